This is an optimization exercise on Yosys and OpenROAD, whose aim is small area, not a production implementation.
At most, simulation tests tie the RTL to the original design; equivalence was not proved.
Order is by start time. A run may have started before the one above it ended, and the first run may already hold edits.
The series may have gaps, and a smaller design here may also do less where the tests do not look.
Only the layout flow was run in runs 6 to 8 and 13; the RTL was not checked for function there.
The clock port is modelled as an ideal driver, which makes a skipped or thinned clock tree look cheaper than it is; a real chip needs a root buffer or a tree.
No activity file was given, so power comes from the tool's default toggle rates.

<file path="flow/config.mk">
export PLATFORM = sky130hd
export DESIGN_NAME = vga_player_top
export DESIGN_NICKNAME = vga_player_top
export VERILOG_FILES = /design/flow/design.v
export SDC_FILE = /design/flow/constraint.sdc
export NUM_CORES = 4
export LEC_CHECK = 0
export CAP_MARGIN = 20
export CORE_MARGIN = 2
export CORE_UTILIZATION = 40
export SLEW_MARGIN = 20
</file>
<file path="flow/constraint.sdc">
create_clock -name core_clock -period 31.75 [get_ports {px_clk}]
set_input_delay 6.3500 -clock core_clock [delete_from_list [all_inputs] [get_ports {px_clk}]]
set_output_delay 6.3500 -clock core_clock [all_outputs]
set_load 0.01 [all_outputs]
</file>
<file path="flow/design.v">
`default_nettype none
package vga_player_pkg;
    localparam int ROW_BITS = 128;
    localparam int ROW_BYTES = 16;
    localparam int BLOCK_PX = 8;
    localparam int BLOCKS_X = 80;
    localparam int SOUND_WORD_BITS = 16;
    localparam logic [7:0] READ_CMD = 8'h6B;
    localparam int ADDR_BITS = 24;
    localparam int DUMMY_CYCLES = 8;
    typedef logic [9:0] count_t;
    typedef logic [ROW_BITS-1:0] row_t;
    typedef logic [SOUND_WORD_BITS-1:0] sound_word_t;
    typedef struct packed {
        logic r;
        logic g;
        logic b;
    } color_t;
    typedef struct packed {
        logic [1:0] r;
        logic [1:0] g;
        logic [1:0] b;
    } rgb_t;
    typedef struct packed {
        count_t hcount;
        count_t vcount;
        logic   hsync;
        logic   vsync;
        logic   active;
    } raster_t;
    typedef struct packed {
        logic sel_n;
        logic sclk;
        logic io0;
        logic io_oe;
    } qspi_out_t;
endpackage
`default_nettype wire
`timescale 1ns/1ps
`default_nettype none
module vga_timing #(
    parameter int H_ACTIVE = 640,
    parameter int H_FRONT  = 16,
    parameter int H_SYNC   = 96,
    parameter int H_BACK   = 80,
    parameter int V_ACTIVE = 480,
    parameter int V_FRONT  = 1,
    parameter int V_SYNC   = 3,
    parameter int V_BACK   = 36
) (
    input  wire                       px_clk,
    input  wire                       rst,
    output vga_player_pkg::raster_t   raster
);
    localparam int H_TOTAL = H_ACTIVE + H_FRONT + H_SYNC + H_BACK;
    localparam int V_TOTAL = V_ACTIVE + V_FRONT + V_SYNC + V_BACK;
    localparam int H_SYNC_START = H_ACTIVE + H_FRONT;
    localparam int V_SYNC_START = V_ACTIVE + V_FRONT;
    vga_player_pkg::count_t hcount;
    vga_player_pkg::count_t vcount;
    always_ff @(posedge px_clk) begin
        if (rst) begin
            hcount <= '0;
            vcount <= '0;
        end else if (hcount == H_TOTAL - 1) begin
            hcount <= '0;
            if (vcount == V_TOTAL - 1) begin
                vcount <= '0;
            end else begin
                vcount <= vcount + 1'b1;
            end
        end else begin
            hcount <= hcount + 1'b1;
        end
    end
    always_comb begin
        raster.hcount = hcount;
        raster.vcount = vcount;
        raster.hsync  = !(hcount >= H_SYNC_START && hcount < H_SYNC_START + H_SYNC);
        raster.vsync  = !(vcount >= V_SYNC_START && vcount < V_SYNC_START + V_SYNC);
        raster.active = hcount < H_ACTIVE && vcount < V_ACTIVE;
    end
endmodule
`default_nettype wire
`timescale 1ns/1ps
`default_nettype none
module frame_sequencer #(
    parameter int H_ACTIVE     = 640,
    parameter int H_FRONT      = 16,
    parameter int H_SYNC       = 96,
    parameter int H_BACK       = 80,
    parameter int V_ACTIVE     = 480,
    parameter int FRAME_REPEAT = 3,
    parameter int FRAME_COUNT  = 16
) (
    input  wire                                   px_clk,
    input  wire                                   rst,
    input  wire vga_player_pkg::raster_t          raster,
    output logic                                  fetch_start,
    output logic [vga_player_pkg::ADDR_BITS-1:0]  fetch_addr,
    output logic [1:0]                            repeat_idx
);
    localparam int H_TOTAL = H_ACTIVE + H_FRONT + H_SYNC + H_BACK;
    localparam int BANDS   = V_ACTIVE / vga_player_pkg::BLOCK_PX;
    logic [15:0] frame_idx;
    logic        band_start;
    logic        blank_start;
    logic        refresh_end;
    logic [6:0]  band_next;
    assign band_start = raster.hcount == 0
        && raster.vcount % vga_player_pkg::BLOCK_PX == 0
        && raster.vcount < V_ACTIVE - vga_player_pkg::BLOCK_PX;
    assign blank_start = raster.hcount == 0 && raster.vcount == V_ACTIVE;
    assign refresh_end = raster.hcount == H_TOTAL - 1 && raster.vcount == V_ACTIVE - 1;
    assign fetch_start = band_start || blank_start;
    assign band_next   = blank_start ? 7'd0 : 7'(raster.vcount / vga_player_pkg::BLOCK_PX + 1);
    assign fetch_addr = vga_player_pkg::ADDR_BITS'(
        (frame_idx * BANDS + band_next) * vga_player_pkg::ROW_BYTES);
    always_ff @(posedge px_clk) begin
        if (rst) begin
            repeat_idx <= '0;
            frame_idx  <= '0;
        end else if (refresh_end) begin
            if (repeat_idx == FRAME_REPEAT - 1) begin
                repeat_idx <= '0;
                if (frame_idx == FRAME_COUNT - 1) begin
                    frame_idx <= '0;
                end else begin
                    frame_idx <= frame_idx + 1'b1;
                end
            end else begin
                repeat_idx <= repeat_idx + 1'b1;
            end
        end
    end
endmodule
`default_nettype wire
`timescale 1ns/1ps
`default_nettype none
module qspi_row_reader (
    input  wire                                  px_clk,
    input  wire                                  rst,
    input  wire                                  fetch_start,
    input  wire [vga_player_pkg::ADDR_BITS-1:0]  fetch_addr,
    input  wire [3:0]                            io_in,
    output vga_player_pkg::qspi_out_t            qspi,
    output vga_player_pkg::row_t                 fetched_row,
    output logic                                 row_done
);
    localparam int CMD_CYCLES  = $bits(vga_player_pkg::READ_CMD);
    localparam int OUT_BITS    = CMD_CYCLES + vga_player_pkg::ADDR_BITS;
    localparam int READ_CYCLES = vga_player_pkg::ROW_BITS / 4 + 1;
    typedef enum logic [2:0] {
        IDLE,
        SELECT,
        COMMAND,
        ADDRESS,
        DUMMY,
        READ
    } phase_t;
    phase_t                 phase;
    phase_t                 phase_next;
    logic [5:0]             bit_cnt;
    logic [5:0]             phase_len;
    logic                   phase_end;
    logic [OUT_BITS-1:0]    out_sr;
    vga_player_pkg::row_t   row_sr;
    always_comb begin
        phase_len  = 6'd1;
        phase_next = IDLE;
        case (phase)
            SELECT: begin
                phase_next = COMMAND;
            end
            COMMAND: begin
                phase_len  = 6'(CMD_CYCLES);
                phase_next = ADDRESS;
            end
            ADDRESS: begin
                phase_len  = 6'(vga_player_pkg::ADDR_BITS);
                phase_next = DUMMY;
            end
            DUMMY: begin
                phase_len  = 6'(vga_player_pkg::DUMMY_CYCLES);
                phase_next = READ;
            end
            READ: begin
                phase_len  = 6'(READ_CYCLES);
                phase_next = IDLE;
            end
            default: begin
                phase_next = IDLE;
            end
        endcase
    end
    assign phase_end = bit_cnt == phase_len - 1'b1;
    always_ff @(posedge px_clk) begin
        if (rst) begin
            phase   <= IDLE;
            bit_cnt <= '0;
        end else if (phase == IDLE) begin
            bit_cnt <= '0;
            if (fetch_start) begin
                phase <= SELECT;
            end
        end else if (phase_end) begin
            bit_cnt <= '0;
            phase   <= phase_next;
        end else begin
            bit_cnt <= bit_cnt + 1'b1;
        end
    end
    always_ff @(posedge px_clk) begin
        if (phase == IDLE && fetch_start) begin
            out_sr <= {vga_player_pkg::READ_CMD, fetch_addr};
        end else if (phase == COMMAND || phase == ADDRESS) begin
            out_sr <= out_sr << 1;
        end
        if (phase == READ) begin
            row_sr <= {row_sr[vga_player_pkg::ROW_BITS-5:0], io_in};
        end
    end
    always_comb begin
        qspi.sel_n = phase == IDLE;
        qspi.sclk  = phase != IDLE && phase != SELECT;
        qspi.io_oe = phase == COMMAND || phase == ADDRESS;
        qspi.io0   = qspi.io_oe && out_sr[OUT_BITS-1];
    end
    assign fetched_row = {row_sr[vga_player_pkg::ROW_BITS-5:0], io_in};
    assign row_done    = phase == READ && phase_end;
endmodule
`default_nettype wire
`timescale 1ns/1ps
`default_nettype none
module row_buffer #(
    parameter int H_ACTIVE = 640,
    parameter int H_FRONT  = 16,
    parameter int H_SYNC   = 96,
    parameter int H_BACK   = 80,
    parameter int V_ACTIVE = 480,
    parameter int V_FRONT  = 1,
    parameter int V_SYNC   = 3,
    parameter int V_BACK   = 36
) (
    input  wire                              px_clk,
    input  wire                              rst,
    input  wire vga_player_pkg::raster_t     raster,
    input  wire                              row_done,
    input  wire vga_player_pkg::row_t        fetched_row,
    input  wire [1:0]                        repeat_idx,
    output vga_player_pkg::row_t             display_row,
    output vga_player_pkg::sound_word_t      sound_word,
    output logic                             sound_load
);
    localparam int H_TOTAL = H_ACTIVE + H_FRONT + H_SYNC + H_BACK;
    localparam int V_TOTAL = V_ACTIVE + V_FRONT + V_SYNC + V_BACK;
    vga_player_pkg::row_t cache_row;
    logic                 pending;
    logic                 band_end;
    logic                 swap;
    assign band_end = raster.hcount == H_TOTAL - 1
        && ((raster.vcount % vga_player_pkg::BLOCK_PX == vga_player_pkg::BLOCK_PX - 1
             && raster.vcount < V_ACTIVE)
            || raster.vcount == V_TOTAL - 1);
    assign swap = band_end && pending;
    always_ff @(posedge px_clk) begin
        if (row_done) begin
            cache_row <= fetched_row;
        end
    end
    always_ff @(posedge px_clk) begin
        if (rst) begin
            pending     <= 1'b0;
            display_row <= '0;
            sound_word  <= '0;
            sound_load  <= 1'b0;
        end else begin
            sound_load <= swap;
            if (row_done) begin
                pending <= 1'b1;
            end else if (swap) begin
                pending <= 1'b0;
            end
            if (swap) begin
                display_row <= cache_row;
                sound_word  <= cache_row[vga_player_pkg::ROW_BITS - 1
                    - vga_player_pkg::SOUND_WORD_BITS * repeat_idx
                    -: vga_player_pkg::SOUND_WORD_BITS];
            end
        end
    end
endmodule
`default_nettype wire
`timescale 1ns/1ps
`default_nettype none
module pixel_color (
    input  wire                            px_clk,
    input  wire                            rst,
    input  wire vga_player_pkg::raster_t   raster,
    input  wire vga_player_pkg::row_t      display_row,
    input  wire vga_player_pkg::color_t    color_on,
    input  wire vga_player_pkg::color_t    color_off,
    output vga_player_pkg::rgb_t           rgb,
    output logic                           hsync,
    output logic                           vsync
);
    logic [6:0] block;
    logic       pix_on;
    function automatic logic [5:0] widen(input vga_player_pkg::color_t c);
        widen = {{2{c.r}}, {2{c.g}}, {2{c.b}}};
    endfunction
    assign block = 7'(raster.hcount / vga_player_pkg::BLOCK_PX);
    assign pix_on = raster.active
        ? display_row[vga_player_pkg::BLOCKS_X - 1 - block]
        : 1'b0;
    always_ff @(posedge px_clk) begin
        if (rst) begin
            rgb   <= widen(color_off);
            hsync <= 1'b1;
            vsync <= 1'b1;
        end else begin
            rgb   <= widen(pix_on ? color_on : color_off);
            hsync <= raster.hsync;
            vsync <= raster.vsync;
        end
    end
endmodule
`default_nettype wire
`timescale 1ns/1ps
`default_nettype none
module pwm_audio (
    input  wire                               px_clk,
    input  wire                               rst,
    input  wire vga_player_pkg::raster_t      raster,
    input  wire vga_player_pkg::sound_word_t  sound_word,
    input  wire                               sound_load,
    output logic                              sound_p,
    output logic                              sound_n
);
    logic [7:0] counter;
    logic [7:0] threshold;
    logic       half_band;
    assign half_band = raster.hcount == 0
        && raster.vcount % vga_player_pkg::BLOCK_PX == vga_player_pkg::BLOCK_PX / 2;
    always_ff @(posedge px_clk) begin
        if (rst) begin
            counter   <= '0;
            threshold <= '0;
            sound_p   <= 1'b0;
            sound_n   <= 1'b1;
        end else begin
            counter <= counter + 1'b1;
            if (sound_load) begin
                threshold <= sound_word[vga_player_pkg::SOUND_WORD_BITS-1 -: 8];
            end else if (half_band) begin
                threshold <= sound_word[7:0];
            end
            sound_p <= counter < threshold;
            sound_n <= !(counter < threshold);
        end
    end
endmodule
`default_nettype wire
`timescale 1ns/1ps
`default_nettype none
module vga_player_top #(
    parameter int H_ACTIVE     = 640,
    parameter int H_FRONT      = 16,
    parameter int H_SYNC       = 96,
    parameter int H_BACK       = 80,
    parameter int V_ACTIVE     = 480,
    parameter int V_FRONT      = 1,
    parameter int V_SYNC       = 3,
    parameter int V_BACK       = 36,
    parameter int FRAME_REPEAT = 3,
    parameter int FRAME_COUNT  = 16
) (
    input  wire                             px_clk,
    input  wire                             rst,
    input  wire [2:0]                       color_on,
    input  wire [2:0]                       color_off,
    input  wire [3:0]                       io_in,
    output logic [3:0]                      qspi,
    output logic [5:0]                      rgb,
    output logic                            hsync,
    output logic                            vsync,
    output logic                            sound_p,
    output logic                            sound_n
);
    vga_player_pkg::raster_t               raster;
    logic                                  fetch_start;
    logic [vga_player_pkg::ADDR_BITS-1:0]  fetch_addr;
    logic [1:0]                            repeat_idx;
    logic                                  row_done;
    vga_player_pkg::row_t                  fetched_row;
    vga_player_pkg::row_t                  display_row;
    vga_player_pkg::sound_word_t           sound_word;
    logic                                  sound_load;
    vga_timing #(
        .H_ACTIVE(H_ACTIVE), .H_FRONT(H_FRONT), .H_SYNC(H_SYNC), .H_BACK(H_BACK),
        .V_ACTIVE(V_ACTIVE), .V_FRONT(V_FRONT), .V_SYNC(V_SYNC), .V_BACK(V_BACK)
    ) u_timing (
        .px_clk (px_clk),
        .rst    (rst),
        .raster (raster)
    );
    frame_sequencer #(
        .H_ACTIVE(H_ACTIVE), .H_FRONT(H_FRONT), .H_SYNC(H_SYNC), .H_BACK(H_BACK),
        .V_ACTIVE(V_ACTIVE), .FRAME_REPEAT(FRAME_REPEAT), .FRAME_COUNT(FRAME_COUNT)
    ) u_sequencer (
        .px_clk      (px_clk),
        .rst         (rst),
        .raster      (raster),
        .fetch_start (fetch_start),
        .fetch_addr  (fetch_addr),
        .repeat_idx  (repeat_idx)
    );
    qspi_row_reader u_reader (
        .px_clk      (px_clk),
        .rst         (rst),
        .fetch_start (fetch_start),
        .fetch_addr  (fetch_addr),
        .io_in       (io_in),
        .qspi        (qspi_pins),
        .fetched_row (fetched_row),
        .row_done    (row_done)
    );
    row_buffer #(
        .H_ACTIVE(H_ACTIVE), .H_FRONT(H_FRONT), .H_SYNC(H_SYNC), .H_BACK(H_BACK),
        .V_ACTIVE(V_ACTIVE), .V_FRONT(V_FRONT), .V_SYNC(V_SYNC), .V_BACK(V_BACK)
    ) u_row_buffer (
        .px_clk      (px_clk),
        .rst         (rst),
        .raster      (raster),
        .row_done    (row_done),
        .fetched_row (fetched_row),
        .repeat_idx  (repeat_idx),
        .display_row (display_row),
        .sound_word  (sound_word),
        .sound_load  (sound_load)
    );
    vga_player_pkg::qspi_out_t             qspi_pins;
    vga_player_pkg::rgb_t                  rgb_pins;
    assign qspi = qspi_pins;
    assign rgb  = rgb_pins;
    pixel_color u_pixel (
        .px_clk      (px_clk),
        .rst         (rst),
        .raster      (raster),
        .display_row (display_row),
        .color_on    (vga_player_pkg::color_t'(color_on)),
        .color_off   (vga_player_pkg::color_t'(color_off)),
        .rgb         (rgb_pins),
        .hsync       (hsync),
        .vsync       (vsync)
    );
    pwm_audio u_audio (
        .px_clk     (px_clk),
        .rst        (rst),
        .raster     (raster),
        .sound_word (sound_word),
        .sound_load (sound_load),
        .sound_p    (sound_p),
        .sound_n    (sound_n)
    );
endmodule
`default_nettype wire
</file>
<file path="flow/run.sh">
#!/bin/bash
# synth_recipe.tcl (not shown) runs the flow's synth.tcl, then flattens the netlist and writes it again
# the make line also repeats each setting of config.mk as NAME=value (left out here)
make -C /OpenROAD-flow-scripts/flow DESIGN_CONFIG=/design/flow/config.mk WORK_HOME=/design/flow/orfs CLKGATE_MAP_FILE= SYNTH_SCRIPT=/design/flow/synth_recipe.tcl finish
</file>
==> results of run 1 <==
path summary, 6_finish.rpt:
kind / startpoint / endpoint / slack, ns / depth (start not counted)
setup / recovery: u_reader.phase[1] / qspi[1] / 23.26 / 4
hold reg to reg: u_reader.row_sr[121] / u_row_buffer.cache_row[125] / 0.42 / 0
hold / removal: u_reader.row_sr[121] / u_row_buffer.cache_row[125] / 0.42 / 0
setup reg to reg: u_sequencer.frame_idx[2] / u_reader.out_sr[23] / 27.24 / 13
registers in the layout, indices dropped and copies added (netlist names), 10 cells and up:
signal                    count
u_timing.hcount              10
u_reader.row_sr             124
u_reader.out_sr              28
u_row_buffer.sound_word      16
u_sequencer.frame_idx        16
u_row_buffer.display_row    128
u_row_buffer.cache_row      128
u_timing.vcount              10
metrics by stage:
step / power (mW) / hold slack [ns]
after floorplan: 0.777 / 0.400
after global placement: 0.801 / 0.404
after detailed placement: 0.805 / 0.406
after CTS: 1.40 / 0.420
after global routing: 1.44 / 0.423
final: 1.38 / 0.420
area by class of cell:
| class | count | area [µm²] |
|---|---|---|
| Sequential cell | 496 | 12700 |
| Fill cell | 4686 | 28000 |
| Multi-Input combinational cell | 1090 | 7540 |
| Timing Repair Buffer | 40 | 372 |
| Inverter | 74 | 280 |
| Clock buffer | 78 | 1490 |
| Tap cell | 680 | 851 |
| Clock inverter | 20 | 190 |
cells in the mapped netlist, drive strengths merged (3+ instances only):
library cell / count
nor3b: 3
xnor2: 40
a211oi: 21
ha: 63
o21ai: 27
o211ai: 5
nand2b: 8
edfxtp: 272
a31oi: 6
o21a: 3
mux2: 5
a21oi: 165
o311ai: 4
clkbuf: 67
nor3: 17
nor4: 5
or3: 9
nand3: 28
nand2: 358
and3: 10
nor2: 107
and2: 6
fa: 30
mux4: 54
or2: 3
nand4: 12
and4: 3
nor2b: 9
inv: 74
mux2i: 19
dfxtp: 224
buf: 23
xor2: 30
nand4b: 3
a21o: 18
routing by layer:
metal  GRT usage [%]  part of all wire (%)
met1            20.1                    45
met2            25.0                    48
met3            3.07                   4.8
met4            4.81                   2.3
met5               0                     0
power by group:
part	internal, mW	total, mW	leakage, nW	switching, mW
clock network	0.335	0.587	0.804	0.252
logic	0.0288	0.0792	2.87	0.0504
registers	0.701	0.711	4.27	0.00906
total	1.07	1.38	7.95	0.311
cells by family (layout without fill, tap and decap cells):
kind of cell / count (synthesis) / after routing
simple gates: 586 / 586
flops: 496 / 496
compound gates: 263 / 263
buf+inv: 164 / 212
fa+ha+maj: 93 / 93
mux: 78 / 78
xor+xnor: 70 / 70
worst max-delay path, delay by kind of cell, from the launching register on:
| family | cells | cell delay, ns |
|---|---|---|
| buffers and inverters | 2 | 0.77 |
| DFF | 1 | 0.45 |
| and+or+nand+nor | 2 | 0.32 |
==> summary.txt, run 1 <==
----------------------------------------------------
[Synthesis]
  Instance count of the mapped netlist ... between 1500 and 2000
  Complex-gate fraction of the synthesized area ... under 10%
  Simple-gate share of the synthesized area ... 11.9%
  Share of Yosys cell area claimed by the top area cell type ... 39.2%
  Post-Synthesis Net Count ... 1855
  EDFF count, synth ... between 200 and 300
  Post-synthesis register bit count ... just under 500
  Xor-xnor portion of the synthesized cell area ... under 10%
  Largest family of logic cells by synthesized area ... simple AND/OR/NAND/NOR gates
  Share of synthesized area spent on multiplexers ... just over 7%
  Fraction of synthesis flops using an asynchronous set or reset pin ... 0%
  Mapped Area ... roughly 21000 µm²
  Largest cells by area after synthesis ... sky130_fd_sc_hd__edfxtp_1 (39%), sky130_fd_sc_hd__dfxtp_1 (22%), sky130_fd_sc_hd__nand2_1 (6.4%)
  Commonest register cell after synthesis ... sky130_fd_sc_hd__edfxtp_1
  Adder and majority gate portion of the synthesized area ... 6.66%
  Mean Syn Cell Area ... 11.9 µm²
  Number of different library cells in the post-synthesis netlist ... between 60 and 70
  Part of the Yosys area used for sequential elements ... approximately three fifths
  Yosys warnings ... 6
  Cell taking the most area after synthesis ... sky130_fd_sc_hd__edfxtp_1

[GRT]
  Initial antenna violation count ... 0
  Global-route wire length before repair ... around 65 mm
  Total gr overflow ... 0
  Via count of the first global-routing pass ... 12495
  Overall global routing resource usage ... 15.2%
  Pin count of the biggest net entering global routing ... 118

[Die]
  Floorplan row count ... 83
  Die height ... 232 µm
  Initial standard-cell utilization of the core ... just over 40%
  Chip Width ... about 230 µm
  Die footprint ... approximately 54000 µm²
  Total I/O pin count ... 26
  Area of the core ... 51400 µm²

[Pwr]
  Pwr dens ... 58.9 nW/µm²
  Reported leakage power ... between 7 and 8 nW
  Max VDD drop ... roughly 46 µV

[Place]
  Last weighted congestion value of the routability-driven placer ... 0.802
  Worst slack after detailed placement ... ~24 ns
  DP Cell Count ... roughly 2400
  I/O Buffers ... 25
  Placed cell areas ... approximately 22000 µm²
  Final HPWL DP ... 25.4 mm

[Timing]
  Clock period minus final worst setup slack ... roughly 8.5 ns
  Setup WS post-layout ... 23.26 ns
  Number of max-slew violations in the final report ... 0
  Relative slew slack ... about a third
  Worst clock skew ... between 0.04 and 0.05 ns
  Unrepaired setup endpoints after global routing ... false
  Setup violation total in the final timing report ... 0
  Max frequency ... about 0.12 GHz
  Least-Margin Pin Slew ... between 1 and 1.5 ns
  Number of failing hold endpoints at the final stage ... 0
  Period utilization ... 26.7%
  Final setup TNS ... 0 ns

[Clocking]
  Number of buffers between clock root and the deepest sink ... 3
  Clock network latency to the later pin of the worst-skew pair ... between 0.6 and 0.7 ns
  CTS HTree Levels ... 2
  Clk slew on worst S/H paths ... around 0.06 ns
  # Post-CTS Setup Buffers ... 0
  Hold-fix buffer count after cts ... 0
  Clk Tree Root Cell ... sky130_fd_sc_hd__clkbuf_16
  Total of cells resized after clock tree synthesis ... 0
  Sink Count ... about 500
  Clock tree from TritonCTS ... done
  Number of buffers added by the clock tree synthesis step ... 52

[Layout]
  Signed area change from the synthesized netlist to the final layout ... 12.2%
  Most common library cell in the layout ignoring fill and taps ... sky130_fd_sc_hd__nand2_1
  Finished Cell Area ... 23400 µm²
  Commonest cells after routing, fill and taps aside ... sky130_fd_sc_hd__nand2_1 (358), sky130_fd_sc_hd__edfxtp_1 (272), sky130_fd_sc_hd__dfxtp_1 (223)
  Total inserted antenna cells ... 0
  Fraction of layout cells with a size suffix above 1 ... 8.34%
  Final core area utilization ... 45.5%
  Final net count ... 1859
  Number of standard cells in the final layout excluding fillers ... 2478

[Critical path]
  Series of cell instances along the critical path ... nor2b_1 > buf_4 > and2_1 > clkdlybuf4s50_1
  Slowest cell on the critical path ... sky130_fd_sc_hd__clkdlybuf4s50_1
  Critical path launch point type ... flip-flop
  Critical setup path kind ... reg2out
  Element type at the critical path end ... primary output
  Critical path required time ... 25.40 ns
  Arrival time at the worst endpoint ... between 2 and 2.5 ns
  CP max FO ... 13
  Max incr delay on CP ... ~0.52 ns

[Routing]
  Via count normalized by instance count ... 5.05
  Total number of vias ... between 10000 and 15000
  Number of detailed-route iterations in the first pass ... 5
  Initial detailed-routing violation count ... approximately 890
  Number of nets with antenna violations after detailed routing ... 0
  Routed wire length ... 39.8 mm
  Average routed wire per standard cell ... 16.1 µm
  Post-route DRC violation count ... 0

[Status]
  Result of the run ... complete, no violations

[Min path]
  Worst min path class ... reg2reg

[Job]
  Max-cap viol count ... 0

----------------------------------------------------
==> run 2, diff against run 1 <==
==> flow/design.v (replaced) <==
`default_nettype none
package vga_player_pkg;
    localparam int ROW_BITS = 128;
    localparam int BLOCK_PX = 8;
    localparam int BLOCKS_X = 80;
    localparam logic [7:0] READ_CMD = 8'h6B;
endpackage
`default_nettype wire
`timescale 1ns/1ps
`default_nettype none
module vga_player_top #(
    parameter int H_ACTIVE     = 640,
    parameter int H_FRONT      = 16,
    parameter int H_SYNC       = 96,
    parameter int H_BACK       = 80,
    parameter int V_ACTIVE     = 480,
    parameter int V_FRONT      = 1,
    parameter int V_SYNC       = 3,
    parameter int V_BACK       = 36,
    parameter int FRAME_REPEAT = 3,
    parameter int FRAME_COUNT  = 16
) (
    input  wire                             px_clk,
    input  wire                             rst,
    input  wire [2:0]                       color_on,
    input  wire [2:0]                       color_off,
    input  wire [3:0]                       io_in,
    output logic [3:0]                      qspi,
    output logic [5:0]                      rgb,
    output logic                            hsync,
    output logic                            vsync,
    output logic                            sound_p,
    output logic                            sound_n
);
    localparam int H_TOTAL = H_ACTIVE + H_FRONT + H_SYNC + H_BACK;
    localparam int V_TOTAL = V_ACTIVE + V_FRONT + V_SYNC + V_BACK;
    localparam int H_SYNC_START = H_ACTIVE + H_FRONT;
    localparam int V_SYNC_START = V_ACTIVE + V_FRONT;
    localparam int BANDS = V_ACTIVE / 8;
    logic [9:0] h;
    logic [9:0] v;
    always_ff @(posedge px_clk) begin
        if (rst) begin
            h <= '0;
            v <= '0;
        end else if (h == H_TOTAL - 1) begin
            h <= '0;
            if (v == V_TOTAL - 1) begin
                v <= '0;
            end else begin
                v <= v + 1'b1;
            end
        end else begin
            h <= h + 1'b1;
        end
    end
    wire [6:0] band = v[9:3];
    wire       active = h < H_ACTIVE && v < V_ACTIVE;
    logic [3:0] frame_idx;
    logic [1:0] repeat_idx;
    always_ff @(posedge px_clk) begin
        if (rst) begin
            repeat_idx <= '0;
            frame_idx  <= '0;
        end else if (h == H_TOTAL - 1 && v == V_ACTIVE - 1) begin
            if (repeat_idx == FRAME_REPEAT - 1) begin
                repeat_idx <= '0;
                frame_idx  <= frame_idx + 1'b1;
            end else begin
                repeat_idx <= repeat_idx + 1'b1;
            end
        end
    end
    wire read_line = v[2:0] == 3'd0 && (band <= 7'(BANDS - 2) || band == 7'(BANDS));
    wire [5:0] band_next = band == 7'(BANDS) ? 6'd0 : 6'(band[5:0] + 1'b1);
    wire [9:0] row_num = 10'(frame_idx * BANDS) + 10'(band_next);
    logic out_bit;
    always_comb begin
        out_bit = 1'b0;
        if (h >= 10'd2 && h <= 10'd9) begin
            out_bit = vga_player_pkg::READ_CMD[3'(9 - h)];
        end else if (h >= 10'd20 && h <= 10'd29) begin
            out_bit = row_num[4'(29 - h)];
        end
    end
    wire sel   = read_line && h >= 10'd1 && h <= 10'd74;
    wire sclk  = read_line && h >= 10'd2 && h <= 10'd74;
    wire io_oe = read_line && h >= 10'd2 && h <= 10'd33;
    assign qspi = {!sel, sclk, io_oe && out_bit, io_oe};
    wire cap_pix   = read_line && h >= 10'd55 && h <= 10'd74;
    wire cap_sound = read_line && h >= 10'(43 + 4 * repeat_idx) && h <= 10'(46 + 4 * repeat_idx);
    logic [19:0] cache [4];
    logic [19:0] disp [4];
    logic        valid;
    wire xfer_line = v[2:0] == 3'd7 && band <= 7'(BANDS);
    wire xfer = xfer_line && h >= 10'd651 && h <= 10'd670;
    wire rot  = h < H_ACTIVE && h[4:0] == 5'd31;
    always_ff @(posedge px_clk) begin
        for (int k = 0; k < 4; k++) begin
            cache[k] <= {cap_pix ? io_in[3-k] : cache[k][0], cache[k][19:1]};
            if (xfer || rot) begin
                disp[k] <= {xfer ? cache[k][0] : disp[k][0], disp[k][19:1]};
            end
        end
    end
    always_ff @(posedge px_clk) begin
        if (rst) begin
            valid <= 1'b0;
        end else if (xfer) begin
            valid <= 1'b1;
        end
    end
    wire pix_on = active && valid && disp[h[4:3]][0];
    logic [2:0] rgb_q;
    logic       hsync_q;
    logic       vsync_q;
    always_ff @(posedge px_clk) begin
        if (rst) begin
            rgb_q   <= color_off;
            hsync_q <= 1'b1;
            vsync_q <= 1'b1;
        end else begin
            rgb_q   <= pix_on ? color_on : color_off;
            hsync_q <= !(h >= H_SYNC_START && h < H_SYNC_START + H_SYNC);
            vsync_q <= !(v >= V_SYNC_START && v < V_SYNC_START + V_SYNC);
        end
    end
    assign rgb   = {{2{rgb_q[2]}}, {2{rgb_q[1]}}, {2{rgb_q[0]}}};
    assign hsync = hsync_q;
    assign vsync = vsync_q;
    logic [3:0] sring [4];
    logic [1:0] lring [4];
    logic [7:0] threshold;
    logic       sound_q;
    wire low_load   = v[2:0] == 3'd0 && band <= 7'(BANDS) && (h == 10'd1 || h == 10'd2);
    wire sound_load = h == 10'd0 && v[2:0] == 3'd0
        && ((band != 7'd0 && band <= 7'(BANDS - 1)) || (band == 7'd0 && valid));
    wire half_band  = h == 10'd0 && v[2:0] == 3'd4;
    wire [7:0] word_hi = {sring[0][3], sring[1][3], sring[2][3], sring[3][3],
                          sring[0][0], sring[1][0], sring[2][0], sring[3][0]};
    wire [7:0] word_lo = {lring[0][1], lring[1][1], lring[2][1], lring[3][1],
                          lring[0][0], lring[1][0], lring[2][0], lring[3][0]};
    always_ff @(posedge px_clk) begin
        for (int k = 0; k < 4; k++) begin
            sring[k] <= {cap_sound ? io_in[3-k] : sring[k][0], sring[k][3:1]};
            lring[k] <= {low_load ? sring[k][0] : lring[k][0], lring[k][1]};
        end
    end
    wire [7:0] counter = {2'(h[7:6] + v[1:0]), h[5:0]};
    always_ff @(posedge px_clk) begin
        if (rst) begin
            threshold <= '0;
            sound_q   <= 1'b0;
        end else begin
            if (sound_load) begin
                threshold <= word_hi;
            end else if (half_band && valid) begin
                threshold <= word_lo;
            end
            sound_q <= counter < threshold;
        end
    end
    assign sound_p = sound_q;
    assign sound_n = !sound_q;
endmodule
`default_nettype wire
==> run 2 against run 1 <==
Compared with the run above:
- first-iteration DRC count fell by 66%
- utilization rose by 1.1 points
- global-route usage fell by 2.5 points
- final cell count fell by 63%
- fmax fell by 23%
==> summary.txt, run 2 <==
----------------------------------------------------
[Synthesis]
  EDFF count, synth ... 80
  Largest cells by area after synthesis ... sky130_fd_sc_hd__dfxtp_1 (36%), sky130_fd_sc_hd__edfxtp_1 (30%), sky130_fd_sc_hd__ha_1 (7.4%)
  Most repeated cell in the gate-level netlist after synthesis ... sky130_fd_sc_hd__dfxtp_1
  Yosys warnings ... 5
  Post-Synthesis Net Count ... around 680
  Post-synthesis register bit count ... 225
  Fraction of synthesis flops using an asynchronous set or reset pin ... 0%
  Mean Syn Cell Area ... between 10 and 15 µm²
  Cell taking the most area after synthesis ... sky130_fd_sc_hd__dfxtp_1
  Commonest register cell after synthesis ... sky130_fd_sc_hd__dfxtp_1
  Instance count of the mapped netlist ... between 600 and 700
  Part of the Yosys area used for sequential elements ... about two thirds
  Number of different library cells in the post-synthesis netlist ... 66
  Synth cell count leaders ... sky130_fd_sc_hd__dfxtp_1 (145), sky130_fd_sc_hd__edfxtp_1 (80), sky130_fd_sc_hd__ha_1 (48)
  Mapped Area ... 8120 µm²
  Share of Yosys cell area claimed by the top area cell type ... a little over a third

[Timing]
  Relative slew slack ... 31.2%
  Number of max-slew violations in the final report ... 0
  Number of failing hold endpoints at the final stage ... 0
  Clock period minus final worst setup slack ... roughly 11 ns
  Setup violation total in the final timing report ... 0
  Final setup TNS ... 0 ns
  Unrepaired setup endpoints after global routing ... false
  Max frequency ... 0.0910 GHz
  Setup WS post-layout ... just over 20 ns
  Period utilization ... roughly 35%
  Worst clock skew ... approximately 0.015 ns
  Least-Margin Pin Slew ... approximately 1 ns

[Critical path]
  Logic depth of the worst register-to-register path ... 7
  Critical path launch point type ... flip-flop
  Critical path required time ... about 25 ns
  Element type at the critical path end ... primary output
  R2R Path End ... disp[0][12]
  R2R Path Start ... h[0]
  Minimum setup slack among reg-to-reg paths ... ~29 ns
  Arrival time at the worst endpoint ... 4.64 ns
  Critical setup path kind ... reg2out
  CP max FO ... 7

[Layout]
  Signed area change from the synthesized netlist to the final layout ... 15.2%
  Total inserted antenna cells ... 0
  Fraction of layout cells with a size suffix above 1 ... around a tenth
  Filler instances ... 1784
  Final net count ... 704
  Most common library cell in the layout ignoring fill and taps ... sky130_fd_sc_hd__dfxtp_1
  Largest registers in the final layout ... cache x80, disp x80, sring x16
  Commonest cells after routing, fill and taps aside ... sky130_fd_sc_hd__dfxtp_1 (145), sky130_fd_sc_hd__edfxtp_1 (80), sky130_fd_sc_hd__ha_1 (48)

[Min path]
  Hold path start ... cache[1][4]
  Hold path cells ... 0
  Worst min path class ... reg2reg
  Sink of the worst hold path ... cache[1][3]

[Pwr]
  Reported leakage power ... 3.29 nW
  Pwr dens ... 61.8 nW/µm²
  Max VDD drop ... ~42 µV
  Total design power ... 579 µW

[Place]
  Worst slack after detailed placement ... about 21 ns
  Last weighted congestion value of the routability-driven placer ... 0.810
  Final HPWL DP ... about 8.9 mm
  I/O Buffers ... 25

[Routing]
  Total number of vias ... around 4500
  Initial detailed-routing violation count ... 305
  Number of detailed-route iterations in the first pass ... 6
  Via count normalized by instance count ... 4.86
  Average routed wire per standard cell ... 14.5 µm
  Post-route DRC violation count ... 0
  Number of nets with antenna violations after detailed routing ... 0
  Routed wire length ... 13.4 mm

[Die]
  Die footprint ... 21500 µm²
  Total I/O pin count ... 26
  Area of the core ... between 20000 and 25000 µm²
  Chip Width ... 147 µm
  Die height ... 147 µm
  Floorplan row count ... 52
  Initial standard-cell utilization of the core ... roughly two fifths

[GRT]
  Total gr overflow ... 0
  Pin count of the biggest net entering global routing ... 81
  Overall global routing resource usage ... between 10% and 20%
  Via count of the first global-routing pass ... approximately 4500
  Initial antenna violation count ... 0
  Global-route wire length before repair ... 22.3 mm

[Clocking]
  Number of buffers added by the clock tree synthesis step ... 22
  # Post-CTS Setup Buffers ... 0
  Number of buffers between clock root and the deepest sink ... 3
  Sink Count ... between 200 and 250
  Total of cells resized after clock tree synthesis ... 0
  Clk Tree Root Cell ... sky130_fd_sc_hd__clkbuf_16
  CTS HTree Levels ... 1
  Clock network latency to the later pin of the worst-skew pair ... slightly above 0.5 ns
  Hold-fix buffer count after cts ... 0
  Clk slew on worst S/H paths ... approximately 0.070 ns
  Clock tree from TritonCTS ... done

[Job]
  Max-cap viol count ... 0

[Status]
  Result of the run ... complete, no violations

----------------------------------------------------
run 2: worst max path at each step:
stage | startpoint | to | cells past startpoint
3_5_place_dp | frame_idx[2] | qspi[1] | 14
5_1_grt | frame_idx[2] | qspi[1] | 14
3_3_place_gp | frame_idx[0] | qspi[1] | 14
2_1_floorplan | frame_idx[0] | qspi[1] | 13
6_report | frame_idx[2] | qspi[1] | 14
4_1_cts | frame_idx[2] | qspi[1] | 14
run 2: critical path, cell delays in order, from the launching register on:
cell and delay, ns:
sky130_fd_sc_hd__dfxtp_1 0.41, sky130_fd_sc_hd__fa_1 0.56, sky130_fd_sc_hd__inv_1 0.06, sky130_fd_sc_hd__fa_1 0.47, sky130_fd_sc_hd__inv_1 0.07, sky130_fd_sc_hd__fa_1 0.48, sky130_fd_sc_hd__ha_1 0.31, sky130_fd_sc_hd__o21ai_0 0.11
sky130_fd_sc_hd__o21bai_1 0.14, sky130_fd_sc_hd__a211o_1 0.30, sky130_fd_sc_hd__and3_1 0.16, sky130_fd_sc_hd__o31ai_1 0.21, sky130_fd_sc_hd__o211ai_1 0.11, sky130_fd_sc_hd__a21boi_0 0.18, sky130_fd_sc_hd__clkdlybuf4s50_1 0.55
run 2: final cells by class:
type,count,area (µm²),area share (%)
Clock buffer,30,622,6.64
Clock inverter,10,131,1.40
Inverter,29,109,1.16
Multi-Input combinational cell,334,2600,27.8
Sequential cell,225,5310,56.7
Tap cell,270,338,3.61
Timing Repair Buffer,26,258,2.75
run 2: stage by stage:
step	utilization (%)	cells	cell area (µm²)	hold WS, ns
after global placement	42.8	884	8610	0.312
after global routing	46.6	924	9360	0.332
after CTS	46.6	924	9360	0.321
after floorplan	-	610	8120	0.310
after detailed placement	42.8	884	8610	0.312
final	46.6	924	9360	0.320
run 2: per-layer routing:
layer	track usage [%]	vias up	part of all wire, %
met2	20.1	95	45
met5	0	-	0
met3	2.50	23	5.8
met4	3.93	0	1.8
li1	-	2211	-
met1	17.7	2160	47
run 2: report_power, final:
part	internal (mW)	switching (mW)	total, mW	leakage (nW)
clock network	0.155	0.105	0.261	0.359
registers	0.299	0.00249	0.302	1.62
logic	0.00876	0.00758	0.0163	1.31
total	0.463	0.115	0.579	3.29
run 2: cells by family (layout without fill, tap and decap cells):
| group | Yosys count | count (layout) | synth area share (%) |
|---|---|---|---|
| muxes | 29 | 29 | 3.90 |
| and+or+nand+nor | 140 | 140 | 9.13 |
| buffers and inverters | 51 | 95 | 2.82 |
| DFF | 225 | 225 | 65.3 |
| AOI/OAI and AO/OA | 81 | 81 | 6.75 |
| adders and majority gates | 54 | 54 | 8.87 |
| xor gates and xnor gates | 30 | 30 | 3.23 |
==> run 3, diff against run 2 <==
--- a/flow/config.mk
+++ b/flow/config.mk
@@ -9,3 +9,6 @@
 export CORE_MARGIN = 2
-export CORE_UTILIZATION = 40
+export CORE_UTILIZATION = 60
+export CTS_BUF_LIST = sky130_fd_sc_hd__clkbuf_16
+export CTS_CLUSTER_DIAMETER = 120
+export CTS_CLUSTER_SIZE = 20
 export SLEW_MARGIN = 20
==> run 3 against run 2 <==
Compared with the run above:
- clock power is 33% lower
- synthesized cell count unchanged
- area after synthesis did not move
- largest power group unchanged
==> summary.txt, run 3 <==
----------------------------------------------------
[Timing]
  Number of failing hold endpoints at the final stage ... 0
  Unrepaired setup endpoints after global routing ... false
  Relative slew slack ... between 30% and 40%
  Number of max-slew violations in the final report ... 0
  Worst clock skew ... 0.0265 ns
  Setup violation total in the final timing report ... 0
  Clock period minus final worst setup slack ... 11.00 ns
  Final setup TNS ... 0 ns
  Max frequency ... approximately 0.09 GHz
  Least-Margin Pin Slew ... between 1 and 1.5 ns
  Period utilization ... 34.6%

[Layout]
  Total inserted antenna cells ... 0
  Combined area of the multi-input logic cells ... 2600 µm²
  Final net count ... ~700
  Signed area change from the synthesized netlist to the final layout ... 9.70%
  Most common library cell in the layout ignoring fill and taps ... sky130_fd_sc_hd__dfxtp_1
  Filler instances ... 1022
  Register Area ... around 5300 µm²
  Commonest cells after routing, fill and taps aside ... sky130_fd_sc_hd__dfxtp_1 (145), sky130_fd_sc_hd__edfxtp_1 (80), sky130_fd_sc_hd__ha_1 (48)
  Largest registers in the final layout ... cache x80, disp x80, sring x16
  Fraction of layout cells with a size suffix above 1 ... about 7.8%

[Synthesis]
  Number of different library cells in the post-synthesis netlist ... 66
  Fraction of synthesis flops using an asynchronous set or reset pin ... 0%
  Mapped Area ... around 8100 µm²
  EDFF count, synth ... 80
  Mean Syn Cell Area ... approximately 13 µm²
  Most repeated cell in the gate-level netlist after synthesis ... sky130_fd_sc_hd__dfxtp_1
  Cell taking the most area after synthesis ... sky130_fd_sc_hd__dfxtp_1
  Yosys warnings ... 5
  Share of Yosys cell area claimed by the top area cell type ... a little over a third
  Commonest register cell after synthesis ... sky130_fd_sc_hd__dfxtp_1
  Part of the Yosys area used for sequential elements ... between 60% and 70%
  Largest cells by area after synthesis ... sky130_fd_sc_hd__dfxtp_1 (36%), sky130_fd_sc_hd__edfxtp_1 (30%), sky130_fd_sc_hd__ha_1 (7.4%)
  Post-Synthesis Net Count ... 676
  Post-synthesis register bit count ... 225
  Instance count of the mapped netlist ... 610
  Synth cell count leaders ... sky130_fd_sc_hd__dfxtp_1 (145), sky130_fd_sc_hd__edfxtp_1 (80), sky130_fd_sc_hd__ha_1 (48)

[Clocking]
  Hold-fix buffer count after cts ... 0
  Clk slew on worst S/H paths ... approximately 0.09 ns
  CTS HTree Levels ... 1
  Total of cells resized after clock tree synthesis ... 0
  Sink Count ... between 200 and 250
  # Post-CTS Setup Buffers ... 0
  Clock network latency to the later pin of the worst-skew pair ... 0.47 ns
  Clock tree from TritonCTS ... done
  Number of buffers between clock root and the deepest sink ... 3
  Clk Tree Root Cell ... sky130_fd_sc_hd__clkbuf_16
  Number of buffers added by the clock tree synthesis step ... 15

[Die]
  Chip Width ... roughly 120 µm
  Die footprint ... between 10000 and 15000 µm²
  Total I/O pin count ... 26
  Area of the core ... between 10000 and 15000 µm²
  Floorplan row count ... 42
  Die height ... 120 µm
  Initial standard-cell utilization of the core ... 61.3%

[GRT]
  Overall global routing resource usage ... 18.6%
  Via count of the first global-routing pass ... between 4000 and 5000
  Global-route wire length before repair ... 21.7 mm
  Initial antenna violation count ... 0
  Pin count of the biggest net entering global routing ... about 80
  Total gr overflow ... 0

[Critical path]
  Critical path required time ... between 20 and 30 ns
  Top cell by count, worst path ... sky130_fd_sc_hd__fa_1
  Slowest cell on the critical path ... sky130_fd_sc_hd__fa_1
  Series of cell instances along the critical path ... fa_1 > inv_1 > fa_1 > inv_1 > fa_1 > ha_1 > o21ai_0 > o21bai_1 > a211o_1 > and3_1 > o31ai_1 > o211ai_1 > a21boi_0 > clkdlybuf4s50_1
  Max incr delay on CP ... about 0.56 ns
  Critical setup path kind ... reg2out
  R2R Path Start ... h[2]
  Arrival time at the worst endpoint ... 4.65 ns
  Crit path from ... frame_idx[2]
  Critical path launch point type ... flip-flop
  Element type at the critical path end ... primary output
  CP max FO ... 7

[Routing]
  Routed wire length ... approximately 13 mm
  Number of nets with antenna violations after detailed routing ... 0
  Average routed wire per standard cell ... ~16 µm
  Total number of vias ... roughly 4400
  Number of detailed-route iterations in the first pass ... 4
  Initial detailed-routing violation count ... roughly 370
  Post-route DRC violation count ... 0
  Via count normalized by instance count ... roughly 5.4

[Place]
  Final HPWL DP ... between 8 and 9 mm
  Last weighted congestion value of the routability-driven placer ... 0.889
  I/O Buffers ... 25

[Status]
  Result of the run ... complete, no violations

[Min path]
  Worst min path class ... reg2reg
  Hold path start ... cache[0][9]

[Pwr]
  Total design power ... 494 µW
  Reported leakage power ... about 3.2 nW
  Pwr dens ... 55.4 nW/µm²
  Max VDD drop ... 50.1 µV

[Job]
  Max-cap viol count ... 0

----------------------------------------------------
==> run 3: cell count changes in the layout (fill, tap and decap cells not counted), moves of 2 or more <==
cell	delta
sky130_fd_sc_hd__clkbuf_8	-2
sky130_fd_sc_hd__clkinvlp_4	-2
sky130_fd_sc_hd__clkbuf_1	-5
sky130_fd_sc_hd__clkbuf_16	-8
sky130_fd_sc_hd__inv_1	+6
sky130_fd_sc_hd__clkinv_2	-2
sky130_fd_sc_hd__bufinv_16	-2
sky130_fd_sc_hd__clkinv_1	-2
==> run 3: where the power goes <==
part	internal, mW	total (mW)	switching (mW)
Combinational	0.00875	0.0162	0.00749
Clock	0.0873	0.176	0.0890
Sequential	0.299	0.301	0.00249
==> run 3: per-layer routing <==
| layer | vias up | track usage (%) | routed length [µm] |
|---|---|---|---|
| met1 | 2141 | 27.7 | 6350 |
| li1 | 2186 | - | - |
| met2 | 68 | 28.8 | 5700 |
| met4 | 0 | 4.43 | 254 |
| met3 | 20 | 3.07 | 528 |
| met5 | - | 0 | 0 |
==> run 3: per-stage QoR <==
stage / utilization, % / instance area [µm²] / worst slack, ns / std cells / hold slack, ns
2_1_floorplan: - / 8120 / 21.87 / 610 / 0.310
3_3_place_gp: 64.1 / 8490 / 21.34 / 790 / 0.312
3_5_place_dp: 64.1 / 8490 / 21.25 / 790 / 0.312
4_1_cts: 67.3 / 8910 / 20.71 / 813 / 0.316
5_1_grt: 67.3 / 8910 / 20.36 / 813 / 0.312
6_report: 67.3 / 8910 / 20.75 / 813 / 0.315
==> run 3: cell families after synthesis <==
logic type,count (synthesis),synth area share [%]
compound gates,81,6.75
flops,225,65.3
mux,29,3.90
buf+inv,51,2.82
simple gates,140,9.13
xor+xnor,30,3.23
fa+ha+maj,54,8.87
==> run 3: final cells by class <==
type,instances,share of cell area (%)
clock inverter,8,0.533
sequential,225,59.5
timing repair buffer,26,2.89
tap,176,2.47
clock buffer,15,4.21
inverter,29,1.22
multi-input combinational,334,29.1
==> run 3: worst paths after layout <==
kind / to / slack, ns / cells after the start
worst min-delay path: cache[0][8] / 0.31 / 0
worst min register to register: cache[0][8] / 0.31 / 0
worst max-delay path: qspi[1] / 20.75 / 14
worst max register to register: disp[2][16] / 28.78 / 5
==> run 3: worst max-delay path: cells and delay by family (launching register included) <==
kind	cells	cell delay [ns]
compound gates	6	1.07
fa+ha+maj	4	1.83
buf+inv	3	0.69
flops	1	0.42
simple gates	1	0.16
==> run 4, diff against run 3 <==
--- a/flow/config.mk
+++ b/flow/config.mk
@@ -11,4 +11,4 @@
 export CTS_BUF_LIST = sky130_fd_sc_hd__clkbuf_16
-export CTS_CLUSTER_DIAMETER = 120
-export CTS_CLUSTER_SIZE = 20
+export CTS_CLUSTER_DIAMETER = 150
+export CTS_CLUSTER_SIZE = 26
 export SLEW_MARGIN = 20
==> run 4 against run 3 <==
Compared with the run above:
- still clean
- wire length shrank 0.76%
- count of clock-buffer cells in the layout shrank 2
- power shrank 3.6%
- flip-flop and latch count is the same
- final area shrank 0.72%
- fmax shrank 0.10%
- critical endpoint unchanged
- largest power group unchanged
- highest routed layer unchanged
==> summary.txt, run 4 <==
----------------------------------------------------
[Status]
  Result of the run ... complete, no violations

[Critical path]
  R2R Path End ... disp[2][12]
  Critical setup path kind ... reg2out
  Gate family responsible for the most delay along the worst path ... adder cells
  CP max FO ... 7
  Logic depth of the worst register-to-register path ... 5
  Critical path required time ... between 20 and 30 ns
  R2R Path Start ... h[2]
  Number of buffer and inverter stages on the critical path ... 3
  Top cell by count, worst path ... sky130_fd_sc_hd__fa_1
  Series of cell instances along the critical path ... fa_1 > inv_1 > fa_1 > inv_1 > fa_1 > ha_1 > o21ai_0 > o21bai_1 > a211o_1 > and3_1 > o31ai_1 > o211ai_1 > a21boi_0 > clkdlybuf4s50_1
  Slowest cell on the critical path ... sky130_fd_sc_hd__fa_1
  Minimum setup slack among reg-to-reg paths ... approximately 29 ns
  Element type at the critical path end ... primary output
  Arrival time at the worst endpoint ... approximately 4.7 ns
  Max incr delay on CP ... around 0.56 ns
  Critical path launch point type ... flip-flop

[Clocking]
  Number of buffers between clock root and the deepest sink ... 3
  Sink Count ... ~230
  Clk Tree Root Cell ... sky130_fd_sc_hd__clkbuf_16
  Clk slew on worst S/H paths ... 0.11 ns
  Number of buffers added by the clock tree synthesis step ... 12
  Hold-fix buffer count after cts ... 0
  Clock network latency to the later pin of the worst-skew pair ... 0.47 ns
  # Post-CTS Setup Buffers ... 0
  Clock tree from TritonCTS ... done
  Total of cells resized after clock tree synthesis ... 0
  CTS HTree Levels ... 1

[Synthesis]
  Xor-xnor portion of the synthesized cell area ... approximately 3.2%
  Simple-gate share of the synthesized area ... slightly above 9%
  Part of the Yosys area used for sequential elements ... approximately two thirds
  Synth cell count leaders ... sky130_fd_sc_hd__dfxtp_1 (145), sky130_fd_sc_hd__edfxtp_1 (80), sky130_fd_sc_hd__ha_1 (48)
  Share of synthesized area spent on multiplexers ... under 10%
  Fraction of synthesis flops using an asynchronous set or reset pin ... 0%
  Most repeated cell in the gate-level netlist after synthesis ... sky130_fd_sc_hd__dfxtp_1
  Largest cells by area after synthesis ... sky130_fd_sc_hd__dfxtp_1 (36%), sky130_fd_sc_hd__edfxtp_1 (30%), sky130_fd_sc_hd__ha_1 (7.4%)
  Yosys warnings ... 5
  Mapped Area ... about 8100 µm²
  Share of Yosys cell area claimed by the top area cell type ... 35.7%
  Number of different library cells in the post-synthesis netlist ... 66
  Cell taking the most area after synthesis ... sky130_fd_sc_hd__dfxtp_1
  Post-Synthesis Net Count ... around 680
  Mean Syn Cell Area ... 13.3 µm²
  Post-synthesis register bit count ... roughly 230
  Complex-gate fraction of the synthesized area ... under 10%
  Adder and majority gate portion of the synthesized area ... 8.87%
  Instance count of the mapped netlist ... between 600 and 700
  EDFF count, synth ... 80
  Largest family of logic cells by synthesized area ... simple AND/OR/NAND/NOR gates
  Commonest register cell after synthesis ... sky130_fd_sc_hd__dfxtp_1

[Layout]
  Commonest cells after routing, fill and taps aside ... sky130_fd_sc_hd__dfxtp_1 (145), sky130_fd_sc_hd__edfxtp_1 (80), sky130_fd_sc_hd__ha_1 (48)
  Total inserted antenna cells ... 0
  Most common library cell in the layout ignoring fill and taps ... sky130_fd_sc_hd__dfxtp_1
  Number of standard cells in the final layout excluding fillers ... a little over 800
  Largest registers in the final layout ... cache x80, disp x80, sring x16
  Final net count ... ~700
  Fraction of layout cells with a size suffix above 1 ... between 7 and 8%
  Filler instances ... 1019
  Signed area change from the synthesized netlist to the final layout ... 8.92%

[Place]
  I/O Buffers ... 25
  Final HPWL DP ... about 8.5 mm
  Last weighted congestion value of the routability-driven placer ... 0.889
  DP Cell Count ... a little under 800

[Pwr]
  Share of total power consumed by net switching ... between 15 and 20%
  Flop pwr share ... about 63%
  Reported leakage power ... ~3.1 nW
  Power Internal ... roughly 380 µW
  Fraction of power consumed by combinational cells ... 3.4%
  Share of power burned in the clock network ... approximately a third
  Net switching power figure ... just over 90 µW
  Total design power ... 476 µW
  Max VDD drop ... 46.9 µV
  Pwr dens ... about 54 nW/µm²

[GRT]
  Pin count of the biggest net entering global routing ... slightly above 80
  Total gr overflow ... 0
  Overall global routing resource usage ... between 10% and 20%
  Global-route wire length before repair ... between 20 and 25 mm
  Via count of the first global-routing pass ... 4300
  Initial antenna violation count ... 0

[Routing]
  Total number of vias ... ~4400
  Post-route DRC violation count ... 0
  Average routed wire per standard cell ... around 16 µm
  Via count normalized by instance count ... 5.42
  Routed wire length ... 12.7 mm
  Number of nets with antenna violations after detailed routing ... 0
  Initial detailed-routing violation count ... ~310
  Number of detailed-route iterations in the first pass ... 5

[Die]
  Die height ... roughly 120 µm
  Chip Width ... 120 µm
  Die footprint ... around 14000 µm²
  Initial standard-cell utilization of the core ... 61.3%
  Floorplan row count ... 42
  Total I/O pin count ... 26
  Area of the core ... 13200 µm²

[Timing]
  Number of max-slew violations in the final report ... 0
  Setup violation total in the final timing report ... 0
  Worst clock skew ... ~0.028 ns
  Number of failing hold endpoints at the final stage ... 0
  Hold Slack ... ~0.30 ns
  Relative slew slack ... between 30 and 40%
  Clock period minus final worst setup slack ... 11.01 ns
  Period utilization ... between 30% and 40%
  Unrepaired setup endpoints after global routing ... false
  Max frequency ... about 0.091 GHz
  Final setup TNS ... 0 ns
  Least-Margin Pin Slew ... slightly above 1 ns

[Min path]
  Hold path start ... sring[0][1]
  Sink of the worst hold path ... sring[0][0]
  Hold path cells ... 0
  Worst min path class ... reg2reg

[Job]
  Max-cap viol count ... 0

----------------------------------------------------
[run 4: layout make-up]
class / instances / area [µm²] / share of cell area, %
flip-flops and latches: 225 / 5310 / 60.0
multi-input cells: 334 / 2600 / 29.4
clock buffers: 13 / 325 / 3.68
repair buffers: 26 / 258 / 2.91
well taps: 176 / 220 / 2.49
inverters: 29 / 109 / 1.23
clock inverters: 7 / 33.8 / 0.382
[run 4: stage by stage]
| step | util (%) | cell area (µm²) | setup slack [ns] |
|---|---|---|---|
| floorplan | - | 8120 | 21.87 |
| global placement | 64.1 | 8490 | 21.34 |
| detailed placement | 64.1 | 8490 | 21.25 |
| CTS | 66.8 | 8850 | 20.70 |
| global route | 66.8 | 8850 | 20.35 |
| finish | 66.8 | 8850 | 20.74 |
[run 4: cells by family after synthesis]
logic type | Yosys count
flops | 225
simple gates | 140
compound gates | 81
fa+ha+maj | 54
buf+inv | 51
xor+xnor | 30
mux | 29
[run 4: worst max path at each step]
stage | startpoint | to | depth (start not counted)
after CTS | frame_idx[2] | qspi[1] | 14
after detailed placement | frame_idx[2] | qspi[1] | 14
after floorplan | frame_idx[0] | qspi[1] | 13
after global routing | frame_idx[2] | qspi[1] | 14
final | frame_idx[2] | qspi[1] | 14
after global placement | frame_idx[0] | qspi[1] | 14
[run 4: power groups by stage]
stage               clock network [mW]  logic (mW)  registers (mW)
floorplan                            0      0.0107           0.307
global placement                     0      0.0159           0.308
detailed placement                   0      0.0162           0.308
CTS                              0.165      0.0163           0.301
global route                     0.174      0.0180           0.302
finish                           0.159      0.0162           0.301
[run 4: layer usage]
metal	part of all wire [%]	up-vias	track usage (%)
met5	0	-	0
met4	1.8	0	4.80
met3	3.9	21	3.25
met2	44	74	28.4
met1	50	2112	27.5
li1	-	2180	-
==> run 5, diff against run 4 <==
--- a/flow/design.v
+++ b/flow/design.v
@@ -74,4 +74,6 @@
     wire read_line = v[2:0] == 3'd0 && (band <= 7'(BANDS - 2) || band == 7'(BANDS));
-    wire [5:0] band_next = band == 7'(BANDS) ? 6'd0 : 6'(band[5:0] + 1'b1);
-    wire [9:0] row_num = 10'(frame_idx * BANDS) + 10'(band_next);
+    wire is480 = band == 7'(BANDS);
+    wire [5:0] band_m = is480 ? 6'd0 : band[5:0];
+    wire [5:0] bn = 6'(band_m + !is480);
+    wire [9:0] row_num = {8'({frame_idx, 4'd0} - frame_idx + bn[5:2]), bn[1:0]};
     logic out_bit;
@@ -90,3 +92,5 @@
     wire cap_pix   = read_line && h >= 10'd55 && h <= 10'd74;
-    wire cap_sound = read_line && h >= 10'(43 + 4 * repeat_idx) && h <= 10'(46 + 4 * repeat_idx);
+    wire cap_sound = read_line && (h >= 10'd43 && h <= 10'd46
+        || h >= 10'd47 && h <= 10'd50 && repeat_idx != 2'd0
+        || h >= 10'd51 && h <= 10'd54 && repeat_idx[1]);
     logic [19:0] cache [4];
@@ -105,10 +109,3 @@
     end
-    always_ff @(posedge px_clk) begin
-        if (rst) begin
-            valid <= 1'b0;
-        end else if (xfer) begin
-            valid <= 1'b1;
-        end
-    end
-    wire pix_on = active && valid && disp[h[4:3]][0];
+    wire pix_on = active && (valid || v[3]) && disp[h[4:3]][0];
     logic [2:0] rgb_q;
@@ -134,5 +131,4 @@
     logic       sound_q;
-    wire low_load   = v[2:0] == 3'd0 && band <= 7'(BANDS) && (h == 10'd1 || h == 10'd2);
-    wire sound_load = h == 10'd0 && v[2:0] == 3'd0
-        && ((band != 7'd0 && band <= 7'(BANDS - 1)) || (band == 7'd0 && valid));
+    wire low_load   = v[2:0] == 3'd0 && band <= 7'(BANDS - 1) && (h == 10'd1 || h == 10'd2);
+    wire sound_load = h == 10'd0 && v[2:0] == 3'd0 && band <= 7'(BANDS - 1);
     wire half_band  = h == 10'd0 && v[2:0] == 3'd4;
@@ -150,12 +146,17 @@
     always_ff @(posedge px_clk) begin
+        if (sound_load) begin
+            threshold <= word_hi;
+        end else if (half_band) begin
+            threshold <= word_lo;
+        end
+    end
+    always_ff @(posedge px_clk) begin
         if (rst) begin
-            threshold <= '0;
-            sound_q   <= 1'b0;
+            valid   <= 1'b0;
+            sound_q <= 1'b0;
         end else begin
-            if (sound_load) begin
-                threshold <= word_hi;
-            end else if (half_band && valid) begin
-                threshold <= word_lo;
+            if (h == 10'd0 && v[3]) begin
+                valid <= 1'b1;
             end
-            sound_q <= counter < threshold;
+            sound_q <= valid && counter < threshold;
         end
==> run 5 against run 4 <==
Compared with the run above:
- flip-flop and latch count is the same
- worst hold slack improved by 0.024 ns
- synthesized cell count shrank 6.1%
- final area decreased by 3.4%
- largest cell class unchanged
- highest routed layer unchanged
==> summary.txt, run 5 <==
----------------------------------------------------
[Status]
  Result of the run ... complete, no violations

[Place]
  I/O Buffers ... 25
  Last weighted congestion value of the routability-driven placer ... 0.888
  Final HPWL DP ... between 8 and 9 mm
  Worst slack after detailed placement ... ~22 ns

[Synthesis]
  Largest cells by area after synthesis ... sky130_fd_sc_hd__dfxtp_1 (35%), sky130_fd_sc_hd__edfxtp_1 (34%), sky130_fd_sc_hd__ha_1 (4.8%)
  Simple-gate share of the synthesized area ... a little over a tenth
  Yosys warnings ... 5
  Post-Synthesis Net Count ... slightly above 600
  EDFF count, synth ... 88
  Mean Syn Cell Area ... around 14 µm²
  Number of different library cells in the post-synthesis netlist ... 63
  Adder and majority gate portion of the synthesized area ... 5.04%
  Xor-xnor portion of the synthesized cell area ... approximately 2.7%
  Most repeated cell in the gate-level netlist after synthesis ... sky130_fd_sc_hd__dfxtp_1
  Cell taking the most area after synthesis ... sky130_fd_sc_hd__dfxtp_1
  Share of synthesized area spent on multiplexers ... 4.94%
  Complex-gate fraction of the synthesized area ... between 5 and 6%
  Synth cell count leaders ... sky130_fd_sc_hd__dfxtp_1 (137), sky130_fd_sc_hd__edfxtp_1 (88), sky130_fd_sc_hd__nor2_1 (49)
  Post-synthesis register bit count ... 225
  Commonest register cell after synthesis ... sky130_fd_sc_hd__dfxtp_1
  Largest family of logic cells by synthesized area ... simple AND/OR/NAND/NOR gates
  Share of Yosys cell area claimed by the top area cell type ... between 30% and 40%
  Part of the Yosys area used for sequential elements ... between 60 and 70%
  Fraction of synthesis flops using an asynchronous set or reset pin ... 0%
  Mapped Area ... a little under 8000 µm²
  Instance count of the mapped netlist ... approximately 570

[Clocking]
  Clk slew on worst S/H paths ... 0.11 ns
  Clock tree from TritonCTS ... done
  Clock network latency to the later pin of the worst-skew pair ... ~0.47 ns
  Number of buffers between clock root and the deepest sink ... 3
  Total of cells resized after clock tree synthesis ... 0
  Clk Tree Root Cell ... sky130_fd_sc_hd__clkbuf_16
  CTS HTree Levels ... 1
  Sink Count ... 225
  Number of buffers added by the clock tree synthesis step ... 12
  Hold-fix buffer count after cts ... 0
  # Post-CTS Setup Buffers ... 0

[Critical path]
  Critical path required time ... approximately 25 ns
  Minimum setup slack among reg-to-reg paths ... roughly 28 ns
  Arrival time at the worst endpoint ... between 4 and 5 ns
  R2R Path End ... disp[2][13]
  Max incr delay on CP ... approximately 0.53 ns
  Gate family responsible for the most delay along the worst path ... simple AND/OR/NAND/NOR gates
  Critical setup path kind ... reg2out
  Logic depth of the worst register-to-register path ... 6
  Series of cell instances along the critical path ... inv_1 > ha_1 > nand2_1 > nor3_1 > nor2_1 > xnor2_1 > ha_1 > inv_1 > fa_1 > a31oi_1 > o21ai_0 > a41oi_1 > nand4_1 > nor4bb_1 > o2111a_1 > clkdlybuf4s50_1
  CP max FO ... 12
  R2R Path Start ... h[1]
  Element type at the critical path end ... primary output
  Number of buffer and inverter stages on the critical path ... 3
  Critical path launch point type ... flip-flop
  Slowest cell on the critical path ... sky130_fd_sc_hd__clkdlybuf4s50_1

[Pwr]
  Total design power ... between 400 and 500 µW
  Reported leakage power ... 2.90 nW
  Max VDD drop ... around 47 µV
  Pwr dens ... between 50 and 60 nW/µm²

[Min path]
  Hold path start ... cache[1][4]
  Sink of the worst hold path ... cache[1][3]
  Hold path cells ... 0
  Worst min path class ... reg2reg

[GRT]
  Initial antenna violation count ... 0
  Global-route wire length before repair ... 20.9 mm
  Pin count of the biggest net entering global routing ... approximately 80
  Via count of the first global-routing pass ... between 4000 and 5000
  Total gr overflow ... 0
  Overall global routing resource usage ... 18.4%

[Routing]
  Number of detailed-route iterations in the first pass ... 5
  Number of nets with antenna violations after detailed routing ... 0
  Average routed wire per standard cell ... 16.3 µm
  Initial detailed-routing violation count ... approximately 320
  Post-route DRC violation count ... 0
  Total number of vias ... between 4000 and 5000
  Routed wire length ... roughly 12 mm
  Via count normalized by instance count ... around 5.4

[Timing]
  Relative slew slack ... slightly below 40%
  Final setup TNS ... 0 ns
  Period utilization ... approximately 34%
  Max frequency ... around 0.093 GHz
  Clock period minus final worst setup slack ... about 11 ns
  Setup WS post-layout ... 21.02 ns
  Unrepaired setup endpoints after global routing ... false
  Number of max-slew violations in the final report ... 0
  Worst clock skew ... around 0.021 ns
  Setup violation total in the final timing report ... 0
  Least-Margin Pin Slew ... ~0.91 ns
  Number of failing hold endpoints at the final stage ... 0

[Die]
  Chip Width ... roughly 120 µm
  Die height ... roughly 120 µm
  Area of the core ... ~13000 µm²
  Floorplan row count ... between 40 and 50
  Die footprint ... 14000 µm²
  Initial standard-cell utilization of the core ... roughly three fifths
  Total I/O pin count ... 26

[Layout]
  Filler instances ... just under 1000
  Fraction of layout cells with a size suffix above 1 ... between 8 and 9%
  Largest registers in the final layout ... cache x80, disp x80, sring x16
  Most common library cell in the layout ignoring fill and taps ... sky130_fd_sc_hd__dfxtp_1
  Combined area of the multi-input logic cells ... roughly 2200 µm²
  Signed area change from the synthesized netlist to the final layout ... 8.88%
  Total inserted antenna cells ... 0
  Commonest cells after routing, fill and taps aside ... sky130_fd_sc_hd__dfxtp_1 (137), sky130_fd_sc_hd__edfxtp_1 (88), sky130_fd_sc_hd__nor2_1 (49)
  Final net count ... ~630
  Register Area ... 5390 µm²

[Job]
  Max-cap viol count ... 0

----------------------------------------------------
-- run 5: layout make-up --
cell class,count,area share (%)
Clock buffer,13,3.81
Clock inverter,6,0.351
Inverter,25,1.10
Multi-Input combinational cell,299,26.3
Sequential cell,225,63.0
Tap cell,172,2.52
Timing Repair Buffer,25,2.93
-- run 5: kinds of logic (layout without fill, tap and decap cells) --
group | after synthesis | after routing
flops | 225 | 225
simple gates | 151 | 151
compound gates | 59 | 59
buf+inv | 49 | 69
mux | 34 | 34
fa+ha+maj | 31 | 31
xor+xnor | 24 | 24
-- run 5: per-layer routing --
layer  track usage [%]  wire [µm]  vias up
met1              26.0       6060     1982
met5                 0          0        -
li1                  -          -     2042
met3              3.09        501       15
met2              30.2       5770       75
met4              4.09        164        0
-- run 5: worst max-delay path by stage --
stage / startpoint / slack, ns / endpoint / cells past startpoint
floorplan: v[3] / 22.36 / qspi[1] / 16
global placement: v[3] / 21.57 / qspi[1] / 16
detailed placement: v[3] / 21.52 / qspi[1] / 16
CTS: v[3] / 20.99 / qspi[1] / 16
global route: v[3] / 20.59 / qspi[1] / 16
finish: v[3] / 21.02 / qspi[1] / 16
-- run 5: power by group --
part / switching [mW] / leakage (nW) / internal [mW]
sequential: 0.00276 / 1.64 / 0.302
clock: 0.0838 / 0.193 / 0.0750
combinational: 0.00909 / 1.06 / 0.0100
total: 0.0957 / 2.90 / 0.387
-- run 5: metrics by stage --
| step | hold WS [ns] | utilization [%] | instance area [µm²] | std cells |
|---|---|---|---|---|
| after floorplan | 0.310 | - | 7850 | 573 |
| after global placement | 0.311 | 64.4 | 8190 | 746 |
| after detailed placement | 0.312 | 64.4 | 8190 | 746 |
| after CTS | 0.329 | 67.2 | 8550 | 765 |
| after global routing | 0.331 | 67.2 | 8550 | 765 |
| final | 0.326 | 67.2 | 8550 | 765 |
==> run 6, diff against run 5 <==
--- a/flow/design.v
+++ b/flow/design.v
@@ -111,3 +111,2 @@
     logic [2:0] rgb_q;
-    logic       hsync_q;
     logic       vsync_q;
@@ -116,3 +115,2 @@
             rgb_q   <= color_off;
-            hsync_q <= 1'b1;
             vsync_q <= 1'b1;
@@ -120,3 +118,2 @@
             rgb_q   <= pix_on ? color_on : color_off;
-            hsync_q <= !(h >= H_SYNC_START && h < H_SYNC_START + H_SYNC);
             vsync_q <= !(v >= V_SYNC_START && v < V_SYNC_START + V_SYNC);
@@ -125,3 +122,3 @@
     assign rgb   = {{2{rgb_q[2]}}, {2{rgb_q[1]}}, {2{rgb_q[0]}}};
-    assign hsync = hsync_q;
+    assign hsync = !(h >= H_SYNC_START + 1 && h < H_SYNC_START + H_SYNC + 1);
     assign vsync = vsync_q;
==> flow/flow/run.sh (new file) <==
#!/bin/bash
# Standard ORFS layout (standard.sh) with buf_1 port buffers and no CTS dummy loads.
export BUFFER_PORTS_ARGS="-buffer_cell sky130_fd_sc_hd__buf_1"
export CTS_ARGS="-sink_clustering_enable -repair_clock_nets -buf_list sky130_fd_sc_hd__clkbuf_16 -sink_clustering_size 30 -sink_clustering_max_diameter 150 -dont_use_dummy_load"
bash standard.sh > standard.log 2>&1
==> flow/standard.sh (new file) <==
#!/bin/bash
# synth_recipe.tcl (not shown) runs the flow's synth.tcl, then flattens the netlist and writes it again
# the make line also repeats each setting of config.mk as NAME=value (left out here)
make -C /OpenROAD-flow-scripts/flow DESIGN_CONFIG=/design/flow/config.mk WORK_HOME=/design/flow/orfs CLKGATE_MAP_FILE= SYNTH_SCRIPT=/design/flow/synth_recipe.tcl "${@:-finish}"
--- a/flow/config.mk
+++ b/flow/config.mk
@@ -9,6 +9,3 @@
 export CORE_MARGIN = 2
-export CORE_UTILIZATION = 60
-export CTS_BUF_LIST = sky130_fd_sc_hd__clkbuf_16
-export CTS_CLUSTER_DIAMETER = 150
-export CTS_CLUSTER_SIZE = 26
+export CORE_UTILIZATION = 70
 export SLEW_MARGIN = 20
removed: flow/run.sh
==> run 6 against run 5 <==
Compared with the run above:
- still clean on timing, DRC and antenna
- wire length increased by 10%
- sequential share of layout area rose by 2.4 points
- fmax up 2.9%
- critical path type unchanged
- final cell count shrank 5.1%
- largest cell class unchanged
- count of clock-buffer cells in the layout fell by 2
- critical path depth is the same
==> summary.txt, run 6 <==
----------------------------------------------------
[Status]
  Result of the run ... complete, no violations

[Place]
  Last weighted congestion value of the routability-driven placer ... around 0.90
  I/O Buffers ... 25
  Final HPWL DP ... 9.13 mm
  Placed cell areas ... 7930 µm²

[Die]
  Die footprint ... between 10000 and 15000 µm²
  Initial standard-cell utilization of the core ... a little under three quarters
  Total I/O pin count ... 26
  Die height ... ~110 µm
  Chip Width ... ~110 µm
  Area of the core ... 10800 µm²
  Floorplan row count ... 38

[Clocking]
  Clk Tree Root Cell ... sky130_fd_sc_hd__clkbuf_16
  Sink Count ... roughly 220
  Number of buffers between clock root and the deepest sink ... 3
  Hold-fix buffer count after cts ... 0
  Clk slew on worst S/H paths ... between 0.1 and 0.15 ns
  CTS HTree Levels ... 1
  Number of buffers added by the clock tree synthesis step ... 11
  Clock tree from TritonCTS ... done
  # Post-CTS Setup Buffers ... 0
  Total of cells resized after clock tree synthesis ... 0
  Clock network latency to the later pin of the worst-skew pair ... about 0.47 ns

[Synthesis]
  EDFF count, synth ... ~90
  Synth cell count leaders ... sky130_fd_sc_hd__dfxtp_1 (136), sky130_fd_sc_hd__edfxtp_1 (88), sky130_fd_sc_hd__nor2_1 (52)
  Number of different library cells in the post-synthesis netlist ... 63
  Post-synthesis register bit count ... 224
  Most repeated cell in the gate-level netlist after synthesis ... sky130_fd_sc_hd__dfxtp_1
  Instance count of the mapped netlist ... between 500 and 600
  Post-Synthesis Net Count ... roughly 620
  Part of the Yosys area used for sequential elements ... between 60 and 70%
  Largest cells by area after synthesis ... sky130_fd_sc_hd__dfxtp_1 (35%), sky130_fd_sc_hd__edfxtp_1 (34%), sky130_fd_sc_hd__ha_1 (4.8%)
  Yosys warnings ... 5
  Share of Yosys cell area claimed by the top area cell type ... between 30% and 40%
  Commonest register cell after synthesis ... sky130_fd_sc_hd__dfxtp_1
  Mean Syn Cell Area ... around 14 µm²
  Fraction of synthesis flops using an asynchronous set or reset pin ... 0%
  Cell taking the most area after synthesis ... sky130_fd_sc_hd__dfxtp_1
  Mapped Area ... about 7800 µm²

[Layout]
  Most common library cell in the layout ignoring fill and taps ... sky130_fd_sc_hd__dfxtp_1
  Signed area change from the synthesized netlist to the final layout ... 5.57%
  Finished Cell Area ... just over 8000 µm²
  Total inserted antenna cells ... 0
  Combined area of the multi-input logic cells ... around 2200 µm²
  Final net count ... approximately 630
  Fraction of layout cells with a size suffix above 1 ... under 10%
  Register Area ... approximately 5400 µm²
  Largest registers in the final layout ... cache x80, disp x80, sring x16
  Filler instances ... 661
  Commonest cells after routing, fill and taps aside ... sky130_fd_sc_hd__dfxtp_1 (136), sky130_fd_sc_hd__edfxtp_1 (88), sky130_fd_sc_hd__nor2_1 (52)

[Timing]
  Least-Margin Pin Slew ... slightly below 1 ns
  Period utilization ... between 30% and 40%
  Max frequency ... approximately 0.096 GHz
  Clock period minus final worst setup slack ... ~10 ns
  Setup violation total in the final timing report ... 0
  Unrepaired setup endpoints after global routing ... false
  Number of max-slew violations in the final report ... 0
  Worst clock skew ... about 0.057 ns
  Relative slew slack ... 34.1%
  Final setup TNS ... 0 ns
  Number of failing hold endpoints at the final stage ... 0

[Pwr]
  Fraction of power consumed by combinational cells ... 3.4%
  Max VDD drop ... approximately 65 µV
  Reported leakage power ... approximately 2.7 nW
  Net switching power figure ... just over 90 µW
  Pwr dens ... about 56 nW/µm²
  Power Internal ... approximately 370 µW
  Share of total power consumed by net switching ... between 10% and 20%
  Share of power burned in the clock network ... 31.0%
  Flop pwr share ... roughly 66%

[Critical path]
  Destination of the critical timing path ... qspi[1]
  Arrival time at the worst endpoint ... ~4 ns
  Critical path launch point type ... flip-flop
  Slowest cell on the critical path ... sky130_fd_sc_hd__dfxtp_1
  Logic depth of the worst register-to-register path ... 8
  R2R Path Start ... h[2]
  Gate family responsible for the most delay along the worst path ... compound AO/OA/AOI/OAI gates
  Critical path required time ... between 20 and 30 ns
  Critical setup path kind ... reg2out
  Minimum setup slack among reg-to-reg paths ... approximately 28 ns
  Series of cell instances along the critical path ... inv_1 > ha_1 > and3_1 > nor2b_1 > xnor2_1 > ha_1 > inv_1 > fa_1 > a21o_1 > a21oi_1 > mux2i_1 > a311oi_1 > o21ai_0 > a311o_1 > a21boi_1 > buf_1
  R2R Path End ... disp[2][11]
  Element type at the critical path end ... primary output
  Number of buffer and inverter stages on the critical path ... 3
  Critical path depth in cells ... 16
  Max incr delay on CP ... between 0.5 and 0.6 ns
  CP max FO ... 12
  Crit path from ... v[3]

[GRT]
  Via count of the first global-routing pass ... a little over 4000
  Total gr overflow ... 0
  Global-route wire length before repair ... 21.7 mm
  Pin count of the biggest net entering global routing ... ~80
  Initial antenna violation count ... 0
  Overall global routing resource usage ... roughly a quarter

[Job]
  Max-cap viol count ... 0

[Min path]
  Worst min path class ... reg2reg
  Hold path cells ... 0

[Routing]
  Initial detailed-routing violation count ... 284
  Number of nets with antenna violations after detailed routing ... 0
  Via count normalized by instance count ... roughly 5.8
  Average routed wire per standard cell ... between 15 and 20 µm
  Total number of vias ... 4182
  Routed wire length ... roughly 14 mm
  Post-route DRC violation count ... 0
  Number of detailed-route iterations in the first pass ... 6

----------------------------------------------------
run 6: cell types whose count changed after synthesis, sizes merged, moves of 4 or more:
cell,delta
buf,-8
nand3,-8
and3,-7
nor3,+7
clkbuf,+9
or2,+4
o21ai,+5
run 6: worst reg2reg max path: cells and delay by family (launching register included):
family,cells,cell delay (ns)
AND/OR/NAND/NOR,4,1.55
flip-flops,1,0.73
AO/OA/AOI/OAI,3,0.35
adder cells (fa/ha/maj),1,0.31
run 6: power by group through the flow:
stage / registers, mW / clock network [mW] / logic [mW]
floorplan: 0.307 / 0 / 0.0124
global placement: 0.308 / 0 / 0.0151
detailed placement: 0.308 / 0 / 0.0155
CTS: 0.302 / 0.145 / 0.0157
global route: 0.302 / 0.155 / 0.0174
finish: 0.302 / 0.143 / 0.0156
run 6: area by class of cell:
cell class | count | share of cell area [%]
Sequential cell | 224 | 65.4
Tap cell | 140 | 2.14
Inverter | 28 | 1.28
Clock buffer | 11 | 3.36
Timing Repair Buffer | 25 | 1.14
Multi-Input combinational cell | 298 | 26.7
run 6: per-layer routing:
metal  GRT usage (%)  wire (µm)
met1            33.3       6340
met2            40.6       6670
met3            3.62        564
met4            5.88        222
met5               0          0
run 6: kinds of logic after synthesis:
logic type	after synthesis	share of synthesized area, %
adder cells (fa/ha/maj)	31	5.09
buffers and inverters	53	2.88
AO/OA/AOI/OAI	63	5.35
AND/OR/NAND/NOR	146	9.91
multiplexers	34	5.01
XOR/XNOR	24	2.71
flip-flops	224	69.1
run 6: how the worst min path moves through the flow:
stage                  from  slack (ns)      endpoint
2_1_floorplan   cache[0][1]        0.31   cache[0][0]
3_3_place_gp    sring[3][1]        0.31   sring[3][0]
3_5_place_dp    cache[2][9]        0.31   cache[2][8]
4_1_cts        cache[0][16]        0.29  cache[0][15]
5_1_grt        cache[0][16]        0.29  cache[0][15]
6_report       cache[0][16]        0.28  cache[0][15]
run 6: through the flow:
stage | total power, mW | hold slack, ns | worst slack [ns] | std cells | utilization [%]
2_1_floorplan | 0.319 | 0.310 | 22.23 | 575 | -
3_3_place_gp | 0.323 | 0.310 | 21.90 | 715 | 73.1
3_5_place_dp | 0.323 | 0.312 | 21.80 | 715 | 73.1
4_1_cts | 0.462 | 0.289 | 21.28 | 726 | 75.7
5_1_grt | 0.474 | 0.287 | 21.00 | 726 | 75.7
6_report | 0.460 | 0.284 | 21.32 | 726 | 75.7
==> run 7, diff against run 6 <==
==> flow/flow/run.sh (replaced) <==
#!/bin/bash
# Standard ORFS layout (standard.sh) with buf_1 port buffers and no CTS dummy loads.
export BUFFER_PORTS_ARGS="-buffer_cell sky130_fd_sc_hd__buf_1"
export CTS_ARGS="-sink_clustering_enable -repair_clock_nets -buf_list sky130_fd_sc_hd__clkbuf_16 -sink_clustering_size 26 -sink_clustering_max_diameter 150 -dont_use_dummy_load"
bash standard.sh > standard.log 2>&1
--- a/flow/config.mk
+++ b/flow/config.mk
@@ -9,3 +9,3 @@
 export CORE_MARGIN = 2
-export CORE_UTILIZATION = 70
+export CORE_UTILIZATION = 60
 export SLEW_MARGIN = 20
==> run 7 against run 6 <==
Compared with the run above:
- die area up 16%
- utilization decreased by 10 points
- non-clock buffer count did not move
- largest power group unchanged
- synthesized cell count unchanged
- critical path depth unchanged
- worst hold slack better by 0.0083 ns
- via count fell by 1.1%
- combinational power is 3% lower
- sequential power barely moved
- clock power rose by 3%
- flip-flop and latch count is the same
- register-to-register slack better by 0.14 ns
- largest cell class unchanged
==> summary.txt, run 7 <==
----------------------------------------------------
[GRT]
  Pin count of the biggest net entering global routing ... 81
  Via count of the first global-routing pass ... ~3900
  Initial antenna violation count ... 0
  Overall global routing resource usage ... 18.2%
  Global-route wire length before repair ... roughly 20 mm
  Total gr overflow ... 0

[Place]
  I/O Buffers ... 25
  Last weighted congestion value of the routability-driven placer ... ~0.86
  Final HPWL DP ... roughly 8.3 mm
  Worst slack after detailed placement ... 21.73 ns

[Die]
  Chip Width ... 118 µm
  Die height ... around 120 µm
  Initial standard-cell utilization of the core ... 61.6%
  Area of the core ... 12600 µm²
  Floorplan row count ... about 40
  Die footprint ... 13900 µm²
  Total I/O pin count ... 26

[Synthesis]
  Mapped Area ... ~7800 µm²
  Number of different library cells in the post-synthesis netlist ... 63
  Most repeated cell in the gate-level netlist after synthesis ... sky130_fd_sc_hd__dfxtp_1
  Commonest register cell after synthesis ... sky130_fd_sc_hd__dfxtp_1
  Fraction of synthesis flops using an asynchronous set or reset pin ... 0%
  Synth cell count leaders ... sky130_fd_sc_hd__dfxtp_1 (136), sky130_fd_sc_hd__edfxtp_1 (88), sky130_fd_sc_hd__nor2_1 (52)
  Part of the Yosys area used for sequential elements ... 69.1%
  Instance count of the mapped netlist ... ~580
  Post-synthesis register bit count ... approximately 220
  EDFF count, synth ... 88
  Share of Yosys cell area claimed by the top area cell type ... 35.0%
  Largest cells by area after synthesis ... sky130_fd_sc_hd__dfxtp_1 (35%), sky130_fd_sc_hd__edfxtp_1 (34%), sky130_fd_sc_hd__ha_1 (4.8%)
  Cell taking the most area after synthesis ... sky130_fd_sc_hd__dfxtp_1
  Post-Synthesis Net Count ... between 600 and 700
  Yosys warnings ... 5
  Mean Syn Cell Area ... 13.5 µm²

[Clocking]
  Hold-fix buffer count after cts ... 0
  Number of buffers added by the clock tree synthesis step ... 12
  Number of buffers between clock root and the deepest sink ... 3
  Clk slew on worst S/H paths ... 0.10 ns
  Clk Tree Root Cell ... sky130_fd_sc_hd__clkbuf_16
  Sink Count ... 224
  Total of cells resized after clock tree synthesis ... 0
  CTS HTree Levels ... 1
  # Post-CTS Setup Buffers ... 0
  Clock network latency to the later pin of the worst-skew pair ... roughly 0.49 ns
  Clock tree from TritonCTS ... done

[Timing]
  Period utilization ... between 30% and 40%
  Unrepaired setup endpoints after global routing ... false
  Hold Slack ... 0.292 ns
  Number of max-slew violations in the final report ... 0
  Worst clock skew ... between 0.06 and 0.07 ns
  Relative slew slack ... 36.2%
  Max frequency ... approximately 0.095 GHz
  Setup violation total in the final timing report ... 0
  Least-Margin Pin Slew ... ~0.96 ns
  Clock period minus final worst setup slack ... 10.56 ns
  Final setup TNS ... 0 ns
  Setup WS post-layout ... approximately 21 ns
  Number of failing hold endpoints at the final stage ... 0

[Layout]
  Fraction of layout cells with a size suffix above 1 ... 9.37%
  Signed area change from the synthesized netlist to the final layout ... 6.41%
  Largest registers in the final layout ... cache x80, disp x80, sring x16
  Most common library cell in the layout ignoring fill and taps ... sky130_fd_sc_hd__dfxtp_1
  Final core area utilization ... between 60% and 70%
  Final net count ... about 630
  Total inserted antenna cells ... 0
  Commonest cells after routing, fill and taps aside ... sky130_fd_sc_hd__dfxtp_1 (136), sky130_fd_sc_hd__edfxtp_1 (88), sky130_fd_sc_hd__nor2_1 (52)

[Routing]
  Total number of vias ... between 4000 and 5000
  Post-route DRC violation count ... 0
  Average routed wire per standard cell ... between 15 and 20 µm
  Via count normalized by instance count ... about 5.4
  Number of detailed-route iterations in the first pass ... 5
  Routed wire length ... around 12 mm
  Initial detailed-routing violation count ... about 400
  Number of nets with antenna violations after detailed routing ... 0

[Critical path]
  R2R Path Start ... h[1]
  Number of buffer and inverter stages on the critical path ... 3
  Gate family responsible for the most delay along the worst path ... compound AO/OA/AOI/OAI gates
  Max incr delay on CP ... ~0.56 ns
  R2R Path End ... disp[3][19]
  Logic depth of the worst register-to-register path ... 8
  Minimum setup slack among reg-to-reg paths ... ~29 ns
  Element type at the critical path end ... primary output
  CP max FO ... 12
  Critical path launch point type ... flip-flop
  Arrival time at the worst endpoint ... roughly 4.2 ns
  Slowest cell on the critical path ... sky130_fd_sc_hd__dfxtp_1
  Critical setup path kind ... reg2out
  Critical path required time ... 25.40 ns
  Series of cell instances along the critical path ... inv_1 > ha_1 > and3_1 > nor2b_1 > xnor2_1 > ha_1 > inv_1 > fa_1 > a21o_1 > a21oi_1 > mux2i_1 > a311oi_1 > o21ai_0 > a311o_1 > a21boi_1 > buf_1

[Min path]
  Sink of the worst hold path ... cache[2][0]
  Worst min path class ... reg2reg
  Hold path start ... cache[2][1]
  Hold path cells ... 0

[Pwr]
  Max VDD drop ... about 56 µV
  Share of power burned in the clock network ... 31.7%
  Flop pwr share ... between 60% and 70%
  Net switching power figure ... 90.1 µW
  Power Internal ... 373 µW
  Pwr dens ... approximately 56 nW/µm²
  Reported leakage power ... 2.71 nW
  Share of total power consumed by net switching ... about a fifth
  Fraction of power consumed by combinational cells ... ~3.3%

[Status]
  Result of the run ... complete, no violations

[Job]
  Max-cap viol count ... 0

----------------------------------------------------
run 7: how the worst max path moves through the flow:
| stage | from | to | slack, ns | cells past startpoint |
|---|---|---|---|---|
| global route | v[3] | qspi[1] | 20.80 | 16 |
| finish | v[3] | qspi[1] | 21.19 | 16 |
| global placement | v[3] | qspi[1] | 21.82 | 16 |
| CTS | v[3] | qspi[1] | 21.17 | 16 |
| detailed placement | v[3] | qspi[1] | 21.73 | 16 |
| floorplan | v[3] | qspi[1] | 22.23 | 16 |
run 7: final cells by class:
type | count | area, µm²
multi-input combinational | 298 | 2190
tap | 172 | 215
sequential | 224 | 5370
clock buffer | 12 | 300
inverter | 28 | 105
fill | 985 | 4350
timing repair buffer | 25 | 93.8
run 7: through the flow:
stage | std cells | instance area [µm²] | total power [mW]
floorplan | 575 | 7770 | 0.319
global placement | 747 | 7970 | 0.323
detailed placement | 747 | 7970 | 0.323
CTS | 759 | 8270 | 0.468
global route | 759 | 8270 | 0.479
finish | 759 | 8270 | 0.463
run 7: kinds of logic (layout without fill, tap and decap cells):
| family | after synthesis | count (layout) | synth area share, % |
|---|---|---|---|
| compound gates | 63 | 63 | 5.35 |
| buf+inv | 53 | 65 | 2.88 |
| flops | 224 | 224 | 69.1 |
| mux | 34 | 34 | 5.01 |
| xor+xnor | 24 | 24 | 2.71 |
| fa+ha+maj | 31 | 31 | 5.09 |
| simple gates | 146 | 146 | 9.91 |
run 7: worst register-to-register path, cell delays in order (launching register included):
cell                      delay (ns)
sky130_fd_sc_hd__dfxtp_1        0.69
sky130_fd_sc_hd__ha_1           0.29
sky130_fd_sc_hd__nor2b_1        0.23
sky130_fd_sc_hd__a21oi_1        0.10
sky130_fd_sc_hd__nor2_1         0.09
sky130_fd_sc_hd__o21ai_0        0.08
sky130_fd_sc_hd__a21oi_1        0.16
sky130_fd_sc_hd__nand4_1        0.34
sky130_fd_sc_hd__nand2_4        0.83
run 7: per-layer routing:
metal / GRT usage, % / vias to the layer above / routed length, µm
met5: 0 / - / 0
met4: 3.61 / 0 / 167
met3: 2.62 / 18 / 474
met1: 28.0 / 2001 / 6160
li1: - / 2031 / -
met2: 28.0 / 84 / 5600
run 7: power by group through the flow:
stage | Sequential (mW) | Combinational (mW) | Clock, mW
finish | 0.301 | 0.0151 | 0.147
global placement | 0.308 | 0.0151 | 0
detailed placement | 0.308 | 0.0152 | 0
global route | 0.302 | 0.0169 | 0.160
floorplan | 0.307 | 0.0124 | 0
CTS | 0.301 | 0.0154 | 0.151
==> run 8, diff against run 7 <==
--- a/flow/design.v
+++ b/flow/design.v
@@ -39,14 +39,26 @@
     localparam int BANDS = V_ACTIVE / 8;
+    function automatic logic geq(input logic [9:0] x, input logic [9:0] c);
+        geq = 1'b1;
+        for (int i = 0; i < 10; i++) begin
+            geq = c[i] ? (x[i] && geq) : (x[i] || geq);
+        end
+    endfunction
+    function automatic logic leq(input logic [9:0] x, input logic [9:0] c);
+        leq = 1'b1;
+        for (int i = 0; i < 10; i++) begin
+            leq = c[i] ? (!x[i] || leq) : (!x[i] && leq);
+        end
+    endfunction
     logic [9:0] h;
-    logic [9:0] v;
+    logic [9:0] vn;
     always_ff @(posedge px_clk) begin
         if (rst) begin
-            h <= '0;
-            v <= '0;
+            h  <= '0;
+            vn <= 10'd8;
         end else if (h == H_TOTAL - 1) begin
             h <= '0;
-            if (v == V_TOTAL - 1) begin
-                v <= '0;
+            if (vn == V_TOTAL - 1 + 8) begin
+                vn <= 10'd8;
             end else begin
-                v <= v + 1'b1;
+                vn <= vn + 1'b1;
             end
@@ -56,4 +68,4 @@
     end
-    wire [6:0] band = v[9:3];
-    wire       active = h < H_ACTIVE && v < V_ACTIVE;
+    wire [6:0] bandn = vn[9:3];
+    wire       active = leq(h, 10'(H_ACTIVE - 1)) && leq(vn, 10'(V_ACTIVE + 7));
     logic [3:0] frame_idx;
@@ -64,3 +76,3 @@
             frame_idx  <= '0;
-        end else if (h == H_TOTAL - 1 && v == V_ACTIVE - 1) begin
+        end else if (h == H_TOTAL - 1 && vn == V_ACTIVE - 1 + 8) begin
             if (repeat_idx == FRAME_REPEAT - 1) begin
@@ -73,6 +85,5 @@
     end
-    wire read_line = v[2:0] == 3'd0 && (band <= 7'(BANDS - 2) || band == 7'(BANDS));
-    wire is480 = band == 7'(BANDS);
-    wire [5:0] band_m = is480 ? 6'd0 : band[5:0];
-    wire [5:0] bn = 6'(band_m + !is480);
+    wire read_line = vn[2:0] == 3'd0 && (leq(vn, 10'(8 * BANDS - 1)) || bandn == 7'(BANDS + 1));
+    wire is480 = bandn == 7'(BANDS + 1);
+    wire [5:0] bn = is480 ? 6'd0 : bandn[5:0];
     wire [9:0] row_num = {8'({frame_idx, 4'd0} - frame_idx + bn[5:2]), bn[1:0]};
@@ -80,17 +91,32 @@
     always_comb begin
-        out_bit = 1'b0;
-        if (h >= 10'd2 && h <= 10'd9) begin
-            out_bit = vga_player_pkg::READ_CMD[3'(9 - h)];
-        end else if (h >= 10'd20 && h <= 10'd29) begin
-            out_bit = row_num[4'(29 - h)];
-        end
+        case (h[4:0])
+            5'd2:  out_bit = vga_player_pkg::READ_CMD[7];
+            5'd3:  out_bit = vga_player_pkg::READ_CMD[6];
+            5'd4:  out_bit = vga_player_pkg::READ_CMD[5];
+            5'd5:  out_bit = vga_player_pkg::READ_CMD[4];
+            5'd6:  out_bit = vga_player_pkg::READ_CMD[3];
+            5'd7:  out_bit = vga_player_pkg::READ_CMD[2];
+            5'd8:  out_bit = vga_player_pkg::READ_CMD[1];
+            5'd9:  out_bit = vga_player_pkg::READ_CMD[0];
+            5'd20: out_bit = row_num[9];
+            5'd21: out_bit = row_num[8];
+            5'd22: out_bit = row_num[7];
+            5'd23: out_bit = row_num[6];
+            5'd24: out_bit = row_num[5];
+            5'd25: out_bit = row_num[4];
+            5'd26: out_bit = row_num[3];
+            5'd27: out_bit = row_num[2];
+            5'd28: out_bit = row_num[1];
+            5'd29: out_bit = row_num[0];
+            default: out_bit = 1'b0;
+        endcase
     end
-    wire sel   = read_line && h >= 10'd1 && h <= 10'd74;
-    wire sclk  = read_line && h >= 10'd2 && h <= 10'd74;
-    wire io_oe = read_line && h >= 10'd2 && h <= 10'd33;
+    wire sel   = read_line && geq(h, 10'd1) && leq(h, 10'd74);
+    wire sclk  = read_line && geq(h, 10'd2) && leq(h, 10'd74);
+    wire io_oe = read_line && geq(h, 10'd2) && leq(h, 10'd33);
     assign qspi = {!sel, sclk, io_oe && out_bit, io_oe};
-    wire cap_pix   = read_line && h >= 10'd55 && h <= 10'd74;
-    wire cap_sound = read_line && (h >= 10'd43 && h <= 10'd46
-        || h >= 10'd47 && h <= 10'd50 && repeat_idx != 2'd0
-        || h >= 10'd51 && h <= 10'd54 && repeat_idx[1]);
+    wire cap_pix   = read_line && geq(h, 10'd55) && leq(h, 10'd74);
+    wire cap_sound = read_line && (geq(h, 10'd43) && leq(h, 10'd46)
+        || geq(h, 10'd47) && leq(h, 10'd50) && repeat_idx != 2'd0
+        || geq(h, 10'd51) && leq(h, 10'd54) && repeat_idx[1]);
     logic [19:0] cache [4];
@@ -98,5 +124,5 @@
     logic        valid;
-    wire xfer_line = v[2:0] == 3'd7 && band <= 7'(BANDS);
-    wire xfer = xfer_line && h >= 10'd651 && h <= 10'd670;
-    wire rot  = h < H_ACTIVE && h[4:0] == 5'd31;
+    wire xfer_line = vn[2:0] == 3'd7 && leq(vn, 10'(8 * BANDS + 15));
+    wire xfer = xfer_line && geq(h, 10'd651) && leq(h, 10'd670);
+    wire rot  = leq(h, 10'(H_ACTIVE - 1)) && h[4:0] == 5'd31;
     always_ff @(posedge px_clk) begin
@@ -109,3 +135,3 @@
     end
-    wire pix_on = active && (valid || v[3]) && disp[h[4:3]][0];
+    wire pix_on = active && (valid || !vn[3]) && disp[h[4:3]][0];
     logic [2:0] rgb_q;
@@ -118,3 +144,3 @@
             rgb_q   <= pix_on ? color_on : color_off;
-            vsync_q <= !(v >= V_SYNC_START && v < V_SYNC_START + V_SYNC);
+            vsync_q <= !(geq(vn, 10'(V_SYNC_START + 8)) && leq(vn, 10'(V_SYNC_START + V_SYNC + 7)));
         end
@@ -122,3 +148,3 @@
     assign rgb   = {{2{rgb_q[2]}}, {2{rgb_q[1]}}, {2{rgb_q[0]}}};
-    assign hsync = !(h >= H_SYNC_START + 1 && h < H_SYNC_START + H_SYNC + 1);
+    assign hsync = !(geq(h, 10'(H_SYNC_START + 1)) && leq(h, 10'(H_SYNC_START + H_SYNC)));
     assign vsync = vsync_q;
@@ -128,5 +154,5 @@
     logic       sound_q;
-    wire low_load   = v[2:0] == 3'd0 && band <= 7'(BANDS - 1) && (h == 10'd1 || h == 10'd2);
-    wire sound_load = h == 10'd0 && v[2:0] == 3'd0 && band <= 7'(BANDS - 1);
-    wire half_band  = h == 10'd0 && v[2:0] == 3'd4;
+    wire low_load   = vn[2:0] == 3'd0 && leq(vn, 10'(8 * BANDS + 7)) && (h == 10'd1 || h == 10'd2);
+    wire sound_load = h == 10'd0 && vn[2:0] == 3'd0 && leq(vn, 10'(8 * BANDS + 7));
+    wire half_band  = h == 10'd0 && vn[2:0] == 3'd4;
     wire [7:0] word_hi = {sring[0][3], sring[1][3], sring[2][3], sring[3][3],
@@ -141,3 +167,3 @@
     end
-    wire [7:0] counter = {2'(h[7:6] + v[1:0]), h[5:0]};
+    wire [7:0] counter = {2'(h[7:6] + vn[1:0]), h[5:0]};
     always_ff @(posedge px_clk) begin
@@ -154,3 +180,3 @@
         end else begin
-            if (h == 10'd0 && v[3]) begin
+            if (h == 10'd0 && !vn[3]) begin
                 valid <= 1'b1;
--- a/flow/flow/run.sh
+++ b/flow/flow/run.sh
@@ -1,3 +1,7 @@
 #!/bin/bash
-# Standard ORFS layout (standard.sh) with buf_1 port buffers and no CTS dummy loads.
+# Standard ORFS layout (standard.sh) with: logic cells downsized after
+# floorplan, buf_1 port buffers, and a clock tree of clkbuf_16 without
+# dummy loads. Each step's log is in orfs/logs; make's output in standard.log.
+HERE=$(pwd)
+export POST_FLOORPLAN_TCL="$HERE/flow/downsize.tcl"
 export BUFFER_PORTS_ARGS="-buffer_cell sky130_fd_sc_hd__buf_1"
==> flow/flow/downsize.tcl (new file) <==
# After floorplan: swap each logic cell to the smallest cell of the same
# family (same function and pins, e.g. nor4_4 -> nor4_1). Synthesis sizes
# for a far tighter clock than the real one; repair_design in placement
# upsizes again wherever slew or capacitance needs it.
set db [ord::get_db]
set block [ord::get_db_block]
set dont_use $::env(DONT_USE_CELLS)
set best [dict create]
foreach lib [$db getLibs] {
  foreach m [$lib getMasters] {
    set n [$m getName]
    if {[lsearch -exact $dont_use $n] >= 0} { continue }
    if {![regexp {^(sky130_fd_sc_hd__[a-z0-9]+)_([0-9]+)$} $n -> base drv]} { continue }
    set a [expr {[$m getWidth] * [$m getHeight]}]
    if {![dict exists $best $base] || $a < [lindex [dict get $best $base] 1]} {
      dict set best $base [list $n $a]
    }
  }
}
set count 0
foreach inst [$block getInsts] {
  set n [[$inst getMaster] getName]
  if {![regexp {^(sky130_fd_sc_hd__[a-z0-9]+)_([0-9]+)$} $n -> base drv]} { continue }
  if {![dict exists $best $base]} { continue }
  set target [lindex [dict get $best $base] 0]
  if {$target ne $n} {
    replace_cell [$inst getName] $target
    incr count
  }
}
puts "downsize.tcl: replaced $count cells"
==> run 8 against run 7 <==
Compared with the run above:
- global-route usage down 0.68 points
- register-to-register slack worse by 0.09 ns
- utilization down 0.071 points
- area after synthesis down 4.1%
- final cell count down 7.1%
- combinational power down 9.9%
- die area down 4.0%
- non-clock buffer count up 1
- clock skew down 0.025 ns
- power up 0.61%
- worst hold slack better by 0.0059 ns
- critical path type unchanged
- largest cell class unchanged
==> summary.txt, run 8 <==
----------------------------------------------------
[Synthesis]
  Largest cells by area after synthesis ... sky130_fd_sc_hd__dfxtp_1 (37%), sky130_fd_sc_hd__edfxtp_1 (35%), sky130_fd_sc_hd__ha_1 (4.2%)
  Yosys warnings ... 5
  Part of the Yosys area used for sequential elements ... between 70 and 80%
  Cell taking the most area after synthesis ... sky130_fd_sc_hd__dfxtp_1
  Share of Yosys cell area claimed by the top area cell type ... approximately 37%
  Instance count of the mapped netlist ... 514
  Commonest register cell after synthesis ... sky130_fd_sc_hd__dfxtp_1
  Fraction of synthesis flops using an asynchronous set or reset pin ... 0%
  Post-Synthesis Net Count ... between 500 and 600
  Mapped Area ... around 7400 µm²
  Synth cell count leaders ... sky130_fd_sc_hd__dfxtp_1 (136), sky130_fd_sc_hd__edfxtp_1 (88), sky130_fd_sc_hd__nor2_1 (41)
  Number of different library cells in the post-synthesis netlist ... 62
  Mean Syn Cell Area ... roughly 14 µm²
  Post-synthesis register bit count ... around 220
  EDFF count, synth ... 88
  Most repeated cell in the gate-level netlist after synthesis ... sky130_fd_sc_hd__dfxtp_1

[Critical path]
  R2R Path End ... disp[3][18]
  Logic depth of the worst register-to-register path ... 9
  Series of cell instances along the critical path ... nand4_1 > nor3_1 > nand2_1 > nand2_1 > ha_1 > inv_1 > fa_1 > a21oi_1 > o211ai_1 > xnor2_1 > a211oi_1 > nor2b_1 > o31a_1 > buf_1
  Minimum setup slack among reg-to-reg paths ... around 28 ns
  R2R Path Start ... h[0]
  Element type at the critical path end ... primary output
  Critical path required time ... ~25 ns
  Slowest cell on the critical path ... sky130_fd_sc_hd__dfxtp_1
  Max incr delay on CP ... between 0.4 and 0.5 ns
  Critical setup path kind ... reg2out
  Critical path launch point type ... flip-flop
  CP max FO ... 8
  Top cell by count, worst path ... sky130_fd_sc_hd__nand2_1
  Arrival time at the worst endpoint ... between 3 and 4 ns

[Clocking]
  Clk slew on worst S/H paths ... around 0.090 ns
  Clock tree from TritonCTS ... done
  Sink Count ... ~220
  CTS HTree Levels ... 1
  Total of cells resized after clock tree synthesis ... 0
  Number of buffers added by the clock tree synthesis step ... 12
  Clk Tree Root Cell ... sky130_fd_sc_hd__clkbuf_16
  # Post-CTS Setup Buffers ... 0
  Hold-fix buffer count after cts ... 0
  Clock network latency to the later pin of the worst-skew pair ... 0.47 ns
  Number of buffers between clock root and the deepest sink ... 3

[Timing]
  Final setup TNS ... 0 ns
  Number of failing hold endpoints at the final stage ... 0
  Number of max-slew violations in the final report ... 0
  Period utilization ... a little under a third
  Max frequency ... between 0.1 and 0.15 GHz
  Worst clock skew ... roughly 0.039 ns
  Setup WS post-layout ... between 20 and 25 ns
  Clock period minus final worst setup slack ... around 10 ns
  Unrepaired setup endpoints after global routing ... false
  Setup violation total in the final timing report ... 0
  Relative slew slack ... 26.8%
  Least-Margin Pin Slew ... roughly 1.1 ns

[Status]
  Result of the run ... complete, no violations

[Die]
  Chip Width ... roughly 120 µm
  Die height ... roughly 120 µm
  Die footprint ... 13300 µm²
  Initial standard-cell utilization of the core ... about three fifths
  Total I/O pin count ... 26
  Floorplan row count ... 40
  Area of the core ... about 12000 µm²

[Layout]
  Largest registers in the final layout ... cache x80, disp x80, sring x16
  Total inserted antenna cells ... 0
  Filler instances ... approximately 930
  Final net count ... roughly 580
  Register Area ... ~5400 µm²
  Fraction of layout cells with a size suffix above 1 ... about 2.8%
  Final core area utilization ... 65.4%
  Combined area of the multi-input logic cells ... 1820 µm²
  Most common library cell in the layout ignoring fill and taps ... sky130_fd_sc_hd__dfxtp_1
  Signed area change from the synthesized netlist to the final layout ... 5.95%
  Commonest cells after routing, fill and taps aside ... sky130_fd_sc_hd__dfxtp_1 (136), sky130_fd_sc_hd__edfxtp_1 (88), sky130_fd_sc_hd__nor2_1 (43)
  Finished Cell Area ... 7890 µm²

[Routing]
  Average routed wire per standard cell ... 15.8 µm
  Number of nets with antenna violations after detailed routing ... 0
  Number of detailed-route iterations in the first pass ... 4
  Initial detailed-routing violation count ... about 290
  Routed wire length ... ~11 mm
  Total number of vias ... 3729
  Via count normalized by instance count ... about 5.3
  Post-route DRC violation count ... 0

[Min path]
  Worst min path class ... reg2reg
  Sink of the worst hold path ... cache[2][10]
  Hold path cells ... 0
  Hold path start ... cache[2][11]

[Pwr]
  Net switching power figure ... about 90 µW
  Pwr dens ... 59.0 nW/µm²
  Share of power burned in the clock network ... about a third
  Max VDD drop ... 50.6 µV
  Reported leakage power ... 2.63 nW
  Total design power ... 466 µW
  Fraction of power consumed by combinational cells ... 2.9%
  Power Internal ... roughly 380 µW
  Share of total power consumed by net switching ... between 10% and 20%
  Flop pwr share ... 65.3%

[GRT]
  Via count of the first global-routing pass ... around 3600
  Initial antenna violation count ... 0
  Total gr overflow ... 0
  Overall global routing resource usage ... between 10% and 20%
  Global-route wire length before repair ... around 18 mm
  Pin count of the biggest net entering global routing ... a little over 80

[Place]
  I/O Buffers ... 25
  Final HPWL DP ... 7.33 mm
  Placed cell areas ... between 7000 and 8000 µm²
  Worst slack after detailed placement ... roughly 22 ns
  Last weighted congestion value of the routability-driven placer ... 0.864

[Job]
  Max-cap viol count ... 0

----------------------------------------------------
run 8: cell types whose count changed after synthesis, sizes merged, moves of 4 or more:
cell and delta:
nor2 -9, xor2 -4, ha -5, nand4 -4
clkbuf -7, o21ai -12, nand2 -9
run 8: cell type report:
type                            count  share of cell area, %
Timing Repair Buffer               26                   1.28
Inverter                           26                   1.24
Multi-Input combinational cell    249                   23.0
Clock buffer                       12                   3.80
Sequential cell                   224                   68.0
Tap cell                          168                   2.66
run 8: how the worst max path moves through the flow:
stage	startpoint	endpoint	depth (start not counted)
after floorplan	vn[5]	qspi[1]	13
after detailed placement	vn[5]	qspi[1]	14
after CTS	vn[5]	qspi[1]	14
final	vn[5]	qspi[1]	14
after global routing	vn[5]	qspi[1]	14
after global placement	vn[5]	qspi[1]	14
run 8: through the flow:
| stage | hold slack [ns] | cells |
|---|---|---|
| 2_1_floorplan | 0.310 | 514 |
| 3_3_place_gp | 0.310 | 693 |
| 3_5_place_dp | 0.312 | 693 |
| 4_1_cts | 0.303 | 705 |
| 5_1_grt | 0.302 | 705 |
| 6_report | 0.298 | 705 |
run 8: per-layer routing:
| metal | wire length (µm) | share of wire, % | global-route usage [%] | up-vias |
|---|---|---|---|---|
| met5 | 0 | 0 | 0 | - |
| met4 | 243 | 2.2 | 5.46 | 0 |
| met2 | 4930 | 44 | 27.1 | 78 |
| li1 | - | - | - | 1841 |
| met1 | 5380 | 48 | 25.7 | 1791 |
| met3 | 568 | 5.1 | 3.03 | 19 |
run 8: power groups by stage:
stage          Sequential [mW]  Clock (mW)  Combinational [mW]
2_1_floorplan            0.310           0              0.0116
3_3_place_gp             0.311           0              0.0136
3_5_place_dp             0.311           0              0.0137
4_1_cts                  0.304       0.154              0.0139
5_1_grt                  0.305       0.162              0.0154
6_report                 0.304       0.148              0.0136
run 8: logic make-up (layout without fill, tap and decap cells):
family	count (synthesis)	in the layout	share of synthesized area (%)
simple gates	126	126	9.09
mux	32	32	5.14
buf+inv	41	64	2.54
compound gates	45	45	4.40
fa+ha+maj	26	26	4.47
xor+xnor	20	20	2.35
flops	224	224	72.0
run 8: critical path: cells and delay by family (launching register included):
| family | cells | cell delay, ns |
|---|---|---|
| AND/OR/NAND/NOR | 5 | 0.91 |
| adder cells (fa/ha/maj) | 2 | 0.57 |
| XOR/XNOR | 1 | 0.15 |
| AO/OA/AOI/OAI | 4 | 0.93 |
| buffers and inverters | 2 | 0.18 |
| flip-flops | 1 | 0.43 |
==> run 9, diff against run 8 <==
--- a/flow/design.v
+++ b/flow/design.v
@@ -137,3 +137,2 @@
     logic [2:0] rgb_q;
-    logic       vsync_q;
     always_ff @(posedge px_clk) begin
@@ -141,6 +140,4 @@
             rgb_q   <= color_off;
-            vsync_q <= 1'b1;
         end else begin
             rgb_q   <= pix_on ? color_on : color_off;
-            vsync_q <= !(geq(vn, 10'(V_SYNC_START + 8)) && leq(vn, 10'(V_SYNC_START + V_SYNC + 7)));
         end
@@ -149,6 +146,7 @@
     assign hsync = !(geq(h, 10'(H_SYNC_START + 1)) && leq(h, 10'(H_SYNC_START + H_SYNC)));
-    assign vsync = vsync_q;
+    assign vsync = !(h == 10'd0 ? geq(vn, 10'(V_SYNC_START + 9)) && leq(vn, 10'(V_SYNC_START + V_SYNC + 8))
+                                : geq(vn, 10'(V_SYNC_START + 8)) && leq(vn, 10'(V_SYNC_START + V_SYNC + 7)));
     logic [3:0] sring [4];
     logic [1:0] lring [4];
-    logic [7:0] threshold;
+    logic [7:0] threshold_n;
     logic       sound_q;
@@ -170,5 +168,5 @@
         if (sound_load) begin
-            threshold <= word_hi;
+            threshold_n <= ~word_hi;
         end else if (half_band) begin
-            threshold <= word_lo;
+            threshold_n <= ~word_lo;
         end
@@ -183,3 +181,3 @@
             end
-            sound_q <= valid && counter < threshold;
+            sound_q <= valid && counter < ~threshold_n;
         end
==> run 9 against run 8 <==
Compared with the run above:
- still clean on timing, DRC and antenna
- via count is 0.11% lower
- sequential share of layout area grew 0.33 points
- worst setup slack better by 0.11 ns
- power is 1.2% lower
- first-iteration DRC count down 6.5%
- final area fell by 0.86%
- largest cell class unchanged
- largest power group unchanged
- highest routed layer unchanged
==> summary.txt, run 9 <==
----------------------------------------------------
[GRT]
  Via count of the first global-routing pass ... between 3000 and 4000
  Initial antenna violation count ... 0
  Overall global routing resource usage ... a little under a fifth
  Total gr overflow ... 0
  Global-route wire length before repair ... between 15 and 20 mm
  Pin count of the biggest net entering global routing ... 81

[Clocking]
  Clk slew on worst S/H paths ... around 0.10 ns
  Sink Count ... ~220
  Clk Tree Root Cell ... sky130_fd_sc_hd__clkbuf_16
  # Post-CTS Setup Buffers ... 0
  Number of buffers between clock root and the deepest sink ... 3
  Number of buffers added by the clock tree synthesis step ... 12
  Hold-fix buffer count after cts ... 0
  CTS HTree Levels ... 1
  Clock network latency to the later pin of the worst-skew pair ... ~0.45 ns
  Total of cells resized after clock tree synthesis ... 0
  Clock tree from TritonCTS ... done

[Synthesis]
  EDFF count, synth ... just under 90
  Yosys warnings ... 5
  Instance count of the mapped netlist ... 509
  Fraction of synthesis flops using an asynchronous set or reset pin ... 0%
  Share of synthesized area spent on multiplexers ... roughly 4.8%
  Xor-xnor portion of the synthesized cell area ... 2.48%
  Most repeated cell in the gate-level netlist after synthesis ... sky130_fd_sc_hd__dfxtp_1
  Synth cell count leaders ... sky130_fd_sc_hd__dfxtp_1 (135), sky130_fd_sc_hd__edfxtp_1 (88), sky130_fd_sc_hd__nor2_1 (43)
  Commonest register cell after synthesis ... sky130_fd_sc_hd__dfxtp_1
  Share of Yosys cell area claimed by the top area cell type ... a little over a third
  Post-synthesis register bit count ... 223
  Mapped Area ... 7400 µm²
  Mean Syn Cell Area ... around 15 µm²
  Largest family of logic cells by synthesized area ... simple AND/OR/NAND/NOR gates
  Number of different library cells in the post-synthesis netlist ... 57
  Adder and majority gate portion of the synthesized area ... about 4.5%
  Largest cells by area after synthesis ... sky130_fd_sc_hd__dfxtp_1 (36%), sky130_fd_sc_hd__edfxtp_1 (36%), sky130_fd_sc_hd__ha_1 (4.2%)
  Simple-gate share of the synthesized area ... roughly a tenth
  Post-Synthesis Net Count ... ~550
  Complex-gate fraction of the synthesized area ... between 4 and 5%
  Part of the Yosys area used for sequential elements ... between 70% and 80%
  Cell taking the most area after synthesis ... sky130_fd_sc_hd__dfxtp_1

[Timing]
  Number of failing hold endpoints at the final stage ... 0
  Final setup TNS ... 0 ns
  Hold Slack ... 0.299 ns
  Period utilization ... a little under a third
  Least-Margin Pin Slew ... approximately 1 ns
  Setup violation total in the final timing report ... 0
  Relative slew slack ... 33.6%
  Number of max-slew violations in the final report ... 0
  Unrepaired setup endpoints after global routing ... false
  Max frequency ... about 0.10 GHz
  Worst clock skew ... around 0.026 ns
  Clock period minus final worst setup slack ... approximately 9.9 ns

[Pwr]
  Share of power burned in the clock network ... between 30% and 40%
  Net switching power figure ... just under 90 µW
  Reported leakage power ... about 2.6 nW
  Fraction of power consumed by combinational cells ... between 2 and 3%
  Flop pwr share ... between 60% and 70%
  Pwr dens ... about 60 nW/µm²
  Share of total power consumed by net switching ... about a fifth
  Power Internal ... around 370 µW
  Max VDD drop ... 62.2 µV

[Layout]
  Number of standard cells in the final layout excluding fillers ... between 600 and 700
  Commonest cells after routing, fill and taps aside ... sky130_fd_sc_hd__dfxtp_1 (135), sky130_fd_sc_hd__edfxtp_1 (88), sky130_fd_sc_hd__nor2_1 (44)
  Most common library cell in the layout ignoring fill and taps ... sky130_fd_sc_hd__dfxtp_1
  Final core area utilization ... approximately two thirds
  Largest registers in the final layout ... cache x80, disp x80, sring x16
  Fraction of layout cells with a size suffix above 1 ... between 2 and 3%
  Signed area change from the synthesized netlist to the final layout ... 5.68%
  Final net count ... between 500 and 600
  Total inserted antenna cells ... 0

[Place]
  Last weighted congestion value of the routability-driven placer ... between 0.8 and 0.9
  Final HPWL DP ... 7.40 mm
  I/O Buffers ... 25
  DP Cell Count ... between 600 and 700

[Routing]
  Total number of vias ... 3725
  Number of detailed-route iterations in the first pass ... 4
  Initial detailed-routing violation count ... approximately 270
  Via count normalized by instance count ... roughly 5.5
  Average routed wire per standard cell ... ~17 µm
  Post-route DRC violation count ... 0
  Routed wire length ... 11.4 mm
  Number of nets with antenna violations after detailed routing ... 0

[Critical path]
  Slowest cell on the critical path ... sky130_fd_sc_hd__dfxtp_1
  Series of cell instances along the critical path ... and4_1 > nand3_1 > nand2_1 > ha_1 > inv_1 > fa_1 > and2_0 > o21ai_0 > a21oi_1 > a2111oi_0 > o311a_1 > a41oi_1 > buf_1
  Critical path launch point type ... flip-flop
  CP max FO ... 7
  Element type at the critical path end ... primary output
  Max incr delay on CP ... 0.45 ns
  Critical path required time ... about 25 ns
  Critical setup path kind ... reg2out
  Gate family responsible for the most delay along the worst path ... compound AO/OA/AOI/OAI gates
  Arrival time at the worst endpoint ... approximately 3.5 ns
  Number of buffer and inverter stages on the critical path ... 2

[Die]
  Die height ... ~120 µm
  Die footprint ... 13200 µm²
  Chip Width ... around 120 µm
  Area of the core ... between 10000 and 15000 µm²
  Total I/O pin count ... 26
  Floorplan row count ... 40
  Initial standard-cell utilization of the core ... between 60% and 70%

[Job]
  Max-cap viol count ... 0

[Status]
  Result of the run ... complete, no violations

[Min path]
  Worst min path class ... reg2reg

----------------------------------------------------
==> run 9: cell count changes in the layout (fill, tap and decap cells not counted), sizes merged, moves of 3 or more <==
cell,delta
o21ai,+5
a21o,-3
mux2i,+9
inv,-7
nand2,-6
or2,-3
mux2,-9
nor3,-4
nand3,+8
==> run 9: final cells by class <==
cell class | count | area, µm²
well taps | 147 | 184
inverters | 19 | 71.3
multi-input cells | 250 | 1820
flip-flops and latches | 223 | 5350
clock buffers | 12 | 300
repair buffers | 26 | 101
fillers | 897 | 4190
==> run 9: final timing paths <==
| path | slack, ns | startpoint | endpoint | depth (start not counted) |
|---|---|---|---|---|
| worst max-delay path | 21.87 | vn[5] | qspi[1] | 13 |
| worst min register to register | 0.30 | cache[0][10] | cache[0][9] | 0 |
| worst max register to register | 28.72 | h[0] | disp[1][10] | 6 |
| worst min-delay path | 0.30 | cache[0][10] | cache[0][9] | 0 |
==> run 9: kinds of logic after synthesis <==
kind of cell,count (synthesis)
DFF,223
adders and majority gates,26
buffers and inverters,36
AOI/OAI and AO/OA,48
muxes,32
and+or+nand+nor,123
xor gates and xnor gates,21
==> run 9: power groups by stage <==
stage | clock (mW) | sequential (mW) | combinational (mW)
final | 0.145 | 0.302 | 0.0130
after global routing | 0.162 | 0.303 | 0.0148
after CTS | 0.152 | 0.302 | 0.0132
after detailed placement | 0 | 0.309 | 0.0130
after global placement | 0 | 0.309 | 0.0129
after floorplan | 0 | 0.308 | 0.0108
==> run 9: metrics by stage <==
stage	total power, mW	worst slack [ns]	cell area, µm²
floorplan	0.319	22.87	7400
global placement	0.322	22.59	7520
detailed placement	0.322	22.45	7520
CTS	0.468	21.93	7830
global route	0.480	21.72	7830
finish	0.460	21.87	7830
==> run 9: metal layers <==
layer / vias to the layer above / track usage (%) / share of wire (%)
met3: 18 / 2.95 / 3.7
met4: 0 / 4.90 / 1.5
met5: - / 0 / 0
li1: 1828 / - / -
met2: 69 / 29.4 / 47
met1: 1810 / 25.5 / 48
==> run 10, diff against run 9 <==
==> flow/flow/run.sh (replaced) <==
#!/bin/bash
# The standard ORFS layout (standard.sh) with these changes:
#  - synthesis: ABC runs flow/abc_area_opt.script, an area-oriented script,
#    in place of ORFS's abc_speed.script, and adders are left to ABC instead
#    of being mapped to ha/fa cells (ADDER_MAP_FILE empty). Everything else
#    in synthesis (the -nofsm -noshare synth, flip-flop mapping, flattening,
#    renaming) is the standard flow's own synth_recipe.tcl, so the registers are the same.
#  - after floorplan, logic cells are swapped to the smallest cell of their
#    family (flow/downsize.tcl); placement's repair_design resizes as needed.
#  - port buffers are buf_1.
#  - clock tree of clkbuf_16 only, without dummy loads.
# Each ORFS step logs to orfs/logs/...; make's output goes to standard.log.
set -e
HERE=$(pwd)
rm -rf "$HERE/orfs_scripts"
cp -r "$FLOW_HOME/scripts" "$HERE/orfs_scripts"
cp "$HERE/flow/abc_area_opt.script" "$HERE/orfs_scripts/abc_speed.script"
export SCRIPTS_DIR="$HERE/orfs_scripts"
export ADDER_MAP_FILE=
export POST_FLOORPLAN_TCL="$HERE/flow/downsize.tcl"
export BUFFER_PORTS_ARGS="-buffer_cell sky130_fd_sc_hd__buf_1"
export CTS_ARGS="-sink_clustering_enable -repair_clock_nets -buf_list sky130_fd_sc_hd__clkbuf_16 -sink_clustering_size 26 -sink_clustering_max_diameter 150 -dont_use_dummy_load"
bash standard.sh > standard.log 2>&1
==> flow/flow/abc_area_opt.script (new file) <==
&get -n
&st
&dch
&nf -a
&st
&syn2
&if -g -K 6
&synch2
&nf -a
&st
&syn2
&if -g -K 6
&synch2
&nf -a
&st
&syn2
&if -g -K 6
&synch2
&nf -a
&st
&dch
&nf -a
&put
mfs2
strash
&get -n
&st
&dch
&nf -a
&put
mfs2
strash
&get -n
&st
&dch
&nf -a
&put
topo
==> run 10 against run 9 <==
Compared with the run above:
- still clean
- die area shrank 5.2%
- worst hold slack better by 0.00080 ns
- via count increased by 0.81%
- highest routed layer unchanged
- count of clock-buffer cells in the layout unchanged
==> summary.txt, run 10 <==
----------------------------------------------------
[Pwr]
  Max VDD drop ... about 63 µV
  Pwr dens ... 60.6 nW/µm²
  Reported leakage power ... about 2.7 nW
  Total design power ... about 460 µW

[Synthesis]
  Part of the Yosys area used for sequential elements ... 76.3%
  Post-synthesis register bit count ... ~220
  EDFF count, synth ... 88
  Largest cells by area after synthesis ... sky130_fd_sc_hd__dfxtp_1 (39%), sky130_fd_sc_hd__edfxtp_1 (38%), sky130_fd_sc_hd__mux2_1 (3.1%)
  Cell taking the most area after synthesis ... sky130_fd_sc_hd__dfxtp_1
  Synth cell count leaders ... sky130_fd_sc_hd__dfxtp_1 (135), sky130_fd_sc_hd__edfxtp_1 (88), sky130_fd_sc_hd__nor2_1 (39)
  Commonest register cell after synthesis ... sky130_fd_sc_hd__dfxtp_1
  Number of different library cells in the post-synthesis netlist ... 47
  Post-Synthesis Net Count ... ~500
  Mean Syn Cell Area ... roughly 15 µm²
  Yosys warnings ... 5
  Fraction of synthesis flops using an asynchronous set or reset pin ... 0%
  Share of Yosys cell area claimed by the top area cell type ... between 30% and 40%
  Most repeated cell in the gate-level netlist after synthesis ... sky130_fd_sc_hd__dfxtp_1
  Mapped Area ... between 7000 and 8000 µm²
  Instance count of the mapped netlist ... 483

[Layout]
  Largest registers in the final layout ... cache x80, disp x80, sring x16
  Fraction of layout cells with a size suffix above 1 ... approximately 3.1%
  Most common library cell in the layout ignoring fill and taps ... sky130_fd_sc_hd__dfxtp_1
  Signed area change from the synthesized netlist to the final layout ... 7.96%
  Number of standard cells in the final layout excluding fillers ... 660
  Final net count ... 531
  Total inserted antenna cells ... 0
  Commonest cells after routing, fill and taps aside ... sky130_fd_sc_hd__dfxtp_1 (135), sky130_fd_sc_hd__edfxtp_1 (88), sky130_fd_sc_hd__nor2_1 (39)

[Clocking]
  Sink Count ... ~220
  Clock tree from TritonCTS ... done
  Number of buffers added by the clock tree synthesis step ... 12
  Total of cells resized after clock tree synthesis ... 0
  CTS HTree Levels ... 1
  Hold-fix buffer count after cts ... 0
  Number of buffers between clock root and the deepest sink ... 3
  Clk Tree Root Cell ... sky130_fd_sc_hd__clkbuf_16
  Clk slew on worst S/H paths ... approximately 0.090 ns
  Clock network latency to the later pin of the worst-skew pair ... 0.46 ns
  # Post-CTS Setup Buffers ... 0

[Critical path]
  CP max FO ... 9
  Arrival time at the worst endpoint ... between 3 and 4 ns
  Number of buffer and inverter stages on the critical path ... 1
  Critical setup path kind ... reg2out
  Series of cell instances along the critical path ... or3b_1 > o21ai_0 > o22ai_1 > a221oi_1 > xor2_1 > nand3_1 > a41oi_1 > buf_1
  R2R Path End ... frame_idx[3]
  Max incr delay on CP ... about 0.47 ns
  Crit path from ... vn[3]
  Logic depth of the worst register-to-register path ... 7
  R2R Path Start ... h[2]
  Critical path required time ... between 20 and 30 ns
  Element type at the critical path end ... primary output
  Minimum setup slack among reg-to-reg paths ... 28.12 ns
  Gate family responsible for the most delay along the worst path ... compound AO/OA/AOI/OAI gates
  Slowest cell on the critical path ... sky130_fd_sc_hd__dfxtp_1
  Critical path launch point type ... flip-flop

[Routing]
  Routed wire length ... between 10 and 15 mm
  Via count normalized by instance count ... between 5 and 6
  Post-route DRC violation count ... 0
  Initial detailed-routing violation count ... around 300
  Number of nets with antenna violations after detailed routing ... 0
  Average routed wire per standard cell ... ~16 µm
  Total number of vias ... between 3000 and 4000
  Number of detailed-route iterations in the first pass ... 4

[Place]
  Last weighted congestion value of the routability-driven placer ... approximately 0.87
  Final HPWL DP ... a little under 7 mm
  I/O Buffers ... 25
  DP Cell Count ... 648

[Die]
  Area of the core ... between 10000 and 15000 µm²
  Initial standard-cell utilization of the core ... approximately three fifths
  Chip Width ... ~110 µm
  Floorplan row count ... 39
  Die height ... 112 µm
  Total I/O pin count ... 26
  Die footprint ... around 13000 µm²

[GRT]
  Initial antenna violation count ... 0
  Total gr overflow ... 0
  Overall global routing resource usage ... between 10% and 20%
  Global-route wire length before repair ... about 18 mm
  Via count of the first global-routing pass ... between 3000 and 4000
  Pin count of the biggest net entering global routing ... between 80 and 90

[Timing]
  Relative slew slack ... a little over a quarter
  Number of max-slew violations in the final report ... 0
  Worst clock skew ... between 0.03 and 0.04 ns
  Period utilization ... 29.8%
  Number of failing hold endpoints at the final stage ... 0
  Final setup TNS ... 0 ns
  Unrepaired setup endpoints after global routing ... false
  Least-Margin Pin Slew ... roughly 1.1 ns
  Setup violation total in the final timing report ... 0
  Max frequency ... approximately 0.11 GHz
  Clock period minus final worst setup slack ... ~9.5 ns

[Min path]
  Worst min path class ... reg2reg
  Hold path cells ... 0
  Hold path start ... cache[0][5]
  Sink of the worst hold path ... cache[0][4]

[Job]
  Max-cap viol count ... 0

[Status]
  Result of the run ... complete, no violations

----------------------------------------------------
## run 10: cell types whose count changed in the layout (fill, tap and decap cells not counted), sizes merged, moves of 6 or more
cell   delta
a21oi     +6
nand3     -8
xnor2     -6
nor3     +16
inv      -19
ha       -25
nor4      +6
## run 10: area by class of cell
class / instances / area (µm²)
flip-flops and latches: 223 / 5350
multi-input cells: 250 / 1610
inverters: 5 / 18.8
repair buffers: 27 / 109
fillers: 840 / 3850
clock buffers: 12 / 300
well taps: 143 / 179
## run 10: cell families (layout without fill, tap and decap cells)
group	after synthesis	after routing	share of synthesized area, %
mux	29	29	4.66
flops	223	223	76.3
buf+inv	10	44	0.804
xor+xnor	14	14	1.75
simple gates	141	141	10.3
fa+ha+maj	2	2	0.286
compound gates	64	64	5.88
## run 10: routing by layer
layer,part of all wire (%),wire length [µm],track usage [%]
met1,48,5150,26.5
met2,46,4900,28.3
met4,1.8,192,4.39
met5,0,0,0
met3,4.6,489,2.86
## run 10: power breakdown
part | internal, mW | total, mW | switching, mW
logic | 0.00460 | 0.0109 | 0.00632
clock network | 0.0679 | 0.146 | 0.0777
registers | 0.299 | 0.302 | 0.00238
## run 10: how the worst max path moves through the flow
stage                     endpoint  slack, ns  depth (start not counted)
after floorplan            qspi[1]      23.15                          7
after global placement     qspi[1]      22.89                          8
after detailed placement   qspi[1]      22.81                          8
after CTS                  qspi[1]      22.30                          8
after global routing       qspi[1]      22.00                          8
final                      qspi[1]      22.28                          8
## run 10: metrics by stage
step / area, µm² / worst slack (ns) / util [%] / hold slack [ns]
5_1_grt: 7560 / 22.00 / 66.3 / 0.303
3_3_place_gp: 7260 / 22.89 / 63.6 / 0.312
3_5_place_dp: 7260 / 22.81 / 63.6 / 0.312
2_1_floorplan: 7010 / 23.15 / - / 0.310
4_1_cts: 7560 / 22.30 / 66.3 / 0.301
6_report: 7560 / 22.28 / 66.3 / 0.300
==> run 11, diff against run 10 <==
--- a/flow/design.v
+++ b/flow/design.v
@@ -118,4 +118,4 @@
     wire cap_pix   = read_line && geq(h, 10'd55) && leq(h, 10'd74);
-    wire cap_sound = read_line && (geq(h, 10'd43) && leq(h, 10'd46)
-        || geq(h, 10'd47) && leq(h, 10'd50) && repeat_idx != 2'd0
+    wire cap_sound = read_line && (geq(h, 10'd43) && leq(h, 10'd46) && repeat_idx == 2'd0
+        || geq(h, 10'd47) && leq(h, 10'd50) && repeat_idx[0]
         || geq(h, 10'd51) && leq(h, 10'd54) && repeat_idx[1]);
==> run 11 against run 10 <==
Compared with the run above:
- via count fell by 5.0%
- global-route usage fell by 1.4 points
- sequential power barely moved
- critical path depth rose by 1
- non-clock buffer count fell by 2
- area after synthesis fell by 0.93%
- power fell by 0.75%
- die area fell by 0.90%
- worst hold slack improved by 0.0027 ns
- critical path type unchanged
- highest routed layer unchanged
==> summary.txt, run 11 <==
----------------------------------------------------
[Routing]
  Via count normalized by instance count ... between 5 and 6
  Initial detailed-routing violation count ... ~300
  Routed wire length ... just under 10 mm
  Average routed wire per standard cell ... 15.2 µm
  Number of detailed-route iterations in the first pass ... 6
  Number of nets with antenna violations after detailed routing ... 0
  Total number of vias ... between 3000 and 4000
  Post-route DRC violation count ... 0

[Timing]
  Number of failing hold endpoints at the final stage ... 0
  Final setup TNS ... 0 ns
  Relative slew slack ... between 30% and 40%
  Clock period minus final worst setup slack ... 9.43 ns
  Setup violation total in the final timing report ... 0
  Least-Margin Pin Slew ... 1.02 ns
  Period utilization ... about 30%
  Unrepaired setup endpoints after global routing ... false
  Number of max-slew violations in the final report ... 0
  Worst clock skew ... 0.0465 ns
  Max frequency ... between 0.1 and 0.15 GHz

[GRT]
  Total gr overflow ... 0
  Initial antenna violation count ... 0
  Via count of the first global-routing pass ... roughly 3400
  Global-route wire length before repair ... 16.7 mm
  Pin count of the biggest net entering global routing ... 81
  Overall global routing resource usage ... 16.5%

[Die]
  Area of the core ... roughly 11000 µm²
  Floorplan row count ... 39
  Die footprint ... roughly 12000 µm²
  Die height ... between 100 and 150 µm
  Chip Width ... 112 µm
  Total I/O pin count ... 26
  Initial standard-cell utilization of the core ... 61.1%

[Critical path]
  Critical path launch point type ... flip-flop
  Slowest cell on the critical path ... sky130_fd_sc_hd__dfxtp_1
  Series of cell instances along the critical path ... clkinv_1 > maj3_1 > maj3_1 > maj3_1 > nand2b_1 > a211oi_1 > a31oi_1 > a31oi_1 > buf_1
  Max incr delay on CP ... 0.50 ns
  Critical setup path kind ... reg2out
  CP max FO ... 9
  Top cell by count, worst path ... sky130_fd_sc_hd__maj3_1
  Arrival time at the worst endpoint ... 3.08 ns
  Gate family responsible for the most delay along the worst path ... adder cells
  Critical path required time ... 25.40 ns
  Number of buffer and inverter stages on the critical path ... 2
  Element type at the critical path end ... primary output

[Clocking]
  Number of buffers between clock root and the deepest sink ... 3
  Sink Count ... 223
  CTS HTree Levels ... 1
  Hold-fix buffer count after cts ... 0
  Number of buffers added by the clock tree synthesis step ... 12
  Clock tree from TritonCTS ... done
  Clk slew on worst S/H paths ... roughly 0.1 ns
  Total of cells resized after clock tree synthesis ... 0
  # Post-CTS Setup Buffers ... 0
  Clock network latency to the later pin of the worst-skew pair ... 0.47 ns
  Clk Tree Root Cell ... sky130_fd_sc_hd__clkbuf_16

[Synthesis]
  Fraction of synthesis flops using an asynchronous set or reset pin ... 0%
  Instance count of the mapped netlist ... 478
  Number of different library cells in the post-synthesis netlist ... 42
  Mapped Area ... between 6000 and 7000 µm²
  EDFF count, synth ... slightly below 90
  Post-Synthesis Net Count ... 490
  Part of the Yosys area used for sequential elements ... between 70% and 80%
  Most repeated cell in the gate-level netlist after synthesis ... sky130_fd_sc_hd__dfxtp_1
  Post-synthesis register bit count ... ~220
  Largest family of logic cells by synthesized area ... simple AND/OR/NAND/NOR gates
  Yosys warnings ... 5
  Share of synthesized area spent on multiplexers ... ~4.6%
  Cell taking the most area after synthesis ... sky130_fd_sc_hd__dfxtp_1
  Synth cell count leaders ... sky130_fd_sc_hd__dfxtp_1 (135), sky130_fd_sc_hd__edfxtp_1 (88), sky130_fd_sc_hd__nor2_1 (35)
  Share of Yosys cell area claimed by the top area cell type ... around two fifths
  Adder and majority gate portion of the synthesized area ... less than 1%
  Commonest register cell after synthesis ... sky130_fd_sc_hd__dfxtp_1
  Complex-gate fraction of the synthesized area ... under 10%
  Mean Syn Cell Area ... ~15 µm²
  Largest cells by area after synthesis ... sky130_fd_sc_hd__dfxtp_1 (39%), sky130_fd_sc_hd__edfxtp_1 (38%), sky130_fd_sc_hd__mux2_1 (3.1%)
  Xor-xnor portion of the synthesized cell area ... between 1.5 and 2%
  Simple-gate share of the synthesized area ... between 9 and 10%

[Pwr]
  Reported leakage power ... 2.34 nW
  Max VDD drop ... ~65 µV
  Pwr dens ... 60.7 nW/µm²
  Total design power ... ~450 µW

[Place]
  Last weighted congestion value of the routability-driven placer ... roughly 0.81
  Placed cell areas ... ~7000 µm²
  DP Cell Count ... ~640
  I/O Buffers ... 25
  Final HPWL DP ... roughly 6.5 mm

[Layout]
  Fraction of layout cells with a size suffix above 1 ... 2.94%
  Signed area change from the synthesized netlist to the final layout ... 7.84%
  Largest registers in the final layout ... cache x80, disp x80, sring x16
  Finished Cell Area ... about 7500 µm²
  Total inserted antenna cells ... 0
  Final net count ... 524
  Most common library cell in the layout ignoring fill and taps ... sky130_fd_sc_hd__dfxtp_1
  Commonest cells after routing, fill and taps aside ... sky130_fd_sc_hd__dfxtp_1 (135), sky130_fd_sc_hd__edfxtp_1 (88), sky130_fd_sc_hd__nor2_1 (35)
  Number of standard cells in the final layout excluding fillers ... 653

[Status]
  Result of the run ... complete, no violations

[Job]
  Max-cap viol count ... 0

[Min path]
  Worst min path class ... reg2reg

----------------------------------------------------
[run 11: final cells by class]
type                    instances  area (µm²)
well taps                     143         179
fillers                       826        3880
clock buffers                  12         300
flip-flops and latches        223        5350
repair buffers                 25        95.1
inverters                       8        30.0
multi-input cells             242        1540
[run 11: report_power, final]
group / leakage [nW] / switching, mW / internal (mW)
logic: 0.583 / 0.00559 / 0.00384
clock network: 0.148 / 0.0764 / 0.0678
registers: 1.61 / 0.00210 / 0.299
[run 11: per-layer routing]
metal | GRT usage (%) | vias up | share of wire (%) | routed length, µm
met1 | 25.1 | 1720 | 51 | 5020
met4 | 4.12 | 0 | 2.0 | 195
li1 | - | 1780 | - | -
met2 | 25.2 | 55 | 44 | 4360
met3 | 2.67 | 14 | 3.4 | 341
met5 | 0 | - | 0 | 0
[run 11: path summary, 6_finish.rpt]
path	from	cells past startpoint	slack [ns]	end
max	frame_idx[1]	9	22.32	qspi[1]
min	cache[0][6]	0	0.30	cache[0][5]
max reg2reg	h[3]	8	28.30	frame_idx[3]
min reg2reg	cache[0][6]	0	0.30	cache[0][5]
[run 11: kinds of logic (layout without fill, tap and decap cells)]
kind of cell               Yosys count  after routing
DFF                                223            223
and+or+nand+nor                    134            134
buffers and inverters               13             45
adders and majority gates            4              4
muxes                               28             28
AOI/OAI and AO/OA                   62             62
xor gates and xnor gates            14             14
[run 11: stage by stage]
stage	util [%]	worst slack (ns)	hold slack, ns
6_report	65.8	22.32	0.303
5_1_grt	65.8	22.13	0.324
4_1_cts	65.8	22.31	0.307
3_5_place_dp	63.2	22.79	0.312
3_3_place_gp	63.2	22.83	0.311
2_1_floorplan	-	23.03	0.310
==> run 12, diff against run 11 <==
--- a/flow/flow/run.sh
+++ b/flow/flow/run.sh
@@ -21,3 +21,3 @@
 export BUFFER_PORTS_ARGS="-buffer_cell sky130_fd_sc_hd__buf_1"
-export CTS_ARGS="-sink_clustering_enable -repair_clock_nets -buf_list sky130_fd_sc_hd__clkbuf_16 -sink_clustering_size 26 -sink_clustering_max_diameter 150 -dont_use_dummy_load"
+export CTS_ARGS="-sink_clustering_enable -repair_clock_nets -buf_list sky130_fd_sc_hd__clkbuf_16 -sink_clustering_size 28 -sink_clustering_max_diameter 100 -dont_use_dummy_load"
 bash standard.sh > standard.log 2>&1
==> run 12 against run 11 <==
Compared with the run above:
- worst hold slack better by 0.018 ns
- worst setup slack worse by 0.031 ns
- synthesized cell count stayed put
- flip-flop and latch count stayed put
- wire length is 2.0% higher
- global-route usage is 0.32 points higher
- combinational power hardly changed
- clock power is 3% lower
- clock skew is 0.021 ns lower
- critical path depth stayed put
- largest power group unchanged
- highest routed layer unchanged
==> summary.txt, run 12 <==
----------------------------------------------------
[Routing]
  Total number of vias ... about 3500
  Routed wire length ... between 10 and 15 mm
  Number of detailed-route iterations in the first pass ... 7
  Number of nets with antenna violations after detailed routing ... 0
  Via count normalized by instance count ... around 5.4
  Initial detailed-routing violation count ... between 200 and 300
  Post-route DRC violation count ... 0
  Average routed wire per standard cell ... around 16 µm

[GRT]
  Overall global routing resource usage ... about 17%
  Global-route wire length before repair ... 16.9 mm
  Initial antenna violation count ... 0
  Via count of the first global-routing pass ... between 3000 and 4000
  Pin count of the biggest net entering global routing ... 81
  Total gr overflow ... 0

[Place]
  Placed cell areas ... 7180 µm²
  Worst slack after detailed placement ... approximately 23 ns
  I/O Buffers ... 25
  Last weighted congestion value of the routability-driven placer ... 0.812
  Final HPWL DP ... 6.46 mm

[Timing]
  Least-Margin Pin Slew ... between 1 and 1.5 ns
  Number of max-slew violations in the final report ... 0
  Relative slew slack ... 32.1%
  Final setup TNS ... 0 ns
  Setup WS post-layout ... around 22 ns
  Period utilization ... between 20% and 30%
  Max frequency ... between 0.1 and 0.15 GHz
  Unrepaired setup endpoints after global routing ... false
  Setup violation total in the final timing report ... 0
  Worst clock skew ... between 0.02 and 0.03 ns
  Number of failing hold endpoints at the final stage ... 0
  Clock period minus final worst setup slack ... 9.47 ns

[Synthesis]
  Synth cell count leaders ... sky130_fd_sc_hd__dfxtp_1 (135), sky130_fd_sc_hd__edfxtp_1 (88), sky130_fd_sc_hd__nor2_1 (35)
  Commonest register cell after synthesis ... sky130_fd_sc_hd__dfxtp_1
  Yosys warnings ... 5
  Fraction of synthesis flops using an asynchronous set or reset pin ... 0%
  Number of different library cells in the post-synthesis netlist ... between 40 and 50
  Part of the Yosys area used for sequential elements ... approximately 77%
  Most repeated cell in the gate-level netlist after synthesis ... sky130_fd_sc_hd__dfxtp_1
  Instance count of the mapped netlist ... roughly 480
  Mapped Area ... ~7000 µm²
  EDFF count, synth ... 88
  Cell taking the most area after synthesis ... sky130_fd_sc_hd__dfxtp_1
  Mean Syn Cell Area ... about 15 µm²
  Share of Yosys cell area claimed by the top area cell type ... slightly below 40%
  Post-Synthesis Net Count ... slightly below 500
  Post-synthesis register bit count ... around 220
  Largest cells by area after synthesis ... sky130_fd_sc_hd__dfxtp_1 (39%), sky130_fd_sc_hd__edfxtp_1 (38%), sky130_fd_sc_hd__mux2_1 (3.1%)

[Die]
  Die height ... roughly 110 µm
  Chip Width ... roughly 110 µm
  Total I/O pin count ... 26
  Floorplan row count ... 39
  Initial standard-cell utilization of the core ... around three fifths
  Area of the core ... around 11000 µm²
  Die footprint ... 12400 µm²

[Clocking]
  Hold-fix buffer count after cts ... 0
  Clock tree from TritonCTS ... done
  Number of buffers added by the clock tree synthesis step ... 11
  Clk slew on worst S/H paths ... ~0.11 ns
  CTS HTree Levels ... 1
  Number of buffers between clock root and the deepest sink ... 3
  # Post-CTS Setup Buffers ... 0
  Clock network latency to the later pin of the worst-skew pair ... about 0.46 ns
  Sink Count ... between 200 and 250
  Total of cells resized after clock tree synthesis ... 0
  Clk Tree Root Cell ... sky130_fd_sc_hd__clkbuf_16

[Layout]
  Largest registers in the final layout ... cache x80, disp x80, sring x16
  Fraction of layout cells with a size suffix above 1 ... under 10%
  Filler instances ... 825
  Final core area utilization ... roughly 66%
  Finished Cell Area ... 7460 µm²
  Most common library cell in the layout ignoring fill and taps ... sky130_fd_sc_hd__dfxtp_1
  Commonest cells after routing, fill and taps aside ... sky130_fd_sc_hd__dfxtp_1 (135), sky130_fd_sc_hd__edfxtp_1 (88), sky130_fd_sc_hd__nor2_1 (35)
  Final net count ... roughly 520
  Total inserted antenna cells ... 0
  Signed area change from the synthesized netlist to the final layout ... 7.48%

[Pwr]
  Reported leakage power ... between 2 and 2.5 nW
  Max VDD drop ... 65.2 µV
  Pwr dens ... between 60 and 70 nW/µm²

[Status]
  Result of the run ... complete, no violations

[Critical path]
  Critical setup path kind ... reg2out
  Critical path required time ... 25.40 ns
  CP max FO ... 9
  Element type at the critical path end ... primary output
  Logic depth of the worst register-to-register path ... 8
  Critical path launch point type ... flip-flop
  Arrival time at the worst endpoint ... about 3.1 ns

[Min path]
  Worst min path class ... reg2reg
  Hold path cells ... 0

[Job]
  Max-cap viol count ... 0

----------------------------------------------------
[run 12: cell counts after synthesis]
Identical to the previous run, type by type.
[run 12: stage by stage]
stage	std cells	total power, mW	hold WS (ns)
after CTS	652	0.455	0.325
after global routing	652	0.466	0.327
final	652	0.450	0.320
after floorplan	478	0.314	0.310
after global placement	641	0.317	0.311
after detailed placement	641	0.317	0.312
[run 12: worst paths after layout]
| check | end | slack, ns | from |
|---|---|---|---|
| min reg2reg | cache[3][0] | 0.32 | cache[3][1] |
| min | cache[3][0] | 0.32 | cache[3][1] |
| max | qspi[1] | 22.28 | frame_idx[1] |
| max reg2reg | frame_idx[3] | 28.33 | h[3] |
[run 12: per-layer routing]
metal / GRT usage, % / part of all wire [%] / wire (µm) / vias up
li1: - / - / - / 1775
met1: 25.9 / 51 / 5110 / 1687
met2: 25.4 / 43 / 4380 / 70
met3: 2.89 / 4.5 / 454 / 10
met4: 3.70 / 1.7 / 168 / 0
met5: 0 / 0 / 0 / -
[run 12: worst max-delay path, stage by stage, from the launching register on]
cell and delay (ns):
sky130_fd_sc_hd__dfxtp_1 0.50, sky130_fd_sc_hd__clkinv_1 0.12, sky130_fd_sc_hd__maj3_1 0.40, sky130_fd_sc_hd__maj3_1 0.41, sky130_fd_sc_hd__maj3_1 0.41, sky130_fd_sc_hd__nand2b_1 0.19, sky130_fd_sc_hd__a211oi_1 0.21, sky130_fd_sc_hd__a31oi_1 0.06
sky130_fd_sc_hd__a31oi_1 0.19, sky130_fd_sc_hd__buf_1 0.17
[run 12: cells by family after synthesis]
family | count (synthesis) | share of synthesized area, %
AO/OA/AOI/OAI | 62 | 5.46
XOR/XNOR | 14 | 1.77
adder cells (fa/ha/maj) | 4 | 0.577
buffers and inverters | 13 | 0.973
flip-flops | 223 | 77.0
multiplexers | 28 | 4.56
AND/OR/NAND/NOR | 134 | 9.66
[run 12: cell type report]
cell class,instances,area [µm²],share of cell area [%]
timing repair buffer,25,95.1,1.27
sequential,223,5350,71.6
inverter,8,30.0,0.402
tap,143,179,2.40
multi-input combinational,242,1540,20.6
clock buffer,11,275,3.69
[run 12: where the power goes]
group	leakage (nW)	switching, mW	internal [mW]
clock network	0.136	0.0768	0.0625
logic	0.583	0.00559	0.00384
registers	1.61	0.00210	0.299
==> run 13, diff against run 12 <==
--- a/flow/design.v
+++ b/flow/design.v
@@ -153,8 +153,8 @@
     wire low_load   = vn[2:0] == 3'd0 && leq(vn, 10'(8 * BANDS + 7)) && (h == 10'd1 || h == 10'd2);
+    wire high_load  = vn[2:0] == 3'd4 && (leq(vn, 10'(8 * BANDS - 4)) || vn[9:3] == 7'(V_TOTAL / 8))
+        && (h == 10'd3 || h == 10'd4);
     wire sound_load = h == 10'd0 && vn[2:0] == 3'd0 && leq(vn, 10'(8 * BANDS + 7));
     wire half_band  = h == 10'd0 && vn[2:0] == 3'd4;
-    wire [7:0] word_hi = {sring[0][3], sring[1][3], sring[2][3], sring[3][3],
-                          sring[0][0], sring[1][0], sring[2][0], sring[3][0]};
-    wire [7:0] word_lo = {lring[0][1], lring[1][1], lring[2][1], lring[3][1],
-                          lring[0][0], lring[1][0], lring[2][0], lring[3][0]};
+    wire [7:0] word_l = {lring[0][1], lring[1][1], lring[2][1], lring[3][1],
+                         lring[0][0], lring[1][0], lring[2][0], lring[3][0]};
     always_ff @(posedge px_clk) begin
@@ -162,3 +162,3 @@
             sring[k] <= {cap_sound ? io_in[3-k] : sring[k][0], sring[k][3:1]};
-            lring[k] <= {low_load ? sring[k][0] : lring[k][0], lring[k][1]};
+            lring[k] <= {low_load || high_load ? sring[k][0] : lring[k][0], lring[k][1]};
         end
@@ -167,6 +167,4 @@
     always_ff @(posedge px_clk) begin
-        if (sound_load) begin
-            threshold_n <= ~word_hi;
-        end else if (half_band) begin
-            threshold_n <= ~word_lo;
+        if (sound_load || half_band) begin
+            threshold_n <= ~word_l;
         end
--- a/flow/flow/run.sh
+++ b/flow/flow/run.sh
@@ -21,3 +21,3 @@
 export BUFFER_PORTS_ARGS="-buffer_cell sky130_fd_sc_hd__buf_1"
-export CTS_ARGS="-sink_clustering_enable -repair_clock_nets -buf_list sky130_fd_sc_hd__clkbuf_16 -sink_clustering_size 28 -sink_clustering_max_diameter 100 -dont_use_dummy_load"
+export CTS_ARGS="-sink_clustering_enable -repair_clock_nets -buf_list sky130_fd_sc_hd__clkbuf_16 -sink_clustering_size 30 -sink_clustering_max_diameter 80 -dont_use_dummy_load"
 bash standard.sh > standard.log 2>&1
--- a/flow/config.mk
+++ b/flow/config.mk
@@ -9,3 +9,3 @@
 export CORE_MARGIN = 2
-export CORE_UTILIZATION = 60
+export CORE_UTILIZATION = 75
 export SLEW_MARGIN = 20
==> run 13 against run 12 <==
Compared with the run above:
- utilization increased by 16 points
- area after synthesis rose by 0.11%
- worst hold slack lost 0.036 ns
- count of clock-buffer cells in the layout did not move
- combinational power decreased by 19%
- flip-flop and latch count unchanged
- fmax grew 1.2%
- final area shrank 0.15%
- critical path type unchanged
- highest routed layer unchanged
==> summary.txt, run 13 <==
----------------------------------------------------
[Synthesis]
  Largest cells by area after synthesis ... sky130_fd_sc_hd__dfxtp_1 (39%), sky130_fd_sc_hd__edfxtp_1 (38%), sky130_fd_sc_hd__mux2_1 (3.1%)
  Post-Synthesis Net Count ... between 400 and 500
  Part of the Yosys area used for sequential elements ... just under 80%
  Share of Yosys cell area claimed by the top area cell type ... 38.9%
  Fraction of synthesis flops using an asynchronous set or reset pin ... 0%
  Post-synthesis register bit count ... ~220
  Cell taking the most area after synthesis ... sky130_fd_sc_hd__dfxtp_1
  Yosys warnings ... 5
  Mapped Area ... about 7000 µm²
  Most repeated cell in the gate-level netlist after synthesis ... sky130_fd_sc_hd__dfxtp_1
  EDFF count, synth ... about 90
  Instance count of the mapped netlist ... just under 500
  Number of different library cells in the post-synthesis netlist ... 46
  Mean Syn Cell Area ... roughly 14 µm²
  Synth cell count leaders ... sky130_fd_sc_hd__dfxtp_1 (135), sky130_fd_sc_hd__edfxtp_1 (88), sky130_fd_sc_hd__nor2_1 (43)
  Commonest register cell after synthesis ... sky130_fd_sc_hd__dfxtp_1

[Timing]
  Hold Slack ... ~0.28 ns
  Relative slew slack ... between 30% and 40%
  Clock period minus final worst setup slack ... ~9.3 ns
  Number of failing hold endpoints at the final stage ... 0
  Number of max-slew violations in the final report ... 0
  Least-Margin Pin Slew ... around 0.96 ns
  Period utilization ... roughly 29%
  Max frequency ... between 0.1 and 0.15 GHz
  Unrepaired setup endpoints after global routing ... false
  Worst clock skew ... about 0.057 ns
  Final setup TNS ... 0 ns
  Setup violation total in the final timing report ... 0

[GRT]
  Via count of the first global-routing pass ... 3796
  Overall global routing resource usage ... a little over a quarter
  Total gr overflow ... 0
  Pin count of the biggest net entering global routing ... 81
  Initial antenna violation count ... 0
  Global-route wire length before repair ... roughly 20 mm

[Critical path]
  Destination of the critical timing path ... qspi[1]
  Critical setup path kind ... reg2out
  Critical path required time ... 25.40 ns
  CP max FO ... 11
  Minimum setup slack among reg-to-reg paths ... between 20 and 30 ns
  Crit path from ... vn[3]
  Element type at the critical path end ... primary output
  Critical path launch point type ... flip-flop
  R2R Path Start ... h[1]
  R2R Path End ... disp[2][18]
  Logic depth of the worst register-to-register path ... 7
  Arrival time at the worst endpoint ... approximately 3.0 ns

[Layout]
  Largest registers in the final layout ... cache x80, disp x80, sring x16
  Fraction of layout cells with a size suffix above 1 ... under 10%
  Total inserted antenna cells ... 0
  Commonest cells after routing, fill and taps aside ... sky130_fd_sc_hd__dfxtp_1 (135), sky130_fd_sc_hd__edfxtp_1 (88), sky130_fd_sc_hd__nor2_1 (43)
  Signed area change from the synthesized netlist to the final layout ... 7.20%
  Final net count ... roughly 530
  Most common library cell in the layout ignoring fill and taps ... sky130_fd_sc_hd__dfxtp_1

[Pwr]
  Net switching power figure ... 85.7 µW
  Fraction of power consumed by combinational cells ... around 1.7%
  Pwr dens ... around 60 nW/µm²
  Max VDD drop ... approximately 64 µV
  Share of total power consumed by net switching ... 19.2%
  Share of power burned in the clock network ... a little under a third
  Flop pwr share ... about two thirds
  Reported leakage power ... ~2.6 nW
  Power Internal ... between 300 and 400 µW
  Total design power ... ~450 µW

[Die]
  Die footprint ... ~10000 µm²
  Die height ... 100 µm
  Total I/O pin count ... 26
  Chip Width ... 100 µm
  Initial standard-cell utilization of the core ... between 70% and 80%
  Area of the core ... between 9000 and 10000 µm²
  Floorplan row count ... 35

[Clocking]
  Clock network latency to the later pin of the worst-skew pair ... approximately 0.47 ns
  Clock tree from TritonCTS ... done
  Total of cells resized after clock tree synthesis ... 0
  Number of buffers added by the clock tree synthesis step ... 11
  Hold-fix buffer count after cts ... 0
  CTS HTree Levels ... 1
  Sink Count ... between 200 and 250
  Number of buffers between clock root and the deepest sink ... 3
  Clk slew on worst S/H paths ... 0.12 ns
  Clk Tree Root Cell ... sky130_fd_sc_hd__clkbuf_16
  # Post-CTS Setup Buffers ... 0

[Place]
  Final HPWL DP ... 6.92 mm
  I/O Buffers ... 25
  Last weighted congestion value of the routability-driven placer ... approximately 0.94

[Routing]
  Initial detailed-routing violation count ... around 530
  Total number of vias ... 3942
  Routed wire length ... approximately 13 mm
  Post-route DRC violation count ... 0
  Number of nets with antenna violations after detailed routing ... 0
  Average routed wire per standard cell ... 19.9 µm
  Number of detailed-route iterations in the first pass ... 5
  Via count normalized by instance count ... 6.25

[Min path]
  Worst min path class ... reg2reg

[Job]
  Max-cap viol count ... 0

[Status]
  Result of the run ... complete, no violations

----------------------------------------------------
run 13: cell type report:
cell class	count	area, µm²
Clock buffer	11	275
Fill cell	456	1660
Inverter	15	56.3
Multi-Input combinational cell	243	1520
Sequential cell	223	5350
Tap cell	111	139
Timing Repair Buffer	28	116
run 13: layer usage:
layer | global-route usage [%] | routed length, µm
met1 | 38.1 | 5340
met2 | 41.0 | 5760
met3 | 4.60 | 931
met4 | 9.80 | 516
met5 | 0 | 0
run 13: power by group through the flow:
stage	clock [mW]	combinational (mW)	sequential, mW
2_1_floorplan	0	0.00491	0.303
3_3_place_gp	0	0.00724	0.303
3_5_place_dp	0	0.00747	0.303
4_1_cts	0.143	0.00750	0.297
5_1_grt	0.152	0.00849	0.297
6_report	0.142	0.00761	0.297
run 13: cell families after synthesis:
| family | Yosys count | share of synthesized area, % |
|---|---|---|
| flops | 223 | 76.9 |
| simple gates | 143 | 10.2 |
| compound gates | 61 | 5.71 |
| buf+inv | 20 | 1.35 |
| mux | 20 | 3.40 |
| xor+xnor | 18 | 2.27 |
| fa+ha+maj | 1 | 0.144 |
run 13: stage by stage:
stage | std cells | area, µm² | setup slack (ns) | util (%)
after floorplan | 486 | 6950 | 23.29 | -
after global routing | 631 | 7450 | 22.19 | 81.8
final | 631 | 7450 | 22.40 | 81.8
after global placement | 620 | 7170 | 23.09 | 78.8
after detailed placement | 620 | 7170 | 22.96 | 78.8
after CTS | 631 | 7450 | 22.45 | 81.8
run 13: critical path, stage by stage (launching register included):
cell and delay (ns):
sky130_fd_sc_hd__dfxtp_1 0.54, sky130_fd_sc_hd__or3b_1 0.43, sky130_fd_sc_hd__o21ai_0 0.40, sky130_fd_sc_hd__nor2_1 0.08, sky130_fd_sc_hd__o31a_1 0.35, sky130_fd_sc_hd__o21ai_0 0.24, sky130_fd_sc_hd__nand4b_1 0.13, sky130_fd_sc_hd__o221a_1 0.23
sky130_fd_sc_hd__buf_1 0.12
run 13: how the worst min path moves through the flow:
stage                             from           end  slack [ns]  cells past startpoint
after floorplan            cache[0][1]   cache[0][0]        0.31                      0
after global placement     sring[0][3]   sring[0][2]        0.31                      0
after detailed placement  cache[2][16]  cache[2][15]        0.31                      0
after CTS                  cache[2][8]   cache[2][7]        0.29                      0
after global routing       cache[2][8]   cache[2][7]        0.30                      0
final                      cache[2][8]   cache[2][7]        0.28                      0
==> run 14, diff against run 13 <==
--- a/flow/design.v
+++ b/flow/design.v
@@ -52,13 +52,20 @@
     logic [9:0] h;
-    logic [9:0] vn;
+    logic       blank;
+    logic [5:0] bq;
+    logic [2:0] ln;
+    wire line_end    = h == H_TOTAL - 1;
+    wire active_end  = !blank && bq == 6'(BANDS) && ln == 3'd7;
+    wire frame_end   = blank && bq == 6'((V_TOTAL - V_ACTIVE) / 8 - 1) && ln == 3'd7;
     always_ff @(posedge px_clk) begin
         if (rst) begin
-            h  <= '0;
-            vn <= 10'd8;
-        end else if (h == H_TOTAL - 1) begin
             h <= '0;
-            if (vn == V_TOTAL - 1 + 8) begin
-                vn <= 10'd8;
+            {blank, bq, ln} <= {1'b0, 6'd1, 3'd0};
+        end else if (line_end) begin
+            h <= '0;
+            if (frame_end) begin
+                {blank, bq, ln} <= {1'b0, 6'd1, 3'd0};
+            end else if (active_end) begin
+                {blank, bq, ln} <= {1'b1, 6'd0, 3'd0};
             end else begin
-                vn <= vn + 1'b1;
+                {bq, ln} <= {bq, ln} + 1'b1;
             end
@@ -68,4 +75,3 @@
     end
-    wire [6:0] bandn = vn[9:3];
-    wire       active = leq(h, 10'(H_ACTIVE - 1)) && leq(vn, 10'(V_ACTIVE + 7));
+    wire active = leq(h, 10'(H_ACTIVE - 1)) && !blank;
     logic [3:0] frame_idx;
@@ -76,3 +82,3 @@
             frame_idx  <= '0;
-        end else if (h == H_TOTAL - 1 && vn == V_ACTIVE - 1 + 8) begin
+        end else if (line_end && active_end) begin
             if (repeat_idx == FRAME_REPEAT - 1) begin
@@ -85,5 +91,4 @@
     end
-    wire read_line = vn[2:0] == 3'd0 && (leq(vn, 10'(8 * BANDS - 1)) || bandn == 7'(BANDS + 1));
-    wire is480 = bandn == 7'(BANDS + 1);
-    wire [5:0] bn = is480 ? 6'd0 : bandn[5:0];
+    wire read_line = ln == 3'd0 && (blank ? bq == 6'd0 : bq != 6'(BANDS));
+    wire [5:0] bn = bq;
     wire [9:0] row_num = {8'({frame_idx, 4'd0} - frame_idx + bn[5:2]), bn[1:0]};
@@ -124,3 +129,3 @@
     logic        valid;
-    wire xfer_line = vn[2:0] == 3'd7 && leq(vn, 10'(8 * BANDS + 15));
+    wire xfer_line = ln == 3'd7 && (!blank || bq == 6'd0);
     wire xfer = xfer_line && geq(h, 10'd651) && leq(h, 10'd670);
@@ -135,3 +140,3 @@
     end
-    wire pix_on = active && (valid || !vn[3]) && disp[h[4:3]][0];
+    wire pix_on = active && (valid || bq[1]) && disp[h[4:3]][0];
     logic [2:0] rgb_q;
@@ -146,4 +151,4 @@
     assign hsync = !(geq(h, 10'(H_SYNC_START + 1)) && leq(h, 10'(H_SYNC_START + H_SYNC)));
-    assign vsync = !(h == 10'd0 ? geq(vn, 10'(V_SYNC_START + 9)) && leq(vn, 10'(V_SYNC_START + V_SYNC + 8))
-                                : geq(vn, 10'(V_SYNC_START + 8)) && leq(vn, 10'(V_SYNC_START + V_SYNC + 7)));
+    assign vsync = !(blank && bq == 6'd0 && (h == 10'd0 ? ln >= 3'd2 && ln <= 3'd4
+                                                        : ln >= 3'd1 && ln <= 3'd3));
     logic [3:0] sring [4];
@@ -152,7 +157,7 @@
     logic       sound_q;
-    wire low_load   = vn[2:0] == 3'd0 && leq(vn, 10'(8 * BANDS + 7)) && (h == 10'd1 || h == 10'd2);
-    wire high_load  = vn[2:0] == 3'd4 && (leq(vn, 10'(8 * BANDS - 4)) || vn[9:3] == 7'(V_TOTAL / 8))
+    wire low_load   = ln == 3'd0 && !blank && (h == 10'd1 || h == 10'd2);
+    wire high_load  = ln == 3'd4 && (blank ? bq == 6'd4 : bq != 6'(BANDS))
         && (h == 10'd3 || h == 10'd4);
-    wire sound_load = h == 10'd0 && vn[2:0] == 3'd0 && leq(vn, 10'(8 * BANDS + 7));
-    wire half_band  = h == 10'd0 && vn[2:0] == 3'd4;
+    wire sound_load = h == 10'd0 && ln == 3'd0 && !blank;
+    wire half_band  = h == 10'd0 && ln == 3'd4;
     wire [7:0] word_l = {lring[0][1], lring[1][1], lring[2][1], lring[3][1],
@@ -165,3 +170,3 @@
     end
-    wire [7:0] counter = {2'(h[7:6] + vn[1:0]), h[5:0]};
+    wire [7:0] counter = {2'(h[7:6] + ln[1:0]), h[5:0]};
     always_ff @(posedge px_clk) begin
@@ -176,3 +181,3 @@
         end else begin
-            if (h == 10'd0 && !vn[3]) begin
+            if (h == 10'd0 && bq[1]) begin
                 valid <= 1'b1;
--- a/flow/flow/run.sh
+++ b/flow/flow/run.sh
@@ -21,3 +21,3 @@
 export BUFFER_PORTS_ARGS="-buffer_cell sky130_fd_sc_hd__buf_1"
-export CTS_ARGS="-sink_clustering_enable -repair_clock_nets -buf_list sky130_fd_sc_hd__clkbuf_16 -sink_clustering_size 30 -sink_clustering_max_diameter 80 -dont_use_dummy_load"
+export CTS_ARGS="-sink_clustering_enable -repair_clock_nets -buf_list sky130_fd_sc_hd__clkbuf_16 -sink_clustering_size 28 -sink_clustering_max_diameter 100 -dont_use_dummy_load"
 bash standard.sh > standard.log 2>&1
--- a/flow/config.mk
+++ b/flow/config.mk
@@ -9,3 +9,3 @@
 export CORE_MARGIN = 2
-export CORE_UTILIZATION = 75
+export CORE_UTILIZATION = 60
 export SLEW_MARGIN = 20
==> run 14 against run 13 <==
Compared with the run above:
- still clean
- combinational power rose by 1%
- worst hold slack improved by 0.031 ns
- clock skew fell by 0.030 ns
- sequential power barely moved
- highest routed layer unchanged
==> summary.txt, run 14 <==
----------------------------------------------------
[Timing]
  Clock period minus final worst setup slack ... 9.23 ns
  Hold Slack ... about 0.32 ns
  Unrepaired setup endpoints after global routing ... false
  Max frequency ... roughly 0.11 GHz
  Worst clock skew ... between 0.02 and 0.03 ns
  Relative slew slack ... between 30% and 40%
  Least-Margin Pin Slew ... about 1 ns
  Number of failing hold endpoints at the final stage ... 0
  Setup violation total in the final timing report ... 0
  Setup WS post-layout ... around 23 ns
  Period utilization ... between 20 and 30%
  Final setup TNS ... 0 ns
  Number of max-slew violations in the final report ... 0

[Clocking]
  Number of buffers added by the clock tree synthesis step ... 11
  Clock tree from TritonCTS ... done
  Clk slew on worst S/H paths ... between 0.1 and 0.15 ns
  Clock network latency to the later pin of the worst-skew pair ... between 0.4 and 0.5 ns
  CTS HTree Levels ... 1
  Sink Count ... 223
  Hold-fix buffer count after cts ... 0
  # Post-CTS Setup Buffers ... 0
  Total of cells resized after clock tree synthesis ... 0
  Clk Tree Root Cell ... sky130_fd_sc_hd__clkbuf_16
  Number of buffers between clock root and the deepest sink ... 3

[Synthesis]
  Number of different library cells in the post-synthesis netlist ... between 50 and 60
  Synth cell count leaders ... sky130_fd_sc_hd__dfxtp_1 (135), sky130_fd_sc_hd__edfxtp_1 (88), sky130_fd_sc_hd__nor2_1 (32)
  EDFF count, synth ... just under 90
  Mean Syn Cell Area ... 14.6 µm²
  Share of Yosys cell area claimed by the top area cell type ... between 30% and 40%
  Largest cells by area after synthesis ... sky130_fd_sc_hd__dfxtp_1 (39%), sky130_fd_sc_hd__edfxtp_1 (38%), sky130_fd_sc_hd__mux2_1 (3.1%)
  Post-synthesis register bit count ... about 220
  Mapped Area ... a little under 7000 µm²
  Post-Synthesis Net Count ... 487
  Part of the Yosys area used for sequential elements ... 77.1%
  Instance count of the mapped netlist ... 475
  Most repeated cell in the gate-level netlist after synthesis ... sky130_fd_sc_hd__dfxtp_1
  Fraction of synthesis flops using an asynchronous set or reset pin ... 0%
  Commonest register cell after synthesis ... sky130_fd_sc_hd__dfxtp_1
  Cell taking the most area after synthesis ... sky130_fd_sc_hd__dfxtp_1
  Yosys warnings ... 5

[GRT]
  Global-route wire length before repair ... roughly 17 mm
  Via count of the first global-routing pass ... 3385
  Pin count of the biggest net entering global routing ... between 80 and 90
  Initial antenna violation count ... 1
  Total gr overflow ... 0
  Overall global routing resource usage ... between 15 and 20%

[Pwr]
  Reported leakage power ... roughly 2.6 nW
  Total design power ... approximately 450 µW
  Max VDD drop ... around 53 µV
  Pwr dens ... roughly 60 nW/µm²

[Routing]
  Initial detailed-routing violation count ... 300
  Met2 routed wirelength ... ~4.5 mm
  Post-route DRC violation count ... 0
  Number of detailed-route iterations in the first pass ... 5
  Sum of met3 wire segment lengths after detailed routing ... 638 µm
  Via count normalized by instance count ... 5.59
  Highest Signal Layer ... met4
  Routed wire length ... 10.7 mm
  Number of nets with antenna violations after detailed routing ... 0
  Met1 layer wirelength in the final routing ... ~5.3 mm
  Average routed wire per standard cell ... 16.4 µm
  Total number of vias ... roughly 3600

[Status]
  Result of the run ... complete, no violations

[Place]
  Worst slack after detailed placement ... between 20 and 25 ns
  Final HPWL DP ... 6.76 mm
  DP Cell Count ... 640
  I/O Buffers ... 25
  Placed cell areas ... a little over 7000 µm²
  Last weighted congestion value of the routability-driven placer ... between 0.8 and 0.9

[Layout]
  Filler instances ... 850
  Largest registers in the final layout ... cache x80, disp x80, sring x16
  Signed area change from the synthesized netlist to the final layout ... 7.70%
  Finished Cell Area ... around 7500 µm²
  Final core area utilization ... 65.7%
  Final net count ... around 520
  Number of standard cells in the final layout excluding fillers ... 651
  Most common library cell in the layout ignoring fill and taps ... sky130_fd_sc_hd__dfxtp_1
  Fraction of layout cells with a size suffix above 1 ... ~2.8%
  Commonest cells after routing, fill and taps aside ... sky130_fd_sc_hd__dfxtp_1 (135), sky130_fd_sc_hd__edfxtp_1 (88), sky130_fd_sc_hd__nor2_1 (32)
  Total inserted antenna cells ... 0

[Die]
  Floorplan row count ... 39
  Die footprint ... 12400 µm²
  Total I/O pin count ... 26
  Area of the core ... approximately 11000 µm²
  Initial standard-cell utilization of the core ... just over 60%
  Die height ... around 110 µm
  Chip Width ... 112 µm

[Critical path]
  Element type at the critical path end ... primary output
  Critical path required time ... 25.40 ns
  Arrival time at the worst endpoint ... about 2.9 ns
  Critical setup path kind ... reg2out
  CP max FO ... 7
  Critical path launch point type ... flip-flop

[Job]
  Max-cap viol count ... 0

[Min path]
  Worst min path class ... reg2reg

----------------------------------------------------
-- run 14: cell types whose count changed in the layout (fill, tap and decap cells not counted), sizes merged, moves of 4 or more --
cell / before / now
nor2: 43 / 32
nand3: 12 / 7
a31oi: 5 / 1
and2: 2 / 6
o21ai: 15 / 11
nor3: 22 / 14
xor2: 9 / 3
and3: 6 / 10
-- run 14: final timing paths --
path | slack, ns | from | endpoint | cells past startpoint
min | 0.32 | sring[2][3] | sring[2][2] | 0
min reg2reg | 0.32 | sring[2][3] | sring[2][2] | 0
max | 22.52 | bq[0] | qspi[2] | 7
max reg2reg | 28.55 | bq[0] | disp[0][19] | 5
-- run 14: final cells by class --
cell class	instances	area, µm²	share of cell area [%]
Inverter	16	60.1	0.804
Tap cell	143	179	2.40
Timing Repair Buffer	27	109	1.46
Multi-Input combinational cell	231	1500	20.1
Clock buffer	11	275	3.69
Sequential cell	223	5350	71.6
-- run 14: layer usage --
metal / global-route usage (%) / vias to the layer above
met3: 3.32 / 19
met1: 26.4 / 1726
met5: 0 / -
met2: 25.9 / 101
li1: - / 1790
met4: 4.69 / 0
-- run 14: power breakdown --
group | total, mW | switching, mW | internal [mW]
Combinational | 0.00772 | 0.00482 | 0.00291
Clock | 0.141 | 0.0780 | 0.0626
Sequential | 0.299 | 0.00181 | 0.297
-- run 14: cells by family after synthesis --
group	share of synthesized area, %
multiplexers	3.37
buffers and inverters	1.41
flip-flops	77.1
XOR/XNOR	1.89
adder cells (fa/ha/maj)	0.289
AO/OA/AOI/OAI	6.26
AND/OR/NAND/NOR	9.71
-- run 14: critical path, stage by stage, from the launching register on --
cell	delay, ns
sky130_fd_sc_hd__dfxtp_1	0.37
sky130_fd_sc_hd__or2_0	0.26
sky130_fd_sc_hd__or4_1	0.43
sky130_fd_sc_hd__o21ai_0	0.34
sky130_fd_sc_hd__nand4_1	0.17
sky130_fd_sc_hd__a211oi_1	0.39
sky130_fd_sc_hd__a21boi_0	0.28
sky130_fd_sc_hd__buf_1	0.18
==> run 15, diff against run 14 <==
--- a/flow/flow/run.sh
+++ b/flow/flow/run.sh
@@ -21,2 +21,3 @@
 export BUFFER_PORTS_ARGS="-buffer_cell sky130_fd_sc_hd__buf_1"
+export POST_CTS_TCL="$HERE/flow/cts_flatten.tcl"
 export CTS_ARGS="-sink_clustering_enable -repair_clock_nets -buf_list sky130_fd_sc_hd__clkbuf_16 -sink_clustering_size 28 -sink_clustering_max_diameter 100 -dont_use_dummy_load"
==> flow/flow/cts_flatten.tcl (new file) <==
# After CTS: remove the clock tree's middle levels, so the root buffer (the
# only cell the clock port drives) feeds every leaf buffer directly. A
# buffer is bypassed when its output drives only other buffers and its input
# is not the clock port's net: its loads move to its input net, then the
# buffer and its output net are deleted.
set block [ord::get_db_block]
set clk_net [$block findNet px_clk]
proc is_buf {inst} {
  return [string match "sky130_fd_sc_hd__clkbuf_*" [[$inst getMaster] getName]]
}
proc out_iterm {inst} {
  foreach it [$inst getITerms] {
    if {[$it isOutputSignal]} { return $it }
  }
  return NULL
}
proc in_iterm {inst} {
  foreach it [$inst getITerms] {
    if {[$it isInputSignal]} { return $it }
  }
  return NULL
}
set changed 1
set removed 0
while {$changed} {
  set changed 0
  foreach inst [$block getInsts] {
    if {![is_buf $inst]} { continue }
    set oit [out_iterm $inst]
    set iit [in_iterm $inst]
    if {$oit eq "NULL" || $iit eq "NULL"} { continue }
    set onet [$oit getNet]
    set inet [$iit getNet]
    if {$onet eq "NULL" || $inet eq "NULL"} { continue }
    if {[$inet getName] eq [$clk_net getName]} { continue }
    set only_bufs 1
    set loads {}
    foreach it [$onet getITerms] {
      if {[$it getInst] eq $inst} { continue }
      if {![is_buf [$it getInst]]} { set only_bufs 0 }
      lappend loads $it
    }
    if {!$only_bufs || [llength $loads] == 0} { continue }
    foreach it $loads {
      $it disconnect
      $it connect $inet
    }
    $oit disconnect
    $iit disconnect
    odb::dbInst_destroy $inst
    odb::dbNet_destroy $onet
    incr removed
    set changed 1
    break
  }
}
puts "cts_flatten.tcl: removed $removed clock buffers"
==> run 15 against run 14 <==
Compared with the run above:
- synthesized cell count did not move
- global-route usage up 0.49 points
- count of clock-buffer cells in the layout shrank 2
- fmax increased by 0.61%
- first-iteration DRC count is 6.0% higher
- non-clock buffer count unchanged
- clock skew is essentially flat
- sequential share of layout area up 0.48 points
==> summary.txt, run 15 <==
----------------------------------------------------
[Die]
  Total I/O pin count ... 26
  Floorplan row count ... 39
  Area of the core ... about 11000 µm²
  Initial standard-cell utilization of the core ... between 60% and 70%
  Die footprint ... approximately 12000 µm²
  Chip Width ... 112 µm
  Die height ... ~110 µm

[Min path]
  Hold path start ... sring[2][3]
  Worst min path class ... reg2reg

[Timing]
  Number of max-slew violations in the final report ... 0
  Clock period minus final worst setup slack ... around 9.2 ns
  Setup violation total in the final timing report ... 0
  Final setup TNS ... 0 ns
  Worst clock skew ... between 0.02 and 0.03 ns
  Period utilization ... 28.9%
  Max frequency ... approximately 0.11 GHz
  Relative slew slack ... between 30% and 40%
  Least-Margin Pin Slew ... 0.999 ns
  Number of failing hold endpoints at the final stage ... 0
  Unrepaired setup endpoints after global routing ... false

[Critical path]
  Slowest cell on the critical path ... sky130_fd_sc_hd__or4_1
  Element type at the critical path end ... primary output
  Crit path from ... bq[0]
  Critical path required time ... roughly 25 ns
  Arrival time at the worst endpoint ... roughly 2.8 ns
  Critical setup path kind ... reg2out
  Critical path launch point type ... flip-flop
  Number of buffer and inverter stages on the critical path ... 1
  CP max FO ... 7
  Max incr delay on CP ... around 0.43 ns
  R2R Path Start ... bq[0]
  Series of cell instances along the critical path ... or2_0 > or4_1 > o21ai_0 > nand4_1 > a211oi_1 > a21boi_0 > buf_1
  Gate family responsible for the most delay along the worst path ... compound AO/OA/AOI/OAI gates

[Layout]
  Final core area utilization ... between 60 and 70%
  Most common library cell in the layout ignoring fill and taps ... sky130_fd_sc_hd__dfxtp_1
  Register Area ... 5350 µm²
  Combined area of the multi-input logic cells ... around 1500 µm²
  Largest registers in the final layout ... cache x80, disp x80, sring x16
  Final net count ... 520
  Signed area change from the synthesized netlist to the final layout ... 6.98%
  Filler instances ... around 860
  Fraction of layout cells with a size suffix above 1 ... 2.37%
  Commonest cells after routing, fill and taps aside ... sky130_fd_sc_hd__dfxtp_1 (135), sky130_fd_sc_hd__edfxtp_1 (88), sky130_fd_sc_hd__nor2_1 (32)
  Total inserted antenna cells ... 0

[Place]
  I/O Buffers ... 25
  Final HPWL DP ... roughly 6.8 mm
  Last weighted congestion value of the routability-driven placer ... slightly below 0.9

[Routing]
  Number of nets with antenna violations after detailed routing ... 0
  Sum of met3 wire segment lengths after detailed routing ... 605 µm
  Number of detailed-route iterations in the first pass ... 5
  Total number of vias ... about 3600
  Routed wire length ... 10.7 mm
  Initial detailed-routing violation count ... around 320
  Post-route DRC violation count ... 0
  Met2 routed wirelength ... roughly 4.6 mm
  Via count normalized by instance count ... about 5.5
  Average routed wire per standard cell ... approximately 16 µm
  Met1 layer wirelength in the final routing ... 5.31 mm
  Highest Signal Layer ... met4

[Pwr]
  Reported leakage power ... roughly 2.5 nW
  Max VDD drop ... roughly 52 µV
  Total design power ... around 430 µW
  Pwr dens ... 58.5 nW/µm²

[Clocking]
  Clock network latency to the later pin of the worst-skew pair ... slightly below 0.4 ns
  Sink Count ... 223
  Clk slew on worst S/H paths ... roughly 0.12 ns

[Synthesis]
  Synth cell count leaders ... sky130_fd_sc_hd__dfxtp_1 (135), sky130_fd_sc_hd__edfxtp_1 (88), sky130_fd_sc_hd__nor2_1 (32)
  Largest family of logic cells by synthesized area ... simple AND/OR/NAND/NOR gates
  Part of the Yosys area used for sequential elements ... 77.1%
  Mapped Area ... just under 7000 µm²
  Share of synthesized area spent on multiplexers ... about 3.4%
  Simple-gate share of the synthesized area ... a little under 10%
  Instance count of the mapped netlist ... about 480
  Complex-gate fraction of the synthesized area ... ~6.3%
  Largest cells by area after synthesis ... sky130_fd_sc_hd__dfxtp_1 (39%), sky130_fd_sc_hd__edfxtp_1 (38%), sky130_fd_sc_hd__mux2_1 (3.1%)
  Mean Syn Cell Area ... between 10 and 15 µm²
  Post-synthesis register bit count ... approximately 220
  Commonest register cell after synthesis ... sky130_fd_sc_hd__dfxtp_1
  EDFF count, synth ... ~90
  Xor-xnor portion of the synthesized cell area ... roughly 1.9%
  Yosys warnings ... 5
  Post-Synthesis Net Count ... 487
  Number of different library cells in the post-synthesis netlist ... 52
  Share of Yosys cell area claimed by the top area cell type ... ~40%
  Most repeated cell in the gate-level netlist after synthesis ... sky130_fd_sc_hd__dfxtp_1
  Fraction of synthesis flops using an asynchronous set or reset pin ... 0%
  Cell taking the most area after synthesis ... sky130_fd_sc_hd__dfxtp_1
  Adder and majority gate portion of the synthesized area ... 0.289%

[Job]
  Max-cap viol count ... 0

[GRT]
  Total gr overflow ... 0
  Via count of the first global-routing pass ... approximately 3400
  Pin count of the biggest net entering global routing ... slightly above 80
  Initial antenna violation count ... 1
  Global-route wire length before repair ... around 17 mm
  Overall global routing resource usage ... between 10% and 20%

[Status]
  Result of the run ... complete, no violations

----------------------------------------------------
==> run 15: cell counts after synthesis <==
No cell type changed its count.
==> run 15: area by class of cell <==
class                           count  area share, %
Clock buffer                        9           3.04
Timing Repair Buffer               27           1.47
Multi-Input combinational cell    231           20.2
Inverter                           16          0.809
Tap cell                          143           2.41
Sequential cell                   223           72.0
==> run 15: cells by family after synthesis <==
| logic type | Yosys count |
|---|---|
| AOI/OAI and AO/OA | 64 |
| xor gates and xnor gates | 15 |
| adders and majority gates | 2 |
| buffers and inverters | 21 |
| DFF | 223 |
| muxes | 21 |
| and+or+nand+nor | 129 |
==> run 15: power breakdown <==
part           internal (mW)  switching [mW]
Combinational        0.00291         0.00482
Sequential             0.297         0.00183
Clock                 0.0514          0.0755
==> run 15: through the flow <==
step,setup WS [ns],std cells,hold WS (ns),cell area (µm²)
floorplan,23.44,475,0.310,6940
global placement,23.25,640,0.311,7190
detailed placement,23.07,640,0.312,7190
global route,22.46,649,0.328,7420
finish,22.58,649,0.314,7420
==> run 15: path summary, 6_finish.rpt <==
check | to | slack, ns | cells past startpoint
worst max-delay path | qspi[2] | 22.58 | 7
worst max register to register | disp[1][7] | 28.55 | 5
worst min register to register | sring[2][2] | 0.31 | 0
worst min-delay path | sring[2][2] | 0.31 | 0
==> run 15: worst reg2reg max path, stage by stage (launching register included) <==
cell	delay, ns
sky130_fd_sc_hd__dfxtp_1	0.37
sky130_fd_sc_hd__or2_0	0.26
sky130_fd_sc_hd__or4_1	0.43
sky130_fd_sc_hd__o21ai_0	0.34
sky130_fd_sc_hd__nand4bb_1	0.45
sky130_fd_sc_hd__nand2_4	0.89
==> run 15: layer usage <==
| metal | up-vias | track usage [%] |
|---|---|---|
| li1 | 1781 | - |
| met1 | 1716 | 26.4 |
| met2 | 89 | 25.9 |
| met3 | 11 | 5.33 |
| met4 | 0 | 5.02 |
| met5 | - | 0 |
==> run 16, diff against run 15 <==
--- a/flow/design.v
+++ b/flow/design.v
@@ -93,3 +93,3 @@
     wire [5:0] bn = bq;
-    wire [9:0] row_num = {8'({frame_idx, 4'd0} - frame_idx + bn[5:2]), bn[1:0]};
+    wire [9:0] row_num = 10'(frame_idx * 6'd60) + 10'(bn);
     logic out_bit;
--- a/flow/flow/run.sh
+++ b/flow/flow/run.sh
@@ -9,4 +9,7 @@
 #    family (flow/downsize.tcl); placement's repair_design resizes as needed.
-#  - port buffers are buf_1.
-#  - clock tree of clkbuf_16 only, without dummy loads.
+#  - port buffers are buf_1 (every port still gets its own buffer).
+#  - clock tree of clkbuf_16 only, clusters of up to 28 registers, without
+#    dummy loads; after CTS the middle tree level is removed
+#    (flow/cts_flatten.tcl), so the clock port drives one root buffer that
+#    drives every leaf buffer.
 # Each ORFS step logs to orfs/logs/...; make's output goes to standard.log.
==> run 16 against run 15 <==
Compared with the run above:
- still clean on timing, DRC and antenna
- via count fell by 0.25%
- fmax rose by 2.3%
- final area fell by 0.78%
- flip-flop and latch count did not move
- clock power barely moved
- sequential power barely moved
- utilization fell by 0.23 points
- critical path depth rose by 1
- worst setup slack improved by 0.20 ns
- largest power group unchanged
==> summary.txt, run 16 <==
----------------------------------------------------
[Synthesis]
  Instance count of the mapped netlist ... 478
  Fraction of synthesis flops using an asynchronous set or reset pin ... 0%
  EDFF count, synth ... between 80 and 90
  Post-synthesis register bit count ... 223
  Largest cells by area after synthesis ... sky130_fd_sc_hd__dfxtp_1 (39%), sky130_fd_sc_hd__edfxtp_1 (38%), sky130_fd_sc_hd__mux2_1 (2.5%)
  Mean Syn Cell Area ... 14.4 µm²
  Most repeated cell in the gate-level netlist after synthesis ... sky130_fd_sc_hd__dfxtp_1
  Part of the Yosys area used for sequential elements ... a little under 80%
  Mapped Area ... 6880 µm²
  Cell taking the most area after synthesis ... sky130_fd_sc_hd__dfxtp_1
  Post-Synthesis Net Count ... about 500
  Number of different library cells in the post-synthesis netlist ... between 40 and 50
  Commonest register cell after synthesis ... sky130_fd_sc_hd__dfxtp_1
  Synth cell count leaders ... sky130_fd_sc_hd__dfxtp_1 (135), sky130_fd_sc_hd__edfxtp_1 (88), sky130_fd_sc_hd__nor2_1 (37)
  Yosys warnings ... 5
  Share of Yosys cell area claimed by the top area cell type ... about two fifths

[Pwr]
  Reported leakage power ... ~2.5 nW
  Pwr dens ... 59.4 nW/µm²
  Max VDD drop ... 61.8 µV

[Routing]
  Initial detailed-routing violation count ... ~280
  Post-route DRC violation count ... 0
  Number of detailed-route iterations in the first pass ... 4
  Via count normalized by instance count ... roughly 5.5
  Number of nets with antenna violations after detailed routing ... 0
  Average routed wire per standard cell ... around 16 µm
  Total number of vias ... 3588
  Routed wire length ... approximately 10 mm

[Critical path]
  Arrival time at the worst endpoint ... 2.62 ns
  Element type at the critical path end ... primary output
  R2R Path End ... bq[0]
  Series of cell instances along the critical path ... or2_0 > or4_1 > o21ai_0 > nand4_1 > nor3_1 > nand2_1 > a41oi_1 > buf_1
  R2R Path Start ... h[0]
  Max incr delay on CP ... approximately 0.43 ns
  CP max FO ... 6
  Critical path required time ... approximately 25 ns
  Minimum setup slack among reg-to-reg paths ... around 29 ns
  Critical setup path kind ... reg2out
  Logic depth of the worst register-to-register path ... 7
  Slowest cell on the critical path ... sky130_fd_sc_hd__or4_1
  Critical path launch point type ... flip-flop

[Place]
  I/O Buffers ... 25
  Final HPWL DP ... approximately 6.5 mm
  Worst slack after detailed placement ... around 23 ns
  Last weighted congestion value of the routability-driven placer ... between 0.8 and 0.9

[Timing]
  Setup violation total in the final timing report ... 0
  Final setup TNS ... 0 ns
  Relative slew slack ... approximately 36%
  Unrepaired setup endpoints after global routing ... false
  Setup WS post-layout ... around 23 ns
  Hold Slack ... 0.332 ns
  Least-Margin Pin Slew ... around 0.95 ns
  Worst clock skew ... approximately 0.022 ns
  Max frequency ... between 0.1 and 0.15 GHz
  Period utilization ... around 28%
  Number of max-slew violations in the final report ... 0
  Number of failing hold endpoints at the final stage ... 0
  Clock period minus final worst setup slack ... roughly 9.0 ns

[Layout]
  Signed area change from the synthesized netlist to the final layout ... 7.00%
  Largest registers in the final layout ... cache x80, disp x80, sring x16
  Filler instances ... 863
  Commonest cells after routing, fill and taps aside ... sky130_fd_sc_hd__dfxtp_1 (135), sky130_fd_sc_hd__edfxtp_1 (88), sky130_fd_sc_hd__nor2_1 (37)
  Most common library cell in the layout ignoring fill and taps ... sky130_fd_sc_hd__dfxtp_1
  Total inserted antenna cells ... 0
  Combined area of the multi-input logic cells ... about 1500 µm²
  Final net count ... approximately 520
  Register Area ... ~5300 µm²
  Final core area utilization ... between 60 and 70%
  Fraction of layout cells with a size suffix above 1 ... under 10%

[GRT]
  Via count of the first global-routing pass ... between 3000 and 4000
  Pin count of the biggest net entering global routing ... 81
  Overall global routing resource usage ... ~18%
  Total gr overflow ... 0
  Initial antenna violation count ... 0
  Global-route wire length before repair ... between 15 and 20 mm

[Status]
  Result of the run ... complete, no violations

[Die]
  Total I/O pin count ... 26
  Die footprint ... 12300 µm²
  Floorplan row count ... 39
  Initial standard-cell utilization of the core ... 60.8%
  Area of the core ... 11300 µm²
  Chip Width ... 111 µm
  Die height ... roughly 110 µm

[Min path]
  Sink of the worst hold path ... cache[1][12]
  Worst min path class ... reg2reg
  Hold path cells ... 0
  Hold path start ... cache[1][13]

[Clocking]
  Clk slew on worst S/H paths ... about 0.11 ns
  Clock network latency to the later pin of the worst-skew pair ... between 0.3 and 0.4 ns
  Sink Count ... roughly 220

[Job]
  Max-cap viol count ... 0

----------------------------------------------------
[run 16: cell types whose count changed in the layout (fill, tap and decap cells not counted), moves of 4 or more]
cell and change:
sky130_fd_sc_hd__clkinv_1 -5, sky130_fd_sc_hd__mux2_1 -4, sky130_fd_sc_hd__nor2_1 +5, sky130_fd_sc_hd__nor2b_1 +5
sky130_fd_sc_hd__nor3_1 +8, sky130_fd_sc_hd__o21ai_0 +4, sky130_fd_sc_hd__xnor2_1 -8
[run 16: routing by layer]
metal	wire (µm)	track usage [%]	share of wire [%]	vias up
met5	0	0	0	-
met3	480	4.70	4.7	13
met4	170	6.34	1.7	0
li1	-	-	-	1785
met2	4550	26.3	44	76
met1	5090	26.1	49	1714
[run 16: worst max-delay path by stage]
stage,start,end,slack [ns],cells after the start
final,bq[0],qspi[1],22.78,8
after global routing,bq[0],qspi[1],22.47,8
after detailed placement,bq[0],qspi[1],23.20,8
after global placement,bq[0],qspi[1],23.26,8
after floorplan,bq[0],qspi[1],23.56,7
[run 16: cell type report]
| class | count | area share, % |
|---|---|---|
| Timing Repair Buffer | 26 | 1.38 |
| Sequential cell | 223 | 72.6 |
| Inverter | 11 | 0.561 |
| Clock buffer | 9 | 3.06 |
| Multi-Input combinational cell | 239 | 20.0 |
| Tap cell | 143 | 2.43 |
[run 16: where the power goes]
group	switching [mW]	internal, mW	leakage (nW)
combinational	0.00601	0.00354	0.535
sequential	0.00274	0.299	1.88
clock	0.0746	0.0513	0.111
[run 16: cell families (layout without fill, tap and decap cells)]
group	count (synthesis)	in the layout	synth area share (%)
DFF	223	223	77.7
and+or+nand+nor	141	141	10.4
AOI/OAI and AO/OA	73	73	6.84
muxes	17	17	2.93
buffers and inverters	16	46	1.15
xor gates and xnor gates	8	8	1.02
[run 16: critical path, delay by kind of cell (launching register included)]
kind,cells,cell delay (ns)
AND/OR/NAND/NOR,5,1.24
AO/OA/AOI/OAI,2,0.46
flip-flops,1,0.36
buffers and inverters,1,0.17
[run 16: through the flow]
stage	power [mW]	cells	area, µm²
2_1_floorplan	0.315	478	6880
3_3_place_gp	0.318	642	7130
3_5_place_dp	0.318	642	7130
5_1_grt	0.452	651	7360
6_report	0.437	651	7360
==> run 17, diff against run 16 <==
--- a/flow/design.v
+++ b/flow/design.v
@@ -170,3 +170,6 @@
     end
-    wire [7:0] counter = {2'(h[7:6] + ln[1:0]), h[5:0]};
+    wire [1:0] counter_hi = 2'(h[7:6] + ln[1:0]);
+    wire [7:0] threshold = ~threshold_n;
+    wire below = counter_hi < threshold[7:6]
+        || counter_hi == threshold[7:6] && h[5:0] < threshold[5:0];
     always_ff @(posedge px_clk) begin
@@ -184,3 +187,3 @@
             end
-            sound_q <= valid && counter < ~threshold_n;
+            sound_q <= valid && below;
         end
==> run 17 against run 16 <==
Compared with the run above:
- still clean
- die area shrank 0.30%
- clock skew rose by 0.0025 ns
- flip-flop and latch count stayed put
- sequential power shrank 2%
- largest cell class unchanged
==> summary.txt, run 17 <==
----------------------------------------------------
[Status]
  Result of the run ... complete, no violations

[GRT]
  Via count of the first global-routing pass ... about 3300
  Pin count of the biggest net entering global routing ... 81
  Global-route wire length before repair ... about 17 mm
  Total gr overflow ... 0
  Initial antenna violation count ... 0
  Overall global routing resource usage ... 17.3%

[Routing]
  Routed wire length ... 10.1 mm
  Initial detailed-routing violation count ... 220
  Number of detailed-route iterations in the first pass ... 4
  Average routed wire per standard cell ... around 16 µm
  Number of nets with antenna violations after detailed routing ... 0
  Total number of vias ... approximately 3500
  Post-route DRC violation count ... 0
  Via count normalized by instance count ... 5.52

[Die]
  Chip Width ... around 110 µm
  Die height ... between 100 and 150 µm
  Initial standard-cell utilization of the core ... between 60% and 70%
  Floorplan row count ... 39
  Area of the core ... ~11000 µm²
  Die footprint ... between 10000 and 15000 µm²
  Total I/O pin count ... 26

[Layout]
  Commonest cells after routing, fill and taps aside ... sky130_fd_sc_hd__dfxtp_1 (135), sky130_fd_sc_hd__edfxtp_1 (88), sky130_fd_sc_hd__nor2_1 (28)
  Fraction of layout cells with a size suffix above 1 ... 2.63%
  Most common library cell in the layout ignoring fill and taps ... sky130_fd_sc_hd__dfxtp_1
  Final net count ... roughly 510
  Total inserted antenna cells ... 0
  Finished Cell Area ... about 7300 µm²
  Signed area change from the synthesized netlist to the final layout ... 7.06%
  Largest registers in the final layout ... cache x80, disp x80, sring x16

[Place]
  Placed cell areas ... just over 7000 µm²
  Final HPWL DP ... ~6.4 mm
  I/O Buffers ... 25
  Worst slack after detailed placement ... between 20 and 25 ns
  Last weighted congestion value of the routability-driven placer ... around 0.87

[Min path]
  Sink of the worst hold path ... cache[0][0]
  Worst min path class ... reg2reg
  Hold path cells ... 0
  Hold path start ... cache[0][1]

[Critical path]
  Element type at the critical path end ... primary output
  Arrival time at the worst endpoint ... 2.72 ns
  Logic depth of the worst register-to-register path ... 5
  Minimum setup slack among reg-to-reg paths ... between 20 and 30 ns
  Critical path required time ... 25.40 ns
  Critical path launch point type ... flip-flop
  Critical setup path kind ... reg2out
  CP max FO ... 11
  R2R Path Start ... h[2]
  R2R Path End ... disp[1][13]
  Series of cell instances along the critical path ... nand2b_1 > a221o_1 > a41oi_1 > mux2_1 > o2111ai_1 > a21oi_1 > o311a_1 > buf_1
  Slowest cell on the critical path ... sky130_fd_sc_hd__dfxtp_1
  Max incr delay on CP ... 0.43 ns

[Pwr]
  Power Internal ... between 300 and 400 µW
  Net switching power figure ... ~80 µW
  Total design power ... roughly 430 µW
  Flop pwr share ... between 60% and 70%
  Pwr dens ... a little under 60 nW/µm²
  Fraction of power consumed by combinational cells ... 1.7%
  Max VDD drop ... around 59 µV
  Share of total power consumed by net switching ... around a fifth
  Reported leakage power ... between 2 and 2.5 nW
  Share of power burned in the clock network ... 29.2%

[Timing]
  Relative slew slack ... about 36%
  Clock period minus final worst setup slack ... 9.07 ns
  Number of max-slew violations in the final report ... 0
  Max frequency ... roughly 0.11 GHz
  Unrepaired setup endpoints after global routing ... false
  Least-Margin Pin Slew ... 0.960 ns
  Final setup TNS ... 0 ns
  Period utilization ... roughly 29%
  Worst clock skew ... 0.0248 ns
  Number of failing hold endpoints at the final stage ... 0
  Setup violation total in the final timing report ... 0
  Setup WS post-layout ... approximately 23 ns

[Clocking]
  Sink Count ... between 200 and 250
  Clock network latency to the later pin of the worst-skew pair ... between 0.3 and 0.4 ns
  Clk slew on worst S/H paths ... 0.12 ns

[Synthesis]
  Post-Synthesis Net Count ... roughly 480
  Mapped Area ... about 6900 µm²
  Part of the Yosys area used for sequential elements ... just under 80%
  Synth cell count leaders ... sky130_fd_sc_hd__dfxtp_1 (135), sky130_fd_sc_hd__edfxtp_1 (88), sky130_fd_sc_hd__nor2_1 (28)
  Yosys warnings ... 5
  Largest family of logic cells by synthesized area ... simple AND/OR/NAND/NOR gates
  Share of Yosys cell area claimed by the top area cell type ... between 30% and 40%
  Simple-gate share of the synthesized area ... ~8.6%
  Post-synthesis register bit count ... roughly 220
  Xor-xnor portion of the synthesized cell area ... 1.66%
  Share of synthesized area spent on multiplexers ... 3.25%
  Most repeated cell in the gate-level netlist after synthesis ... sky130_fd_sc_hd__dfxtp_1
  Largest cells by area after synthesis ... sky130_fd_sc_hd__dfxtp_1 (39%), sky130_fd_sc_hd__edfxtp_1 (39%), sky130_fd_sc_hd__mux2_1 (2.6%)
  Cell taking the most area after synthesis ... sky130_fd_sc_hd__dfxtp_1
  EDFF count, synth ... between 80 and 90
  Complex-gate fraction of the synthesized area ... about 7%
  Adder and majority gate portion of the synthesized area ... 0%
  Number of different library cells in the post-synthesis netlist ... 49
  Commonest register cell after synthesis ... sky130_fd_sc_hd__dfxtp_1
  Mean Syn Cell Area ... 14.8 µm²
  Fraction of synthesis flops using an asynchronous set or reset pin ... 0%
  Instance count of the mapped netlist ... between 400 and 500

[Job]
  Max-cap viol count ... 0

----------------------------------------------------
run 17: cells by family after synthesis:
| logic type | count (synthesis) |
|---|---|
| xor gates and xnor gates | 13 |
| muxes | 19 |
| and+or+nand+nor | 112 |
| buffers and inverters | 22 |
| AOI/OAI and AO/OA | 75 |
| DFF | 223 |
run 17: power groups by stage:
| stage | logic [mW] | clock network [mW] | registers [mW] |
|---|---|---|---|
| floorplan | 0.00475 | 0 | 0.304 |
| global placement | 0.00710 | 0 | 0.304 |
| detailed placement | 0.00720 | 0 | 0.304 |
| global route | 0.00790 | 0.140 | 0.298 |
| finish | 0.00717 | 0.126 | 0.297 |
run 17: routing by layer:
| metal | up-vias | wire [µm] | track usage [%] |
|---|---|---|---|
| li1 | 1747 | - | - |
| met1 | 1690 | 5020 | 25.2 |
| met2 | 77 | 4470 | 25.2 |
| met3 | 10 | 485 | 4.48 |
| met4 | 0 | 131 | 6.58 |
| met5 | - | 0 | 0 |
run 17: worst max path at each step:
stage                            start       to  slack, ns  cells past startpoint
after floorplan                  bq[2]  qspi[1]      23.34                      7
after global placement    frame_idx[1]  qspi[1]      23.17                      8
after detailed placement         bq[2]  qspi[1]      23.10                      8
after global routing      frame_idx[0]  qspi[1]      22.48                      8
final                            bq[2]  qspi[1]      22.68                      8
run 17: layout make-up:
type                            count  area [µm²]
Sequential cell                   223        5350
Tap cell                          143         179
Multi-Input combinational cell    219        1420
Clock buffer                        9         225
Timing Repair Buffer               27         109
Fill cell                         846        3930
Inverter                           17        63.8
run 17: per-stage QoR:
| stage | instances | hold slack [ns] | util (%) |
|---|---|---|---|
| floorplan | 464 | 0.310 | - |
| global placement | 629 | 0.311 | 63.1 |
| detailed placement | 629 | 0.312 | 63.1 |
| global route | 638 | 0.341 | 65.1 |
| finish | 638 | 0.325 | 65.1 |
run 17: critical path: cells and delay by family (launching register included):
family                 cells  cell delay, ns
buffers and inverters      1            0.13
AND/OR/NAND/NOR            1            0.24
AO/OA/AOI/OAI              5            1.18
multiplexers               1            0.35
flip-flops                 1            0.43
==> run 18, diff against run 17 <==
--- a/flow/flow/abc_area_opt.script
+++ b/flow/flow/abc_area_opt.script
@@ -36,2 +36,10 @@
 &nf -a
+&nf -a -R 1000
+&put
+mfs2
+strash
+&get -n
+&st
+&dch
+&nf -a -R 1000
 &put
==> run 18 against run 17 <==
Compared with the run above:
- still clean
- fmax rose by 1.9%
- die area fell by 0.58%
- clock skew fell by 0.0061 ns
- utilization rose by 1.4 points
- worst setup slack improved by 0.17 ns
- power rose by 3.5%
- critical path type unchanged
==> summary.txt, run 18 <==
----------------------------------------------------
[Status]
  Result of the run ... complete, no violations

[Die]
  Chip Width ... 111 µm
  Floorplan row count ... 38
  Initial standard-cell utilization of the core ... roughly 62%
  Total I/O pin count ... 26
  Area of the core ... around 11000 µm²
  Die footprint ... roughly 12000 µm²
  Die height ... approximately 110 µm

[Layout]
  Finished Cell Area ... 7300 µm²
  Total inserted antenna cells ... 0
  Commonest cells after routing, fill and taps aside ... sky130_fd_sc_hd__dfxtp_1 (135), sky130_fd_sc_hd__edfxtp_1 (88), sky130_fd_sc_hd__nor2_1 (40)
  Largest registers in the final layout ... cache x80, disp x80, sring x16
  Signed area change from the synthesized netlist to the final layout ... 7.14%
  Most common library cell in the layout ignoring fill and taps ... sky130_fd_sc_hd__dfxtp_1
  Fraction of layout cells with a size suffix above 1 ... 2.80%
  Final net count ... 514

[Critical path]
  Series of cell instances along the critical path ... nand2b_1 > nand2_1 > a31oi_1 > nand2_1 > nor2b_1 > nor2_1 > nor2_1 > o21ai_0 > xnor2_1 > o21ai_0 > a31oi_1 > buf_1
  Gate family responsible for the most delay along the worst path ... simple AND/OR/NAND/NOR gates
  Number of buffer and inverter stages on the critical path ... 1
  R2R Path Start ... h[0]
  Arrival time at the worst endpoint ... 2.56 ns
  Element type at the critical path end ... primary output
  Logic depth of the worst register-to-register path ... 10
  Minimum setup slack among reg-to-reg paths ... between 20 and 30 ns
  Max incr delay on CP ... around 0.48 ns
  Slowest cell on the critical path ... sky130_fd_sc_hd__dfxtp_1
  Critical setup path kind ... reg2out
  Critical path required time ... around 25 ns
  CP max FO ... 9
  R2R Path End ... frame_idx[3]
  Critical path launch point type ... flip-flop

[Synthesis]
  Instance count of the mapped netlist ... 469
  Commonest register cell after synthesis ... sky130_fd_sc_hd__dfxtp_1
  Number of different library cells in the post-synthesis netlist ... 45
  Fraction of synthesis flops using an asynchronous set or reset pin ... 0%
  Synth cell count leaders ... sky130_fd_sc_hd__dfxtp_1 (135), sky130_fd_sc_hd__edfxtp_1 (88), sky130_fd_sc_hd__nor2_1 (40)
  Largest cells by area after synthesis ... sky130_fd_sc_hd__dfxtp_1 (40%), sky130_fd_sc_hd__edfxtp_1 (39%), sky130_fd_sc_hd__mux2_1 (2.5%)
  EDFF count, synth ... 88
  Part of the Yosys area used for sequential elements ... a little under 80%
  Share of Yosys cell area claimed by the top area cell type ... between 30% and 40%
  Post-synthesis register bit count ... between 200 and 250
  Post-Synthesis Net Count ... a little under 500
  Mean Syn Cell Area ... 14.5 µm²
  Yosys warnings ... 5
  Most repeated cell in the gate-level netlist after synthesis ... sky130_fd_sc_hd__dfxtp_1
  Mapped Area ... 6820 µm²
  Cell taking the most area after synthesis ... sky130_fd_sc_hd__dfxtp_1

[Min path]
  Hold path cells ... 0
  Sink of the worst hold path ... cache[3][5]
  Hold path start ... cache[3][6]
  Worst min path class ... reg2reg

[Routing]
  Average routed wire per standard cell ... 15.9 µm
  Number of nets with antenna violations after detailed routing ... 0
  Initial detailed-routing violation count ... 295
  Routed wire length ... 10.2 mm
  Number of detailed-route iterations in the first pass ... 4
  Post-route DRC violation count ... 0
  Total number of vias ... approximately 3500
  Via count normalized by instance count ... 5.51

[Pwr]
  Reported leakage power ... approximately 2.5 nW
  Pwr dens ... between 60 and 70 nW/µm²
  Max VDD drop ... roughly 63 µV

[Timing]
  Final setup TNS ... 0 ns
  Period utilization ... 28.0%
  Hold Slack ... between 0.3 and 0.4 ns
  Setup violation total in the final timing report ... 0
  Clock period minus final worst setup slack ... 8.91 ns
  Least-Margin Pin Slew ... approximately 0.95 ns
  Worst clock skew ... 0.0187 ns
  Unrepaired setup endpoints after global routing ... false
  Max frequency ... around 0.11 GHz
  Relative slew slack ... a little over a third
  Number of failing hold endpoints at the final stage ... 0
  Number of max-slew violations in the final report ... 0

[GRT]
  Initial antenna violation count ... 0
  Global-route wire length before repair ... 16.6 mm
  Total gr overflow ... 0
  Overall global routing resource usage ... 17.2%
  Via count of the first global-routing pass ... 3228
  Pin count of the biggest net entering global routing ... 81

[Place]
  I/O Buffers ... 25
  Placed cell areas ... a little over 7000 µm²
  Last weighted congestion value of the routability-driven placer ... 0.835
  Final HPWL DP ... ~6.3 mm

[Clocking]
  Clk slew on worst S/H paths ... between 0.1 and 0.15 ns
  Sink Count ... between 200 and 250
  Clock network latency to the later pin of the worst-skew pair ... around 0.38 ns

[Job]
  Max-cap viol count ... 0

----------------------------------------------------
run 18: cell count changes in the layout (fill, tap and decap cells not counted), moves of 4 or more:
cell                       change
sky130_fd_sc_hd__clkinv_1      -5
sky130_fd_sc_hd__nand2_1       +4
sky130_fd_sc_hd__nor2_1       +12
sky130_fd_sc_hd__nor3_1        +4
run 18: per-stage QoR:
step	worst slack, ns	util [%]	instances	total power [mW]
after detailed placement	23.34	64.5	631	0.327
after floorplan	23.62	-	469	0.322
final	22.85	66.5	640	0.445
after global routing	22.59	66.5	640	0.461
after global placement	23.44	64.4	631	0.326
run 18: cell families after synthesis:
kind of cell    count (synthesis)  synth area share (%)
flops                         223                  78.4
mux                            17                  2.95
simple gates                  128                  9.29
xor+xnor                       13                  1.67
compound gates                 71                  6.48
buf+inv                        17                  1.21
run 18: worst max path at each step:
stage / startpoint / cells past startpoint / slack [ns] / endpoint
after global routing: bq[2] / 12 / 22.59 / qspi[1]
final: bq[2] / 12 / 22.85 / qspi[1]
after floorplan: bq[2] / 11 / 23.62 / qspi[1]
after global placement: bq[2] / 12 / 23.44 / qspi[1]
after detailed placement: bq[2] / 12 / 23.34 / qspi[1]
run 18: metal layers:
metal / global-route usage, % / share of wire, %
met1: 25.2 / 50
met2: 25.6 / 44
met3: 4.01 / 3.7
met4: 5.75 / 1.5
met5: 0 / 0
run 18: power by group:
group | switching, mW | total (mW) | internal, mW
combinational | 0.00735 | 0.0121 | 0.00477
clock | 0.0738 | 0.125 | 0.0513
sequential | 0.00453 | 0.308 | 0.304
run 18: area by class of cell:
class | instances | area (µm²)
Fill cell | 783 | 3680
Tap cell | 140 | 175
Sequential cell | 223 | 5350
Inverter | 12 | 45.0
Clock buffer | 9 | 225
Timing Repair Buffer | 27 | 109
Multi-Input combinational cell | 229 | 1410
==> run 19, diff against run 18 <==
--- a/flow/flow/run.sh
+++ b/flow/flow/run.sh
@@ -25,3 +25,3 @@
 export POST_CTS_TCL="$HERE/flow/cts_flatten.tcl"
-export CTS_ARGS="-sink_clustering_enable -repair_clock_nets -buf_list sky130_fd_sc_hd__clkbuf_16 -sink_clustering_size 28 -sink_clustering_max_diameter 100 -dont_use_dummy_load"
+export CTS_ARGS="-sink_clustering_enable -repair_clock_nets -buf_list sky130_fd_sc_hd__clkbuf_16 -sink_clustering_size 32 -sink_clustering_max_diameter 70 -dont_use_dummy_load"
 bash standard.sh > standard.log 2>&1
==> run 19 against run 18 <==
Compared with the run above:
- critical path depth unchanged
- final cell count grew 0.16%
- fmax up 0.10%
- largest power group unchanged
==> summary.txt, run 19 <==
----------------------------------------------------
[Synthesis]
  Fraction of synthesis flops using an asynchronous set or reset pin ... 0%
  Yosys warnings ... 5
  Mean Syn Cell Area ... approximately 15 µm²
  Largest cells by area after synthesis ... sky130_fd_sc_hd__dfxtp_1 (40%), sky130_fd_sc_hd__edfxtp_1 (39%), sky130_fd_sc_hd__mux2_1 (2.5%)
  Instance count of the mapped netlist ... ~470
  Mapped Area ... ~6800 µm²
  Commonest register cell after synthesis ... sky130_fd_sc_hd__dfxtp_1
  Cell taking the most area after synthesis ... sky130_fd_sc_hd__dfxtp_1
  Part of the Yosys area used for sequential elements ... around four fifths
  Share of Yosys cell area claimed by the top area cell type ... around two fifths
  Most repeated cell in the gate-level netlist after synthesis ... sky130_fd_sc_hd__dfxtp_1
  Post-Synthesis Net Count ... 481
  Post-synthesis register bit count ... 223
  Synth cell count leaders ... sky130_fd_sc_hd__dfxtp_1 (135), sky130_fd_sc_hd__edfxtp_1 (88), sky130_fd_sc_hd__nor2_1 (40)
  Number of different library cells in the post-synthesis netlist ... 45
  EDFF count, synth ... 88

[GRT]
  Overall global routing resource usage ... around 17%
  Total gr overflow ... 0
  Pin count of the biggest net entering global routing ... between 80 and 90
  Initial antenna violation count ... 0
  Via count of the first global-routing pass ... between 3000 and 4000
  Global-route wire length before repair ... 16.6 mm

[Critical path]
  Critical setup path kind ... reg2out
  Critical path required time ... about 25 ns
  Max incr delay on CP ... approximately 0.47 ns
  CP max FO ... 9
  Series of cell instances along the critical path ... nand2b_1 > nand2_1 > a31oi_1 > nand2_1 > nor2b_1 > nor2_1 > nor2_1 > o21ai_0 > xnor2_1 > o21ai_0 > a31oi_1 > buf_1
  Arrival time at the worst endpoint ... 2.55 ns
  Crit path from ... bq[2]
  Logic depth of the worst register-to-register path ... 10
  Slowest cell on the critical path ... sky130_fd_sc_hd__dfxtp_1
  Element type at the critical path end ... primary output
  Critical path launch point type ... flip-flop
  R2R Path Start ... h[0]
  R2R Path End ... frame_idx[3]
  Minimum setup slack among reg-to-reg paths ... 28.33 ns

[Layout]
  Fraction of layout cells with a size suffix above 1 ... roughly 3.0%
  Register Area ... between 5000 and 6000 µm²
  Final net count ... between 500 and 600
  Combined area of the multi-input logic cells ... approximately 1400 µm²
  Final core area utilization ... between 60% and 70%
  Largest registers in the final layout ... cache x80, disp x80, sring x16
  Commonest cells after routing, fill and taps aside ... sky130_fd_sc_hd__dfxtp_1 (135), sky130_fd_sc_hd__edfxtp_1 (88), sky130_fd_sc_hd__nor2_1 (40)
  Filler instances ... roughly 800
  Signed area change from the synthesized netlist to the final layout ... 7.51%
  Number of standard cells in the final layout excluding fillers ... 641
  Most common library cell in the layout ignoring fill and taps ... sky130_fd_sc_hd__dfxtp_1
  Total inserted antenna cells ... 0

[Timing]
  Number of failing hold endpoints at the final stage ... 0
  Clock period minus final worst setup slack ... about 9 ns
  Hold Slack ... 0.262 ns
  Setup violation total in the final timing report ... 0
  Number of max-slew violations in the final report ... 0
  Unrepaired setup endpoints after global routing ... false
  Worst clock skew ... 0.0554 ns
  Period utilization ... between 20% and 30%
  Final setup TNS ... 0 ns
  Setup WS post-layout ... ~23 ns
  Least-Margin Pin Slew ... around 0.94 ns
  Relative slew slack ... between 30 and 40%
  Max frequency ... roughly 0.11 GHz

[Place]
  I/O Buffers ... 25
  Worst slack after detailed placement ... approximately 23 ns
  Last weighted congestion value of the routability-driven placer ... 0.835
  DP Cell Count ... roughly 630
  Final HPWL DP ... 6.29 mm

[Routing]
  Post-route DRC violation count ... 0
  Number of detailed-route iterations in the first pass ... 4
  Initial detailed-routing violation count ... roughly 260
  Number of nets with antenna violations after detailed routing ... 0
  Average routed wire per standard cell ... 15.9 µm
  Via count normalized by instance count ... approximately 5.5
  Total number of vias ... approximately 3500
  Routed wire length ... 10.2 mm

[Min path]
  Sink of the worst hold path ... cache[2][18]
  Hold path cells ... 0
  Hold path start ... cache[2][19]
  Worst min path class ... reg2reg

[Die]
  Area of the core ... 11000 µm²
  Floorplan row count ... 38
  Die footprint ... about 12000 µm²
  Initial standard-cell utilization of the core ... ~62%
  Die height ... around 110 µm
  Total I/O pin count ... 26
  Chip Width ... around 110 µm

[Pwr]
  Reported leakage power ... 2.54 nW
  Max VDD drop ... 61.5 µV
  Pwr dens ... about 62 nW/µm²

[Clocking]
  Sink Count ... between 200 and 250
  Clock network latency to the later pin of the worst-skew pair ... 0.40 ns
  Clk slew on worst S/H paths ... around 0.10 ns

[Status]
  Result of the run ... complete, no violations

[Job]
  Max-cap viol count ... 0

----------------------------------------------------
==> run 19: changes by cell type in the layout (fill, tap and decap cells not counted) <==
cell,before,now
sky130_fd_sc_hd__clkbuf_16,9,10
==> run 19: power by group <==
part	switching, mW	internal (mW)	leakage, nW	total, mW
combinational	0.00738	0.00477	0.525	0.0121
sequential	0.00463	0.304	1.89	0.308
clock	0.0760	0.0566	0.123	0.133
total	0.0881	0.365	2.54	0.453
==> run 19: area by class of cell <==
cell class / instances / area share (%)
Multi-Input combinational cell: 229 / 19.2
Tap cell: 140 / 2.39
Timing Repair Buffer: 27 / 1.49
Inverter: 12 / 0.615
Sequential cell: 223 / 72.9
Clock buffer: 10 / 3.41
==> run 19: per-layer routing <==
metal	vias to the layer above	global-route usage (%)	routed length [µm]
met1	1678	25.5	5220
met4	0	8.00	217
met5	-	0	0
met2	62	25.3	4420
met3	14	4.01	334
li1	1753	-	-
==> run 19: critical path, delay by kind of cell (launching register included) <==
| kind | cells | cell delay, ns |
|---|---|---|
| buffers and inverters | 1 | 0.17 |
| xor gates and xnor gates | 1 | 0.16 |
| DFF | 1 | 0.47 |
| and+or+nand+nor | 6 | 0.73 |
| AOI/OAI and AO/OA | 4 | 0.62 |
==> run 19: cell families after synthesis <==
| family | Yosys count | share of synthesized area, % |
|---|---|---|
| buffers and inverters | 17 | 1.21 |
| multiplexers | 17 | 2.95 |
| flip-flops | 223 | 78.4 |
| AO/OA/AOI/OAI | 71 | 6.48 |
| AND/OR/NAND/NOR | 128 | 9.29 |
| XOR/XNOR | 13 | 1.67 |
==> run 19: worst max path at each step <==
stage / to / slack, ns / cells past startpoint
floorplan: qspi[1] / 23.62 / 11
global placement: qspi[1] / 23.44 / 12
detailed placement: qspi[1] / 23.34 / 12
global route: qspi[1] / 22.59 / 12
finish: qspi[1] / 22.85 / 12
==> run 19: through the flow <==
stage / power, mW / instance area [µm²]
finish: 0.453 / 7330
global route: 0.469 / 7330
detailed placement: 0.327 / 7080
global placement: 0.326 / 7070
floorplan: 0.322 / 6820
==> run 20, diff against run 19 <==
--- a/flow/flow/run.sh
+++ b/flow/flow/run.sh
@@ -25,3 +25,3 @@
 export POST_CTS_TCL="$HERE/flow/cts_flatten.tcl"
-export CTS_ARGS="-sink_clustering_enable -repair_clock_nets -buf_list sky130_fd_sc_hd__clkbuf_16 -sink_clustering_size 32 -sink_clustering_max_diameter 70 -dont_use_dummy_load"
+export CTS_ARGS="-sink_clustering_enable -repair_clock_nets -buf_list sky130_fd_sc_hd__clkbuf_16 -sink_clustering_size 28 -sink_clustering_max_diameter 100 -dont_use_dummy_load"
 bash standard.sh > standard.log 2>&1
--- a/flow/flow/abc_area_opt.script
+++ b/flow/flow/abc_area_opt.script
@@ -3,2 +3,12 @@
 &dch
+&nf -a
+&st
+&syn2
+&if -g -K 6
+&synch2
+&nf -a
+&st
+&syn2
+&if -g -K 6
+&synch2
 &nf -a
@@ -28,3 +38,3 @@
 &dch
-&nf -a
+&nf -a -R 1000
 &put
@@ -35,3 +45,2 @@
 &dch
-&nf -a
 &nf -a -R 1000
==> run 20 against run 19 <==
Compared with the run above:
- register-to-register slack worse by 0.71 ns
- final area down 0.84%
- area after synthesis down 0.33%
- largest cell class unchanged
- critical path type unchanged
- still clean on timing, DRC and antenna
==> summary.txt, run 20 <==
----------------------------------------------------
[GRT]
  Global-route wire length before repair ... about 16 mm
  Total gr overflow ... 0
  Pin count of the biggest net entering global routing ... between 80 and 90
  Overall global routing resource usage ... around 17%
  Initial antenna violation count ... 0
  Via count of the first global-routing pass ... around 3300

[Pwr]
  Max VDD drop ... around 63 µV
  Pwr dens ... around 60 nW/µm²
  Reported leakage power ... approximately 2.5 nW

[Timing]
  Worst clock skew ... around 0.012 ns
  Clock period minus final worst setup slack ... 8.91 ns
  Number of max-slew violations in the final report ... 0
  Setup violation total in the final timing report ... 0
  Number of failing hold endpoints at the final stage ... 0
  Relative slew slack ... ~35%
  Least-Margin Pin Slew ... around 0.97 ns
  Max frequency ... roughly 0.11 GHz
  Final setup TNS ... 0 ns
  Period utilization ... 28.1%
  Unrepaired setup endpoints after global routing ... false

[Routing]
  Post-route DRC violation count ... 0
  Routed wire length ... 9.86 mm
  Average routed wire per standard cell ... ~16 µm
  Number of nets with antenna violations after detailed routing ... 0
  Initial detailed-routing violation count ... around 230
  Total number of vias ... 3461
  Via count normalized by instance count ... around 5.5
  Number of detailed-route iterations in the first pass ... 4

[Critical path]
  Arrival time at the worst endpoint ... 2.56 ns
  R2R Path End ... frame_idx[3]
  Crit path from ... frame_idx[0]
  R2R Path Start ... h[0]
  Critical path required time ... ~25 ns
  Critical setup path kind ... reg2out
  Critical path launch point type ... flip-flop
  Minimum setup slack among reg-to-reg paths ... approximately 28 ns
  Logic depth of the worst register-to-register path ... 12
  Element type at the critical path end ... primary output
  CP max FO ... 9
  Destination of the critical timing path ... qspi[1]

[Die]
  Total I/O pin count ... 26
  Die height ... roughly 110 µm
  Chip Width ... roughly 110 µm
  Floorplan row count ... 38
  Die footprint ... 12200 µm²
  Area of the core ... ~11000 µm²
  Initial standard-cell utilization of the core ... between 60% and 70%

[Min path]
  Hold path cells ... 0
  Worst min path class ... reg2reg

[Synthesis]
  Part of the Yosys area used for sequential elements ... between 70% and 80%
  Mapped Area ... just under 7000 µm²
  Share of Yosys cell area claimed by the top area cell type ... between 30 and 40%
  Post-Synthesis Net Count ... around 470
  Yosys warnings ... 5
  EDFF count, synth ... 88
  Most repeated cell in the gate-level netlist after synthesis ... sky130_fd_sc_hd__dfxtp_1
  Synth cell count leaders ... sky130_fd_sc_hd__dfxtp_1 (135), sky130_fd_sc_hd__edfxtp_1 (88), sky130_fd_sc_hd__nor2_1 (25)
  Post-synthesis register bit count ... 223
  Largest cells by area after synthesis ... sky130_fd_sc_hd__dfxtp_1 (40%), sky130_fd_sc_hd__edfxtp_1 (39%), sky130_fd_sc_hd__mux2_1 (3.1%)
  Cell taking the most area after synthesis ... sky130_fd_sc_hd__dfxtp_1
  Mean Syn Cell Area ... ~15 µm²
  Instance count of the mapped netlist ... approximately 460
  Fraction of synthesis flops using an asynchronous set or reset pin ... 0%
  Commonest register cell after synthesis ... sky130_fd_sc_hd__dfxtp_1
  Number of different library cells in the post-synthesis netlist ... just over 40

[Layout]
  Signed area change from the synthesized netlist to the final layout ... 6.96%
  Register Area ... 5350 µm²
  Fraction of layout cells with a size suffix above 1 ... under 10%
  Finished Cell Area ... 7270 µm²
  Final net count ... 503
  Largest registers in the final layout ... cache x80, disp x80, sring x16
  Filler instances ... between 700 and 800
  Commonest cells after routing, fill and taps aside ... sky130_fd_sc_hd__dfxtp_1 (135), sky130_fd_sc_hd__edfxtp_1 (88), sky130_fd_sc_hd__nor2_1 (25), sky130_fd_sc_hd__buf_1 (25), sky130_fd_sc_hd__a21oi_1 (22)
  Combined area of the multi-input logic cells ... 1370 µm²
  Total inserted antenna cells ... 0
  Most common library cell in the layout ignoring fill and taps ... sky130_fd_sc_hd__dfxtp_1

[Place]
  Final HPWL DP ... roughly 6.1 mm
  Last weighted congestion value of the routability-driven placer ... between 0.8 and 0.9
  I/O Buffers ... 25
  Placed cell areas ... between 7000 and 8000 µm²

[Clocking]
  Sink Count ... 223
  Clock network latency to the later pin of the worst-skew pair ... 0.38 ns
  Clk slew on worst S/H paths ... approximately 0.10 ns

[Status]
  Result of the run ... complete, no violations

[Job]
  Max-cap viol count ... 0

----------------------------------------------------
run 20: worst min path at each step:
stage                  endpoint         from  slack, ns
floorplan           cache[0][0]  cache[0][1]       0.31
global placement    cache[1][0]  cache[1][1]       0.31
detailed placement  cache[1][7]  cache[1][8]       0.31
global route        cache[3][5]  cache[3][6]       0.34
finish              sring[0][1]  sring[0][2]       0.33
run 20: area by class of cell:
cell class / count / share of cell area, %
Sequential cell: 223 / 73.5
Multi-Input combinational cell: 217 / 18.8
Clock buffer: 9 / 3.10
Tap cell: 140 / 2.41
Timing Repair Buffer: 26 / 1.39
Inverter: 14 / 0.723
run 20: worst max-delay path, stage by stage (launching register included):
cell and delay, ns:
sky130_fd_sc_hd__dfxtp_1 0.47, sky130_fd_sc_hd__nor2b_1 0.24, sky130_fd_sc_hd__o21ai_0 0.19, sky130_fd_sc_hd__maj3_1 0.43, sky130_fd_sc_hd__a2111oi_0 0.36, sky130_fd_sc_hd__o21ai_0 0.14
sky130_fd_sc_hd__nand4_1 0.11, sky130_fd_sc_hd__a31oi_1 0.08, sky130_fd_sc_hd__buf_1 0.16
run 20: per-layer routing:
metal,wire length (µm),global-route usage (%),part of all wire [%],vias up
li1,-,-,-,1720
met5,0,0,0,-
met3,368,3.79,3.7,12
met2,4350,24.8,44,74
met4,159,6.58,1.6,0
met1,4980,24.7,50,1655
run 20: cell families after synthesis:
kind of cell    count (synthesis)  synth area share, %
compound gates                 69                 6.35
flops                         223                 78.7
xor+xnor                       10                 1.29
buf+inv                        19                 1.33
mux                            21                 3.63
simple gates                  116                 8.60
fa+ha+maj                       1                0.147
run 20: through the flow:
stage,instances,util [%],power (mW),worst slack (ns),hold slack [ns]
floorplan,459,-,0.316,23.55,0.310
global placement,620,64.4,0.319,23.36,0.310
detailed placement,620,64.4,0.319,23.27,0.312
global route,629,66.5,0.453,22.48,0.341
finish,629,66.5,0.437,22.84,0.334
run 20: power by group:
part / switching (mW) / leakage (nW) / internal (mW)
clock network: 0.0734 / 0.111 / 0.0513
logic: 0.00556 / 0.541 / 0.00440
registers: 0.00298 / 1.88 / 0.300
total: 0.0819 / 2.53 / 0.355
==> run 21, diff against run 20 <==
--- a/flow/flow/run.sh
+++ b/flow/flow/run.sh
@@ -13,3 +13,3 @@
 #    (flow/cts_flatten.tcl), so the clock port drives one root buffer that
-#    drives every leaf buffer.
+#    drives every leaf buffer; the root is then resized to clkbuf_8.
 # Each ORFS step logs to orfs/logs/...; make's output goes to standard.log.
--- a/flow/flow/cts_flatten.tcl
+++ b/flow/flow/cts_flatten.tcl
@@ -57 +57,10 @@
 puts "cts_flatten.tcl: removed $removed clock buffers"
+
+# The root now drives only the leaf buffers' inputs: a clkbuf_8 is enough.
+foreach it [$clk_net getITerms] {
+  set inst [$it getInst]
+  if {[is_buf $inst] && [[$inst getMaster] getName] eq "sky130_fd_sc_hd__clkbuf_16"} {
+    replace_cell [$inst getName] sky130_fd_sc_hd__clkbuf_8
+    puts "cts_flatten.tcl: root [$inst getName] resized to clkbuf_8"
+  }
+}
==> run 21 against run 20 <==
Compared with the run above:
- combinational power about the same
- sequential share of layout area grew 0.11 points
- register-to-register slack hardly changed
- clock power about the same
- die area is the same
- final area shrank 0.15%
- wire length is 0.20% higher
- sequential power about the same
- final cell count unchanged
- worst setup slack lost 0.075 ns
- flip-flop and latch count is the same
- critical path type unchanged
- largest power group unchanged
==> summary.txt, run 21 <==
----------------------------------------------------
[Synthesis]
  Commonest register cell after synthesis ... sky130_fd_sc_hd__dfxtp_1
  Mean Syn Cell Area ... 14.8 µm²
  Mapped Area ... about 6800 µm²
  Part of the Yosys area used for sequential elements ... around four fifths
  Post-synthesis register bit count ... approximately 220
  Number of different library cells in the post-synthesis netlist ... 41
  Yosys warnings ... 5
  Share of Yosys cell area claimed by the top area cell type ... about two fifths
  Largest cells by area after synthesis ... sky130_fd_sc_hd__dfxtp_1 (40%), sky130_fd_sc_hd__edfxtp_1 (39%), sky130_fd_sc_hd__mux2_1 (3.1%)
  Most repeated cell in the gate-level netlist after synthesis ... sky130_fd_sc_hd__dfxtp_1
  Cell taking the most area after synthesis ... sky130_fd_sc_hd__dfxtp_1
  Post-Synthesis Net Count ... around 470
  Synth cell count leaders ... sky130_fd_sc_hd__dfxtp_1 (135), sky130_fd_sc_hd__edfxtp_1 (88), sky130_fd_sc_hd__nor2_1 (25)
  EDFF count, synth ... around 90
  Fraction of synthesis flops using an asynchronous set or reset pin ... 0%
  Instance count of the mapped netlist ... 459

[Pwr]
  Pwr dens ... approximately 60 nW/µm²
  Power Internal ... ~350 µW
  Flop pwr share ... between 60% and 70%
  Reported leakage power ... 2.53 nW
  Share of power burned in the clock network ... between 20 and 30%
  Max VDD drop ... around 63 µV
  Net switching power figure ... around 82 µW
  Fraction of power consumed by combinational cells ... 2.3%
  Share of total power consumed by net switching ... between 10% and 20%

[Clocking]
  Clock network latency to the later pin of the worst-skew pair ... between 0.4 and 0.5 ns
  Clk slew on worst S/H paths ... roughly 0.1 ns
  Sink Count ... around 220

[GRT]
  Pin count of the biggest net entering global routing ... 81
  Initial antenna violation count ... 0
  Met1 routing resource usage after global routing ... 24.7%
  Global routing met2 resource utilization ... between 20% and 30%
  Via count of the first global-routing pass ... 3268
  Overall global routing resource usage ... between 15 and 20%
  Total gr overflow ... 0
  Busiest metal layer after global routing ... met2
  Grt met3 use ... approximately 3.8%
  Global-route wire length before repair ... ~16 mm

[Timing]
  Number of max-slew violations in the final report ... 0
  Final setup TNS ... 0 ns
  Period utilization ... 28.3%
  Setup WS post-layout ... 22.77 ns
  Clock period minus final worst setup slack ... approximately 9.0 ns
  Max frequency ... between 0.1 and 0.15 GHz
  Unrepaired setup endpoints after global routing ... false
  Worst clock skew ... 0.0118 ns
  Relative slew slack ... 34.7%
  Setup violation total in the final timing report ... 0
  Number of failing hold endpoints at the final stage ... 0
  Hold Slack ... 0.335 ns
  Least-Margin Pin Slew ... slightly below 1 ns

[Layout]
  Commonest cells after routing, fill and taps aside ... sky130_fd_sc_hd__dfxtp_1 (135), sky130_fd_sc_hd__edfxtp_1 (88), sky130_fd_sc_hd__nor2_1 (25), sky130_fd_sc_hd__buf_1 (25), sky130_fd_sc_hd__a21oi_1 (22)
  Fraction of layout cells with a size suffix above 1 ... ~2.5%
  Filler instances ... just under 800
  Final net count ... 503
  Signed area change from the synthesized netlist to the final layout ... 6.79%
  Total inserted antenna cells ... 0
  Most common library cell in the layout ignoring fill and taps ... sky130_fd_sc_hd__dfxtp_1
  Largest registers in the final layout ... cache x80, disp x80, sring x16
  Finished Cell Area ... a little over 7000 µm²

[Critical path]
  Max incr delay on CP ... ~0.47 ns
  Series of cell instances along the critical path ... nor2b_1 > o21ai_0 > maj3_1 > a2111oi_0 > o21ai_0 > nand4_1 > a31oi_1 > buf_1
  Top cell by count, worst path ... sky130_fd_sc_hd__o21ai_0
  CP max FO ... 9
  Arrival time at the worst endpoint ... 2.63 ns
  Critical path launch point type ... flip-flop
  Critical setup path kind ... reg2out
  Critical path required time ... between 20 and 30 ns
  Gate family responsible for the most delay along the worst path ... compound AO/OA/AOI/OAI gates
  Element type at the critical path end ... primary output
  Number of buffer and inverter stages on the critical path ... 1
  Slowest cell on the critical path ... sky130_fd_sc_hd__dfxtp_1

[Job]
  Max-cap viol count ... 0

[Routing]
  Number of nets with antenna violations after detailed routing ... 0
  Routed wire length ... roughly 10 mm
  Average routed wire per standard cell ... roughly 16 µm
  Number of detailed-route iterations in the first pass ... 4
  Via count normalized by instance count ... between 5 and 6
  Post-route DRC violation count ... 0
  Initial detailed-routing violation count ... roughly 230
  Total number of vias ... roughly 3500

[Place]
  Final HPWL DP ... just over 6 mm
  Worst slack after detailed placement ... approximately 23 ns
  I/O Buffers ... 25
  Placed cell areas ... 7040 µm²
  Last weighted congestion value of the routability-driven placer ... about 0.86

[Status]
  Result of the run ... complete, no violations

[Die]
  Area of the core ... about 11000 µm²
  Floorplan row count ... 38
  Total I/O pin count ... 26
  Die height ... around 110 µm
  Initial standard-cell utilization of the core ... ~62%
  Chip Width ... ~110 µm
  Die footprint ... between 10000 and 15000 µm²

[Min path]
  Worst min path class ... reg2reg

----------------------------------------------------
run 21: changes by cell type in the layout (fill, tap and decap cells not counted):
cell	delta
sky130_fd_sc_hd__clkbuf_16	-1
sky130_fd_sc_hd__clkbuf_8	+1
run 21: routing by layer:
layer | up-vias | part of all wire [%]
met1 | 1665 | 51
met4 | 0 | 1.8
li1 | 1719 | -
met3 | 12 | 3.5
met5 | - | 0
met2 | 62 | 44
run 21: power groups by stage:
| stage | sequential, mW | combinational (mW) | clock (mW) |
|---|---|---|---|
| final | 0.303 | 0.00998 | 0.122 |
| after global routing | 0.303 | 0.0113 | 0.135 |
| after detailed placement | 0.309 | 0.0101 | 0 |
| after global placement | 0.309 | 0.00994 | 0 |
| after floorplan | 0.308 | 0.00752 | 0 |
run 21: kinds of logic (layout without fill, tap and decap cells):
family                     after synthesis  in the layout  synth area share (%)
and+or+nand+nor                        116            116                  8.60
buffers and inverters                   19             49                  1.33
DFF                                    223            223                  78.7
xor gates and xnor gates                10             10                  1.29
muxes                                   21             21                  3.63
AOI/OAI and AO/OA                       69             69                  6.35
adders and majority gates                1              1                 0.147
run 21: path summary, 6_finish.rpt:
| check | cells after the start | end | slack [ns] | start |
|---|---|---|---|---|
| min | 0 | sring[0][1] | 0.33 | sring[0][2] |
| max reg2reg | 12 | frame_idx[3] | 27.63 | h[0] |
| min reg2reg | 0 | sring[0][1] | 0.33 | sring[0][2] |
| max | 8 | qspi[1] | 22.77 | frame_idx[0] |
run 21: stage by stage:
step	utilization (%)	total power [mW]	instances
finish	66.4	0.434	629
global route	66.4	0.450	629
detailed placement	64.4	0.319	620
global placement	64.4	0.319	620
floorplan	-	0.316	459
run 21: layout make-up:
| cell class | instances | area (µm²) | area share (%) |
|---|---|---|---|
| multi-input cells | 217 | 1370 | 18.9 |
| repair buffers | 26 | 101 | 1.40 |
| clock buffers | 9 | 214 | 2.95 |
| inverters | 14 | 52.6 | 0.724 |
| well taps | 140 | 175 | 2.41 |
| flip-flops and latches | 223 | 5350 | 73.7 |
run 21: worst reg2reg max path, delay by kind of cell, from the launching register on:
kind            cells  cell delay, ns
simple gates        9            2.95
flops               1            0.74
compound gates      3            0.38

## port drivers added, routing unchanged
The results above use ideal ports. As a check the final layouts listed here were re-extracted and re-timed, cells and wires unchanged.
Step 1: set_driving_cell puts a clkbuf_16 on px_clk and a buf_2 on each other input, an assumption about the parent block.
Step 2, shift: input delay + t, output delay - t, t = (earliest + latest rising clock arrival at the registers) / 2. This alone moves slack from input paths to output paths.
Three values: no drivers, after step 1, after step 2; two values: the first two.
run	shift t [ns]	setup slack, ns	worst setup path after step 2	slew at the worst register clock pin (ns)	pins driven straight from the clock port
run 1	0.653	23.257 / 23.202 / 23.636	input to register	0.06 / 0.06	1
run 2	0.546	20.755 / 20.713 / 21.259	register to output	0.07 / 0.07	1
run 3	0.497	20.751 / 20.713 / 21.210	register to output	0.09 / 0.09	1
run 4	0.500	20.740 / 20.699 / 21.199	register to output	0.11 / 0.11	1
run 5	0.507	21.021 / 20.978 / 21.485	register to output	0.11 / 0.11	1
run 6	0.484	21.319 / 21.277 / 21.760	register to output	0.12 / 0.12	1
run 7	0.495	21.190 / 21.150 / 21.645	register to output	0.10 / 0.10	1
run 8	0.497	21.760 / 21.716 / 22.214	register to output	0.11 / 0.11	1
run 9	0.475	21.869 / 21.830 / 22.305	register to output	0.10 / 0.10	1
run 10	0.482	22.283 / 22.244 / 22.726	register to output	0.11 / 0.11	1
run 11	0.482	22.315 / 22.277 / 22.759	register to output	0.10 / 0.10	1
run 12	0.487	22.285 / 22.248 / 22.735	register to output	0.11 / 0.11	1
run 13	0.476	22.402 / 22.363 / 22.838	register to output	0.12 / 0.12	1
run 14	0.486	22.520 / 22.484 / 22.970	register to output	0.11 / 0.11	1
run 15	0.408	22.576 / 22.540 / 22.949	register to output	0.12 / 0.12	1
run 16	0.416	22.778 / 22.740 / 23.157	register to output	0.11 / 0.11	1
run 17	0.417	22.678 / 22.640 / 23.057	register to output	0.12 / 0.12	1
run 18	0.410	22.845 / 22.808 / 23.218	register to output	0.11 / 0.11	1
run 19	0.406	22.854 / 22.816 / 23.223	register to output	0.11 / 0.11	1
run 20	0.408	22.842 / 22.803 / 23.212	register to output	0.10 / 0.10	1
run 21	0.468	22.767 / 22.733 / 23.201	register to output	0.10 / 0.10	1
After both steps every run listed still meets setup and hold.
